Source: an optimization exercise on an open RTL-to-GDS flow (aim: small area and a short achievable clock period). Production flows keep margins and buffers that such runs may drop.
RTL that was checked went through simulation tests only; none was proved equivalent to the original.
The runs stand in the order in which they began. Some may have run side by side, so a run need not build on the results above it, and the first need not be the original design.
Not every run is shown, and edits may drop behaviour that the tests do not exercise.
Function not checked in runs 2 to 7: the RTL went through the layout flow alone.

[flow/config.mk]
export PLATFORM = sky130hd
export DESIGN_NAME = crc_unit
export DESIGN_NICKNAME = crc_unit
export VERILOG_FILES = /design/flow/design.v
export SDC_FILE = /design/flow/constraint.sdc
export NUM_CORES = 4
export LEC_CHECK = 0
export CAP_MARGIN = 20
export CORE_MARGIN = 2
export CORE_UTILIZATION = 40
export PLACE_DENSITY = 0.6
export SLEW_MARGIN = 20
[flow/constraint.sdc]
create_clock -name core_clock -period 15.0 [get_ports {m}]
set_input_delay 3.0000 -clock core_clock [delete_from_list [all_inputs] [get_ports {m}]]
set_output_delay 3.0000 -clock core_clock [all_outputs]
set_load 0.01 [all_outputs]
[flow/design.v]
package crc_reg_pkg;
  typedef logic [1:0] reg_addr_t;
  typedef enum logic [1:0]
  {
    ORDER_NONE          = 2'd0,    
    ORDER_BITS_IN_BYTES = 2'd1,    
    ORDER_ALL_BITS      = 2'd2,    
    ORDER_BYTES         = 2'd3     
  } transpose_t;
endpackage
package crc_data_pkg;
  typedef logic [32-1:0] crc_word_t;
  typedef logic [32-1:0] crc_state_t;
  typedef logic crc_width_t;
endpackage
module crc_bit_order
(
  input  crc_data_pkg::crc_word_t  word_in,
  input  crc_reg_pkg::transpose_t  order,
  output crc_data_pkg::crc_word_t  word_out
);
  always_comb
  begin
    word_out = word_in;
    case (order)
      crc_reg_pkg::ORDER_NONE:
        word_out = word_in;
      crc_reg_pkg::ORDER_BITS_IN_BYTES:
        for (int b = 0; b < 4; b++)
          for (int i = 0; i < 8; i++)
            word_out[8*b + i] = word_in[8*b + 7 - i];    
      crc_reg_pkg::ORDER_ALL_BITS:
        for (int i = 0; i < 32; i++)
          word_out[i] = word_in[31 - i];
      crc_reg_pkg::ORDER_BYTES:
        for (int b = 0; b < 4; b++)
          word_out[8*b +: 8] = word_in[8*(3 - b) +: 8];   
      default:
        word_out = word_in;
    endcase
  end
endmodule
module crc_regs
(
  input  logic                      m,
  input  logic                      reset,
  input  logic                      wr,
  input  logic                      rd,
  input  crc_reg_pkg::reg_addr_t    addr,
  input  crc_data_pkg::crc_word_t   wdata,
  input  crc_data_pkg::crc_word_t   read_word,     
  output crc_data_pkg::crc_word_t   rdata,
  output logic                      rdata_valid,
  output crc_data_pkg::crc_word_t   gpoly,
  output crc_reg_pkg::transpose_t   ctrl_tot,
  output crc_reg_pkg::transpose_t   ctrl_totr,
  output logic                      ctrl_fxor,
  output logic                      ctrl_was,
  output crc_data_pkg::crc_width_t  ctrl_tcrc,
  output logic                      data_load,
  output logic                      seed_load
);
  logic                     data_wr;        
  crc_data_pkg::crc_word_t  ctrl_word;      
  crc_data_pkg::crc_word_t  read_mux;
  assign data_wr   = wr && (addr == 2'd0);
  assign data_load = data_wr && !ctrl_was;
  assign seed_load = data_wr && ctrl_was;
  always_ff @(posedge m)
  begin
    if (reset)
    begin
      gpoly     <= 32'h0000_1021;
      ctrl_tot  <= crc_reg_pkg::ORDER_NONE;
      ctrl_totr <= crc_reg_pkg::ORDER_NONE;
      ctrl_fxor <= 1'b0;
      ctrl_was  <= 1'b0;
      ctrl_tcrc <= 1'b0;
    end
    else if (wr)
    begin
      if (addr == 2'd1)
        gpoly <= wdata;
      if (addr == 2'd2)
      begin
        ctrl_tot  <= crc_reg_pkg::transpose_t'(wdata[31:30]);
        ctrl_totr <= crc_reg_pkg::transpose_t'(wdata[29:28]);
        ctrl_fxor <= wdata[26];
        ctrl_was  <= wdata[25];
        ctrl_tcrc <= wdata[24];    
      end
    end
  end
  always_comb
  begin
    ctrl_word                                = '0;
    ctrl_word[31:30]     = ctrl_tot;
    ctrl_word[29:28]   = ctrl_totr;
    ctrl_word[26]                 = ctrl_fxor;
    ctrl_word[25]                  = ctrl_was;
    ctrl_word[24]                 = ctrl_tcrc;
  end
  always_comb
  begin
    case (addr)
      2'd0:  read_mux = read_word;
      2'd1: read_mux = gpoly;
      2'd2:  read_mux = ctrl_word;
      default:         read_mux = '0;        
    endcase
  end
  always_ff @(posedge m)
  begin
    if (reset)
    begin
      rdata       <= '0;
      rdata_valid <= 1'b0;
    end
    else
    begin
      rdata_valid <= rd;
      if (rd)
        rdata <= read_mux;                    
    end
  end
endmodule
module crc_engine
(
  input  logic                      m,
  input  logic                      reset,
  input  crc_data_pkg::crc_word_t   order_word,    
  input  crc_data_pkg::crc_word_t   gpoly,
  input  crc_data_pkg::crc_width_t  width,
  input  logic                      data_load,
  input  logic                      seed_load,
  output crc_data_pkg::crc_state_t  state
);
  crc_data_pkg::crc_state_t  acc_32;    
  logic [15:0]               acc_16;    
  crc_data_pkg::crc_state_t  fold;
  crc_data_pkg::crc_state_t  seed;
  always_comb
  begin
    acc_32 = state;
    acc_16 = state[15:0];
    for (int i = 32 - 1; i >= 0; i--)
    begin
      if (acc_32[31])
        acc_32 = {acc_32[30:0], order_word[i]} ^ gpoly;
      else
        acc_32 = {acc_32[30:0], order_word[i]};
      if (acc_16[15])
        acc_16 = {acc_16[14:0], order_word[i]} ^ gpoly[15:0];
      else
        acc_16 = {acc_16[14:0], order_word[i]};
    end
  end
  assign fold = width ? acc_32 : {16'h0000, acc_16};
  assign seed = width ? order_word : {16'h0000, order_word[15:0]};
  always_ff @(posedge m)
  begin
    if (reset)
      state <= 32'hFFFF_FFFF;
    else if (seed_load)
      state <= seed;
    else if (data_load)
      state <= fold;
  end
endmodule
module crc_readout
(
  input  crc_data_pkg::crc_state_t  state,
  input  crc_data_pkg::crc_width_t  width,
  input  logic                      fxor,
  input  crc_reg_pkg::transpose_t   order,
  output crc_data_pkg::crc_word_t   read_word
);
  crc_data_pkg::crc_word_t  inv_mask;    
  crc_data_pkg::crc_word_t  inv_word;
  assign inv_mask = width ? 32'hFFFF_FFFF : 32'h0000_FFFF;
  assign inv_word = fxor ? (state ^ inv_mask) : state;
  crc_bit_order u_read_order
  (
    .word_in  (inv_word),
    .order    (order),
    .word_out (read_word)
  );
endmodule
module crc_unit
(
  input  logic                     m,
  input  logic                     reset,
  input  logic                     wr,            
  input  logic                     rd,            
  input  crc_reg_pkg::reg_addr_t   addr,
  input  crc_data_pkg::crc_word_t  wdata,
  output crc_data_pkg::crc_word_t  rdata,
  output logic                     rdata_valid
);
  crc_data_pkg::crc_word_t   gpoly;
  crc_reg_pkg::transpose_t   ctrl_tot;
  crc_reg_pkg::transpose_t   ctrl_totr;
  logic                      ctrl_fxor;
  logic                      ctrl_was;
  crc_data_pkg::crc_width_t  ctrl_tcrc;
  logic                      data_load;
  logic                      seed_load;
  crc_data_pkg::crc_word_t   order_word;    
  crc_data_pkg::crc_state_t  state;
  crc_data_pkg::crc_word_t   read_word;     
  crc_regs u_regs
  (
    .m           (m),
    .reset       (reset),
    .wr          (wr),
    .rd          (rd),
    .addr        (addr),
    .wdata       (wdata),
    .read_word   (read_word),
    .rdata       (rdata),
    .rdata_valid (rdata_valid),
    .gpoly       (gpoly),
    .ctrl_tot    (ctrl_tot),
    .ctrl_totr   (ctrl_totr),
    .ctrl_fxor   (ctrl_fxor),
    .ctrl_was    (ctrl_was),
    .ctrl_tcrc   (ctrl_tcrc),
    .data_load   (data_load),
    .seed_load   (seed_load)
  );
  crc_bit_order u_write_order
  (
    .word_in  (wdata),
    .order    (ctrl_tot),
    .word_out (order_word)
  );
  crc_engine u_engine
  (
    .m          (m),
    .reset      (reset),
    .order_word (order_word),
    .gpoly      (gpoly),
    .width      (ctrl_tcrc),
    .data_load  (data_load),
    .seed_load  (seed_load),
    .state      (state)
  );
  crc_readout u_readout
  (
    .state     (state),
    .width     (ctrl_tcrc),
    .fxor      (ctrl_fxor),
    .order     (ctrl_totr),
    .read_word (read_word)
  );
endmodule
[flow/run.sh]
#!/bin/bash
# synth_recipe.tcl (not shown) runs the flow's synth.tcl, then flattens the netlist and writes it again
# the make line also repeats each setting of config.mk as NAME=value (left out here)
make -C /OpenROAD-flow-scripts/flow DESIGN_CONFIG=/design/flow/config.mk WORK_HOME=/design/flow/orfs CLKGATE_MAP_FILE= SYNTH_SCRIPT=/design/flow/synth_recipe.tcl finish
==> impl_results.md, run 1 <==
- Post-synth ARST share: 0%
- Die Ht: ~310 um
- Post-Syn Area: 38,200 um2
- Port bufs: 70
- Arrival time worst endpoint: between 10,000 and 15,000 ps
- Vias in the first global route: between 30,000 and 40,000
- Clock edge transition at the registers on the reported setup and hold paths: 80 ps
- Worst Tran Pin Value: ~1200 ps
- CTS tree: done
- Maximum clock insertion buffer count: 2
- Rows: ~110
- CTS Sinks: about 100
- Total Routing Usage GR: a little under a third
- Avg Synthesized Cell Area: about 6.5 um2
- Status: complete, no violations
- Final Net Count: between 5,000 and 6,000
- Io pins: about 70
- First-pass DRT Iterations: 9
- Initial Utilization: 40.3%
- Initial DRC count: around 6,000
- First-pass GRT wire length: about 240,000 um
- Compound-Gate Fraction of Synth Area: between 20% and 30%
- Max cap viols: 0
- Final min period: approximately 15,000 ps
- Max-slew violations: 0
- Met1 usage: 44.9%
- Startpoint Class: register
- Setup CP Type: register to register
- Crit-path max cell delay: approximately 640 ps
- CTS root buf: clkbuf_16
- CP max-delay cell: or4_1
- Post-synth EDFFs: 0
- Largest net degree at the start of global routing: just over 100
- Share of layout cells above drive strength 1: ~11%
- Core region area: 94,900 um2
- Syn Inst Count: 5,846
- Final Non-Filler Cells: slightly below 7,000
- Post-Route Skew: 16.3 ps
- Final setup fails: 0
- DP Cell Count: slightly below 7,000
- Initial antenna violation count: 1
- Largest family of logic cells by synthesized area: XOR/XNOR gates
- Overflow after GRT: 0
- Worst path most repeated cell: buf_4
- Met2 Usage GRT: between 40% and 50%
- Post-synthesis cell type count: approximately 130
- Synth Warn #: 3
- DRT antenna net count: 0
- Sequential fraction of the synthesis area: under 10%
- Worst-path fanout max: 15
- HPWL Detailed: 115,000 um
- Placer congestion estimate: a little under 1
- Global routing's busiest layer: met2
- Synthesis-stage register bit count: between 100 and 150
- XOR/XNOR Fraction of Synth Area: around a third
- Met3 Use GR: 6.74%
- DRC: 0
- Setup crit end kind: register
- Wirelength per Cell: ~24 um
- Final period util: 96.7%
- Num CTS Buffers: 9
- Area added between synthesis and finish: 7.49%
- Die width: 313 um
- Max Freq: around 69 MHz
- Slew HR: roughly a fifth
- Routed via count: ~43,000
- Ys flop type: dfxtp_1
- Die ar.: 98,000 um2
- Post-synthesis adder-cell area fraction: 0%
- Worst Hold Class: register to register
- Clk Latency, worst-skew pair: around 380 ps
- Count of final hold-check violations: 0
- Post-synthesis mux area share: a little over 4%
- H-Tree Depth: 3
- Via/cell ratio: ~6.2
- Simple-Gate Fraction of Synth Area: between 20% and 30%
- Critical Path RT: ~15,000 ps
- Final WL: about 160,000 um
[Yosys cell counts, drive strengths merged, types with 61 or more instances]
library cell / number / area, um2
o211ai: 61 / 468
dfxtp: 104 / 2080
xor2: 84 / 807
a32oi: 103 / 921
o21ai: 387 / 1940
clkbuf: 414 / 1560
nor3: 83 / 457
nand2: 1272 / 4780
nor2: 393 / 1500
a21oi: 314 / 1590
a211oi: 135 / 1050
mux2i: 89 / 915
xnor2: 1151 / 10200
buf: 213 / 987
nand3: 67 / 335
[final timing paths]
kind	start	to	slack, ps	depth (start not counted)
worst max-delay path	u_engine.state[14]	u_engine.state[10]	490	49
worst min-delay path	u_regs.gpoly[20]	u_regs.gpoly[20]	460	2
worst max register to register	u_engine.state[14]	u_engine.state[10]	490	49
worst min register to register	u_regs.gpoly[20]	u_regs.gpoly[20]	460	2
[layout by cell type (no fill, tap or decap), types with 34 or more instances in the layout]
cell / Yosys / routed
xnor2_1: 1137 / 1121
a21oi_1: 308 / 306
xor2_1: 76 / 71
o21ai_0: 353 / 348
a32oi_1: 102 / 101
clkdlybuf4s50_1: 0 / 67
nand2_1: 1270 / 1269
nor2_1: 388 / 378
mux2i_1: 85 / 83
nor2b_1: 38 / 37
nor3_1: 76 / 72
o211ai_1: 59 / 59
buf_4: 23 / 283
nand3_1: 67 / 67
a31oi_1: 39 / 39
a211oi_1: 127 / 118
dfxtp_1: 104 / 64
o21ai_1: 33 / 37
xnor3_1: 35 / 34
and2_1: 48 / 47
a22oi_1: 41 / 41
o22ai_1: 50 / 48
[worst max-delay path, delay by kind of cell (launching register included)]
kind                      cells  cell delay [ps]
xor gates and xnor gates     10             3060
AOI/OAI and AO/OA            21             5260
and+or+nand+nor               9             3210
muxes                         3             1060
DFF                           1              510
buffers and inverters         6             1260
[flip-flops by register name, indices dropped and copies added, names as in the netlist]
register,cells
u_regs.ctrl_totr,2
u_regs.ctrl_tcrc,1
u_regs.ctrl_was,1
u_regs.gpoly,32
u_regs.rdata,32
u_regs.rdata_valid,1
u_regs.ctrl_fxor,1
u_engine.state,32
u_regs.ctrl_tot,2
[metal layers]
| metal | routed length (um) | part of all wire [%] |
|---|---|---|
| met1 | 69000 | 43 |
| met2 | 66200 | 41 |
| met3 | 19300 | 12 |
| met4 | 6700 | 4.2 |
| met5 | 0 | 0 |
[what timing repair did]
action,in CTS,in global routing
setup endpoints to repair,15,32
pin swaps,0,8
hold buffers,0,0
setup buffers,0,12
gates resized for setup,10,81
[logic make-up after synthesis]
family / count (synthesis)
buffers and inverters: 670
AOI/OAI and AO/OA: 1530
xor gates and xnor gates: 1278
muxes: 130
DFF: 104
and+or+nand+nor: 2134
[layout make-up]
type,count,area (um2)
clock inverter,4,55.1
clock buffer,12,236
multi-input combinational,5072,34000
antenna,1,2.50
sequential,104,2160
tap,1265,1580
timing repair buffer,359,2890
fill,9795,53800
inverter,43,165
[metrics by stage]
stage               cell area [um2]  setup slack [ps]  util [%]  hold WS [ps]  TNS [ps]
floorplan                     38200              2190         -           503         0
global placement              40200              -119      42.4           454      -581
detailed placement            40200              -284      42.4           456     -2360
CTS                           40600              21.8      42.7           466         0
global route                  41100             -59.2      43.3           508      -123
finish                        41100               491      43.3           463         0
Power of run 1 is not shown: default switching activity piles up to over one toggle a cycle in this logic, so the estimate is an artifact.
==> run 2, diff against run 1 <==
--- a/flow/design.v
+++ b/flow/design.v
@@ -125,6 +125,9 @@
   end
 endmodule
 module crc_engine
+#(
+  parameter int RADIX = 4
+)
 (
   input  logic                      m,
   input  logic                      reset,
@@ -135,27 +138,32 @@
   input  logic                      seed_load,
   output crc_data_pkg::crc_state_t  state
 );
-  crc_data_pkg::crc_state_t  acc_32;    
-  logic [15:0]               acc_16;    
+  crc_data_pkg::crc_state_t  acc;       
+  crc_data_pkg::crc_word_t   poly;
   crc_data_pkg::crc_state_t  fold;
   crc_data_pkg::crc_state_t  seed;
-  always_comb
-  begin
-    acc_32 = state;
-    acc_16 = state[15:0];
-    for (int i = 32 - 1; i >= 0; i--)
-    begin
-      if (acc_32[31])
-        acc_32 = {acc_32[30:0], order_word[i]} ^ gpoly;
-      else
-        acc_32 = {acc_32[30:0], order_word[i]};
-      if (acc_16[15])
-        acc_16 = {acc_16[14:0], order_word[i]} ^ gpoly[15:0];
-      else
-        acc_16 = {acc_16[14:0], order_word[i]};
-    end
-  end
-  assign fold = width ? acc_32 : {16'h0000, acc_16};
+  assign poly = width ? gpoly : {gpoly[15:0], 16'h0000};
+  crc_data_pkg::crc_word_t   gx [RADIX];
+  always_comb
+  begin
+    gx[0] = poly;
+    for (int i = 1; i < RADIX; i++)
+      gx[i] = {gx[i-1][30:0], 1'b0} ^ (gx[i-1][31] ? poly : '0);
+  end
+  always_comb
+  begin
+    acc = width ? state : {state[15:0], order_word[31:16]};
+    for (int s = 0; s < 32 / RADIX; s++)
+    begin
+      crc_data_pkg::crc_state_t nxt;
+      nxt = acc << RADIX;
+      for (int i = 0; i < RADIX; i++)
+        if (acc[31 - i])
+          nxt = nxt ^ gx[RADIX - 1 - i];
+      acc = nxt;
+    end
+  end
+  assign fold = width ? (acc ^ order_word) : {16'h0000, acc[31:16] ^ order_word[15:0]};
   assign seed = width ? order_word : {16'h0000, order_word[15:0]};
   always_ff @(posedge m)
   begin
--- a/flow/config.mk
+++ b/flow/config.mk
@@ -9,4 +9,5 @@
 export CORE_MARGIN = 2
 export CORE_UTILIZATION = 40
 export PLACE_DENSITY = 0.6
+export SETUP_SLACK_MARGIN = 5
 export SLEW_MARGIN = 20
==> impl_results.md, run 2 <==
- Status: complete, no violations
- CP max-delay cell: xnor3_4
- Initial antenna violation count: 7 (+6)
- Worst Hold Class: register to register
- Routed wl met2: 51,000 um (-23%)
- Most frequent cells in the layout: nor2_1 (864), xnor2_1 (753), nand2_1 (450), buf_4 (237), xor2_1 (160)
- Final period util: 68.4% (-28 points)
- DRC: 0 (unchanged)
- Number of fill cells: 6,182 (-37%)
- Synthesis-stage register bit count: 104 (unchanged)
- HPWL Detailed: 82,400 um (-28%)
- Worst Hold Path Cells: 2 (unchanged)
- Routed via count: 28,000 (-34%)
- Post-synthesis cell type count: 87 (-35%)
- First-pass GRT wire length: 175,000 um (-28%)
- Port bufs: 70 (unchanged)
- Io pins: 71 (unchanged)
- Setup CP Type: input port to register
- Count of final hold-check violations: 0 (unchanged)
- RR Endpoint: u_engine.state[4]
- Via/cell ratio: 5.96 (-4.1%)
- Final WL: 124,000 um (-23%)
- CTS tree: done
- Top Registers: u_engine.state x32, u_regs.gpoly x32, u_regs.rdata x32
- Clk Latency, worst-skew pair: 380 ps (about the same)
- Commonest non-fill, non-tap cell in the layout: nor2_1
- Synth Warn #: 4 (+1)
- Critical Path RT: 15,270 ps (+30 ps)
- Final Net Count: 3,893 (-31%)
- RSZ-0062 raised after global routing: true
- Post-Syn Area: 25,400 um2 (-33%)
- Startpoint Class: input port
- Final setup fails: 0 (unchanged)
- Slew HR: 21.8% (+2.7 points)
- Die ar.: 65,600 um2 (-33%)
- Post-synth ARST share: 0% (unchanged)
- Worst Reg-to-Reg Cells: 43 (-12%)
- Maximum clock insertion buffer count: 2 (unchanged)
- Rows: 92 (-19%)
- Top cell type's share of synthesized area: 28.4% (+2.3 points)
- Initial Utilization: 40.4% (+0.12 points)
- Worst Tran Pin Value: 1170 ps (-36.8 ps)
- Core region area: 63,000 um2 (-34%)
- Syn Inst Count: 3,717 (-36%)
- Die width: 256 um (-18%)
- Max-slew violations: 0 (unchanged)
- First-pass DRT Iterations: 6 (-3)
- HP Start: u_regs.gpoly[8]
- CTS Sinks: 104 (unchanged)
- Area added between synthesis and finish: 23.5%
- CTS root buf: clkbuf_16
- H-Tree Depth: 3 (unchanged)
- Synth area leaders: xnor2_1 (28%), nor2_1 (14%), dfxtp_1 (8.2%)
- Setup crit end kind: register
- Overflow after GRT: 0 (unchanged)
- M1 WL: 47,200 um (-32%)
- R2r startpoint: u_regs.gpoly[15]
- Top post-synthesis cells by count: nor2_1 (916), xnor2_1 (824), nand2_1 (457), clkbuf_1 (178), xor2_1 (172)
- Worst hold endpoint: u_regs.gpoly[8]
- Wirelength per Cell: 26.3 um (+12%)
- Most common cell in the netlist: nor2_1
- Max Freq: 97.5 MHz (+41%)
- Clock edge transition at the registers on the reported setup and hold paths: 90 ps (about the same)
- Top layer in use: met5
- Die Ht: 256 um (-18%)
- Cell taking the most area after synthesis: xnor2_1
- Metal3 WL: 17,900 um (-7.4%)
- Total Routing Usage GR: 35.5% (+4.3 points)
- Placer congestion estimate: 0.995 (+1.8%)
- Crit-path max cell delay: 640 ps (about the same)
- Share of layout cells above drive strength 1: 18.8% (+8.1 points)
- Num CTS Buffers: 9 (unchanged)
- Post-synth EDFFs: 0 (unchanged)
- Arrival time worst endpoint: 10,530 ps (-4210 ps)
- Avg Synthesized Cell Area: 6.85 um2 (+4.7%)
- Worst reg-to-reg setup slack: 4790 ps (+4300 ps)
- Ys flop type: dfxtp_1
- Vias in the first global route: 25,300 (-33%)
- Post-Route Skew: 18.3 ps (+2.02 ps)
- Sequential fraction of the synthesis area: 8.18% (+2.7 points)
- Max cap viols: 0 (unchanged)
- Initial DRC count: 4,293 (-29%)
- Worst-path fanout max: 7 (-8)
- Final min period: 10,260 ps (-4250 ps)
- Setup TNS Final: 0 ps (unchanged)
- DRT antenna net count: 0 (unchanged)
- Largest net degree at the start of global routing: 63 (-38%)
[run 2: changes by cell type after synthesis, moves of 106 or more]
cell / change
a21oi_1: -185
nand2_1: -813
xnor2_1: -313
nor2_1: +528
clkbuf_1: -233
o21ai_0: -250
a211oi_1: -106
[run 2: final cells by class]
cell class,instances,area (um2),share of cell area [%]
clock buffer,9,225,0.717
timing repair buffer,393,3950,12.6
multi-input combinational,3312,23900,76.0
clock inverter,7,72.6,0.231
sequential,104,2090,6.66
antenna,2,5.00,0.0159
tap,846,1060,3.37
inverter,32,129,0.410
[run 2: through the flow]
stage	instances	setup slack [ps]	utilization [%]	cell area (um2)	hold slack, ps
finish	4705	4740	49.9	31400	461
global route	4703	4560	49.9	31400	480
CTS	4625	4780	47.4	29800	463
detailed placement	4483	2160	43.1	27100	451
global placement	4483	1870	43.0	27100	446
floorplan	3717	5060	-	25500	459
[run 2: how the worst max path moves through the flow]
stage	start	to	slack, ps	cells past startpoint
after global routing	u_regs.gpoly[14]	u_engine.state[15]	4560	44
after global placement	u_regs.ctrl_tcrc	u_engine.state[14]	1870	39
after detailed placement	u_regs.ctrl_tcrc	u_engine.state[5]	2160	41
after floorplan	u_regs.ctrl_tcrc	u_engine.state[5]	5060	42
after CTS	wdata[30]	u_engine.state[6]	4780	34
final	wdata[26]	u_engine.state[4]	4740	37
[run 2: layer usage]
metal,GRT usage (%),up-vias
li1,-,12300
met2,51.8,2104
met4,18.2,8
met3,10.3,464
met5,0,-
met1,47.3,13100
[run 2: cells by family (layout without fill, tap and decap cells)]
logic type | after synthesis | after routing | synth area share (%)
AND/OR/NAND/NOR | 1584 | 1585 | 25.2
XOR/XNOR | 1095 | 1099 | 42.7
AO/OA/AOI/OAI | 471 | 472 | 12.1
buffers and inverters | 307 | 441 | 5.13
multiplexers | 153 | 153 | 6.64
flip-flops | 104 | 104 | 8.18
adder cells (fa/ha/maj) | 3 | 3 | 0.148
other | 0 | 2 | 0
[run 2: worst max-delay path: cells and delay by family]
kind            cells  cell delay, ps
mux                 2             440
xor+xnor           18            4490
compound gates      4             560
buf+inv             8            1230
simple gates        5             750
[run 2: repair_timing]
action / CTS / global route
setup buffers: 112 / 70
gates cloned: 14 / 6
resized for setup: 294 / 224
pin swaps: 131 / 172
hold buffers: 0 / 0
setup endpoints to repair: 32 / 32
hold endpoints to repair: 0 / 0
Power of run 2 is left out for the same reason.
==> run 3, diff against run 2 <==
--- a/flow/design.v
+++ b/flow/design.v
@@ -124,10 +124,40 @@
     end
   end
 endmodule
+module crc_gx_step
+(
+  input  logic [31:0]  gin,
+  input  logic [31:0]  poly,
+  output logic [31:0]  gout
+);
+  assign gout = {gin[30:0], 1'b0} ^ (gin[31] ? poly : 32'h0);
+endmodule
+module crc_stage
+#(
+  parameter int           R   = 1,
+  parameter logic [31:0]  INJ = 32'h0
+)
+(
+  input  logic [31:0]     acc_in,
+  input  logic [R*32-1:0] gx,
+  input  logic [31:0]     inj,
+  output logic [31:0]     acc_out
+);
+  always_comb
+  begin
+    for (int j = 0; j < 32; j++)
+    begin
+      logic t;
+      t = (j >= R) ? acc_in[(j >= R) ? j - R : 0] : 1'b0;
+      if (INJ[j])
+        t = t ^ inj[j];
+      for (int i = 0; i < R; i++)
+        t = t ^ (acc_in[31 - i] & gx[(R - 1 - i) * 32 + j]);
+      acc_out[j] = t;
+    end
+  end
+endmodule
 module crc_engine
-#(
-  parameter int RADIX = 4
-)
 (
   input  logic                      m,
   input  logic                      reset,
@@ -138,32 +168,35 @@
   input  logic                      seed_load,
   output crc_data_pkg::crc_state_t  state
 );
-  crc_data_pkg::crc_state_t  acc;       
-  crc_data_pkg::crc_word_t   poly;
+  logic [8*32-1:0]           gx;        
+  logic [31:0]               acc [8];   
+  logic [31:0]               inj4;
+  logic [31:0]               inj5;
+  logic [31:0]               inj6;
   crc_data_pkg::crc_state_t  fold;
   crc_data_pkg::crc_state_t  seed;
-  assign poly = width ? gpoly : {gpoly[15:0], 16'h0000};
-  crc_data_pkg::crc_word_t   gx [RADIX];
-  always_comb
-  begin
-    gx[0] = poly;
-    for (int i = 1; i < RADIX; i++)
-      gx[i] = {gx[i-1][30:0], 1'b0} ^ (gx[i-1][31] ? poly : '0);
-  end
-  always_comb
-  begin
-    acc = width ? state : {state[15:0], order_word[31:16]};
-    for (int s = 0; s < 32 / RADIX; s++)
-    begin
-      crc_data_pkg::crc_state_t nxt;
-      nxt = acc << RADIX;
-      for (int i = 0; i < RADIX; i++)
-        if (acc[31 - i])
-          nxt = nxt ^ gx[RADIX - 1 - i];
-      acc = nxt;
-    end
-  end
-  assign fold = width ? (acc ^ order_word) : {16'h0000, acc[31:16] ^ order_word[15:0]};
+  assign gx[31:0] = width ? gpoly : {gpoly[15:0], 16'h0000};
+  for (genvar i = 1; i < 8; i++)
+  begin : g_gx
+    crc_gx_step u_step
+    (
+      .gin  (gx[(i-1)*32 +: 32]),
+      .poly (gx[31:0]),
+      .gout (gx[i*32 +: 32])
+    );
+  end
+  assign acc[0] = width ? state : {state[15:0], 16'h0000};
+  assign inj4   = {(width ? 8'h00 : order_word[31:24]), 24'h0};
+  assign inj5   = {(width ? 8'h00 : order_word[23:16]), 24'h0};
+  assign inj6   = width ? order_word : {order_word[15:0], 16'h0000};
+  crc_stage #(.R(1)) u_st0 (.acc_in(acc[0]), .gx(gx[0 +: 32]),  .inj(32'h0), .acc_out(acc[1]));
+  crc_stage #(.R(1)) u_st1 (.acc_in(acc[1]), .gx(gx[0 +: 32]),  .inj(32'h0), .acc_out(acc[2]));
+  crc_stage #(.R(2)) u_st2 (.acc_in(acc[2]), .gx(gx[0 +: 64]),  .inj(32'h0), .acc_out(acc[3]));
+  crc_stage #(.R(4)) u_st3 (.acc_in(acc[3]), .gx(gx[0 +: 128]), .inj(32'h0), .acc_out(acc[4]));
+  crc_stage #(.R(8), .INJ(32'hFF00_0000)) u_st4 (.acc_in(acc[4]), .gx(gx), .inj(inj4), .acc_out(acc[5]));
+  crc_stage #(.R(8), .INJ(32'hFF00_0000)) u_st5 (.acc_in(acc[5]), .gx(gx), .inj(inj5), .acc_out(acc[6]));
+  crc_stage #(.R(8), .INJ(32'hFFFF_FFFF)) u_st6 (.acc_in(acc[6]), .gx(gx), .inj(inj6), .acc_out(acc[7]));
+  assign fold = width ? acc[7] : {16'h0000, acc[7][31:16]};
   assign seed = width ? order_word : {16'h0000, order_word[15:0]};
   always_ff @(posedge m)
   begin
--- a/flow/config.mk
+++ b/flow/config.mk
@@ -9,5 +9,6 @@
 export CORE_MARGIN = 2
 export CORE_UTILIZATION = 40
 export PLACE_DENSITY = 0.6
-export SETUP_SLACK_MARGIN = 5
 export SLEW_MARGIN = 20
+export SYNTH_HIERARCHICAL = 1
+export SYNTH_MINIMUM_KEEP_SIZE = 0
==> impl_results.md, run 3 <==
- Post-cts hold buffer count: 0 (unchanged)
- Port bufs: 70 (unchanged)
- Critical Path RT: 15,330 ps (+60 ps)
- Number of fill cells: 6,380 (+3.2%)
- Final period util: 75.5% (+7.2 points)
- Crit-path max cell delay: 700 ps (+60 ps)
- CTS root buf: clkbuf_16
- Setup crit end kind: register
- Post-Syn Area: 25,600 um2 (+0.69%)
- Wirelength per Cell: 24.7 um (-6.0%)
- Post-Route Skew: 19.4 ps (+1.11 ps)
- Area added between synthesis and finish: 6.31%
- Commonest non-fill, non-tap cell in the layout: nand2_1
- Post-CTS setup buffers: 0 (-100%)
- DRC: 0 (unchanged)
- Max Freq: 88.3 MHz (-9.5%)
- Worst-path fanout max: 44 (+37)
- Worst Reg-to-Reg Cells: 32 (-26%)
- CP max-delay cell: xnor2_1
- Num CTS Buffers: 9 (unchanged)
- Avg Synthesized Cell Area: 7.86 um2 (+15%)
- Most frequent cells in the layout: nand2_1 (1,312), xnor2_1 (721), xor2_1 (186), xnor3_1 (108), xnor2_2 (106)
- Worst Hold Class: register to register
- Clock edge transition at the registers on the reported setup and hold paths: 90 ps (about the same)
- Syn Inst Count: 3,260 (-12%)
- RSZ-0062 raised after global routing: false
- Arrival time worst endpoint: 11,660 ps (+1130 ps)
- Die Ht: 257 um (+0.34%)
- Setup TNS Final: 0 ps (unchanged)
- Worst Hold Path Cells: 2 (unchanged)
- Status: complete, no violations
- Final WL: 101,000 um (-18%)
- Initial Utilization: 40.5% (+0.13 points)
- First-pass DRT Iterations: 5 (-1)
- Final Net Count: 3,286 (-16%)
- HPWL Detailed: 70,800 um (-14%)
- Share of layout cells above drive strength 1: 10.8% (-8.0 points)
- CTS tree: done
- Core region area: 63,200 um2 (+0.37%)
- Io pins: 71 (unchanged)
- Top Registers: u_engine.state x32, u_regs.gpoly x32, u_regs.rdata x32
- Worst path most repeated cell: xnor2_2
- Worst Tran Pin Value: 1070 ps (-97.6 ps)
- Clk Latency, worst-skew pair: 390 ps (about the same)
- PnR worst setup slack: 3670 ps (-1070 ps)
- Vias in the first global route: 20,900 (-17%)
- Final min period: 11,330 ps (+1070 ps)
- Initial antenna violation count: 5 (-2)
- Routed via count: 22,800 (-19%)
- Largest net degree at the start of global routing: 67 (+6.3%)
- H-Tree Depth: 3 (unchanged)
- Post-placement setup slack: 4050 ps (+1880 ps)
- Die ar.: 66,100 um2 (+0.68%)
- Setup CP Type: register to register
- Synth Warn #: 16 (+12)
- Initial DRC count: 2,922 (-32%)
- Startpoint Class: register
- Post-cts gate resize count: 0 (-100%)
- Max-slew violations: 0 (unchanged)
- DRT antenna net count: 0 (unchanged)
- Count of final hold-check violations: 0 (unchanged)
- Maximum clock insertion buffer count: 2 (unchanged)
- Slew HR: 28.3% (+6.6 points)
- CTS Sinks: 104 (unchanged)
- Overflow after GRT: 0 (unchanged)
- Via/cell ratio: 5.56 (-6.7%)
- Final setup fails: 0 (unchanged)
- First-pass GRT wire length: 146,000 um (-16%)
- Max cap viols: 0 (unchanged)
- Placer congestion estimate: 0.955 (-4.0%)
- Die width: 257 um (+0.34%)
- Total Routing Usage GR: 29.9% (-5.6 points)
- Rows: 92 (unchanged)
[run 3: metrics by stage]
step	utilization [%]	hold slack [ps]	cell area (um2)	instances
3_5_place_dp	42.6	467	26900	4083
3_3_place_gp	42.6	465	26900	4083
5_1_grt	43.1	504	27200	4099
4_1_cts	43.1	480	27200	4099
6_report	43.1	478	27200	4101
2_1_floorplan	-	442	25600	3260
[run 3: layout make-up]
cell class / count / area [um2] / share of cell area (%)
multi-input combinational: 2944 / 22200 / 81.6
sequential: 104 / 2090 / 7.67
timing repair buffer: 174 / 1480 / 5.43
tap: 846 / 1060 / 3.89
clock buffer: 9 / 225 / 0.827
clock inverter: 7 / 86.3 / 0.317
inverter: 15 / 56.3 / 0.207
antenna: 2 / 5.00 / 0.0184
[run 3: layer usage]
metal | global-route usage, % | vias up | part of all wire (%)
met2 | 44.6 | 1422 | 42
met1 | 39.8 | 10800 | 39
met4 | 15.5 | 5 | 6.0
li1 | - | 10300 | -
met5 | 0 | - | 0.050
met3 | 7.29 | 285 | 12
[run 3: critical path: cells and delay by family (launching register included)]
family | cells | cell delay [ps]
XOR/XNOR | 16 | 5730
buffers and inverters | 6 | 2820
AND/OR/NAND/NOR | 6 | 840
multiplexers | 2 | 710
flip-flops | 1 | 670
AO/OA/AOI/OAI | 2 | 390
[run 3: worst paths after layout]
path | from | to | slack [ps]
setup / recovery | u_regs.ctrl_tcrc | u_engine.state[10] | 3670
setup reg to reg | u_regs.ctrl_tcrc | u_engine.state[10] | 3670
hold reg to reg | u_regs.gpoly[20] | u_regs.gpoly[20] | 480
hold / removal | u_regs.gpoly[20] | u_regs.gpoly[20] | 480
Power of run 3 is left out for the same reason.
==> run 4, diff against run 3 <==
--- a/flow/design.v
+++ b/flow/design.v
@@ -124,13 +124,66 @@
     end
   end
 endmodule
+module crc_ax
+(
+  input  logic  a,
+  input  logic  c,
+  input  logic  g,
+  output logic  y
+);
+  assign y = a ^ (c & g);
+endmodule
+module crc_pp
+(
+  input  logic  c0,
+  input  logic  g0,
+  input  logic  c1,
+  input  logic  g1,
+  output logic  y
+);
+  assign y = (c0 & g0) ^ (c1 & g1);
+endmodule
+module crc_x2
+(
+  input  logic  a,
+  input  logic  b,
+  output logic  y
+);
+  assign y = a ^ b;
+endmodule
+module crc_gx_top
+(
+  input  logic [31:24] poly,
+  output logic [7:0]   d           
+);
+  always_comb
+  begin
+    logic [31:24] w;
+    w = poly;
+    for (int i = 0; i < 8; i++)
+    begin
+      d[i] = w[31];
+      w = {w[30:24], 1'b0} ^ (w[31] ? poly : 8'h00);
+    end
+  end
+endmodule
 module crc_gx_step
 (
   input  logic [31:0]  gin,
+  input  logic         top,        
+  input  logic         top_out,
   input  logic [31:0]  poly,
   output logic [31:0]  gout
 );
-  assign gout = {gin[30:0], 1'b0} ^ (gin[31] ? poly : 32'h0);
+  for (genvar j = 0; j < 32; j++)
+  begin : g_bit
+    if (j == 0)
+      assign gout[j] = top & poly[j];
+    else if (j == 31)
+      assign gout[j] = top_out;
+    else
+      crc_ax u_ax (.a(gin[j-1]), .c(top), .g(poly[j]), .y(gout[j]));
+  end
 endmodule
 module crc_stage
 #(
@@ -143,17 +196,64 @@
   input  logic [31:0]     inj,
   output logic [31:0]     acc_out
 );
-  always_comb
-  begin
-    for (int j = 0; j < 32; j++)
-    begin
-      logic t;
-      t = (j >= R) ? acc_in[(j >= R) ? j - R : 0] : 1'b0;
+  logic [R-1:0] c;
+  for (genvar i = 0; i < R; i++)
+  begin : g_c
+    assign c[i] = acc_in[31 - i];    
+  end
+  for (genvar j = 0; j < 32; j++)
+  begin : g_bit
+    logic sh;                        
+    logic sum;                       
+    if (j < R)
+    begin : g_nosh
+      if (INJ[j])
+        assign sh = inj[j];
+      else
+        assign sh = 1'b0;
+    end
+    else
+    begin : g_sh
       if (INJ[j])
-        t = t ^ inj[j];
-      for (int i = 0; i < R; i++)
-        t = t ^ (acc_in[31 - i] & gx[(R - 1 - i) * 32 + j]);
-      acc_out[j] = t;
+        crc_x2 u_inj (.a(acc_in[j-R]), .b(inj[j]), .y(sh));
+      else
+        assign sh = acc_in[j-R];
+    end
+    if (R == 1)
+    begin : g_r1
+      if (j < R && !INJ[j])
+        assign acc_out[j] = c[0] & gx[j];
+      else
+        crc_ax u_ax (.a(sh), .c(c[0]), .g(gx[j]), .y(acc_out[j]));
+    end
+    else
+    begin : g_rn
+      logic [R/2-1:0] pp;
+      for (genvar k = 0; k < R/2; k++)
+      begin : g_pp
+        crc_pp u_pp (.c0(c[2*k]),   .g0(gx[(R - 1 - 2*k) * 32 + j]),
+                     .c1(c[2*k+1]), .g1(gx[(R - 2 - 2*k) * 32 + j]),
+                     .y(pp[k]));
+      end
+      if (R == 2)
+      begin : g_s2
+        assign sum = pp[0];
+      end
+      else if (R == 4)
+      begin : g_s4
+        crc_x2 u_s (.a(pp[0]), .b(pp[1]), .y(sum));
+      end
+      else
+      begin : g_s8
+        logic s0, s1;
+        crc_x2 u_s0 (.a(pp[0]), .b(pp[1]), .y(s0));
+        crc_x2 u_s1 (.a(pp[2]), .b(pp[3]), .y(s1));
+        crc_x2 u_s  (.a(s0),    .b(s1),    .y(sum));
+      end
+      if (j < R && !INJ[j])
+        assign acc_out[j] = sum;
+      else
+        crc_x2 u_out (.a(sum), .b(sh), .y(acc_out[j]));
     end
   end
 endmodule
@@ -169,34 +269,41 @@
   output crc_data_pkg::crc_state_t  state
 );
   logic [8*32-1:0]           gx;        
-  logic [31:0]               acc [8];   
+  logic [31:0]               acc [7];   
   logic [31:0]               inj4;
   logic [31:0]               inj5;
   logic [31:0]               inj6;
   crc_data_pkg::crc_state_t  fold;
   crc_data_pkg::crc_state_t  seed;
   assign gx[31:0] = width ? gpoly : {gpoly[15:0], 16'h0000};
+  logic [7:0] d;
+  crc_gx_top u_top
+  (
+    .poly (gx[31:24]),
+    .d    (d)
+  );
   for (genvar i = 1; i < 8; i++)
   begin : g_gx
     crc_gx_step u_step
     (
-      .gin  (gx[(i-1)*32 +: 32]),
-      .poly (gx[31:0]),
-      .gout (gx[i*32 +: 32])
+      .gin     (gx[(i-1)*32 +: 32]),
+      .top     (d[i-1]),
+      .top_out (d[i]),
+      .poly    (gx[31:0]),
+      .gout    (gx[i*32 +: 32])
     );
   end
   assign acc[0] = width ? state : {state[15:0], 16'h0000};
   assign inj4   = {(width ? 8'h00 : order_word[31:24]), 24'h0};
   assign inj5   = {(width ? 8'h00 : order_word[23:16]), 24'h0};
   assign inj6   = width ? order_word : {order_word[15:0], 16'h0000};
-  crc_stage #(.R(1)) u_st0 (.acc_in(acc[0]), .gx(gx[0 +: 32]),  .inj(32'h0), .acc_out(acc[1]));
-  crc_stage #(.R(1)) u_st1 (.acc_in(acc[1]), .gx(gx[0 +: 32]),  .inj(32'h0), .acc_out(acc[2]));
-  crc_stage #(.R(2)) u_st2 (.acc_in(acc[2]), .gx(gx[0 +: 64]),  .inj(32'h0), .acc_out(acc[3]));
-  crc_stage #(.R(4)) u_st3 (.acc_in(acc[3]), .gx(gx[0 +: 128]), .inj(32'h0), .acc_out(acc[4]));
-  crc_stage #(.R(8), .INJ(32'hFF00_0000)) u_st4 (.acc_in(acc[4]), .gx(gx), .inj(inj4), .acc_out(acc[5]));
-  crc_stage #(.R(8), .INJ(32'hFF00_0000)) u_st5 (.acc_in(acc[5]), .gx(gx), .inj(inj5), .acc_out(acc[6]));
-  crc_stage #(.R(8), .INJ(32'hFFFF_FFFF)) u_st6 (.acc_in(acc[6]), .gx(gx), .inj(inj6), .acc_out(acc[7]));
-  assign fold = width ? acc[7] : {16'h0000, acc[7][31:16]};
+  crc_stage #(.R(2)) u_st0 (.acc_in(acc[0]), .gx(gx[0 +: 64]),  .inj(32'h0), .acc_out(acc[1]));
+  crc_stage #(.R(2)) u_st1 (.acc_in(acc[1]), .gx(gx[0 +: 64]),  .inj(32'h0), .acc_out(acc[2]));
+  crc_stage #(.R(4)) u_st2 (.acc_in(acc[2]), .gx(gx[0 +: 128]), .inj(32'h0), .acc_out(acc[3]));
+  crc_stage #(.R(8), .INJ(32'hFF00_0000)) u_st3 (.acc_in(acc[3]), .gx(gx), .inj(inj4), .acc_out(acc[4]));
+  crc_stage #(.R(8), .INJ(32'hFF00_0000)) u_st4 (.acc_in(acc[4]), .gx(gx), .inj(inj5), .acc_out(acc[5]));
+  crc_stage #(.R(8), .INJ(32'hFFFF_FFFF)) u_st5 (.acc_in(acc[5]), .gx(gx), .inj(inj6), .acc_out(acc[6]));
+  assign fold = width ? acc[6] : {16'h0000, acc[6][31:16]};
   assign seed = width ? order_word : {16'h0000, order_word[15:0]};
   always_ff @(posedge m)
   begin
--- a/flow/config.mk
+++ b/flow/config.mk
@@ -9,6 +9,7 @@
 export CORE_MARGIN = 2
 export CORE_UTILIZATION = 40
 export PLACE_DENSITY = 0.6
+export SETUP_SLACK_MARGIN = 4
 export SLEW_MARGIN = 20
 export SYNTH_HIERARCHICAL = 1
 export SYNTH_MINIMUM_KEEP_SIZE = 0
==> impl_results.md, run 4 <==
- Clk Latency, worst-skew pair: 370 ps (-20 ps)
- Critical Path RT: 15,310 ps (-20 ps)
- Post-cts hold buffer count: 0 (unchanged)
- Share of layout cells above drive strength 1: 8.49% (-2.3 points)
- Number of fill cells: 6,186 (-3.0%)
- Final setup fails: 0 (unchanged)
- Die Ht: 250 um (-2.6%)
- Slew HR: 7.90% (-20 points)
- Total Routing Usage GR: 29.6% (-0.27 points)
- First-pass GRT wire length: 142,000 um (-3.0%)
- Status: complete, no violations
- Worst Tran Pin Value: 1380 ps (+309 ps)
- Avg Synthesized Cell Area: 7.16 um2 (-8.9%)
- Initial Utilization: 40.4% (-0.17 points)
- Final Util: 44.7% (+1.6 points)
- Routed via count: 23,200 (+2.0%)
- CP max-delay cell: dfxtp_4
- Arrival time worst endpoint: 10,860 ps (-800 ps)
- RSZ-0062 raised after global routing: false
- Worst path most repeated cell: xor2_1
- Final period util: 70.3% (-5.2 points)
- Worst-path fanout max: 48 (+9.1%)
- Die ar.: 62,700 um2 (-5.2%)
- CTS root buf: clkbuf_16
- Area added between synthesis and finish: 10.6%
- Vias in the first global route: 20,800 (-0.37%)
- First-pass DRT Iterations: 5 (unchanged)
- Crit-path max cell delay: 610 ps (-90 ps)
- RR Endpoint: u_engine.state[12]
- Overflow after GRT: 0 (unchanged)
- Initial antenna violation count: 1 (-4)
- Worst Hold Class: register to register
- Most frequent cells in the layout: nand2_1 (1,322), xor2_1 (1,023), xnor2_1 (233), dfxtp_1 (101), buf_4 (89)
- Final min period: 10,550 ps (-780 ps)
- Syn Inst Count: 3,390 (+4.0%)
- Die width: 250 um (-2.6%)
- Synth Warn #: 12 (-4)
- Setup CP Type: register to register
- Io pins: 71 (unchanged)
- Max cap viols: 0 (unchanged)
- PnR worst setup slack: 4450 ps (+780 ps)
- DRT antenna net count: 0 (unchanged)
- Post-placement setup slack: 3840 ps (-209 ps)
- Rows: 90 (-2.2%)
- Count of final hold-check violations: 0 (unchanged)
- Worst hold endpoint: u_regs.gpoly[19]
- HP Start: u_regs.gpoly[19]
- Final Net Count: 3,489 (+6.2%)
- Startpoint Class: register
- Wirelength per Cell: 22.5 um (-8.7%)
- Largest net degree at the start of global routing: 70 (+4.5%)
- Post-Syn Area: 24,300 um2 (-5.2%)
- Clock edge transition at the registers on the reported setup and hold paths: 80 ps (about the same)
- Max-slew violations: 0 (unchanged)
- Setup crit end kind: register
- H-Tree Depth: 3 (unchanged)
- Placer congestion estimate: 0.927 (-2.9%)
- CTS tree: done
- Commonest non-fill, non-tap cell in the layout: nand2_1
- Worst Hold Path Cells: 2 (unchanged)
- HPWL Detailed: 69,100 um (-2.5%)
- Port bufs: 70 (unchanged)
- Initial DRC count: 2,749 (-5.9%)
- R2r startpoint: u_regs.ctrl_tcrc
- Num CTS Buffers: 9 (unchanged)
- Post-Route Skew: 10.2 ps (-9.23 ps)
- Core region area: 60,100 um2 (-4.8%)
- DP Cell Count: 4,210 (+3.1%)
- CTS Sinks: 104 (unchanged)
- Worst Reg-to-Reg Cells: 35 (+9.4%)
- Final WL: 95,500 um (-5.6%)
- Final Non-Filler Cells: 4,236 (+3.3%)
- Worst reg-to-reg setup slack: 4450 ps (+780 ps)
- Top Registers: u_engine.state x32, u_regs.gpoly x32, u_regs.rdata x32
- Via/cell ratio: 5.49 (-1.3%)
- Max Freq: 94.8 MHz (+7.4%)
- Maximum clock insertion buffer count: 2 (unchanged)
- DRC: 0 (unchanged)
- Setup TNS Final: 0 ps (unchanged)
run 4: worst max-delay path, delay by kind of cell (launching register included):
kind | cells | cell delay (ps)
fa+ha+maj | 1 | 480
mux | 2 | 510
simple gates | 6 | 730
compound gates | 2 | 370
flops | 1 | 610
xor+xnor | 19 | 6320
buf+inv | 5 | 1400
run 4: through the flow:
step | instance area [um2] | hold WS (ps)
after floorplan | 24400 | 442
after global routing | 26900 | 504
after CTS | 26700 | 474
after detailed placement | 26300 | 463
final | 26900 | 472
after global placement | 26300 | 460
run 4: cell type report:
| class | count | area, um2 | area share (%) |
|---|---|---|---|
| Multi-Input combinational cell | 3153 | 22000 | 82.0 |
| Antenna cell | 1 | 2.50 | 0.00932 |
| Tap cell | 782 | 978 | 3.64 |
| Clock buffer | 10 | 229 | 0.853 |
| Timing Repair Buffer | 161 | 1390 | 5.19 |
| Sequential cell | 104 | 2090 | 7.78 |
| Inverter | 19 | 71.3 | 0.266 |
| Clock inverter | 6 | 68.8 | 0.256 |
run 4: what timing repair did:
item | 4_1_cts | 5_1_grt
resized for setup | 3 | 11
setup endpoints to repair | 7 | 32
setup buffers | 0 | 5
pin swaps | 0 | 1
gates cloned | 2 | 2
run 4: metal layers:
layer	share of wire, %	track usage [%]
met3	11	5.31
met1	44	43.6
met4	2.5	7.12
met2	42	44.2
met5	0	0
run 4: worst max path at each step:
stage / startpoint / to / slack [ps] / cells past startpoint
after floorplan: u_regs.ctrl_tcrc / u_engine.state[30] / 4210 / 36
after global routing: u_regs.ctrl_tcrc / u_engine.state[5] / 4050 / 35
after global placement: u_regs.ctrl_tcrc / u_engine.state[12] / 3980 / 35
after CTS: u_regs.ctrl_tcrc / u_engine.state[12] / 4050 / 35
final: u_regs.ctrl_tcrc / u_engine.state[12] / 4450 / 35
after detailed placement: u_regs.ctrl_tcrc / u_engine.state[12] / 3840 / 35
Power of run 4 is left out for the same reason.
==> run 5, diff against run 4 <==
==> flow/flow/run.sh (new file) <==
#!/bin/bash
# Standard layout, with timing repair aimed well below the clock period so
# that the achieved period shrinks; constraints are left as given.
set -o pipefail
cat standard.sh > standard_copy.log
cat config.mk > config_copy.log
export SETUP_SLACK_MARGIN=7
export TNS_END_PERCENT=20
bash standard.sh synth > synth.log 2>&1 || exit 1
bash standard.sh > finish.log 2>&1 || exit 1
==> flow/standard.sh (new file) <==
#!/bin/bash
# synth_recipe.tcl (not shown) runs the flow's synth.tcl, then flattens the netlist and writes it again
# the make line also repeats each setting of config.mk as NAME=value (left out here)
make -C /OpenROAD-flow-scripts/flow DESIGN_CONFIG=/design/flow/config.mk WORK_HOME=/design/flow/orfs CLKGATE_MAP_FILE= SYNTH_SCRIPT=/design/flow/synth_recipe.tcl "${@:-finish}"
--- a/flow/config.mk
+++ b/flow/config.mk
@@ -7,9 +7,8 @@
 export LEC_CHECK = 0
 export CAP_MARGIN = 20
 export CORE_MARGIN = 2
-export CORE_UTILIZATION = 40
-export PLACE_DENSITY = 0.6
-export SETUP_SLACK_MARGIN = 4
+export CORE_UTILIZATION = 55
+export PLACE_DENSITY = 0.7
 export SLEW_MARGIN = 20
 export SYNTH_HIERARCHICAL = 1
 export SYNTH_MINIMUM_KEEP_SIZE = 0
removed: flow/run.sh
==> impl_results.md, run 5 <==
- H-Tree Depth: 3 (unchanged)
- Worst-path fanout max: 14 (-71%)
- Critical Path RT: 15,230 ps (-80 ps)
- Setup TNS Final: 0 ps (unchanged)
- Wirelength per Cell: 27.1 um (+20%)
- Maximum clock insertion buffer count: 2 (unchanged)
- Count of final hold-check violations: 0 (unchanged)
- Overflow after GRT: 0 (unchanged)
- Most frequent cells in the layout: nand2_1 (1,309), xor2_1 (876), xnor2_1 (190), buf_4 (151), xor2_2 (141)
- Final setup fails: 0 (unchanged)
- Worst path most repeated cell: xor2_1
- Max cap viols: 0 (unchanged)
- Num CTS Buffers: 9 (unchanged)
- Worst Hold Class: register to register
- Io pins: 71 (unchanged)
- Setup CP Type: register to register
- Area added between synthesis and finish: 27.3%
- Via/cell ratio: 6.29 (+15%)
- RSZ-0062 raised after global routing: true
- Port bufs: 70 (unchanged)
- First-pass DRT Iterations: 6 (+1)
- Crit-path max cell delay: 620 ps (about the same)
- Post-Syn Area: 24,300 um2 (unchanged)
- Share of layout cells above drive strength 1: 18.3% (+9.9 points)
- Final Net Count: 3,640 (+4.3%)
- Startpoint Class: register
- Synth Warn #: 12 (unchanged)
- Final min period: 8590 ps (-1960 ps)
- Routed via count: 26,400 (+13%)
- Top Registers: u_engine.state x32, u_regs.gpoly x32, u_regs.rdata x32
- Die width: 214 um (-14%)
- CTS Sinks: 104 (unchanged)
- Die ar.: 45,800 um2 (-27%)
- Critical path endpoint: u_engine.state[25]
- First-pass GRT wire length: 161,000 um (+14%)
- Clk Latency, worst-skew pair: 380 ps (about the same)
- R2r startpoint: u_regs.ctrl_tcrc
- Setup crit start: u_regs.ctrl_tcrc
- Vias in the first global route: 24,100 (+16%)
- Avg Synthesized Cell Area: 7.16 um2 (unchanged)
- Rows: 76 (-16%)
- Initial Utilization: 56.0% (+16 points)
- Max-slew violations: 0 (unchanged)
- Post-Route Skew: 15.2 ps (+5.01 ps)
- Reg area: 2100 um2 (+0.48%)
- Clock edge transition at the registers on the reported setup and hold paths: 80 ps (about the same)
- Core region area: 43,400 um2 (-28%)
- Initial DRC count: 4,318 (+57%)
- Placer congestion estimate: 1.01 (+9.0%)
- Die Ht: 214 um (-14%)
- Largest net degree at the start of global routing: 70 (unchanged)
- HPWL Detailed: 70,400 um (+2.0%)
- Worst Tran Pin Value: 1060 ps (-312 ps)
- RR Endpoint: u_engine.state[25]
- Commonest non-fill, non-tap cell in the layout: nand2_1
- CTS root buf: clkbuf_16
- DRT antenna net count: 0 (unchanged)
- Status: complete, no violations
- Footprint of the multi-input gates: 24,000 um2 (+9.0%)
- Worst Reg-to-Reg Cells: 30 (-14%)
- Total Routing Usage GR: 46.7% (+17 points)
- Worst reg-to-reg setup slack: 6410 ps (+1960 ps)
- Post-cts hold buffer count: 0 (unchanged)
- Number of fill cells: 3,351 (-46%)
- Final period util: 57.2% (-13 points)
- Syn Inst Count: 3,390 (unchanged)
- CTS tree: done
- CP max-delay cell: xnor2_1
- Setup crit end kind: register
- DRC: 0 (unchanged)
- Slew HR: 28.5% (+21 points)
- Initial antenna violation count: 6 (+5)
- Final WL: 113,000 um (+19%)
- Max Freq: 116 MHz (+23%)
- Arrival time worst endpoint: 8820 ps (-2040 ps)
[run 5: layer usage]
metal,up-vias,GRT usage [%],wire length (um)
met5,-,0,11
met4,2,31.6,10700
met3,649,15.2,17200
met2,2259,68.2,46000
met1,12500,58.7,39600
li1,10900,-,-
[run 5: layout make-up]
cell class	instances	area share, %
diodes	3	0.0243
clock buffers	11	0.818
clock inverters	5	0.146
inverters	19	0.251
multi-input cells	3162	77.7
flip-flops and latches	104	6.79
well taps	585	2.37
repair buffers	303	11.9
[run 5: how the worst min path moves through the flow]
stage / cells after the start / from / to / slack [ps]
after global placement: 2 / u_regs.gpoly[23] / u_regs.gpoly[23] / 470
final: 2 / u_regs.gpoly[23] / u_regs.gpoly[23] / 490
after floorplan: 2 / u_regs.gpoly[20] / u_regs.gpoly[20] / 440
after detailed placement: 2 / u_regs.gpoly[16] / u_regs.gpoly[16] / 470
after global routing: 2 / u_regs.gpoly[21] / u_regs.gpoly[21] / 510
after CTS: 2 / u_regs.gpoly[16] / u_regs.gpoly[16] / 480
[run 5: repair_timing]
item                                    CTS  global route
resized for setup                       214            92
endpoints found under the setup margin   32            32
setup buffers                           110            21
pin swaps                                85           103
gates cloned                             35             6
[run 5: worst max-delay path: cells and delay by family, from the launching register on]
kind / cells / cell delay, ps
xor+xnor: 17 / 5590
buf+inv: 7 / 1220
simple gates: 4 / 790
flops: 1 / 470
compound gates: 2 / 370
[run 5: through the flow]
stage               std cells  instance area, um2  hold slack [ps]  worst slack, ps  util [%]
floorplan                3390               25200              442             6170         -
global placement         4001               26400              469             4260      60.8
detailed placement       4001               26400              468             4060      60.8
CTS                      4162               29900              481             6910      69.1
global route             4189               30900              514             6440      71.2
finish                   4192               30900              486             6410      71.2
Power of run 5 is left out for the same reason.
==> run 6, diff against run 5 <==
--- a/flow/design.v
+++ b/flow/design.v
@@ -13,31 +13,39 @@
   typedef logic [32-1:0] crc_state_t;
   typedef logic crc_width_t;
 endpackage
+module crc_sel4
+(
+  input  logic [3:0]  s,
+  input  logic [3:0]  d,
+  output logic        y
+);
+  assign y = (s[0] & d[0]) | (s[1] & d[1]) | (s[2] & d[2]) | (s[3] & d[3]);
+endmodule
 module crc_bit_order
 (
   input  crc_data_pkg::crc_word_t  word_in,
   input  crc_reg_pkg::transpose_t  order,
   output crc_data_pkg::crc_word_t  word_out
 );
-  always_comb
-  begin
-    word_out = word_in;
-    case (order)
-      crc_reg_pkg::ORDER_NONE:
-        word_out = word_in;
-      crc_reg_pkg::ORDER_BITS_IN_BYTES:
-        for (int b = 0; b < 4; b++)
-          for (int i = 0; i < 8; i++)
-            word_out[8*b + i] = word_in[8*b + 7 - i];    
-      crc_reg_pkg::ORDER_ALL_BITS:
-        for (int i = 0; i < 32; i++)
-          word_out[i] = word_in[31 - i];
-      crc_reg_pkg::ORDER_BYTES:
-        for (int b = 0; b < 4; b++)
-          word_out[8*b +: 8] = word_in[8*(3 - b) +: 8];   
-      default:
-        word_out = word_in;
-    endcase
+  logic [3:0] sel;
+  assign sel[0] = (order == crc_reg_pkg::ORDER_NONE);
+  assign sel[1] = (order == crc_reg_pkg::ORDER_BITS_IN_BYTES);
+  assign sel[2] = (order == crc_reg_pkg::ORDER_ALL_BITS);
+  assign sel[3] = (order == crc_reg_pkg::ORDER_BYTES);
+  for (genvar b = 0; b < 4; b++)
+  begin : g_byte
+    for (genvar i = 0; i < 8; i++)
+    begin : g_bit
+      crc_sel4 u_sel
+      (
+        .s (sel),
+        .d ({word_in[8*(3 - b) + i],         
+             word_in[31 - (8*b + i)],        
+             word_in[8*b + 7 - i],           
+             word_in[8*b + i]}),             
+        .y (word_out[8*b + i])
+      );
+    end
   end
 endmodule
 module crc_regs
@@ -152,18 +160,21 @@
   assign y = a ^ b;
 endmodule
 module crc_gx_top
+#(
+  parameter int N = 8
+)
 (
-  input  logic [31:24] poly,
-  output logic [7:0]   d           
+  input  logic [N-1:0] poly,       
+  output logic [N-1:0] d           
 );
   always_comb
   begin
-    logic [31:24] w;
+    logic [N-1:0] w;
     w = poly;
-    for (int i = 0; i < 8; i++)
+    for (int i = 0; i < N; i++)
     begin
-      d[i] = w[31];
-      w = {w[30:24], 1'b0} ^ (w[31] ? poly : 8'h00);
+      d[i] = w[N-1];
+      w = {w[N-2:0], 1'b0} ^ (w[N-1] ? poly : '0);
     end
   end
 endmodule
@@ -187,8 +198,9 @@
 endmodule
 module crc_stage
 #(
-  parameter int           R   = 1,
-  parameter logic [31:0]  INJ = 32'h0
+  parameter int           R    = 1,
+  parameter logic [31:0]  INJ  = 32'h0,
+  parameter logic [31:0]  POST = 32'h0
 )
 (
   input  logic [31:0]     acc_in,
@@ -196,6 +208,8 @@
   input  logic [31:0]     inj,
   output logic [31:0]     acc_out
 );
+  localparam int NP = R / 2;                   
+  localparam int NL = NP + ((R % 2) ? 1 : 0);  
   logic [R-1:0] c;
   for (genvar i = 0; i < R; i++)
   begin : g_c
@@ -203,58 +217,73 @@
   end
   for (genvar j = 0; j < 32; j++)
   begin : g_bit
-    logic sh;                        
-    logic sum;                       
+    localparam bit PRE    = INJ[j] && !POST[j];
+    localparam bit HAS_SH = (j >= R) || PRE;
+    localparam int NLEAF  = NL + ((HAS_SH && !(R % 2)) ? 1 : 0);
+    logic              sh;           
+    logic [NLEAF-1:0]  leaf;
+    logic              sum;
     if (j < R)
     begin : g_nosh
-      if (INJ[j])
+      if (PRE)
         assign sh = inj[j];
       else
         assign sh = 1'b0;
     end
     else
     begin : g_sh
-      if (INJ[j])
+      if (PRE)
         crc_x2 u_inj (.a(acc_in[j-R]), .b(inj[j]), .y(sh));
       else
         assign sh = acc_in[j-R];
     end
-    if (R == 1)
-    begin : g_r1
-      if (j < R && !INJ[j])
-        assign acc_out[j] = c[0] & gx[j];
-      else
-        crc_ax u_ax (.a(sh), .c(c[0]), .g(gx[j]), .y(acc_out[j]));
+    for (genvar k = 0; k < NP; k++)
+    begin : g_pp
+      crc_pp u_pp (.c0(c[2*k]),   .g0(gx[(R - 1 - 2*k) * 32 + j]),
+                   .c1(c[2*k+1]), .g1(gx[(R - 2 - 2*k) * 32 + j]),
+                   .y(leaf[k]));
     end
-    else
-    begin : g_rn
-      logic [R/2-1:0] pp;
-      for (genvar k = 0; k < R/2; k++)
-      begin : g_pp
-        crc_pp u_pp (.c0(c[2*k]),   .g0(gx[(R - 1 - 2*k) * 32 + j]),
-                     .c1(c[2*k+1]), .g1(gx[(R - 2 - 2*k) * 32 + j]),
-                     .y(pp[k]));
-      end
-      if (R == 2)
-      begin : g_s2
-        assign sum = pp[0];
-      end
-      else if (R == 4)
-      begin : g_s4
-        crc_x2 u_s (.a(pp[0]), .b(pp[1]), .y(sum));
-      end
-      else
-      begin : g_s8
-        logic s0, s1;
-        crc_x2 u_s0 (.a(pp[0]), .b(pp[1]), .y(s0));
-        crc_x2 u_s1 (.a(pp[2]), .b(pp[3]), .y(s1));
-        crc_x2 u_s  (.a(s0),    .b(s1),    .y(sum));
-      end
-      if (j < R && !INJ[j])
-        assign acc_out[j] = sum;
+    if (R % 2)
+    begin : g_odd
+      if (HAS_SH)
+        crc_ax u_ax (.a(sh), .c(c[R-1]), .g(gx[j]), .y(leaf[NP]));
       else
-        crc_x2 u_out (.a(sum), .b(sh), .y(acc_out[j]));
+        assign leaf[NP] = c[R-1] & gx[j];
     end
+    else if (HAS_SH)
+    begin : g_even
+      assign leaf[NP] = sh;
+    end
+    crc_xtree #(.N(NLEAF)) u_tree (.x(leaf), .y(sum));
+    if (POST[j])
+      crc_x2 u_post (.a(sum), .b(inj[j]), .y(acc_out[j]));
+    else
+      assign acc_out[j] = sum;
+  end
+endmodule
+module crc_xtree
+#(
+  parameter int N = 1
+)
+(
+  input  logic [N-1:0] x,
+  output logic         y
+);
+  if (N == 1)
+  begin : g_one
+    assign y = x[0];
+  end
+  else if (N == 2)
+  begin : g_two
+    crc_x2 u_x (.a(x[0]), .b(x[1]), .y(y));
+  end
+  else
+  begin : g_split
+    localparam int H = 1 << $clog2(N) - 1;    
+    logic ylo, yhi;
+    crc_xtree #(.N(H))     u_lo (.x(x[H-1:0]), .y(ylo));
+    crc_xtree #(.N(N - H)) u_hi (.x(x[N-1:H]), .y(yhi));
+    crc_x2 u_x (.a(ylo), .b(yhi), .y(y));
   end
 endmodule
 module crc_engine
@@ -266,23 +295,26 @@
   input  crc_data_pkg::crc_width_t  width,
   input  logic                      data_load,
   input  logic                      seed_load,
+  input  logic                      width_flip,    
   output crc_data_pkg::crc_state_t  state
 );
-  logic [8*32-1:0]           gx;        
+  logic [7*32-1:0]           gx;        
+  logic [6:0]               d;         
   logic [31:0]               acc [7];   
+  logic [15:0]               late;      
+  logic [31:0]               inj2;
+  logic [31:0]               inj3;
   logic [31:0]               inj4;
-  logic [31:0]               inj5;
-  logic [31:0]               inj6;
+  logic [31:0]               inj_last;
   crc_data_pkg::crc_state_t  fold;
   crc_data_pkg::crc_state_t  seed;
   assign gx[31:0] = width ? gpoly : {gpoly[15:0], 16'h0000};
-  logic [7:0] d;
-  crc_gx_top u_top
+  crc_gx_top #(.N(7)) u_top
   (
-    .poly (gx[31:24]),
+    .poly (gx[31:25]),
     .d    (d)
   );
-  for (genvar i = 1; i < 8; i++)
+  for (genvar i = 1; i < 7; i++)
   begin : g_gx
     crc_gx_step u_step
     (
@@ -293,26 +325,63 @@
       .gout    (gx[i*32 +: 32])
     );
   end
-  assign acc[0] = width ? state : {state[15:0], 16'h0000};
-  assign inj4   = {(width ? 8'h00 : order_word[31:24]), 24'h0};
-  assign inj5   = {(width ? 8'h00 : order_word[23:16]), 24'h0};
-  assign inj6   = width ? order_word : {order_word[15:0], 16'h0000};
-  crc_stage #(.R(2)) u_st0 (.acc_in(acc[0]), .gx(gx[0 +: 64]),  .inj(32'h0), .acc_out(acc[1]));
-  crc_stage #(.R(2)) u_st1 (.acc_in(acc[1]), .gx(gx[0 +: 64]),  .inj(32'h0), .acc_out(acc[2]));
-  crc_stage #(.R(4)) u_st2 (.acc_in(acc[2]), .gx(gx[0 +: 128]), .inj(32'h0), .acc_out(acc[3]));
-  crc_stage #(.R(8), .INJ(32'hFF00_0000)) u_st3 (.acc_in(acc[3]), .gx(gx), .inj(inj4), .acc_out(acc[4]));
-  crc_stage #(.R(8), .INJ(32'hFF00_0000)) u_st4 (.acc_in(acc[4]), .gx(gx), .inj(inj5), .acc_out(acc[5]));
-  crc_stage #(.R(8), .INJ(32'hFFFF_FFFF)) u_st5 (.acc_in(acc[5]), .gx(gx), .inj(inj6), .acc_out(acc[6]));
-  assign fold = width ? acc[6] : {16'h0000, acc[6][31:16]};
-  assign seed = width ? order_word : {16'h0000, order_word[15:0]};
+  crc_data_pkg::crc_state_t  rem;
+  assign state = width ? rem : {rem[15:0], rem[31:16]};
+  assign acc[0]   = {rem[31:16], rem[15:0] & {16{width}}};
+  assign late     = width ? 16'h0000 : order_word[31:16];
+  assign inj_last = width ? order_word : {order_word[15:0], 16'h0000};
+  always_comb
+  begin
+    inj2 = 32'h0;
+    inj2[26] = late[15];
+    inj2[25] = late[14];
+  end
+  always_comb
+  begin
+    inj3 = 32'h0;
+    inj3[31] = late[13];
+    inj3[30] = late[12];
+    inj3[29] = late[11];
+    inj3[28] = late[10];
+    inj3[27] = late[9];
+    inj3[26] = late[8];
+    inj3[25] = late[7];
+  end
+  always_comb
+  begin
+    inj4 = 32'h0;
+    inj4[31] = late[6];
+    inj4[30] = late[5];
+    inj4[29] = late[4];
+    inj4[28] = late[3];
+    inj4[27] = late[2];
+    inj4[26] = late[1];
+    inj4[25] = late[0];
+  end
+  crc_stage #(.R(1), .INJ(32'h00000000), .POST(32'h00000000)) u_st0
+    (.acc_in(acc[0]), .gx(gx[0 +: 32]), .inj(32'h0), .acc_out(acc[1]));
+  crc_stage #(.R(3), .INJ(32'h00000000), .POST(32'h00000000)) u_st1
+    (.acc_in(acc[1]), .gx(gx[0 +: 96]), .inj(32'h0), .acc_out(acc[2]));
+  crc_stage #(.R(7), .INJ(32'h06000000), .POST(32'h06000000)) u_st2
+    (.acc_in(acc[2]), .gx(gx[0 +: 224]), .inj(inj2), .acc_out(acc[3]));
+  crc_stage #(.R(7), .INJ(32'hFE000000), .POST(32'h00000000)) u_st3
+    (.acc_in(acc[3]), .gx(gx[0 +: 224]), .inj(inj3), .acc_out(acc[4]));
+  crc_stage #(.R(7), .INJ(32'hFE000000), .POST(32'h00000000)) u_st4
+    (.acc_in(acc[4]), .gx(gx[0 +: 224]), .inj(inj4), .acc_out(acc[5]));
+  crc_stage #(.R(7), .INJ(32'hFFFFFFFF), .POST(32'h00000000)) u_st5
+    (.acc_in(acc[5]), .gx(gx[0 +: 224]), .inj(inj_last), .acc_out(acc[6]));
+  assign fold = {acc[6][31:16], acc[6][15:0] & {16{width}}};
+  assign seed = inj_last;
   always_ff @(posedge m)
   begin
     if (reset)
-      state <= 32'hFFFF_FFFF;
+      rem <= 32'hFFFF_FFFF;
     else if (seed_load)
-      state <= seed;
+      rem <= seed;
     else if (data_load)
-      state <= fold;
+      rem <= fold;
+    else if (width_flip)
+      rem <= {rem[15:0], rem[31:16]};
   end
 endmodule
 module crc_readout
@@ -353,6 +422,7 @@
   crc_data_pkg::crc_width_t  ctrl_tcrc;
   logic                      data_load;
   logic                      seed_load;
+  logic                      width_flip;    
   crc_data_pkg::crc_word_t   order_word;    
   crc_data_pkg::crc_state_t  state;
   crc_data_pkg::crc_word_t   read_word;     
@@ -376,6 +446,7 @@
     .data_load   (data_load),
     .seed_load   (seed_load)
   );
+  assign width_flip = wr && (addr == 2'd2) && (wdata[24] != ctrl_tcrc);
   crc_bit_order u_write_order
   (
     .word_in  (wdata),
@@ -391,6 +462,7 @@
     .width      (ctrl_tcrc),
     .data_load  (data_load),
     .seed_load  (seed_load),
+    .width_flip (width_flip),
     .state      (state)
   );
   crc_readout u_readout
--- a/flow/config.mk
+++ b/flow/config.mk
@@ -7,8 +7,8 @@
 export LEC_CHECK = 0
 export CAP_MARGIN = 20
 export CORE_MARGIN = 2
-export CORE_UTILIZATION = 55
-export PLACE_DENSITY = 0.7
+export CORE_UTILIZATION = 40
+export PLACE_DENSITY = 0.6
 export SLEW_MARGIN = 20
 export SYNTH_HIERARCHICAL = 1
 export SYNTH_MINIMUM_KEEP_SIZE = 0
==> impl_results.md, run 6 <==
- Final period util: 54.3% (-3.0 points)
- DRC: 0 (unchanged)
- Setup crit end kind: register
- CTS root buf: clkbuf_16
- DRT antenna net count: 0 (unchanged)
- Final setup fails: 0 (unchanged)
- Top Registers: u_engine.rem x32, u_regs.gpoly x32, u_regs.rdata x32
- Post-cts hold buffer count: 0 (unchanged)
- Final min period: 8140 ps (-446 ps)
- Post-Syn Area: 25,500 um2 (+5.2%)
- Total Routing Usage GR: 31.3% (-15 points)
- Die width: 257 um (+20%)
- Via/cell ratio: 5.69 (-9.4%)
- Overflow after GRT: 0 (unchanged)
- Num CTS Buffers: 9 (unchanged)
- Post-layout instance area: 30,500 um2 (-1.4%)
- Area added between synthesis and finish: 19.3%
- Vias in the first global route: 23,100 (-4.3%)
- Largest net degree at the start of global routing: 76 (+8.6%)
- Worst Hold Class: register to register
- Setup CP Type: register to register
- First-pass DRT Iterations: 9 (+3)
- Arrival time worst endpoint: 8460 ps (-360 ps)
- Routed via count: 25,600 (-3.0%)
- Count of final hold-check violations: 0 (unchanged)
- Worst Tran Pin Value: 1150 ps (+81.8 ps)
- Max cap viols: 0 (unchanged)
- Post-Route Skew: 9.89 ps (-5.33 ps)
- Worst reg-to-reg setup slack: 6860 ps (+450 ps)
- Final WL: 110,000 um (-3.0%)
- Clock edge transition at the registers on the reported setup and hold paths: 80 ps (about the same)
- Maximum clock insertion buffer count: 2 (unchanged)
- Crit-path max cell delay: 530 ps (-90 ps)
- H-Tree Depth: 3 (unchanged)
- Syn Inst Count: 3,638 (+7.3%)
- Synth Warn #: 11 (-1)
- Avg Synthesized Cell Area: 7.02 um2 (-2.0%)
- Most frequent cells in the layout: nand2_1 (1,308), xor2_1 (792), xnor2_1 (266), buf_4 (133), a22oi_1 (128)
- Commonest non-fill, non-tap cell in the layout: nand2_1
- CP max-delay cell: xnor2_1
- Rows: 92 (+21%)
- Io pins: 71 (unchanged)
- Wirelength per Cell: 24.5 um (-9.4%)
- Slew HR: 23.0% (-5.5 points)
- Startpoint Class: register
- Max-slew violations: 0 (unchanged)
- Die Ht: 257 um (+20%)
- Core region area: 63,100 um2 (+45%)
- Setup TNS Final: 0 ps (unchanged)
- Initial Utilization: 40.5% (-16 points)
- Area after DPL: 26,400 um2 (+0.31%)
- Clk Latency, worst-skew pair: 390 ps (about the same)
- Max Freq: 123 MHz (+5.5%)
- Final Net Count: 3,680 (+1.1%)
- First-pass GRT wire length: 155,000 um (-3.8%)
- Share of layout cells above drive strength 1: 17.7% (-0.61 points)
- Critical Path RT: 15,320 ps (+90 ps)
- CTS tree: done
- Port bufs: 70 (unchanged)
- Placer congestion estimate: 0.948 (-6.2%)
- Worst-path fanout max: 32 (+18)
- CTS Sinks: 104 (unchanged)
- Initial antenna violation count: 5 (-1)
- Die ar.: 65,900 um2 (+44%)
- RSZ-0062 raised after global routing: false
- Status: complete, no violations
- HPWL Detailed: 69,800 um (-0.82%)
- Initial DRC count: 3,678 (-15%)
run 6: critical path, delay by kind of cell, from the launching register on:
family | cells | cell delay, ps
buf+inv | 9 | 1880
compound gates | 1 | 140
mux | 2 | 560
flops | 1 | 380
xor+xnor | 15 | 4430
simple gates | 5 | 640
run 6: layer usage:
layer | GRT usage, % | routed length, um | vias to the layer above
li1 | - | - | 11200
met1 | 40.5 | 41900 | 12100
met2 | 46.5 | 46000 | 1735
met3 | 6.75 | 12700 | 471
met4 | 21.2 | 9390 | 8
met5 | 0 | 61 | -
run 6: cell type report:
class                           count  area [um2]
Sequential cell                   104        2090
Fill cell                        6157       32600
Inverter                            4        25.0
Clock inverter                      4        35.0
Tap cell                          846        1060
Antenna cell                        1        2.50
Multi-Input combinational cell   3238       23700
Timing Repair inverter              1        7.51
Clock buffer                       12         267
Timing Repair Buffer              281        3280
run 6: through the flow:
stage / hold slack [ps] / util, % / setup slack [ps] / instances
floorplan: 442 / - / 7080 / 3638
global placement: 444 / 41.9 / 3520 / 4345
detailed placement: 453 / 41.9 / 3610 / 4346
CTS: 463 / 45.8 / 7000 / 4428
global route: 482 / 48.3 / 6860 / 4490
finish: 466 / 48.3 / 6860 / 4491
run 6: path summary, 6_finish.rpt:
path,startpoint,endpoint,cells past startpoint
hold reg to reg,u_regs.ctrl_fxor,u_regs.ctrl_fxor,2
hold / removal,u_regs.ctrl_fxor,u_regs.ctrl_fxor,2
setup reg to reg,u_regs.ctrl_tcrc,u_engine.rem[16],32
setup / recovery,u_regs.ctrl_tcrc,u_engine.rem[16],32
run 6: what timing repair did:
action	4_1_cts	5_1_grt
gates resized for setup	188	148
endpoints found under the setup margin	32	32
endpoints found under the hold margin	0	0
cloned	15	5
setup buffers	51	57
pin swaps	35	62
Power of run 6 is left out for the same reason.
==> run 7, diff against run 6 <==
--- a/flow/flow/run.sh
+++ b/flow/flow/run.sh
@@ -4,7 +4,7 @@
 set -o pipefail
 cat standard.sh > standard_copy.log
 cat config.mk > config_copy.log
-export SETUP_SLACK_MARGIN=7
+export SETUP_SLACK_MARGIN=8.5
 export TNS_END_PERCENT=20
 bash standard.sh synth > synth.log 2>&1 || exit 1
 bash standard.sh > finish.log 2>&1 || exit 1
==> impl_results.md, run 7 <==
- Die Ht: 257 um (unchanged)
- Area after DPL: 26,400 um2 (about the same)
- HPWL Detailed: 69,500 um (-0.48%)
- Worst Tran Pin Value: 1190 ps (+47.2 ps)
- Clock edge transition at the registers on the reported setup and hold paths: 110 ps (+30 ps)
- Commonest non-fill, non-tap cell in the layout: nand2_1
- Startpoint Class: input port
- Status: complete, no violations
- Final setup fails: 0 (unchanged)
- Max-slew violations: 0 (unchanged)
- Rows: 92 (unchanged)
- Wirelength per Cell: 26.3 um (+7.4%)
- Final min period: 7850 ps (-286 ps)
- Via/cell ratio: 5.83 (+2.3%)
- H-Tree Depth: 3 (unchanged)
- Final Net Count: 3,710 (+0.82%)
- Count of final hold-check violations: 0 (unchanged)
- Syn Inst Count: 3,638 (unchanged)
- Placer congestion estimate: 0.989 (+4.4%)
- Critical Path RT: 15,270 ps (-50 ps)
- DRC: 0 (unchanged)
- First-pass DRT Iterations: 6 (-3)
- Top Registers: u_engine.rem x32, u_regs.gpoly x32, u_regs.rdata x32
- Max Freq: 127 MHz (+3.6%)
- Overflow after GRT: 0 (unchanged)
- Setup CP Type: input port to register
- CTS tree: done
- Final WL: 119,000 um (+8.2%)
- Avg Synthesized Cell Area: 7.02 um2 (unchanged)
- Worst Hold Class: register to register
- Initial antenna violation count: 13 (+8)
- Largest net degree at the start of global routing: 66 (-13%)
- Area added between synthesis and finish: 23.5%
- Arrival time worst endpoint: 8130 ps (-330 ps)
- Die width: 257 um (unchanged)
- Core region area: 63,100 um2 (unchanged)
- Initial Utilization: 40.5% (unchanged)
- CTS root buf: clkbuf_16
- Post-layout instance area: 31,500 um2 (+3.5%)
- Setup crit start: wdata[7]
- Routed via count: 26,400 (+3.1%)
- Slew HR: 20.2% (-2.8 points)
- CTS Sinks: 104 (unchanged)
- Most frequent cells in the layout: nand2_1 (1,279), xor2_1 (775), xnor2_1 (228), buf_4 (143), a22oi_1 (128)
- Die ar.: 65,900 um2 (unchanged)
- RSZ-0062 raised after global routing: true
- R2r startpoint: u_regs.ctrl_tcrc
- Number of fill cells: 5,928 (-3.7%)
- Post-Route Skew: 29.4 ps (+19.6 ps)
- Max cap viols: 0 (unchanged)
- Synth Warn #: 11 (unchanged)
- Worst-path fanout max: 7 (-78%)
- Port bufs: 70 (unchanged)
- Total Routing Usage GR: 33.5% (+2.2 points)
- Initial DRC count: 4,079 (+11%)
- Final period util: 52.4% (-1.9 points)
- Setup crit end kind: register
- Post-Syn Area: 25,500 um2 (unchanged)
- Setup TNS Final: 0 ps (unchanged)
- DRT antenna net count: 0 (unchanged)
- Vias in the first global route: 24,200 (+4.8%)
- Post-cts hold buffer count: 0 (unchanged)
- First-pass GRT wire length: 165,000 um (+6.2%)
- HP Start: u_regs.gpoly[31]
- Io pins: 71 (unchanged)
- Clk Latency, worst-skew pair: 410 ps (+20 ps)
- Num CTS Buffers: 9 (unchanged)
- Maximum clock insertion buffer count: 2 (unchanged)
- Share of layout cells above drive strength 1: 20.8% (+3.1 points)
run 7: final cells by class:
cell class	count	area, um2	area share (%)
sequential	104	2090	6.64
timing repair buffer	315	3810	12.1
clock buffer	9	225	0.714
inverter	4	18.8	0.0595
clock inverter	7	61.3	0.194
antenna	4	10.0	0.0317
multi-input combinational	3235	24200	76.9
tap	846	1060	3.36
run 7: worst paths after layout:
kind / endpoint / slack, ps / cells after the start
setup reg to reg: u_engine.rem[29] / 7160 / 35
hold / removal: u_regs.gpoly[31] / 480 / 2
hold reg to reg: u_regs.gpoly[31] / 480 / 2
setup / recovery: u_engine.rem[29] / 7150 / 24
run 7: timing repair:
action / in CTS / in global routing
pin swaps: 101 / 67
setup endpoints to repair: 32 / 32
gates resized for setup: 363 / 105
gates cloned: 17 / 8
endpoints found under the hold margin: 0 / 0
setup buffers: 88 / 61
run 7: through the flow:
step	hold slack, ps	std cells	utilization, %	setup WS (ps)
after floorplan	442	3638	-	7220
after global placement	454	4330	41.9	4240
after detailed placement	460	4330	41.9	4000
after CTS	473	4451	47.9	7590
after global routing	515	4520	50.0	7050
final	478	4524	50.0	7150
run 7: worst max-delay path: stages:
cell,delay (ps)
clkdlybuf4s50_1,600
a22oi_1,120
nand2_2,180
nor2b_4,270
xor2_4,320
buf_12,190
nand2_1,100
xor2_2,280
xor2_2,350
xor2_4,260
buf_12,150
nand2_1,100
xor2_2,230
xor2_2,280
xor2_4,300
buf_6,170
buf_12,130
buf_12,130
nand2_1,80
xor2_1,190
xor2_1,180
xor2_1,170
mux2i_1,220
o21ai_1,100
run 7: per-layer routing:
layer	share of wire [%]	vias up	global-route usage, %
li1	-	11300	-
met1	37	12400	42.0
met2	41	2043	48.2
met3	14	596	11.2
met4	8.4	14	23.1
met5	0.078	-	0.0731
Power of run 7 is left out for the same reason.
==> run 8, diff against run 7 <==
--- a/flow/design.v
+++ b/flow/design.v
@@ -59,7 +59,7 @@
   input  crc_data_pkg::crc_word_t   read_word,     
   output crc_data_pkg::crc_word_t   rdata,
   output logic                      rdata_valid,
-  output crc_data_pkg::crc_word_t   gpoly,
+  output crc_data_pkg::crc_word_t   gpoly_q,       
   output crc_reg_pkg::transpose_t   ctrl_tot,
   output crc_reg_pkg::transpose_t   ctrl_totr,
   output logic                      ctrl_fxor,
@@ -68,17 +68,21 @@
   output logic                      data_load,
   output logic                      seed_load
 );
+  localparam crc_data_pkg::crc_word_t GPOLY_RESET = 32'h0000_1021;
   logic                     data_wr;        
   crc_data_pkg::crc_word_t  ctrl_word;      
   crc_data_pkg::crc_word_t  read_mux;
+  crc_data_pkg::crc_word_t  gpoly;          
+  logic                     width_flip;     
   assign data_wr   = wr && (addr == 2'd0);
   assign data_load = data_wr && !ctrl_was;
   assign seed_load = data_wr && ctrl_was;
+  assign width_flip = (addr == 2'd2) && (wdata[24] != ctrl_tcrc);
   always_ff @(posedge m)
   begin
     if (reset)
     begin
-      gpoly     <= 32'h0000_1021;
+      gpoly_q   <= {GPOLY_RESET[15:0], GPOLY_RESET[31:16]};    
       ctrl_tot  <= crc_reg_pkg::ORDER_NONE;
       ctrl_totr <= crc_reg_pkg::ORDER_NONE;
       ctrl_fxor <= 1'b0;
@@ -88,7 +92,9 @@
     else if (wr)
     begin
       if (addr == 2'd1)
-        gpoly <= wdata;
+        gpoly_q <= ctrl_tcrc ? wdata : {wdata[15:0], wdata[31:16]};
+      if (width_flip)
+        gpoly_q <= {gpoly_q[15:0], gpoly_q[31:16]};
       if (addr == 2'd2)
       begin
         ctrl_tot  <= crc_reg_pkg::transpose_t'(wdata[31:30]);
@@ -99,6 +105,7 @@
       end
     end
   end
+  assign gpoly = ctrl_tcrc ? gpoly_q : {gpoly_q[15:0], gpoly_q[31:16]};
   always_comb
   begin
     ctrl_word                                = '0;
@@ -279,7 +286,7 @@
   end
   else
   begin : g_split
-    localparam int H = 1 << $clog2(N) - 1;    
+    localparam int H = (N > 16) ? 16 : (N > 8) ? 8 : (N > 4) ? 4 : (N > 2) ? 2 : 1;
     logic ylo, yhi;
     crc_xtree #(.N(H))     u_lo (.x(x[H-1:0]), .y(ylo));
     crc_xtree #(.N(N - H)) u_hi (.x(x[N-1:H]), .y(yhi));
@@ -291,7 +298,7 @@
   input  logic                      m,
   input  logic                      reset,
   input  crc_data_pkg::crc_word_t   order_word,    
-  input  crc_data_pkg::crc_word_t   gpoly,
+  input  crc_data_pkg::crc_word_t   gpoly,         
   input  crc_data_pkg::crc_width_t  width,
   input  logic                      data_load,
   input  logic                      seed_load,
@@ -308,7 +315,7 @@
   logic [31:0]               inj_last;
   crc_data_pkg::crc_state_t  fold;
   crc_data_pkg::crc_state_t  seed;
-  assign gx[31:0] = width ? gpoly : {gpoly[15:0], 16'h0000};
+  assign gx[31:0] = {gpoly[31:16], gpoly[15:0] & {16{width}}};
   crc_gx_top #(.N(7)) u_top
   (
     .poly (gx[31:25]),
@@ -437,7 +444,7 @@
     .read_word   (read_word),
     .rdata       (rdata),
     .rdata_valid (rdata_valid),
-    .gpoly       (gpoly),
+    .gpoly_q     (gpoly),
     .ctrl_tot    (ctrl_tot),
     .ctrl_totr   (ctrl_totr),
     .ctrl_fxor   (ctrl_fxor),
==> impl_results.md, run 8 <==
- Status: complete, no violations
- Max-slew violations: 0 (unchanged)
- Avg Synthesized Cell Area: 6.99 um2 (-0.35%)
- Share of layout cells above drive strength 1: 20.1% (-0.66 points)
- Overflow after GRT: 0 (unchanged)
- Worst reg-to-reg setup slack: 7470 ps (+310 ps)
- Most frequent cells in the layout: nand2_1 (1,257), xor2_1 (734), xnor2_1 (238), buf_4 (177), a22oi_1 (128)
- Rows: 93 (+1.1%)
- Setup crit end kind: register
- Routed via count: 27,300 (+3.6%)
- CP max-delay cell: xor2_1
- Syn Inst Count: 3,712 (+2.0%)
- Max Freq: 133 MHz (+4.3%)
- Wirelength per Cell: 25.8 um (-1.9%)
- Post-cts hold buffer count: 0 (unchanged)
- Arrival time worst endpoint: 7830 ps (-300 ps)
- Count of final hold-check violations: 0 (unchanged)
- RSZ-0062 raised after global routing: true
- Setup CP Type: register to register
- Reg area: 2100 um2 (+0.18%)
- Synth Warn #: 11 (unchanged)
- Worst Tran Pin Value: 1130 ps (-67.1 ps)
- Top Registers: u_engine.rem x32, u_regs.gpoly_q x32, u_regs.rdata x32
- HPWL Detailed: 72,900 um (+4.9%)
- H-Tree Depth: 3 (unchanged)
- Io pins: 71 (unchanged)
- Maximum clock insertion buffer count: 2 (unchanged)
- DRT antenna net count: 0 (unchanged)
- Slew HR: 23.8% (+3.6 points)
- Commonest non-fill, non-tap cell in the layout: nand2_1
- Port bufs: 70 (unchanged)
- Post-Route Skew: 16.2 ps (-13.2 ps)
- Max cap viols: 0 (unchanged)
- Die ar.: 67,000 um2 (+1.7%)
- Startpoint Class: register
- Initial Utilization: 40.3% (-0.13 points)
- First-pass GRT wire length: 170,000 um (+3.4%)
- Crit-path max cell delay: 450 ps (-150 ps)
- Total Routing Usage GR: 34.2% (+0.66 points)
- Initial antenna violation count: 2 (-11)
- Final Net Count: 3,786 (+2.0%)
- Placer congestion estimate: 0.945 (-4.5%)
- Final min period: 7530 ps (-326 ps)
- Setup TNS Final: 0 ps (unchanged)
- CTS tree: done
- Largest net degree at the start of global routing: 73 (+11%)
- CTS root buf: clkbuf_16
- Final WL: 119,000 um (-0.12%)
- Worst Hold Class: register to register
- Initial DRC count: 4,514 (+11%)
- Area added between synthesis and finish: 24.4%
- DRC: 0 (unchanged)
- Worst-path fanout max: 16 (+9)
- Via/cell ratio: 5.93 (+1.7%)
- Post-Syn Area: 26,000 um2 (+1.7%)
- Footprint of the multi-input gates: 25,100 um2 (+3.4%)
- Die width: 259 um (+0.82%)
- Worst path most repeated cell: xor2_2
- Critical Path RT: 15,300 ps (+30 ps)
- Die Ht: 259 um (+0.82%)
- Number of fill cells: 5,906 (-0.37%)
- First-pass DRT Iterations: 7 (+1)
- Vias in the first global route: 25,200 (+4.2%)
- Clock edge transition at the registers on the reported setup and hold paths: 90 ps (-20 ps)
- Num CTS Buffers: 9 (unchanged)
- CTS Sinks: 104 (unchanged)
- Clk Latency, worst-skew pair: 380 ps (-30 ps)
- Final setup fails: 0 (unchanged)
- Final period util: 50.2% (-2.2 points)
- Core region area: 64,300 um2 (+2.0%)
run 8: what timing repair did:
item                                    CTS  global route
pin swaps                                90            29
endpoints found under the setup margin   32            32
gates resized for setup                 417            59
cloned                                   27             0
setup buffers                           113             1
run 8: routing by layer:
| layer | track usage, % | routed length [um] |
|---|---|---|
| met5 | 0 | 11 |
| met4 | 23.1 | 9630 |
| met3 | 9.90 | 16300 |
| met2 | 49.7 | 48400 |
| met1 | 43.5 | 44600 |
run 8: final timing paths:
kind,from,to,depth (start not counted)
min,u_regs.rdata[0],u_regs.rdata[0],2
min reg2reg,u_regs.rdata[0],u_regs.rdata[0],2
max,u_regs.gpoly_q[19],u_engine.rem[20],31
max reg2reg,u_regs.gpoly_q[19],u_engine.rem[20],31
run 8: critical path: cells and delay by family (launching register included):
kind                      cells  cell delay, ps
xor gates and xnor gates     18            4830
DFF                           1             430
muxes                         1              80
and+or+nand+nor               4             470
buffers and inverters         7            1450
AOI/OAI and AO/OA             1             180
run 8: final cells by class:
class                           count  area share, %
Multi-Input combinational cell   3296           77.6
Timing Repair Buffer              326           11.5
Tap cell                          855           3.31
Clock buffer                        9          0.697
Inverter                            7         0.0930
Antenna cell                        2         0.0155
Timing Repair inverter              1         0.0232
Sequential cell                   104           6.49
Clock inverter                      7          0.256
run 8: stage by stage:
stage               setup slack [ps]  cells  utilization, %  hold slack (ps)  instance area [um2]
floorplan                       7900   3712               -              470                26300
global placement                5130   4448            42.4              459                27300
detailed placement              5080   4448            42.4              462                27300
CTS                             8020   4604            49.5              476                31800
global route                    7450   4606            50.2              493                32300
finish                          7470   4607            50.2              473                32300
Power of run 8 is left out for the same reason.
==> run 9, diff against run 8 <==
--- a/flow/design.v
+++ b/flow/design.v
@@ -72,7 +72,8 @@
   logic                     data_wr;        
   crc_data_pkg::crc_word_t  ctrl_word;      
   crc_data_pkg::crc_word_t  read_mux;
-  crc_data_pkg::crc_word_t  gpoly;          
+  crc_data_pkg::crc_word_t  held;           
+  crc_data_pkg::crc_word_t  unswapped;      
   logic                     width_flip;     
   assign data_wr   = wr && (addr == 2'd0);
   assign data_load = data_wr && !ctrl_was;
@@ -105,7 +106,8 @@
       end
     end
   end
-  assign gpoly = ctrl_tcrc ? gpoly_q : {gpoly_q[15:0], gpoly_q[31:16]};
+  assign held      = (addr == 2'd1) ? gpoly_q : read_word;
+  assign unswapped = ctrl_tcrc ? held : {held[15:0], held[31:16]};
   always_comb
   begin
     ctrl_word                                = '0;
@@ -118,8 +120,8 @@
   always_comb
   begin
     case (addr)
-      2'd0:  read_mux = read_word;
-      2'd1: read_mux = gpoly;
+      2'd0:  read_mux = unswapped;
+      2'd1: read_mux = unswapped;
       2'd2:  read_mux = ctrl_word;
       default:         read_mux = '0;        
     endcase
@@ -185,23 +187,736 @@
     end
   end
 endmodule
-module crc_gx_step
+module crc_gx_pre
 (
-  input  logic [31:0]  gin,
-  input  logic         top,        
-  input  logic         top_out,
-  input  logic [31:0]  poly,
-  output logic [31:0]  gout
+  input  logic [31:0]       p,
+  input  logic [6:0]        d,
+  output logic [7*32-1:32]   gx
 );
-  for (genvar j = 0; j < 32; j++)
-  begin : g_bit
-    if (j == 0)
-      assign gout[j] = top & poly[j];
-    else if (j == 31)
-      assign gout[j] = top_out;
-    else
-      crc_ax u_ax (.a(gin[j-1]), .c(top), .g(poly[j]), .y(gout[j]));
-  end
+  logic n1;
+  logic n2;
+  logic n3;
+  logic n4;
+  logic n5;
+  logic n6;
+  logic n7;
+  logic n8;
+  logic n9;
+  logic n10;
+  logic n11;
+  logic n12;
+  logic n13;
+  logic n14;
+  logic n15;
+  logic n16;
+  logic n17;
+  logic n18;
+  logic n19;
+  logic n20;
+  logic n21;
+  logic n22;
+  logic n23;
+  logic n24;
+  logic n25;
+  logic n26;
+  logic n27;
+  logic n28;
+  logic n29;
+  logic n30;
+  logic n31;
+  logic n32;
+  logic n33;
+  logic n34;
+  logic n35;
+  logic n36;
+  logic n37;
+  logic n38;
+  logic n39;
+  logic n40;
+  logic n41;
+  logic n42;
+  logic n43;
+  logic n44;
+  logic n45;
+  logic n46;
+  logic n47;
+  logic n48;
+  logic n49;
+  logic n50;
+  logic n51;
+  logic n52;
+  logic n53;
+  logic n54;
+  logic n55;
+  logic n56;
+  logic n57;
+  logic n58;
+  logic n59;
+  logic n60;
+  logic n61;
+  logic n62;
+  logic n63;
+  logic n64;
+  logic n65;
+  logic n66;
+  logic n67;
+  logic n68;
+  logic n69;
+  logic n70;
+  logic n71;
+  logic n72;
+  logic n73;
+  logic n74;
+  logic n75;
+  logic n76;
+  logic n77;
+  logic n78;
+  logic n79;
+  logic n80;
+  logic n81;
+  logic n82;
+  logic n83;
+  logic n84;
+  logic n85;
+  logic n86;
+  logic n87;
+  logic n88;
+  logic n89;
+  logic n90;
+  logic n91;
+  logic n92;
+  logic n93;
+  logic n94;
+  logic n95;
+  logic n96;
+  logic n97;
+  logic n98;
+  logic n99;
+  logic n100;
+  logic n101;
+  logic n102;
+  logic n103;
+  logic n104;
+  logic n105;
+  logic n106;
+  logic n107;
+  logic n108;
+  logic n109;
+  logic n110;
+  logic n111;
+  logic n112;
+  logic n113;
+  logic n114;
+  logic n115;
+  logic n116;
+  logic n117;
+  logic n118;
+  logic n119;
+  logic n120;
+  logic n121;
+  logic n122;
+  logic n123;
+  logic n124;
+  logic n125;
+  logic n126;
+  logic n127;
+  logic n128;
+  logic n129;
+  logic n130;
+  logic n131;
+  logic n132;
+  logic n133;
+  logic n134;
+  logic n135;
+  logic n136;
+  logic n137;
+  logic n138;
+  logic n139;
+  logic n140;
+  logic n141;
+  logic n142;
+  logic n143;
+  logic n144;
+  logic n145;
+  logic n146;
+  logic n147;
+  logic n148;
+  logic n149;
+  logic n150;
+  logic n151;
+  logic n152;
+  logic n153;
+  logic n154;
+  logic n155;
+  logic n156;
+  logic n157;
+  logic n158;
+  logic n159;
+  logic n160;
+  logic n161;
+  logic n162;
+  logic n163;
+  logic n164;
+  logic n165;
+  logic n166;
+  logic n167;
+  logic n168;
+  logic n169;
+  logic n170;
+  logic n171;
+  logic n172;
+  logic n173;
+  logic n174;
+  logic n175;
+  logic n176;
+  logic n177;
+  logic n178;
+  logic n179;
+  logic n180;
+  logic n181;
+  logic n182;
+  logic n183;
+  logic n184;
+  logic n185;
+  logic n186;
+  logic n187;
+  logic n188;
+  logic n189;
+  logic n190;
+  logic n191;
+  logic n192;
+  logic n193;
+  logic n194;
+  logic n195;
+  logic n196;
+  logic n197;
+  logic n198;
+  logic n199;
+  logic n200;
+  logic n201;
+  logic n202;
+  logic n203;
+  logic n204;
+  logic n205;
+  logic n206;
+  logic n207;
+  logic n208;
+  logic n209;
+  logic n210;
+  logic n211;
+  logic n212;
+  logic n213;
+  logic n214;
+  logic n215;
+  logic n216;
+  logic n217;
+  logic n218;
+  logic n219;
+  logic n220;
+  logic n221;
+  logic n222;
+  logic n223;
+  logic n224;
+  logic n225;
+  logic n226;
+  logic n227;
+  logic n228;
+  logic n229;
+  logic n230;
+  logic n231;
+  logic n232;
+  logic n233;
+  logic n234;
+  logic n235;
+  logic n236;
+  logic n237;
+  logic n238;
+  logic n239;
+  logic n240;
+  logic n241;
+  logic n242;
+  logic n243;
+  logic n244;
+  logic n245;
+  logic n246;
+  logic n247;
+  logic n248;
+  logic n249;
+  logic n250;
+  logic n251;
+  logic n252;
+  logic n253;
+  logic n254;
+  logic n255;
+  logic n256;
+  logic n257;
+  logic n258;
+  logic n259;
+  logic n260;
+  logic n261;
+  logic n262;
+  logic n263;
+  logic n264;
+  logic n265;
+  logic n266;
+  crc_pp u_n1 (.c0(d[4]), .g0(p[0]), .c1(d[5]), .g1(p[1]), .y(n1));
+  crc_pp u_n2 (.c0(d[3]), .g0(p[0]), .c1(d[4]), .g1(p[1]), .y(n2));
+  crc_ax u_n3 (.a(n2), .c(d[5]), .g(p[2]), .y(n3));
+  crc_pp u_n4 (.c0(d[2]), .g0(p[0]), .c1(d[3]), .g1(p[1]), .y(n4));
+  crc_pp u_n5 (.c0(d[3]), .g0(p[1]), .c1(d[4]), .g1(p[2]), .y(n5));
+  crc_ax u_n6 (.a(n5), .c(d[2]), .g(p[0]), .y(n6));
+  crc_ax u_n7 (.a(n5), .c(d[5]), .g(p[3]), .y(n7));
+  crc_ax u_n8 (.a(n7), .c(d[2]), .g(p[0]), .y(n8));
+  crc_pp u_n9 (.c0(d[1]), .g0(p[0]), .c1(d[2]), .g1(p[1]), .y(n9));
+  crc_ax u_n10 (.a(n9), .c(d[3]), .g(p[2]), .y(n10));
+  crc_pp u_n11 (.c0(d[3]), .g0(p[2]), .c1(d[4]), .g1(p[3]), .y(n11));
+  crc_x2 u_n12 (.a(n9), .b(n11), .y(n12));
+  crc_ax u_n13 (.a(n11), .c(d[5]), .g(p[4]), .y(n13));
+  crc_x2 u_n14 (.a(n9), .b(n13), .y(n14));
+  crc_pp u_n15 (.c0(d[0]), .g0(p[0]), .c1(d[1]), .g1(p[1]), .y(n15));
+  crc_pp u_n16 (.c0(d[1]), .g0(p[1]), .c1(d[2]), .g1(p[2]), .y(n16));
+  crc_ax u_n17 (.a(n16), .c(d[0]), .g(p[0]), .y(n17));
+  crc_ax u_n18 (.a(n17), .c(d[3]), .g(p[3]), .y(n18));
+  crc_pp u_n19 (.c0(d[3]), .g0(p[3]), .c1(d[4]), .g1(p[4]), .y(n19));
+  crc_x2 u_n20 (.a(n17), .b(n19), .y(n20));
+  crc_ax u_n21 (.a(n19), .c(d[5]), .g(p[5]), .y(n21));
+  crc_x2 u_n22 (.a(n17), .b(n21), .y(n22));
+  crc_ax u_n23 (.a(p[0]), .c(d[0]), .g(p[1]), .y(n23));
+  crc_ax u_n24 (.a(n23), .c(d[1]), .g(p[2]), .y(n24));
+  crc_pp u_n25 (.c0(d[1]), .g0(p[2]), .c1(d[2]), .g1(p[3]), .y(n25));
+  crc_x2 u_n26 (.a(n23), .b(n25), .y(n26));
+  crc_ax u_n27 (.a(n26), .c(d[3]), .g(p[4]), .y(n27));
+  crc_pp u_n28 (.c0(d[3]), .g0(p[4]), .c1(d[4]), .g1(p[5]), .y(n28));
+  crc_x2 u_n29 (.a(n26), .b(n28), .y(n29));
+  crc_ax u_n30 (.a(n28), .c(d[5]), .g(p[6]), .y(n30));
+  crc_x2 u_n31 (.a(n26), .b(n30), .y(n31));
+  crc_ax u_n32 (.a(p[1]), .c(d[0]), .g(p[2]), .y(n32));
+  crc_ax u_n33 (.a(n32), .c(d[1]), .g(p[3]), .y(n33));
+  crc_pp u_n34 (.c0(d[1]), .g0(p[3]), .c1(d[2]), .g1(p[4]), .y(n34));
+  crc_x2 u_n35 (.a(n32), .b(n34), .y(n35));
+  crc_ax u_n36 (.a(n35), .c(d[3]), .g(p[5]), .y(n36));
+  crc_pp u_n37 (.c0(d[3]), .g0(p[5]), .c1(d[4]), .g1(p[6]), .y(n37));
+  crc_x2 u_n38 (.a(n35), .b(n37), .y(n38));
+  crc_ax u_n39 (.a(n37), .c(d[5]), .g(p[7]), .y(n39));
+  crc_x2 u_n40 (.a(n35), .b(n39), .y(n40));
+  crc_ax u_n41 (.a(p[2]), .c(d[0]), .g(p[3]), .y(n41));
+  crc_ax u_n42 (.a(n41), .c(d[1]), .g(p[4]), .y(n42));
+  crc_pp u_n43 (.c0(d[1]), .g0(p[4]), .c1(d[2]), .g1(p[5]), .y(n43));
+  crc_x2 u_n44 (.a(n41), .b(n43), .y(n44));
+  crc_ax u_n45 (.a(n44), .c(d[3]), .g(p[6]), .y(n45));
+  crc_pp u_n46 (.c0(d[3]), .g0(p[6]), .c1(d[4]), .g1(p[7]), .y(n46));
+  crc_x2 u_n47 (.a(n44), .b(n46), .y(n47));
+  crc_ax u_n48 (.a(n46), .c(d[5]), .g(p[8]), .y(n48));
+  crc_x2 u_n49 (.a(n44), .b(n48), .y(n49));
+  crc_ax u_n50 (.a(p[3]), .c(d[0]), .g(p[4]), .y(n50));
+  crc_ax u_n51 (.a(n50), .c(d[1]), .g(p[5]), .y(n51));
+  crc_pp u_n52 (.c0(d[1]), .g0(p[5]), .c1(d[2]), .g1(p[6]), .y(n52));
+  crc_x2 u_n53 (.a(n50), .b(n52), .y(n53));
+  crc_ax u_n54 (.a(n53), .c(d[3]), .g(p[7]), .y(n54));
+  crc_pp u_n55 (.c0(d[3]), .g0(p[7]), .c1(d[4]), .g1(p[8]), .y(n55));
+  crc_x2 u_n56 (.a(n53), .b(n55), .y(n56));
+  crc_ax u_n57 (.a(n55), .c(d[5]), .g(p[9]), .y(n57));
+  crc_x2 u_n58 (.a(n53), .b(n57), .y(n58));
+  crc_ax u_n59 (.a(p[4]), .c(d[0]), .g(p[5]), .y(n59));
+  crc_ax u_n60 (.a(n59), .c(d[1]), .g(p[6]), .y(n60));
+  crc_pp u_n61 (.c0(d[1]), .g0(p[6]), .c1(d[2]), .g1(p[7]), .y(n61));
+  crc_x2 u_n62 (.a(n59), .b(n61), .y(n62));
+  crc_ax u_n63 (.a(n62), .c(d[3]), .g(p[8]), .y(n63));
+  crc_pp u_n64 (.c0(d[3]), .g0(p[8]), .c1(d[4]), .g1(p[9]), .y(n64));
+  crc_x2 u_n65 (.a(n62), .b(n64), .y(n65));
+  crc_ax u_n66 (.a(n64), .c(d[5]), .g(p[10]), .y(n66));
+  crc_x2 u_n67 (.a(n62), .b(n66), .y(n67));
+  crc_ax u_n68 (.a(p[5]), .c(d[0]), .g(p[6]), .y(n68));
+  crc_ax u_n69 (.a(n68), .c(d[1]), .g(p[7]), .y(n69));
+  crc_pp u_n70 (.c0(d[1]), .g0(p[7]), .c1(d[2]), .g1(p[8]), .y(n70));
+  crc_x2 u_n71 (.a(n68), .b(n70), .y(n71));
+  crc_ax u_n72 (.a(n71), .c(d[3]), .g(p[9]), .y(n72));
+  crc_pp u_n73 (.c0(d[3]), .g0(p[9]), .c1(d[4]), .g1(p[10]), .y(n73));
+  crc_x2 u_n74 (.a(n71), .b(n73), .y(n74));
+  crc_ax u_n75 (.a(n73), .c(d[5]), .g(p[11]), .y(n75));
+  crc_x2 u_n76 (.a(n71), .b(n75), .y(n76));
+  crc_ax u_n77 (.a(p[6]), .c(d[0]), .g(p[7]), .y(n77));
+  crc_ax u_n78 (.a(n77), .c(d[1]), .g(p[8]), .y(n78));
+  crc_pp u_n79 (.c0(d[1]), .g0(p[8]), .c1(d[2]), .g1(p[9]), .y(n79));
+  crc_x2 u_n80 (.a(n77), .b(n79), .y(n80));
+  crc_ax u_n81 (.a(n80), .c(d[3]), .g(p[10]), .y(n81));
+  crc_pp u_n82 (.c0(d[3]), .g0(p[10]), .c1(d[4]), .g1(p[11]), .y(n82));
+  crc_x2 u_n83 (.a(n80), .b(n82), .y(n83));
+  crc_ax u_n84 (.a(n82), .c(d[5]), .g(p[12]), .y(n84));
+  crc_x2 u_n85 (.a(n80), .b(n84), .y(n85));
+  crc_ax u_n86 (.a(p[7]), .c(d[0]), .g(p[8]), .y(n86));
+  crc_ax u_n87 (.a(n86), .c(d[1]), .g(p[9]), .y(n87));
+  crc_pp u_n88 (.c0(d[1]), .g0(p[9]), .c1(d[2]), .g1(p[10]), .y(n88));
+  crc_x2 u_n89 (.a(n86), .b(n88), .y(n89));
+  crc_ax u_n90 (.a(n89), .c(d[3]), .g(p[11]), .y(n90));
+  crc_pp u_n91 (.c0(d[3]), .g0(p[11]), .c1(d[4]), .g1(p[12]), .y(n91));
+  crc_x2 u_n92 (.a(n89), .b(n91), .y(n92));
+  crc_ax u_n93 (.a(n91), .c(d[5]), .g(p[13]), .y(n93));
+  crc_x2 u_n94 (.a(n89), .b(n93), .y(n94));
+  crc_ax u_n95 (.a(p[8]), .c(d[0]), .g(p[9]), .y(n95));
+  crc_ax u_n96 (.a(n95), .c(d[1]), .g(p[10]), .y(n96));
+  crc_pp u_n97 (.c0(d[1]), .g0(p[10]), .c1(d[2]), .g1(p[11]), .y(n97));
+  crc_x2 u_n98 (.a(n95), .b(n97), .y(n98));
+  crc_ax u_n99 (.a(n98), .c(d[3]), .g(p[12]), .y(n99));
+  crc_pp u_n100 (.c0(d[3]), .g0(p[12]), .c1(d[4]), .g1(p[13]), .y(n100));
+  crc_x2 u_n101 (.a(n98), .b(n100), .y(n101));
+  crc_ax u_n102 (.a(n100), .c(d[5]), .g(p[14]), .y(n102));
+  crc_x2 u_n103 (.a(n98), .b(n102), .y(n103));
+  crc_ax u_n104 (.a(p[9]), .c(d[0]), .g(p[10]), .y(n104));
+  crc_ax u_n105 (.a(n104), .c(d[1]), .g(p[11]), .y(n105));
+  crc_pp u_n106 (.c0(d[1]), .g0(p[11]), .c1(d[2]), .g1(p[12]), .y(n106));
+  crc_x2 u_n107 (.a(n104), .b(n106), .y(n107));
+  crc_ax u_n108 (.a(n107), .c(d[3]), .g(p[13]), .y(n108));
+  crc_pp u_n109 (.c0(d[3]), .g0(p[13]), .c1(d[4]), .g1(p[14]), .y(n109));
+  crc_x2 u_n110 (.a(n107), .b(n109), .y(n110));
+  crc_ax u_n111 (.a(n109), .c(d[5]), .g(p[15]), .y(n111));
+  crc_x2 u_n112 (.a(n107), .b(n111), .y(n112));
+  crc_ax u_n113 (.a(p[10]), .c(d[0]), .g(p[11]), .y(n113));
+  crc_ax u_n114 (.a(n113), .c(d[1]), .g(p[12]), .y(n114));
+  crc_pp u_n115 (.c0(d[1]), .g0(p[12]), .c1(d[2]), .g1(p[13]), .y(n115));
+  crc_x2 u_n116 (.a(n113), .b(n115), .y(n116));
+  crc_ax u_n117 (.a(n116), .c(d[3]), .g(p[14]), .y(n117));
+  crc_pp u_n118 (.c0(d[3]), .g0(p[14]), .c1(d[4]), .g1(p[15]), .y(n118));
+  crc_x2 u_n119 (.a(n116), .b(n118), .y(n119));
+  crc_ax u_n120 (.a(n118), .c(d[5]), .g(p[16]), .y(n120));
+  crc_x2 u_n121 (.a(n116), .b(n120), .y(n121));
+  crc_ax u_n122 (.a(p[11]), .c(d[0]), .g(p[12]), .y(n122));
+  crc_ax u_n123 (.a(n122), .c(d[1]), .g(p[13]), .y(n123));
+  crc_pp u_n124 (.c0(d[1]), .g0(p[13]), .c1(d[2]), .g1(p[14]), .y(n124));
+  crc_x2 u_n125 (.a(n122), .b(n124), .y(n125));
+  crc_ax u_n126 (.a(n125), .c(d[3]), .g(p[15]), .y(n126));
+  crc_pp u_n127 (.c0(d[3]), .g0(p[15]), .c1(d[4]), .g1(p[16]), .y(n127));
+  crc_x2 u_n128 (.a(n125), .b(n127), .y(n128));
+  crc_ax u_n129 (.a(n127), .c(d[5]), .g(p[17]), .y(n129));
+  crc_x2 u_n130 (.a(n125), .b(n129), .y(n130));
+  crc_ax u_n131 (.a(p[12]), .c(d[0]), .g(p[13]), .y(n131));
+  crc_ax u_n132 (.a(n131), .c(d[1]), .g(p[14]), .y(n132));
+  crc_pp u_n133 (.c0(d[1]), .g0(p[14]), .c1(d[2]), .g1(p[15]), .y(n133));
+  crc_x2 u_n134 (.a(n131), .b(n133), .y(n134));
+  crc_ax u_n135 (.a(n134), .c(d[3]), .g(p[16]), .y(n135));
+  crc_pp u_n136 (.c0(d[3]), .g0(p[16]), .c1(d[4]), .g1(p[17]), .y(n136));
+  crc_x2 u_n137 (.a(n134), .b(n136), .y(n137));
+  crc_ax u_n138 (.a(n136), .c(d[5]), .g(p[18]), .y(n138));
+  crc_x2 u_n139 (.a(n134), .b(n138), .y(n139));
+  crc_ax u_n140 (.a(p[13]), .c(d[0]), .g(p[14]), .y(n140));
+  crc_ax u_n141 (.a(n140), .c(d[1]), .g(p[15]), .y(n141));
+  crc_pp u_n142 (.c0(d[1]), .g0(p[15]), .c1(d[2]), .g1(p[16]), .y(n142));
+  crc_x2 u_n143 (.a(n140), .b(n142), .y(n143));
+  crc_ax u_n144 (.a(n143), .c(d[3]), .g(p[17]), .y(n144));
+  crc_pp u_n145 (.c0(d[3]), .g0(p[17]), .c1(d[4]), .g1(p[18]), .y(n145));
+  crc_x2 u_n146 (.a(n143), .b(n145), .y(n146));
+  crc_ax u_n147 (.a(n145), .c(d[5]), .g(p[19]), .y(n147));
+  crc_x2 u_n148 (.a(n143), .b(n147), .y(n148));
+  crc_ax u_n149 (.a(p[14]), .c(d[0]), .g(p[15]), .y(n149));
+  crc_ax u_n150 (.a(n149), .c(d[1]), .g(p[16]), .y(n150));
+  crc_pp u_n151 (.c0(d[1]), .g0(p[16]), .c1(d[2]), .g1(p[17]), .y(n151));
+  crc_x2 u_n152 (.a(n149), .b(n151), .y(n152));
+  crc_ax u_n153 (.a(n152), .c(d[3]), .g(p[18]), .y(n153));
+  crc_pp u_n154 (.c0(d[3]), .g0(p[18]), .c1(d[4]), .g1(p[19]), .y(n154));
+  crc_x2 u_n155 (.a(n152), .b(n154), .y(n155));
+  crc_ax u_n156 (.a(n154), .c(d[5]), .g(p[20]), .y(n156));
+  crc_x2 u_n157 (.a(n152), .b(n156), .y(n157));
+  crc_ax u_n158 (.a(p[15]), .c(d[0]), .g(p[16]), .y(n158));
+  crc_ax u_n159 (.a(n158), .c(d[1]), .g(p[17]), .y(n159));
+  crc_pp u_n160 (.c0(d[1]), .g0(p[17]), .c1(d[2]), .g1(p[18]), .y(n160));
+  crc_x2 u_n161 (.a(n158), .b(n160), .y(n161));
+  crc_ax u_n162 (.a(n161), .c(d[3]), .g(p[19]), .y(n162));
+  crc_pp u_n163 (.c0(d[3]), .g0(p[19]), .c1(d[4]), .g1(p[20]), .y(n163));
+  crc_x2 u_n164 (.a(n161), .b(n163), .y(n164));
+  crc_ax u_n165 (.a(n163), .c(d[5]), .g(p[21]), .y(n165));
+  crc_x2 u_n166 (.a(n161), .b(n165), .y(n166));
+  crc_ax u_n167 (.a(p[16]), .c(d[0]), .g(p[17]), .y(n167));
+  crc_ax u_n168 (.a(n167), .c(d[1]), .g(p[18]), .y(n168));
+  crc_pp u_n169 (.c0(d[1]), .g0(p[18]), .c1(d[2]), .g1(p[19]), .y(n169));
+  crc_x2 u_n170 (.a(n167), .b(n169), .y(n170));
+  crc_ax u_n171 (.a(n170), .c(d[3]), .g(p[20]), .y(n171));
+  crc_pp u_n172 (.c0(d[3]), .g0(p[20]), .c1(d[4]), .g1(p[21]), .y(n172));
+  crc_x2 u_n173 (.a(n170), .b(n172), .y(n173));
+  crc_ax u_n174 (.a(n172), .c(d[5]), .g(p[22]), .y(n174));
+  crc_x2 u_n175 (.a(n170), .b(n174), .y(n175));
+  crc_ax u_n176 (.a(p[17]), .c(d[0]), .g(p[18]), .y(n176));
+  crc_ax u_n177 (.a(n176), .c(d[1]), .g(p[19]), .y(n177));
+  crc_pp u_n178 (.c0(d[1]), .g0(p[19]), .c1(d[2]), .g1(p[20]), .y(n178));
+  crc_x2 u_n179 (.a(n176), .b(n178), .y(n179));
+  crc_ax u_n180 (.a(n179), .c(d[3]), .g(p[21]), .y(n180));
+  crc_pp u_n181 (.c0(d[3]), .g0(p[21]), .c1(d[4]), .g1(p[22]), .y(n181));
+  crc_x2 u_n182 (.a(n179), .b(n181), .y(n182));
+  crc_ax u_n183 (.a(n181), .c(d[5]), .g(p[23]), .y(n183));
+  crc_x2 u_n184 (.a(n179), .b(n183), .y(n184));
+  crc_ax u_n185 (.a(p[18]), .c(d[0]), .g(p[19]), .y(n185));
+  crc_ax u_n186 (.a(n185), .c(d[1]), .g(p[20]), .y(n186));
+  crc_pp u_n187 (.c0(d[1]), .g0(p[20]), .c1(d[2]), .g1(p[21]), .y(n187));
+  crc_x2 u_n188 (.a(n185), .b(n187), .y(n188));
+  crc_ax u_n189 (.a(n188), .c(d[3]), .g(p[22]), .y(n189));
+  crc_pp u_n190 (.c0(d[3]), .g0(p[22]), .c1(d[4]), .g1(p[23]), .y(n190));
+  crc_x2 u_n191 (.a(n188), .b(n190), .y(n191));
+  crc_ax u_n192 (.a(n190), .c(d[5]), .g(p[24]), .y(n192));
+  crc_x2 u_n193 (.a(n188), .b(n192), .y(n193));
+  crc_ax u_n194 (.a(p[19]), .c(d[0]), .g(p[20]), .y(n194));
+  crc_ax u_n195 (.a(n194), .c(d[1]), .g(p[21]), .y(n195));
+  crc_pp u_n196 (.c0(d[1]), .g0(p[21]), .c1(d[2]), .g1(p[22]), .y(n196));
+  crc_x2 u_n197 (.a(n194), .b(n196), .y(n197));
+  crc_ax u_n198 (.a(n197), .c(d[3]), .g(p[23]), .y(n198));
+  crc_pp u_n199 (.c0(d[3]), .g0(p[23]), .c1(d[4]), .g1(p[24]), .y(n199));
+  crc_x2 u_n200 (.a(n197), .b(n199), .y(n200));
+  crc_ax u_n201 (.a(n199), .c(d[5]), .g(p[25]), .y(n201));
+  crc_x2 u_n202 (.a(n197), .b(n201), .y(n202));
+  crc_ax u_n203 (.a(p[20]), .c(d[0]), .g(p[21]), .y(n203));
+  crc_ax u_n204 (.a(n203), .c(d[1]), .g(p[22]), .y(n204));
+  crc_pp u_n205 (.c0(d[1]), .g0(p[22]), .c1(d[2]), .g1(p[23]), .y(n205));
+  crc_x2 u_n206 (.a(n203), .b(n205), .y(n206));
+  crc_ax u_n207 (.a(n206), .c(d[3]), .g(p[24]), .y(n207));
+  crc_pp u_n208 (.c0(d[3]), .g0(p[24]), .c1(d[4]), .g1(p[25]), .y(n208));
+  crc_x2 u_n209 (.a(n206), .b(n208), .y(n209));
+  crc_ax u_n210 (.a(n208), .c(d[5]), .g(p[26]), .y(n210));
+  crc_x2 u_n211 (.a(n206), .b(n210), .y(n211));
+  crc_ax u_n212 (.a(p[21]), .c(d[0]), .g(p[22]), .y(n212));
+  crc_ax u_n213 (.a(n212), .c(d[1]), .g(p[23]), .y(n213));
+  crc_pp u_n214 (.c0(d[1]), .g0(p[23]), .c1(d[2]), .g1(p[24]), .y(n214));
+  crc_x2 u_n215 (.a(n212), .b(n214), .y(n215));
+  crc_ax u_n216 (.a(n215), .c(d[3]), .g(p[25]), .y(n216));
+  crc_pp u_n217 (.c0(d[3]), .g0(p[25]), .c1(d[4]), .g1(p[26]), .y(n217));
+  crc_x2 u_n218 (.a(n215), .b(n217), .y(n218));
+  crc_ax u_n219 (.a(n217), .c(d[5]), .g(p[27]), .y(n219));
+  crc_x2 u_n220 (.a(n215), .b(n219), .y(n220));
+  crc_ax u_n221 (.a(p[22]), .c(d[0]), .g(p[23]), .y(n221));
+  crc_ax u_n222 (.a(n221), .c(d[1]), .g(p[24]), .y(n222));
+  crc_pp u_n223 (.c0(d[1]), .g0(p[24]), .c1(d[2]), .g1(p[25]), .y(n223));
+  crc_x2 u_n224 (.a(n221), .b(n223), .y(n224));
+  crc_ax u_n225 (.a(n224), .c(d[3]), .g(p[26]), .y(n225));
+  crc_pp u_n226 (.c0(d[3]), .g0(p[26]), .c1(d[4]), .g1(p[27]), .y(n226));
+  crc_x2 u_n227 (.a(n224), .b(n226), .y(n227));
+  crc_ax u_n228 (.a(n226), .c(d[5]), .g(p[28]), .y(n228));
+  crc_x2 u_n229 (.a(n224), .b(n228), .y(n229));
+  crc_ax u_n230 (.a(p[23]), .c(d[0]), .g(p[24]), .y(n230));
+  crc_ax u_n231 (.a(n230), .c(d[1]), .g(p[25]), .y(n231));
+  crc_pp u_n232 (.c0(d[1]), .g0(p[25]), .c1(d[2]), .g1(p[26]), .y(n232));
+  crc_x2 u_n233 (.a(n230), .b(n232), .y(n233));
+  crc_ax u_n234 (.a(n233), .c(d[3]), .g(p[27]), .y(n234));
+  crc_pp u_n235 (.c0(d[3]), .g0(p[27]), .c1(d[4]), .g1(p[28]), .y(n235));
+  crc_x2 u_n236 (.a(n233), .b(n235), .y(n236));
+  crc_ax u_n237 (.a(n235), .c(d[5]), .g(p[29]), .y(n237));
+  crc_x2 u_n238 (.a(n233), .b(n237), .y(n238));
+  crc_ax u_n239 (.a(p[24]), .c(d[0]), .g(p[25]), .y(n239));
+  crc_ax u_n240 (.a(n239), .c(d[1]), .g(p[26]), .y(n240));
+  crc_pp u_n241 (.c0(d[1]), .g0(p[26]), .c1(d[2]), .g1(p[27]), .y(n241));
+  crc_x2 u_n242 (.a(n239), .b(n241), .y(n242));
+  crc_ax u_n243 (.a(n242), .c(d[3]), .g(p[28]), .y(n243));
+  crc_pp u_n244 (.c0(d[3]), .g0(p[28]), .c1(d[4]), .g1(p[29]), .y(n244));
+  crc_x2 u_n245 (.a(n242), .b(n244), .y(n245));
+  crc_ax u_n246 (.a(n244), .c(d[5]), .g(p[30]), .y(n246));
+  crc_x2 u_n247 (.a(n242), .b(n246), .y(n247));
+  crc_ax u_n248 (.a(p[25]), .c(d[0]), .g(p[26]), .y(n248));
+  crc_ax u_n249 (.a(n248), .c(d[1]), .g(p[27]), .y(n249));
+  crc_pp u_n250 (.c0(d[1]), .g0(p[27]), .c1(d[2]), .g1(p[28]), .y(n250));
+  crc_x2 u_n251 (.a(n248), .b(n250), .y(n251));
+  crc_ax u_n252 (.a(n251), .c(d[3]), .g(p[29]), .y(n252));
+  crc_pp u_n253 (.c0(d[3]), .g0(p[29]), .c1(d[4]), .g1(p[30]), .y(n253));
+  crc_x2 u_n254 (.a(n251), .b(n253), .y(n254));
+  crc_ax u_n255 (.a(p[26]), .c(d[0]), .g(p[27]), .y(n255));
+  crc_ax u_n256 (.a(n255), .c(d[1]), .g(p[28]), .y(n256));
+  crc_pp u_n257 (.c0(d[1]), .g0(p[28]), .c1(d[2]), .g1(p[29]), .y(n257));
+  crc_x2 u_n258 (.a(n255), .b(n257), .y(n258));
+  crc_ax u_n259 (.a(n258), .c(d[3]), .g(p[30]), .y(n259));
+  crc_ax u_n260 (.a(p[27]), .c(d[0]), .g(p[28]), .y(n260));
+  crc_ax u_n261 (.a(n260), .c(d[1]), .g(p[29]), .y(n261));
+  crc_pp u_n262 (.c0(d[1]), .g0(p[29]), .c1(d[2]), .g1(p[30]), .y(n262));
+  crc_x2 u_n263 (.a(n260), .b(n262), .y(n263));
+  crc_ax u_n264 (.a(p[28]), .c(d[0]), .g(p[29]), .y(n264));
+  crc_ax u_n265 (.a(n264), .c(d[1]), .g(p[30]), .y(n265));
+  crc_ax u_n266 (.a(p[29]), .c(d[0]), .g(p[30]), .y(n266));
+  assign gx[192] = (d[5] & p[0]);
+  assign gx[160] = (d[4] & p[0]);
+  assign gx[193] = n1;
+  assign gx[128] = (d[3] & p[0]);
+  assign gx[161] = n2;
+  assign gx[194] = n3;
+  assign gx[96] = (d[2] & p[0]);
+  assign gx[129] = n4;
+  assign gx[162] = n6;
+  assign gx[195] = n8;
+  assign gx[64] = (d[1] & p[0]);
+  assign gx[97] = n9;
+  assign gx[130] = n10;
+  assign gx[163] = n12;
+  assign gx[196] = n14;
+  assign gx[32] = (d[0] & p[0]);
+  assign gx[65] = n15;
+  assign gx[98] = n17;
+  assign gx[131] = n18;
+  assign gx[164] = n20;
+  assign gx[197] = n22;
+  assign gx[33] = n23;
+  assign gx[66] = n24;
+  assign gx[99] = n26;
+  assign gx[132] = n27;
+  assign gx[165] = n29;
+  assign gx[198] = n31;
+  assign gx[34] = n32;
+  assign gx[67] = n33;
+  assign gx[100] = n35;
+  assign gx[133] = n36;
+  assign gx[166] = n38;
+  assign gx[199] = n40;
+  assign gx[35] = n41;
+  assign gx[68] = n42;
+  assign gx[101] = n44;
+  assign gx[134] = n45;
+  assign gx[167] = n47;
+  assign gx[200] = n49;
+  assign gx[36] = n50;
+  assign gx[69] = n51;
+  assign gx[102] = n53;
+  assign gx[135] = n54;
+  assign gx[168] = n56;
+  assign gx[201] = n58;
+  assign gx[37] = n59;
+  assign gx[70] = n60;
+  assign gx[103] = n62;
+  assign gx[136] = n63;
+  assign gx[169] = n65;
+  assign gx[202] = n67;
+  assign gx[38] = n68;
+  assign gx[71] = n69;
+  assign gx[104] = n71;
+  assign gx[137] = n72;
+  assign gx[170] = n74;
+  assign gx[203] = n76;
+  assign gx[39] = n77;
+  assign gx[72] = n78;
+  assign gx[105] = n80;
+  assign gx[138] = n81;
+  assign gx[171] = n83;
+  assign gx[204] = n85;
+  assign gx[40] = n86;
+  assign gx[73] = n87;
+  assign gx[106] = n89;
+  assign gx[139] = n90;
+  assign gx[172] = n92;
+  assign gx[205] = n94;
+  assign gx[41] = n95;
+  assign gx[74] = n96;
+  assign gx[107] = n98;
+  assign gx[140] = n99;
+  assign gx[173] = n101;
+  assign gx[206] = n103;
+  assign gx[42] = n104;
+  assign gx[75] = n105;
+  assign gx[108] = n107;
+  assign gx[141] = n108;
+  assign gx[174] = n110;
+  assign gx[207] = n112;
+  assign gx[43] = n113;
+  assign gx[76] = n114;
+  assign gx[109] = n116;
+  assign gx[142] = n117;
+  assign gx[175] = n119;
+  assign gx[208] = n121;
+  assign gx[44] = n122;
+  assign gx[77] = n123;
+  assign gx[110] = n125;
+  assign gx[143] = n126;
+  assign gx[176] = n128;
+  assign gx[209] = n130;
+  assign gx[45] = n131;
+  assign gx[78] = n132;
+  assign gx[111] = n134;
+  assign gx[144] = n135;
+  assign gx[177] = n137;
+  assign gx[210] = n139;
+  assign gx[46] = n140;
+  assign gx[79] = n141;
+  assign gx[112] = n143;
+  assign gx[145] = n144;
+  assign gx[178] = n146;
+  assign gx[211] = n148;
+  assign gx[47] = n149;
+  assign gx[80] = n150;
+  assign gx[113] = n152;
+  assign gx[146] = n153;
+  assign gx[179] = n155;
+  assign gx[212] = n157;
+  assign gx[48] = n158;
+  assign gx[81] = n159;
+  assign gx[114] = n161;
+  assign gx[147] = n162;
+  assign gx[180] = n164;
+  assign gx[213] = n166;
+  assign gx[49] = n167;
+  assign gx[82] = n168;
+  assign gx[115] = n170;
+  assign gx[148] = n171;
+  assign gx[181] = n173;
+  assign gx[214] = n175;
+  assign gx[50] = n176;
+  assign gx[83] = n177;
+  assign gx[116] = n179;
+  assign gx[149] = n180;
+  assign gx[182] = n182;
+  assign gx[215] = n184;
+  assign gx[51] = n185;
+  assign gx[84] = n186;
+  assign gx[117] = n188;
+  assign gx[150] = n189;
+  assign gx[183] = n191;
+  assign gx[216] = n193;
+  assign gx[52] = n194;
+  assign gx[85] = n195;
+  assign gx[118] = n197;
+  assign gx[151] = n198;
+  assign gx[184] = n200;
+  assign gx[217] = n202;
+  assign gx[53] = n203;
+  assign gx[86] = n204;
+  assign gx[119] = n206;
+  assign gx[152] = n207;
+  assign gx[185] = n209;
+  assign gx[218] = n211;
+  assign gx[54] = n212;
+  assign gx[87] = n213;
+  assign gx[120] = n215;
+  assign gx[153] = n216;
+  assign gx[186] = n218;
+  assign gx[219] = n220;
+  assign gx[55] = n221;
+  assign gx[88] = n222;
+  assign gx[121] = n224;
+  assign gx[154] = n225;
+  assign gx[187] = n227;
+  assign gx[220] = n229;
+  assign gx[56] = n230;
+  assign gx[89] = n231;
+  assign gx[122] = n233;
+  assign gx[155] = n234;
+  assign gx[188] = n236;
+  assign gx[221] = n238;
+  assign gx[57] = n239;
+  assign gx[90] = n240;
+  assign gx[123] = n242;
+  assign gx[156] = n243;
+  assign gx[189] = n245;
+  assign gx[222] = n247;
+  assign gx[58] = n248;
+  assign gx[91] = n249;
+  assign gx[124] = n251;
+  assign gx[157] = n252;
+  assign gx[190] = n254;
+  assign gx[59] = n255;
+  assign gx[92] = n256;
+  assign gx[125] = n258;
+  assign gx[158] = n259;
+  assign gx[60] = n260;
+  assign gx[93] = n261;
+  assign gx[126] = n263;
+  assign gx[61] = n264;
+  assign gx[94] = n265;
+  assign gx[62] = n266;
+  assign gx[63] = d[1];
+  assign gx[95] = d[2];
+  assign gx[127] = d[3];
+  assign gx[159] = d[4];
+  assign gx[191] = d[5];
+  assign gx[223] = d[6];
 endmodule
 module crc_stage
 #(
@@ -303,7 +1018,7 @@
   input  logic                      data_load,
   input  logic                      seed_load,
   input  logic                      width_flip,    
-  output crc_data_pkg::crc_state_t  state
+  output crc_data_pkg::crc_state_t  rem            
 );
   logic [7*32-1:0]           gx;        
   logic [6:0]               d;         
@@ -321,19 +1036,12 @@
     .poly (gx[31:25]),
     .d    (d)
   );
-  for (genvar i = 1; i < 7; i++)
-  begin : g_gx
-    crc_gx_step u_step
-    (
-      .gin     (gx[(i-1)*32 +: 32]),
-      .top     (d[i-1]),
-      .top_out (d[i]),
-      .poly    (gx[31:0]),
-      .gout    (gx[i*32 +: 32])
-    );
-  end
-  crc_data_pkg::crc_state_t  rem;
-  assign state = width ? rem : {rem[15:0], rem[31:16]};
+  crc_gx_pre u_pre
+  (
+    .p  (gx[31:0]),
+    .d  (d),
+    .gx (gx[7*32-1:32])
+  );
   assign acc[0]   = {rem[31:16], rem[15:0] & {16{width}}};
   assign late     = width ? 16'h0000 : order_word[31:16];
   assign inj_last = width ? order_word : {order_word[15:0], 16'h0000};
@@ -393,7 +1101,7 @@
 endmodule
 module crc_readout
 (
-  input  crc_data_pkg::crc_state_t  state,
+  input  crc_data_pkg::crc_state_t  rem,           
   input  crc_data_pkg::crc_width_t  width,
   input  logic                      fxor,
   input  crc_reg_pkg::transpose_t   order,
@@ -401,8 +1109,8 @@
 );
   crc_data_pkg::crc_word_t  inv_mask;    
   crc_data_pkg::crc_word_t  inv_word;
-  assign inv_mask = width ? 32'hFFFF_FFFF : 32'h0000_FFFF;
-  assign inv_word = fxor ? (state ^ inv_mask) : state;
+  assign inv_mask = width ? 32'hFFFF_FFFF : 32'hFFFF_0000;
+  assign inv_word = fxor ? (rem ^ inv_mask) : rem;
   crc_bit_order u_read_order
   (
     .word_in  (inv_word),
@@ -431,7 +1139,7 @@
   logic                      seed_load;
   logic                      width_flip;    
   crc_data_pkg::crc_word_t   order_word;    
-  crc_data_pkg::crc_state_t  state;
+  crc_data_pkg::crc_state_t  rem;           
   crc_data_pkg::crc_word_t   read_word;     
   crc_regs u_regs
   (
@@ -470,11 +1178,11 @@
     .data_load  (data_load),
     .seed_load  (seed_load),
     .width_flip (width_flip),
-    .state      (state)
+    .rem        (rem)
   );
   crc_readout u_readout
   (
-    .state     (state),
+    .rem       (rem),
     .width     (ctrl_tcrc),
     .fxor      (ctrl_fxor),
     .order     (ctrl_totr),
==> impl_results.md, run 9 <==
- Status: complete, no violations
- CTS Sinks: 104 (unchanged)
- PnR worst setup slack: 7300 ps (-173 ps)
- Maximum clock insertion buffer count: 2 (unchanged)
- Worst-path fanout max: 27 (+11)
- Setup TNS Final: 0 ps (unchanged)
- Die ar.: 72,700 um2 (+8.6%)
- Total Routing Usage GR: 31.4% (-2.7 points)
- Vias in the first global route: 24,700 (-2.1%)
- Worst Hold Class: register to register
- Largest net degree at the start of global routing: 67 (-8.2%)
- Die Ht: 270 um (+4.2%)
- Share of layout cells above drive strength 1: 15.8% (-4.3 points)
- Top Registers: u_engine.rem x32, u_regs.gpoly_q x32, u_regs.rdata x32
- CP max-delay cell: xnor2_1
- Avg Synthesized Cell Area: 6.98 um2 (-0.20%)
- Clock edge transition at the registers on the reported setup and hold paths: 100 ps (about the same)
- Port bufs: 70 (unchanged)
- HPWL Detailed: 76,800 um (+5.4%)
- Max cap viols: 0 (unchanged)
- Reg area: 2090 um2 (-0.12%)
- Setup crit end kind: register
- Number of fill cells: 6,951 (+18%)
- Setup CP Type: register to register
- Footprint of the multi-input gates: 24,700 um2 (-1.6%)
- Area added between synthesis and finish: 12.5%
- CTS tree: done
- Rows: 97 (+4.3%)
- DRC: 0 (unchanged)
- Wirelength per Cell: 25.6 um (-0.70%)
- Via/cell ratio: 5.73 (-3.2%)
- Placer congestion estimate: 0.994 (+5.3%)
- First-pass GRT wire length: 172,000 um (+0.75%)
- Clk Latency, worst-skew pair: 400 ps (+20 ps)
- Final setup fails: 0 (unchanged)
- Max-slew violations: 0 (unchanged)
- Overflow after GRT: 0 (unchanged)
- Initial antenna violation count: 3 (+1)
- Critical Path RT: 15,320 ps (+20 ps)
- Worst hold slack: 471 ps (-2.03 ps)
- Die width: 270 um (+4.2%)
- Startpoint Class: register
- Routed via count: 27,500 (+0.59%)
- Most frequent cells in the layout: nand2_1 (1,339), xor2_1 (886), xnor2_1 (260), a22oi_1 (128), xor2_2 (127)
- Max Freq: 130 MHz (-2.2%)
- Final WL: 123,000 um (+3.2%)
- Io pins: 71 (unchanged)
- Number of diodes: 0 (-2)
- Area after DPL: 27,800 um2 (+1.8%)
- Initial Utilization: 40.4% (about the same)
- Crit-path max cell delay: 860 ps (+410 ps)
- Post-layout instance area: 31,800 um2 (-1.7%)
- Initial DRC count: 4,431 (-1.8%)
- Worst path most repeated cell: xor2_1
- DRT antenna net count: 0 (unchanged)
- RSZ-0062 raised after global routing: true
- Commonest non-fill, non-tap cell in the layout: nand2_1
- Synth Warn #: 11 (unchanged)
- Count of final hold-check violations: 0 (unchanged)
- Final period util: 51.3% (+1.2 points)
- Slew HR: 22.1% (-1.7 points)
- Post-Route Skew: 20.4 ps (+4.13 ps)
- Post-placement setup slack: 5310 ps (+238 ps)
- Arrival time worst endpoint: 8020 ps (+190 ps)
- Final min period: 7700 ps (+173 ps)
- Final Net Count: 3,885 (+2.6%)
- Worst Tran Pin Value: 1170 ps (+40.3 ps)
- H-Tree Depth: 3 (unchanged)
- Num CTS Buffers: 9 (unchanged)
- Syn Inst Count: 4,044 (+8.9%)
- First-pass DRT Iterations: 10 (+3)
- Post-Syn Area: 28,200 um2 (+8.7%)
- CTS root buf: clkbuf_16
- Core region area: 69,900 um2 (+8.6%)
==> run 9: what timing repair did <==
item / CTS / global route
resized for setup: 213 / 138
gates cloned: 15 / 11
pin swaps: 74 / 87
hold buffers: 0 / 0
setup buffers: 61 / 47
endpoints found under the setup margin: 32 / 32
==> run 9: area by class of cell <==
class	count	share of cell area, %
multi-input combinational	3428	77.7
timing repair buffer	294	11.1
sequential	104	6.59
tap	940	3.70
clock buffer	10	0.721
clock inverter	6	0.165
inverter	7	0.102
==> run 9: per-layer routing <==
layer	global-route usage, %	share of wire [%]
met1	41.0	38
met2	45.0	41
met3	7.96	13
met4	21.6	8.2
met5	0	0.048
==> run 9: path summary, 6_finish.rpt <==
path                      start  cells past startpoint  slack [ps]          endpoint
max          u_regs.gpoly_q[31]                     31        7300  u_engine.rem[29]
min            u_regs.rdata[10]                      2         470  u_regs.rdata[10]
max reg2reg  u_regs.gpoly_q[31]                     31        7300  u_engine.rem[29]
min reg2reg    u_regs.rdata[10]                      2         470  u_regs.rdata[10]
==> run 9: metrics by stage <==
step,utilization [%],instances
detailed placement,39.8,4639
floorplan,-,4044
finish,45.4,4789
CTS,43.2,4731
global placement,39.7,4638
global route,45.4,4789
==> run 9: worst max-delay path, delay by kind of cell (launching register included) <==
kind | cells | cell delay (ps)
and+or+nand+nor | 4 | 390
AOI/OAI and AO/OA | 1 | 220
buffers and inverters | 7 | 1270
muxes | 1 | 110
DFF | 1 | 440
xor gates and xnor gates | 18 | 5170
Power of run 9 is left out for the same reason.
==> run 10, diff against run 9 <==
--- a/flow/design.v
+++ b/flow/design.v
@@ -60,6 +60,7 @@
   output crc_data_pkg::crc_word_t   rdata,
   output logic                      rdata_valid,
   output crc_data_pkg::crc_word_t   gpoly_q,       
+  output crc_data_pkg::crc_word_t   gpoly_next,    
   output crc_reg_pkg::transpose_t   ctrl_tot,
   output crc_reg_pkg::transpose_t   ctrl_totr,
   output logic                      ctrl_fxor,
@@ -79,11 +80,25 @@
   assign data_load = data_wr && !ctrl_was;
   assign seed_load = data_wr && ctrl_was;
   assign width_flip = (addr == 2'd2) && (wdata[24] != ctrl_tcrc);
+  always_comb
+  begin
+    gpoly_next = gpoly_q;
+    if (reset)
+      gpoly_next = {GPOLY_RESET[15:0], GPOLY_RESET[31:16]};    
+    else if (wr)
+    begin
+      if (addr == 2'd1)
+        gpoly_next = ctrl_tcrc ? wdata : {wdata[15:0], wdata[31:16]};
+      if (width_flip)
+        gpoly_next = {gpoly_q[15:0], gpoly_q[31:16]};
+    end
+  end
+  always_ff @(posedge m)
+    gpoly_q <= gpoly_next;
   always_ff @(posedge m)
   begin
     if (reset)
     begin
-      gpoly_q   <= {GPOLY_RESET[15:0], GPOLY_RESET[31:16]};    
       ctrl_tot  <= crc_reg_pkg::ORDER_NONE;
       ctrl_totr <= crc_reg_pkg::ORDER_NONE;
       ctrl_fxor <= 1'b0;
@@ -92,10 +107,6 @@
     end
     else if (wr)
     begin
-      if (addr == 2'd1)
-        gpoly_q <= ctrl_tcrc ? wdata : {wdata[15:0], wdata[31:16]};
-      if (width_flip)
-        gpoly_q <= {gpoly_q[15:0], gpoly_q[31:16]};
       if (addr == 2'd2)
       begin
         ctrl_tot  <= crc_reg_pkg::transpose_t'(wdata[31:30]);
@@ -1014,6 +1025,7 @@
   input  logic                      reset,
   input  crc_data_pkg::crc_word_t   order_word,    
   input  crc_data_pkg::crc_word_t   gpoly,         
+  input  logic [31:25]               gpoly_top_next,   
   input  crc_data_pkg::crc_width_t  width,
   input  logic                      data_load,
   input  logic                      seed_load,
@@ -1031,11 +1043,16 @@
   crc_data_pkg::crc_state_t  fold;
   crc_data_pkg::crc_state_t  seed;
   assign gx[31:0] = {gpoly[31:16], gpoly[15:0] & {16{width}}};
+  logic [6:0]               d_next;
+  logic [6:1]               d_q;
   crc_gx_top #(.N(7)) u_top
   (
-    .poly (gx[31:25]),
-    .d    (d)
+    .poly (gpoly_top_next),
+    .d    (d_next)
   );
+  always_ff @(posedge m)
+    d_q <= d_next[6:1];
+  assign d = {d_q, gx[31]};
   crc_gx_pre u_pre
   (
     .p  (gx[31:0]),
@@ -1130,6 +1147,7 @@
   output logic                     rdata_valid
 );
   crc_data_pkg::crc_word_t   gpoly;
+  crc_data_pkg::crc_word_t   gpoly_next;    
   crc_reg_pkg::transpose_t   ctrl_tot;
   crc_reg_pkg::transpose_t   ctrl_totr;
   logic                      ctrl_fxor;
@@ -1153,6 +1171,7 @@
     .rdata       (rdata),
     .rdata_valid (rdata_valid),
     .gpoly_q     (gpoly),
+    .gpoly_next  (gpoly_next),
     .ctrl_tot    (ctrl_tot),
     .ctrl_totr   (ctrl_totr),
     .ctrl_fxor   (ctrl_fxor),
@@ -1174,6 +1193,7 @@
     .reset      (reset),
     .order_word (order_word),
     .gpoly      (gpoly),
+    .gpoly_top_next (gpoly_next[31:25]),
     .width      (ctrl_tcrc),
     .data_load  (data_load),
     .seed_load  (seed_load),
--- a/flow/flow/run.sh
+++ b/flow/flow/run.sh
@@ -6,5 +6,7 @@
 cat config.mk > config_copy.log
 export SETUP_SLACK_MARGIN=8.5
 export TNS_END_PERCENT=20
+# port buffers: the smallest plain buffer, resized later where timing needs it
+export BUFFER_PORTS_ARGS="-buffer_cell sky130_fd_sc_hd__buf_1"
 bash standard.sh synth > synth.log 2>&1 || exit 1
 bash standard.sh > finish.log 2>&1 || exit 1
==> impl_results.md, run 10 <==
- Status: complete, no violations
- Number of fill cells: 7,092 (+2.0%)
- Worst Hold Class: register to register
- Crit-path max cell delay: 410 ps (-450 ps)
- Worst reg-to-reg setup slack: 7840 ps (+540 ps)
- Placer congestion estimate: 1.05 (+6.0%)
- Cell depth of the worst setup path: 22 (-29%)
- Final setup fails: 0 (unchanged)
- Critical path endpoint: u_engine.rem[30]
- Met1 usage: 40.3% (-0.77 points)
- Reg area: 2220 um2 (+6.0%)
- Syn Inst Count: 4,072 (+0.69%)
- Total Routing Usage GR: 30.7% (-0.68 points)
- Vias in the first global route: 24,600 (-0.33%)
- Wirelength per Cell: 25.0 um (-2.3%)
- Arrival time worst endpoint: 7530 ps (-490 ps)
- Die Ht: 270 um (+0.29%)
- Setup TNS Final: 0 ps (unchanged)
- Overflow after GRT: 0 (unchanged)
- Worst Reg-to-Reg Cells: 28 (-9.7%)
- Initial antenna violation count: 5 (+2)
- CTS tree: done
- Post-Syn Area: 28,400 um2 (+0.60%)
- Via/cell ratio: 5.76 (+0.45%)
- Slew HR: 27.0% (+5.0 points)
- First-pass GRT wire length: 169,000 um (-1.5%)
- RR Endpoint: u_engine.rem[30]
- CP max-delay cell: xor2_2
- Commonest non-fill, non-tap cell in the layout: nand2_1
- R2r startpoint: u_regs.gpoly_q[21]
- Initial Utilization: 40.5% (+0.10 points)
- Final WL: 120,000 um (-2.6%)
- Max cap viols: 0 (unchanged)
- Met2 Usage GRT: 44.9% (-0.16 points)
- Worst-path fanout max: 16 (-41%)
- Share of layout cells above drive strength 1: 13.5% (-2.4 points)
- Avg Synthesized Cell Area: 6.97 um2 (about the same)
- Setup CP Type: input port to register
- Met3 Use GR: 8.22% (+0.26 points)
- Startpoint Class: input port
- Buf+Inv Stages, Crit Path: 4 (-3)
- Worst Hold Path Cells: 2 (unchanged)
- Final min period: 7220 ps (-485 ps)
- Critical Path RT: 15,310 ps (about the same)
- Worst path most repeated cell: xor2_1
- Final Non-Filler Cells: 4,775 (-0.29%)
- First-pass DRT Iterations: 7 (-3)
- Max Freq: 139 MHz (+6.7%)
- CTS root buf: clkbuf_16
- Max-slew violations: 0 (unchanged)
- Core region area: 70,100 um2 (+0.35%)
- DRC: 0 (unchanged)
- Setup crit start: wdata[1]
- CTS Sinks: 110 (+5.8%)
- Die width: 270 um (+0.29%)
- HPWL Detailed: 77,400 um (+0.72%)
- Clock edge transition at the registers on the reported setup and hold paths: 100 ps (about the same)
- Final period util: 48.1% (-3.2 points)
- Synth Warn #: 11 (unchanged)
- H-Tree Depth: 3 (unchanged)
- Rows: 97 (unchanged)
- Post-Route Skew: 16.5 ps (-3.83 ps)
- Maximum clock insertion buffer count: 2 (unchanged)
- Count of final hold-check violations: 0 (unchanged)
- Final Net Count: 3,868 (-0.44%)
- DP Cell Count: 4,673 (+0.73%)
- Worst Tran Pin Value: 1090 ps (-80.5 ps)
- Port bufs: 70 (unchanged)
- Initial DRC count: 4,162 (-6.1%)
- Routed via count: 27,500 (+0.16%)
- Most frequent cells in the layout: nand2_1 (1,364), xor2_1 (914), xnor2_1 (260), a22oi_1 (142), buf_4 (116)
- Top Registers: u_engine.rem x32, u_regs.gpoly_q x32, u_regs.rdata x32
- Io pins: 71 (unchanged)
- Die ar.: 73,100 um2 (+0.59%)
- Largest net degree at the start of global routing: 125 (+87%)
- Global routing's busiest layer: met2
- Setup crit end kind: register
- Clk Latency, worst-skew pair: 390 ps (about the same)
- CP top delay family: XOR/XNOR gates
- Num CTS Buffers: 9 (unchanged)
- Area added between synthesis and finish: 7.91%
- Footprint of the multi-input gates: 24,300 um2 (-1.5%)
- DRT antenna net count: 0 (unchanged)
- Worst-path cell chain: buf_2 > a22oi_2 > nand2_2 > nor2b_4 > xor2_4 > buf_12 > nand2_1 > xnor2_1 > xor2_1 > xor2_2 > xor2_2 > xnor2_2 > xor2_2 > xor2_4 > buf_12 > clkbuf_16 > nand2_1 > xor2_1 > xor2_1 > xor2_1 > mux2i_1 > o21ai_0
- RSZ-0062 raised after global routing: true
-- run 10: cell count changes in the layout (fill, tap and decap cells not counted), sizes merged, moves of 23 or more --
cell,change
clkdlybuf4s50,-60
buf,+33
mux2,-27
a311oi,+25
o2bb2ai,-27
o211ai,+28
nor2b,-25
nor2,+69
o31a,+29
nand2b,-23
a311o,-25
mux2i,-32
-- run 10: repair_timing --
action | 4_1_cts | 5_1_grt
cloned | 7 | 9
hold buffers | 0 | 0
pin swaps | 36 | 37
endpoints found under the hold margin | 0 | 0
setup buffers | 30 | 37
setup endpoints to repair | 35 | 35
resized for setup | 192 | 107
-- run 10: how the worst min path moves through the flow --
stage                                 from               end  slack (ps)
after CTS                 u_regs.rdata[29]  u_regs.rdata[29]         490
final                     u_regs.rdata[28]  u_regs.rdata[28]         490
after floorplan            u_regs.ctrl_was   u_regs.ctrl_was         450
after global placement    u_regs.rdata[30]  u_regs.rdata[30]         470
after detailed placement  u_regs.rdata[24]  u_regs.rdata[24]         480
after global routing      u_regs.rdata[13]  u_regs.rdata[13]         520
-- run 10: area by class of cell --
cell class | instances | share of cell area [%]
Clock inverter | 7 | 0.343
Clock buffer | 9 | 0.735
Tap cell | 940 | 3.84
Multi-Input combinational cell | 3438 | 79.3
Timing Repair Buffer | 260 | 8.45
Inverter | 8 | 0.0980
Antenna cell | 3 | 0.0245
Sequential cell | 110 | 7.24
-- run 10: routing by layer --
layer | up-vias | share of wire, %
met5 | - | 0.041
met4 | 4 | 7.5
met3 | 476 | 13
met2 | 1991 | 41
met1 | 13000 | 38
li1 | 12000 | -
-- run 10: worst min-delay path, cell delays in order (launching register included) --
cell,delay (ps)
dfxtp_1,320
nor2_1,80
a311oi_1,50
-- run 10: per-stage QoR --
| stage | cell area [um2] | hold slack, ps | worst slack [ps] | util (%) |
|---|---|---|---|---|
| floorplan | 28600 | 453 | 8310 | - |
| global placement | 27600 | 469 | 6060 | 39.4 |
| detailed placement | 27600 | 483 | 6020 | 39.4 |
| CTS | 29500 | 489 | 8020 | 42.0 |
| global route | 30600 | 517 | 7690 | 43.7 |
| finish | 30600 | 492 | 7780 | 43.7 |
Power of run 10 is left out for the same reason.
==> run 11, diff against run 10 <==
--- a/flow/flow/run.sh
+++ b/flow/flow/run.sh
@@ -4,7 +4,7 @@
 set -o pipefail
 cat standard.sh > standard_copy.log
 cat config.mk > config_copy.log
-export SETUP_SLACK_MARGIN=8.5
+export SETUP_SLACK_MARGIN=10
 export TNS_END_PERCENT=20
 # port buffers: the smallest plain buffer, resized later where timing needs it
 export BUFFER_PORTS_ARGS="-buffer_cell sky130_fd_sc_hd__buf_1"
==> impl_results.md, run 11 <==
- Worst Hold Path Cells: 2 (unchanged)
- Largest net degree at the start of global routing: 66 (-47%)
- Rows: 97 (unchanged)
- Most frequent cells in the layout: nand2_1 (1,362), xor2_1 (905), xnor2_1 (254), a22oi_1 (143), buf_4 (130)
- Worst hold endpoint: u_regs.rdata[28]
- Worst-path fanout max: 10 (-6)
- Total Routing Usage GR: 31.9% (+1.2 points)
- Final Net Count: 3,891 (+0.59%)
- Max cap viols: 0 (unchanged)
- Initial Utilization: 40.5% (unchanged)
- R2r startpoint: u_regs.gpoly_q[10]
- Core region area: 70,100 um2 (unchanged)
- Max Freq: 138 MHz (-0.38%)
- Worst Hold Class: register to register
- RR Endpoint: u_engine.rem[11]
- Setup crit end kind: register
- Startpoint Class: input port
- H-Tree Depth: 3 (unchanged)
- Commonest non-fill, non-tap cell in the layout: nand2_1
- Final WL: 124,000 um (+3.3%)
- Share of layout cells above drive strength 1: 14.4% (+0.96 points)
- Setup CP Type: input port to register
- Critical Path RT: 15,330 ps (+20 ps)
- Worst Reg-to-Reg Cells: 25 (-11%)
- Clk Latency, worst-skew pair: 420 ps (+30 ps)
- Wirelength per Cell: 25.7 um (+2.8%)
- Syn Inst Count: 4,072 (unchanged)
- Area after DPL: 27,600 um2 (+0.14%)
- Synth Warn #: 11 (unchanged)
- HPWL Detailed: 77,300 um (-0.16%)
- Via/cell ratio: 5.82 (+1.0%)
- Final period util: 48.3% (+0.18 points)
- Arrival time worst endpoint: 7580 ps (+50 ps)
- Overflow after GRT: 0 (unchanged)
- Area added between synthesis and finish: 10.1%
- Num CTS Buffers: 9 (unchanged)
- Worst reg-to-reg setup slack: 7840 ps (about the same)
- Clock edge transition at the registers on the reported setup and hold paths: 100 ps (about the same)
- Post-Syn Area: 28,400 um2 (unchanged)
- Io pins: 71 (unchanged)
- Placer congestion estimate: 0.993 (-5.8%)
- Status: complete, no violations
- Max-slew violations: 0 (unchanged)
- Worst Tran Pin Value: 1040 ps (-47.9 ps)
- Count of final hold-check violations: 0 (unchanged)
- Post-Route Skew: 26.7 ps (+10.2 ps)
- Slew HR: 30.3% (+3.2 points)
- CTS Sinks: 110 (unchanged)
- HP Start: u_regs.rdata[28]
- Final setup fails: 0 (unchanged)
- First-pass DRT Iterations: 10 (+3)
- Initial antenna violation count: 6 (+1)
- Top Registers: u_engine.rem x32, u_regs.gpoly_q x32, u_regs.rdata x32
- Maximum clock insertion buffer count: 2 (unchanged)
- Die Ht: 270 um (unchanged)
- DRT antenna net count: 0 (unchanged)
- Port bufs: 70 (unchanged)
- DP Cell Count: 4,674 (+0.021%)
- CTS root buf: clkbuf_16
- Die ar.: 73,100 um2 (unchanged)
- Post-layout instance area: 31,300 um2 (+2.1%)
- Avg Synthesized Cell Area: 6.97 um2 (unchanged)
- DRC: 0 (unchanged)
- First-pass GRT wire length: 175,000 um (+3.4%)
- Vias in the first global route: 25,600 (+4.2%)
- RSZ-0062 raised after global routing: true
- Setup TNS Final: 0 ps (unchanged)
- CTS tree: done
- Initial DRC count: 4,475 (+7.5%)
- Final Non-Filler Cells: 4,798 (+0.48%)
- Routed via count: 27,900 (+1.5%)
- Final min period: 7240 ps (+27.3 ps)
- Die width: 270 um (unchanged)
## run 11: stage by stage
| step | utilization, % | hold slack, ps | worst slack [ps] |
|---|---|---|---|
| final | 44.6 | 482 | 7760 |
| after global placement | 39.4 | 447 | 5910 |
| after global routing | 44.6 | 494 | 7720 |
| after CTS | 43.1 | 468 | 8070 |
| after detailed placement | 39.4 | 456 | 5730 |
| after floorplan | - | 453 | 8320 |
## run 11: worst max-delay path, stage by stage
cell       delay (ps)
buf_2             150
a22oi_2           100
nand2_2           150
nor2b_4           220
xor2_4            190
buf_12            170
buf_12            130
nand2_1            90
xnor2_2           240
xor2_2            250
xor2_4            210
buf_12            140
buf_4             140
nand2_1            90
xor2_2            200
xor2_2            320
xor2_4            270
buf_4             240
clkbuf_16         210
nand2_1            80
xnor2_1           190
xor2_1            200
xor2_1            230
a221oi_2          100
o31ai_1           250
## run 11: layout make-up
type,count,area (um2)
Fill cell,7053,38900
Multi-Input combinational cell,3438,24500
Timing Repair Buffer,283,2990
Sequential cell,110,2220
Tap cell,940,1180
Clock buffer,10,239
Clock inverter,6,70.1
Inverter,8,30.0
Antenna cell,3,7.51
## run 11: repair_timing
action | in CTS | in global routing
endpoints found under the setup margin | 45 | 45
gates resized for setup | 224 | 98
hold buffers | 0 | 0
setup buffers | 52 | 32
gates cloned | 15 | 6
pin swaps | 55 | 76
## run 11: metal layers
| metal | part of all wire, % | routed length, um | global-route usage [%] |
|---|---|---|---|
| met1 | 38 | 46500 | 41.0 |
| met2 | 40 | 49800 | 45.7 |
| met3 | 14 | 17400 | 9.45 |
| met4 | 7.9 | 9800 | 21.5 |
| met5 | 0.011 | 14 | 0 |
## run 11: how the worst max path moves through the flow
stage                             startpoint          endpoint  slack [ps]  cells past startpoint
after floorplan                    wdata[31]  u_engine.rem[10]        8320                     21
after global placement    u_regs.gpoly_q[31]  u_engine.rem[20]        5910                     29
after detailed placement  u_regs.gpoly_q[31]  u_engine.rem[17]        5730                     29
after CTS                          wdata[30]   u_engine.rem[2]        8070                     24
after global routing        u_engine.rem[31]  u_engine.rem[20]        7720                     31
final                               wdata[1]  u_engine.rem[11]        7760                     25
Power of run 11 is left out for the same reason.
==> run 12, diff against run 11 <==
--- a/flow/design.v
+++ b/flow/design.v
@@ -22,29 +22,40 @@
   assign y = (s[0] & d[0]) | (s[1] & d[1]) | (s[2] & d[2]) | (s[3] & d[3]);
 endmodule
 module crc_bit_order
+#(
+  parameter int LOW = 0
+)
 (
+  input  logic                     en,
   input  crc_data_pkg::crc_word_t  word_in,
   input  crc_reg_pkg::transpose_t  order,
   output crc_data_pkg::crc_word_t  word_out
 );
   logic [3:0] sel;
-  assign sel[0] = (order == crc_reg_pkg::ORDER_NONE);
-  assign sel[1] = (order == crc_reg_pkg::ORDER_BITS_IN_BYTES);
-  assign sel[2] = (order == crc_reg_pkg::ORDER_ALL_BITS);
-  assign sel[3] = (order == crc_reg_pkg::ORDER_BYTES);
+  assign sel[0] = en && (order == crc_reg_pkg::ORDER_NONE);
+  assign sel[1] = en && (order == crc_reg_pkg::ORDER_BITS_IN_BYTES);
+  assign sel[2] = en && (order == crc_reg_pkg::ORDER_ALL_BITS);
+  assign sel[3] = en && (order == crc_reg_pkg::ORDER_BYTES);
   for (genvar b = 0; b < 4; b++)
   begin : g_byte
     for (genvar i = 0; i < 8; i++)
     begin : g_bit
-      crc_sel4 u_sel
-      (
-        .s (sel),
-        .d ({word_in[8*(3 - b) + i],         
-             word_in[31 - (8*b + i)],        
-             word_in[8*b + 7 - i],           
-             word_in[8*b + i]}),             
-        .y (word_out[8*b + i])
-      );
+      if (8*b + i < LOW)
+      begin : g_off
+        assign word_out[8*b + i] = 1'b0;
+      end
+      else
+      begin : g_on
+        crc_sel4 u_sel
+        (
+          .s (sel),
+          .d ({word_in[8*(3 - b) + i],         
+               word_in[31 - (8*b + i)],        
+               word_in[8*b + 7 - i],           
+               word_in[8*b + i]}),             
+          .y (word_out[8*b + i])
+        );
+      end
     end
   end
 endmodule
@@ -1024,6 +1035,7 @@
   input  logic                      m,
   input  logic                      reset,
   input  crc_data_pkg::crc_word_t   order_word,    
+  input  logic [15:0]               late,          
   input  crc_data_pkg::crc_word_t   gpoly,         
   input  logic [31:25]               gpoly_top_next,   
   input  crc_data_pkg::crc_width_t  width,
@@ -1035,7 +1047,6 @@
   logic [7*32-1:0]           gx;        
   logic [6:0]               d;         
   logic [31:0]               acc [7];   
-  logic [15:0]               late;      
   logic [31:0]               inj2;
   logic [31:0]               inj3;
   logic [31:0]               inj4;
@@ -1060,48 +1071,47 @@
     .gx (gx[7*32-1:32])
   );
   assign acc[0]   = {rem[31:16], rem[15:0] & {16{width}}};
-  assign late     = width ? 16'h0000 : order_word[31:16];
   assign inj_last = width ? order_word : {order_word[15:0], 16'h0000};
   always_comb
   begin
     inj2 = 32'h0;
-    inj2[26] = late[15];
-    inj2[25] = late[14];
+    inj2[31] = late[15];
+    inj2[30] = late[14];
+    inj2[29] = late[13];
+    inj2[28] = late[12];
+    inj2[27] = late[11];
+    inj2[26] = late[10];
+    inj2[25] = late[9];
   end
   always_comb
   begin
     inj3 = 32'h0;
-    inj3[31] = late[13];
-    inj3[30] = late[12];
-    inj3[29] = late[11];
-    inj3[28] = late[10];
-    inj3[27] = late[9];
-    inj3[26] = late[8];
-    inj3[25] = late[7];
+    inj3[31] = late[8];
+    inj3[30] = late[7];
+    inj3[29] = late[6];
+    inj3[28] = late[5];
+    inj3[27] = late[4];
+    inj3[26] = late[3];
+    inj3[25] = late[2];
   end
   always_comb
   begin
     inj4 = 32'h0;
-    inj4[31] = late[6];
-    inj4[30] = late[5];
-    inj4[29] = late[4];
-    inj4[28] = late[3];
-    inj4[27] = late[2];
-    inj4[26] = late[1];
-    inj4[25] = late[0];
+    inj4[31] = late[1];
+    inj4[30] = late[0];
   end
-  crc_stage #(.R(1), .INJ(32'h00000000), .POST(32'h00000000)) u_st0
-    (.acc_in(acc[0]), .gx(gx[0 +: 32]), .inj(32'h0), .acc_out(acc[1]));
-  crc_stage #(.R(3), .INJ(32'h00000000), .POST(32'h00000000)) u_st1
-    (.acc_in(acc[1]), .gx(gx[0 +: 96]), .inj(32'h0), .acc_out(acc[2]));
-  crc_stage #(.R(7), .INJ(32'h06000000), .POST(32'h06000000)) u_st2
+  crc_stage #(.R(3), .INJ(32'h00000000), .POST(32'h00000000)) u_st0
+    (.acc_in(acc[0]), .gx(gx[0 +: 96]), .inj(32'h0), .acc_out(acc[1]));
+  crc_stage #(.R(6), .INJ(32'h00000000), .POST(32'h00000000)) u_st1
+    (.acc_in(acc[1]), .gx(gx[0 +: 192]), .inj(32'h0), .acc_out(acc[2]));
+  crc_stage #(.R(7), .INJ(32'hFE000000), .POST(32'hFE000000)) u_st2
     (.acc_in(acc[2]), .gx(gx[0 +: 224]), .inj(inj2), .acc_out(acc[3]));
   crc_stage #(.R(7), .INJ(32'hFE000000), .POST(32'h00000000)) u_st3
     (.acc_in(acc[3]), .gx(gx[0 +: 224]), .inj(inj3), .acc_out(acc[4]));
-  crc_stage #(.R(7), .INJ(32'hFE000000), .POST(32'h00000000)) u_st4
+  crc_stage #(.R(7), .INJ(32'hC0000000), .POST(32'h00000000)) u_st4
     (.acc_in(acc[4]), .gx(gx[0 +: 224]), .inj(inj4), .acc_out(acc[5]));
-  crc_stage #(.R(7), .INJ(32'hFFFFFFFF), .POST(32'h00000000)) u_st5
-    (.acc_in(acc[5]), .gx(gx[0 +: 224]), .inj(inj_last), .acc_out(acc[6]));
+  crc_stage #(.R(2), .INJ(32'hFFFFFFFF), .POST(32'h00000000)) u_st5
+    (.acc_in(acc[5]), .gx(gx[0 +: 64]), .inj(inj_last), .acc_out(acc[6]));
   assign fold = {acc[6][31:16], acc[6][15:0] & {16{width}}};
   assign seed = inj_last;
   always_ff @(posedge m)
@@ -1130,6 +1140,7 @@
   assign inv_word = fxor ? (rem ^ inv_mask) : rem;
   crc_bit_order u_read_order
   (
+    .en       (1'b1),
     .word_in  (inv_word),
     .order    (order),
     .word_out (read_word)
@@ -1157,6 +1168,7 @@
   logic                      seed_load;
   logic                      width_flip;    
   crc_data_pkg::crc_word_t   order_word;    
+  crc_data_pkg::crc_word_t   late_word;     
   crc_data_pkg::crc_state_t  rem;           
   crc_data_pkg::crc_word_t   read_word;     
   crc_regs u_regs
@@ -1183,15 +1195,24 @@
   assign width_flip = wr && (addr == 2'd2) && (wdata[24] != ctrl_tcrc);
   crc_bit_order u_write_order
   (
+    .en       (1'b1),
     .word_in  (wdata),
     .order    (ctrl_tot),
     .word_out (order_word)
   );
+  crc_bit_order #(.LOW(16)) u_late_order
+  (
+    .en       (!ctrl_tcrc),
+    .word_in  (wdata),
+    .order    (ctrl_tot),
+    .word_out (late_word)
+  );
   crc_engine u_engine
   (
     .m          (m),
     .reset      (reset),
     .order_word (order_word),
+    .late       (late_word[31:16]),
     .gpoly      (gpoly),
     .gpoly_top_next (gpoly_next[31:25]),
     .width      (ctrl_tcrc),
--- a/flow/flow/run.sh
+++ b/flow/flow/run.sh
@@ -4,7 +4,7 @@
 set -o pipefail
 cat standard.sh > standard_copy.log
 cat config.mk > config_copy.log
-export SETUP_SLACK_MARGIN=10
+export SETUP_SLACK_MARGIN=8.5
 export TNS_END_PERCENT=20
 # port buffers: the smallest plain buffer, resized later where timing needs it
 export BUFFER_PORTS_ARGS="-buffer_cell sky130_fd_sc_hd__buf_1"
==> impl_results.md, run 12 <==
- HP Start: u_regs.ctrl_fxor
- Most frequent cells in the layout: nand2_1 (1,315), xor2_1 (885), buf_4 (241), xnor2_1 (183), a22oi_1 (178)
- Vias in the first global route: 26,300 (+2.6%)
- Syn Inst Count: 4,078 (+0.15%)
- Via/cell ratio: 5.94 (+2.0%)
- DP Cell Count: 4,735 (+1.3%)
- Die Ht: 271 um (+0.21%)
- Final Net Count: 4,109 (+5.6%)
- Clock edge transition at the registers on the reported setup and hold paths: 90 ps (about the same)
- Critical Path RT: 15,310 ps (-20 ps)
- Worst-path fanout max: 18 (+8)
- Setup CP Type: register to register
- H-Tree Depth: 3 (unchanged)
- Final setup fails: 0 (unchanged)
- DRT antenna net count: 0 (unchanged)
- Number of fill cells: 6,363 (-9.8%)
- First-pass GRT wire length: 184,000 um (+5.1%)
- Post-Route Skew: 17.5 ps (-9.20 ps)
- CP max-delay cell: dfxtp_1
- Post-cts hold buffer count: 0 (unchanged)
- RR Endpoint: u_engine.rem[12]
- Die ar.: 73,400 um2 (+0.43%)
- Worst Hold Path Cells: 2 (unchanged)
- Startpoint Class: register
- DRC: 0 (unchanged)
- First-pass DRT Iterations: 7 (-3)
- Top Registers: u_engine.rem x32, u_regs.gpoly_q x32, u_regs.rdata x32
- Io pins: 71 (unchanged)
- Initial DRC count: 4,888 (+9.2%)
- Synth Warn #: 11 (unchanged)
- Worst Hold Class: register to register
- Rows: 97 (unchanged)
- Worst path most repeated cell: xor2_1
- Placer congestion estimate: 1.01 (+1.2%)
- CTS root buf: clkbuf_16
- Port bufs: 70 (unchanged)
- Post-placement setup slack: 5150 ps (-580 ps)
- Die width: 271 um (+0.21%)
- Avg Synthesized Cell Area: 6.99 um2 (+0.28%)
- Initial antenna violation count: 3 (-3)
- Area added between synthesis and finish: 23.0%
- Arrival time worst endpoint: 8230 ps (+650 ps)
- Num CTS Buffers: 9 (unchanged)
- Largest net degree at the start of global routing: 83 (+26%)
- RSZ-0062 raised after global routing: true
- Max-slew violations: 0 (unchanged)
- Worst Tran Pin Value: 1170 ps (+131 ps)
- Final min period: 7920 ps (+672 ps)
- Final period util: 52.8% (+4.5 points)
- Clk Latency, worst-skew pair: 400 ps (-20 ps)
- Commonest non-fill, non-tap cell in the layout: nand2_1
- Setup crit end kind: register
- Wirelength per Cell: 27.3 um (+6.2%)
- CTS Sinks: 110 (unchanged)
- Post-Syn Area: 28,500 um2 (+0.43%)
- Slew HR: 22.0% (-8.3 points)
- Initial Utilization: 40.6% (+0.10 points)
- Overflow after GRT: 0 (unchanged)
- Final WL: 137,000 um (+11%)
- PnR worst setup slack: 7080 ps (-672 ps)
- Crit-path max cell delay: 760 ps (+440 ps)
- Final Non-Filler Cells: 5,014 (+4.5%)
- Worst Reg-to-Reg Cells: 30 (+20%)
- Count of final hold-check violations: 0 (unchanged)
- Worst reg-to-reg setup slack: 7080 ps (-760 ps)
- Core region area: 70,300 um2 (+0.17%)
- R2r startpoint: u_regs.gpoly_q[16]
- Status: complete, no violations
- Share of layout cells above drive strength 1: 21.7% (+7.2 points)
- Maximum clock insertion buffer count: 2 (unchanged)
- Max Freq: 126 MHz (-8.5%)
- Routed via count: 29,800 (+6.6%)
- HPWL Detailed: 81,300 um (+5.3%)
- CTS tree: done
- Worst hold endpoint: u_regs.ctrl_fxor
- Total Routing Usage GR: 33.6% (+1.7 points)
- Max cap viols: 0 (unchanged)
- Setup TNS Final: 0 ps (unchanged)
run 12: through the flow:
step / hold WS (ps) / util, % / instance area [um2]
after CTS: 473 / 46.6 / 32800
after detailed placement: 461 / 40.1 / 28200
after global placement: 445 / 40.1 / 28200
after floorplan: 453 / - / 28900
final: 478 / 49.9 / 35100
after global routing: 496 / 49.9 / 35100
run 12: how the worst max path moves through the flow:
stage                                  end  slack (ps)  depth (start not counted)          startpoint
after floorplan            u_engine.rem[7]        8470                         34  u_regs.gpoly_q[31]
after global placement     u_engine.rem[0]        5250                         32     u_engine.d_q[1]
after detailed placement  u_engine.rem[12]        5150                         31     u_engine.d_q[1]
after CTS                 u_engine.rem[15]        8060                         36  u_regs.gpoly_q[31]
after global routing       u_engine.rem[0]        6980                         30  u_regs.gpoly_q[16]
final                     u_engine.rem[12]        7080                         30  u_regs.gpoly_q[16]
run 12: final cells by class:
cell class / instances / area [um2] / share of cell area (%)
Multi-Input combinational cell: 3486 / 26400 / 75.4
Timing Repair Buffer: 452 / 4860 / 13.9
Sequential cell: 110 / 2240 / 6.40
Tap cell: 940 / 1180 / 3.35
Clock buffer: 9 / 225 / 0.642
Clock inverter: 7 / 91.3 / 0.260
Inverter: 9 / 33.8 / 0.0963
Antenna cell: 1 / 2.50 / 0.00713
run 12: worst max-delay path: cells and delay by family (launching register included):
family,cells,cell delay (ps)
AO/OA/AOI/OAI,2,330
XOR/XNOR,19,5140
buffers and inverters,6,1180
flip-flops,1,760
AND/OR/NAND/NOR,3,360
run 12: layer usage:
layer,share of wire [%],up-vias,global-route usage (%)
met5,0.071,-,0
met4,8.1,6,18.0
met3,14,644,8.97
met2,42,2468,50.8
met1,36,14100,43.4
li1,-,12600,-
run 12: repair_timing:
action	CTS	global route
gates cloned	31	11
setup endpoints to repair	35	35
setup buffers	152	68
gates resized for setup	331	239
pin swaps	125	132
Power of run 12 is left out for the same reason.
==> run 13, diff against run 12 <==
==> flow/design.v: back to that of run 10 <==
--- a/flow/flow/run.sh
+++ b/flow/flow/run.sh
@@ -4,7 +4,7 @@
 set -o pipefail
 cat standard.sh > standard_copy.log
 cat config.mk > config_copy.log
-export SETUP_SLACK_MARGIN=8.5
+export SETUP_SLACK_MARGIN=7.5
 export TNS_END_PERCENT=20
 # port buffers: the smallest plain buffer, resized later where timing needs it
 export BUFFER_PORTS_ARGS="-buffer_cell sky130_fd_sc_hd__buf_1"
==> impl_results.md, run 13 <==
- Status: complete, no violations
- First-pass DRT Iterations: 7 (unchanged)
- Vias in the first global route: 24,200 (-8.0%)
- Post-cts hold buffer count: 0 (unchanged)
- RSZ-0062 raised after global routing: false
- Max Freq: 135 MHz (+6.6%)
- Count of final hold-check violations: 0 (unchanged)
- Die width: 270 um (-0.21%)
- Area added between synthesis and finish: 2.38%
- Max cap viols: 0 (unchanged)
- Die Ht: 270 um (-0.21%)
- Port bufs: 70 (unchanged)
- Final min period: 7430 ps (-487 ps)
- First-pass GRT wire length: 163,000 um (-11%)
- Initial DRC count: 3,415 (-30%)
- Max-slew violations: 0 (unchanged)
- Setup TNS Final: 0 ps (unchanged)
- Routed via count: 26,200 (-12%)
- Initial Utilization: 40.5% (-0.10 points)
- Placer congestion estimate: 1.04 (+3.4%)
- Startpoint Class: input port
- Final period util: 49.5% (-3.2 points)
- Worst Hold Class: register to register
- Avg Synthesized Cell Area: 6.97 um2 (-0.28%)
- Die ar.: 73,100 um2 (-0.42%)
- Worst Tran Pin Value: 1110 ps (-61.3 ps)
- Via/cell ratio: 5.57 (-6.2%)
- Maximum clock insertion buffer count: 2 (unchanged)
- Clock edge transition at the registers on the reported setup and hold paths: 90 ps (about the same)
- Post-layout instance area: 29,100 um2 (-17%)
- Initial antenna violation count: 5 (+2)
- DRC: 0 (unchanged)
- Overflow after GRT: 0 (unchanged)
- Number of diodes: 0 (-1)
- Arrival time worst endpoint: 7720 ps (-510 ps)
- Synth Warn #: 11 (unchanged)
- Setup CP Type: input port to register
- Core region area: 70,100 um2 (-0.17%)
- Total Routing Usage GR: 29.1% (-4.5 points)
- Rows: 97 (unchanged)
- H-Tree Depth: 3 (unchanged)
- Setup crit end kind: register
- Slew HR: 26.1% (+4.1 points)
- CTS root buf: clkbuf_16
- HPWL Detailed: 77,200 um (-5.1%)
- Final setup fails: 0 (unchanged)
- Clk Latency, worst-skew pair: 390 ps (about the same)
- Share of layout cells above drive strength 1: 10.0% (-12 points)
- Largest net degree at the start of global routing: 66 (-20%)
- Num CTS Buffers: 9 (unchanged)
- Top Registers: u_engine.rem x32, u_regs.gpoly_q x32, u_regs.rdata x32
- Io pins: 71 (unchanged)
- PnR worst setup slack: 7570 ps (+487 ps)
- Most frequent cells in the layout: nand2_1 (1,375), xor2_1 (952), xnor2_1 (270), a22oi_1 (146), dfxtp_1 (103)
- Post-placement setup slack: 5410 ps (+254 ps)
- Syn Inst Count: 4,072 (-0.15%)
- Wirelength per Cell: 23.4 um (-14%)
- Final WL: 110,000 um (-20%)
- Worst-path fanout max: 32 (+14)
- CTS tree: done
- Final Net Count: 3,803 (-7.4%)
- Area after DPL: 27,500 um2 (-2.4%)
- CTS Sinks: 110 (unchanged)
- Critical Path RT: 15,290 ps (-20 ps)
- Commonest non-fill, non-tap cell in the layout: nand2_1
- DRT antenna net count: 0 (unchanged)
- Post-Route Skew: 11.8 ps (-5.77 ps)
- Post-Syn Area: 28,400 um2 (-0.43%)
-- run 13: metal layers --
metal	GRT usage (%)	share of wire (%)
met5	0	0.068
met2	43.7	43
met1	38.3	41
met3	7.07	11
met4	15.4	6.0
-- run 13: critical path: stages --
cell and delay (ps):
buf_1 60, buf_4 190, a22oi_1 90, nand2_1 130
nor2b_4 260, xor2_4 260, buf_6 220, nand2_1 120
xor2_2 230, xor2_2 270, xor2_4 190, buf_12 210
nand2_1 130, xor2_2 320, xor2_4 290, xor2_4 260
buf_8 230, nand2_1 90, xor2_1 220, xor2_1 320
xor2_1 180, a221oi_1 90, o31ai_1 310
-- run 13: layout make-up --
cell class,count,area [um2]
fill,7321,41100
multi-input combinational,3438,23800
sequential,110,2220
timing repair buffer,195,1550
tap,940,1180
clock buffer,9,225
clock inverter,7,77.6
inverter,8,30.0
-- run 13: worst paths after layout --
| path | from | to | slack, ps | cells after the start |
|---|---|---|---|---|
| setup / recovery | wdata[24] | u_engine.rem[15] | 7570 | 23 |
| hold / removal | u_regs.ctrl_fxor | u_regs.ctrl_fxor | 460 | 2 |
| setup reg to reg | u_regs.gpoly_q[26] | u_engine.rem[15] | 7670 | 29 |
| hold reg to reg | u_regs.ctrl_fxor | u_regs.ctrl_fxor | 460 | 2 |
-- run 13: through the flow --
stage / hold slack [ps] / utilization, % / std cells
2_1_floorplan: 453 / - / 4072
3_3_place_gp: 444 / 39.2 / 4673
3_5_place_dp: 449 / 39.2 / 4673
4_1_cts: 461 / 40.5 / 4698
5_1_grt: 483 / 41.4 / 4707
6_report: 459 / 41.4 / 4707
-- run 13: what timing repair did --
item | CTS | global route
cloned | 0 | 0
setup endpoints to repair | 32 | 32
pin swaps | 13 | 31
setup buffers | 9 | 9
gates resized for setup | 103 | 98
Power of run 13 is left out for the same reason.
==> run 14, diff against run 13 <==
--- a/flow/flow/run.sh
+++ b/flow/flow/run.sh
@@ -4,7 +4,7 @@
 set -o pipefail
 cat standard.sh > standard_copy.log
 cat config.mk > config_copy.log
-export SETUP_SLACK_MARGIN=7.5
+export SETUP_SLACK_MARGIN=8.5
 export TNS_END_PERCENT=20
 # port buffers: the smallest plain buffer, resized later where timing needs it
 export BUFFER_PORTS_ARGS="-buffer_cell sky130_fd_sc_hd__buf_1"
--- a/flow/config.mk
+++ b/flow/config.mk
@@ -7,8 +7,8 @@
 export LEC_CHECK = 0
 export CAP_MARGIN = 20
 export CORE_MARGIN = 2
-export CORE_UTILIZATION = 40
-export PLACE_DENSITY = 0.6
+export CORE_UTILIZATION = 50
+export PLACE_DENSITY = 0.65
 export SLEW_MARGIN = 20
 export SYNTH_HIERARCHICAL = 1
 export SYNTH_MINIMUM_KEEP_SIZE = 0
==> impl_results.md, run 14 <==
- Status: complete, no violations
- Worst Tran Pin Value: 1050 ps (-55.7 ps)
- Post-Route Skew: 16.2 ps (+4.42 ps)
- CTS Sinks: 110 (unchanged)
- Final setup fails: 0 (unchanged)
- Maximum clock insertion buffer count: 2 (unchanged)
- Met2 Usage GRT: 55.0% (+11 points)
- Die Ht: 242 um (-10%)
- First-pass DRT Iterations: 9 (+2)
- HPWL Detailed: 75,000 um (-2.9%)
- DRC: 0 (unchanged)
- CTS root buf: clkbuf_16
- Post-Syn Area: 28,400 um2 (unchanged)
- Max-slew violations: 0 (unchanged)
- Vias in the first global route: 25,100 (+3.7%)
- Max Freq: 133 MHz (-1.3%)
- Syn Inst Count: 4,072 (unchanged)
- Port bufs: 70 (unchanged)
- Largest net degree at the start of global routing: 75 (+14%)
- Slew HR: 29.3% (+3.2 points)
- Io pins: 71 (unchanged)
- Worst Hold Class: register to register
- Rows: 87 (-10%)
- DRT antenna net count: 0 (unchanged)
- Die ar.: 58,700 um2 (-20%)
- Top Registers: u_engine.rem x32, u_regs.gpoly_q x32, u_regs.rdata x32
- Overflow after GRT: 0 (unchanged)
- Worst-path fanout max: 48 (+50%)
- Arrival time worst endpoint: 7870 ps (+150 ps)
- Final period util: 50.2% (+0.63 points)
- H-Tree Depth: 3 (unchanged)
- Commonest non-fill, non-tap cell in the layout: nand2_1
- Core region area: 56,300 um2 (-20%)
- Die width: 242 um (-10%)
- Share of layout cells above drive strength 1: 15.8% (+5.8 points)
- Final Net Count: 3,900 (+2.6%)
- Total Routing Usage GR: 39.2% (+10 points)
- Final WL: 124,000 um (+12%)
- Via/cell ratio: 6.10 (+9.4%)
- Met3 Use GR: 15.1% (+8.0 points)
- Initial Utilization: 50.5% (+10 points)
- Startpoint Class: register
- Wirelength per Cell: 26.8 um (+14%)
- First-pass GRT wire length: 172,000 um (+5.5%)
- Setup crit end kind: register
- Clk Latency, worst-skew pair: 410 ps (+20 ps)
- Placer congestion estimate: 1.01 (-2.5%)
- Routed via count: 28,200 (+7.5%)
- RSZ-0062 raised after global routing: true
- Setup CP Type: register to register
- Initial antenna violation count: 8 (+3)
- Num CTS Buffers: 9 (unchanged)
- Initial DRC count: 4,541 (+33%)
- Max cap viols: 0 (unchanged)
- Avg Synthesized Cell Area: 6.97 um2 (unchanged)
- CTS tree: done
- Met1 usage: 49.8% (+12 points)
- Area added between synthesis and finish: 10.9%
- Critical Path RT: 15,340 ps (+50 ps)
- Clock edge transition at the registers on the reported setup and hold paths: 100 ps (about the same)
- Synth Warn #: 11 (unchanged)
- Most frequent cells in the layout: nand2_1 (1,348), xor2_1 (897), xnor2_1 (240), a22oi_1 (142), buf_4 (131)
- Count of final hold-check violations: 0 (unchanged)
- Setup TNS Final: 0 ps (unchanged)
- Final min period: 7520 ps (+94.4 ps)
- Global routing's busiest layer: met2
run 14: changes by cell type in the layout (fill, tap and decap cells not counted), moves of 9 or more:
cell,delta
xnor2_1,-30
xnor2_4,+13
buf_16,+10
nand2_2,+18
buf_1,-9
buf_6,+16
buf_12,+23
nand2_1,-27
nand2_4,+9
xnor2_2,+17
xor2_1,-55
buf_4,+46
bufbuf_16,+9
xor2_2,+51
run 14: timing repair:
item                       4_1_cts  5_1_grt
cloned                          18        8
hold endpoints to repair         0        0
gates resized for setup        247      169
pin swaps                       50      105
setup buffers                   55       37
hold buffers                     0        0
setup endpoints to repair       35       35
run 14: routing by layer:
metal	vias up	wire, um
li1	12100	-
met1	13300	45200
met2	2223	48900
met3	604	19700
met4	12	9690
met5	-	302
run 14: final cells by class:
class / instances / area [um2]
inverters: 8 / 30.0
clock buffers: 9 / 225
diodes: 5 / 12.5
fillers: 5199 / 24800
repair buffers: 292 / 3160
clock inverters: 7 / 77.6
well taps: 756 / 946
multi-input cells: 3438 / 24800
flip-flops and latches: 110 / 2230
run 14: path summary, 6_finish.rpt:
check	start	endpoint	slack (ps)	cells past startpoint
min reg2reg	u_regs.rdata[13]	u_regs.rdata[13]	490	1
max	u_regs.ctrl_tcrc	u_engine.rem[25]	7480	22
max reg2reg	u_regs.ctrl_tcrc	u_engine.rem[25]	7480	22
min	u_regs.rdata[13]	u_regs.rdata[13]	490	1
run 14: stage by stage:
step / setup WS (ps) / hold slack [ps] / utilization (%) / cell area (um2) / instances
6_report: 7480 / 488 / 56.0 / 31500 / 4625
5_1_grt: 7630 / 502 / 55.9 / 31500 / 4621
4_1_cts: 8070 / 489 / 53.4 / 30000 / 4575
2_1_floorplan: 8310 / 453 / - / 28600 / 4072
3_5_place_dp: 5990 / 464 / 48.6 / 27300 / 4486
3_3_place_gp: 6050 / 464 / 48.6 / 27300 / 4486
run 14: worst max-delay path, cell delays in order, from the launching register on:
cell and delay [ps]:
dfxtp_4 480, buf_6 330, and2_1 640, nand2_1 140, xnor2_1 850, xor2_2 470
xnor2_1 600, nand2_1 130, xor2_1 210, xor2_1 180, xor2_1 360, xnor2_1 190
xor2_1 300, xor2_1 330, xnor2_1 190, xor2_1 230, xor2_1 720, xor2_1 200
xnor2_1 240, xor2_1 210, xor2_1 200, mux2i_1 90, o21ai_1 130
Power of run 14 is left out for the same reason.
==> run 15, diff against run 14 <==
--- a/flow/flow/run.sh
+++ b/flow/flow/run.sh
@@ -4,7 +4,7 @@
 set -o pipefail
 cat standard.sh > standard_copy.log
 cat config.mk > config_copy.log
-export SETUP_SLACK_MARGIN=8.5
+export SETUP_SLACK_MARGIN=6.5
 export TNS_END_PERCENT=20
 # port buffers: the smallest plain buffer, resized later where timing needs it
 export BUFFER_PORTS_ARGS="-buffer_cell sky130_fd_sc_hd__buf_1"
--- a/flow/config.mk
+++ b/flow/config.mk
@@ -7,8 +7,8 @@
 export LEC_CHECK = 0
 export CAP_MARGIN = 20
 export CORE_MARGIN = 2
-export CORE_UTILIZATION = 50
-export PLACE_DENSITY = 0.65
+export CORE_UTILIZATION = 40
+export PLACE_DENSITY = 0.6
 export SLEW_MARGIN = 20
 export SYNTH_HIERARCHICAL = 1
 export SYNTH_MINIMUM_KEEP_SIZE = 0
==> impl_results.md, run 15 <==
- Final Net Count: 3,793 (-2.7%)
- Arrival time worst endpoint: 8670 ps (+800 ps)
- HPWL Detailed: 77,200 um (+3.0%)
- Initial Utilization: 40.5% (-10 points)
- Via/cell ratio: 5.55 (-9.0%)
- Largest net degree at the start of global routing: 66 (-12%)
- Die ar.: 73,100 um2 (+25%)
- Most frequent cells in the layout: nand2_1 (1,376), xor2_1 (998), xnor2_1 (298), a22oi_1 (146), dfxtp_1 (104)
- Post-cts hold buffer count: 0 (unchanged)
- Final min period: 8360 ps (+838 ps)
- Area added between synthesis and finish: -1.14%
- Final setup fails: 0 (unchanged)
- Crit-path max cell delay: 620 ps (-230 ps)
- CP top delay family: XOR/XNOR gates
- Total Routing Usage GR: 29.0% (-10 points)
- Wirelength per Cell: 23.3 um (-13%)
- Setup TNS Final: 0 ps (unchanged)
- Num CTS Buffers: 9 (unchanged)
- Final WL: 109,000 um (-12%)
- Maximum clock insertion buffer count: 2 (unchanged)
- Post-Route Skew: 10.9 ps (-5.29 ps)
- Worst-path cell chain: buf_1 > a22oi_1 > nand2_1 > nor2b_1 > xor2_4 > buf_6 > nand2_1 > xnor2_1 > xor2_2 > xor2_4 > buf_6 > nand2_1 > xnor2_1 > xor2_2 > xor2_4 > buf_6 > nand2_1 > xor2_1 > xor2_1 > xor2_1 > a221oi_2 > o31ai_1
- Status: complete, no violations
- DRT antenna net count: 0 (unchanged)
- Vias in the first global route: 23,900 (-4.5%)
- Overflow after GRT: 0 (unchanged)
- Clock edge transition at the registers on the reported setup and hold paths: 90 ps (about the same)
- Clk Latency, worst-skew pair: 390 ps (-20 ps)
- Setup crit end kind: register
- Max cap viols: 0 (unchanged)
- Post-Syn Area: 28,400 um2 (unchanged)
- Top Registers: u_engine.rem x32, u_regs.gpoly_q x32, u_regs.rdata x32
- CTS root buf: clkbuf_16
- Initial DRC count: 3,349 (-26%)
- DRC: 0 (unchanged)
- Buf+Inv Stages, Crit Path: 4 (+3)
- Synth Warn #: 11 (unchanged)
- Core region area: 70,100 um2 (+25%)
- Final Non-Filler Cells: 4,698 (+1.6%)
- CTS Sinks: 110 (unchanged)
- Rows: 97 (+11%)
- Syn Inst Count: 4,072 (unchanged)
- Die width: 270 um (+12%)
- Max-slew violations: 0 (unchanged)
- Worst Tran Pin Value: 1200 ps (+142 ps)
- Worst path most repeated cell: nand2_1
- Avg Synthesized Cell Area: 6.97 um2 (unchanged)
- Placer congestion estimate: 1.04 (+2.6%)
- Initial antenna violation count: 5 (-3)
- DP Cell Count: 4,673 (+4.2%)
- Count of final hold-check violations: 0 (unchanged)
- Setup CP Type: input port to register
- First-pass GRT wire length: 162,000 um (-5.7%)
- H-Tree Depth: 3 (unchanged)
- RSZ-0062 raised after global routing: false
- Share of layout cells above drive strength 1: 7.51% (-8.3 points)
- CTS tree: done
- Critical Path RT: 15,310 ps (-30 ps)
- Final period util: 55.7% (+5.6 points)
- First-pass DRT Iterations: 6 (-3)
- Worst-path fanout max: 32 (-33%)
- Worst Hold Class: register to register
- Commonest non-fill, non-tap cell in the layout: nand2_1
- CP max-delay cell: nor2b_1
- Port bufs: 70 (unchanged)
- Max Freq: 120 MHz (-10%)
- Io pins: 71 (unchanged)
- Startpoint Class: input port
- Routed via count: 26,100 (-7.6%)
- Slew HR: 19.7% (-9.6 points)
- Die Ht: 270 um (+12%)
[run 15: cell count changes in the layout (fill, tap and decap cells not counted), sizes merged]
| cell | change |
|---|---|
| bufbuf | -9 |
| buf | -85 |
| diode | -4 |
| inv | -1 |
| clkinvlp | +1 |
| clkbuf | -13 |
[run 15: area by class of cell]
cell class | instances | area (um2)
diodes | 1 | 2.50
clock buffers | 9 | 225
repair buffers | 185 | 1190
inverters | 8 | 30.0
multi-input cells | 3438 | 23100
clock inverters | 7 | 77.6
flip-flops and latches | 110 | 2210
fillers | 7437 | 42100
well taps | 940 | 1180
[run 15: metal layers]
layer  share of wire, %  vias to the layer above  track usage, %
met5              0.054                        -               0
met4                5.9                        8            15.0
met3                 10                      332            6.21
met2                 43                     1493            43.9
met1                 41                    12300            38.4
li1                   -                    11900               -
[run 15: worst register-to-register path: cells and delay by family, from the launching register on]
| family | cells | cell delay (ps) |
|---|---|---|
| buf+inv | 5 | 1740 |
| compound gates | 2 | 340 |
| xor+xnor | 16 | 4650 |
| simple gates | 6 | 950 |
| flops | 1 | 480 |
[run 15: worst paths after layout]
path,from,to,slack (ps),cells past startpoint
hold / removal,u_regs.ctrl_fxor,u_regs.ctrl_fxor,460,2
setup reg to reg,u_regs.gpoly_q[31],u_engine.rem[6],6760,29
setup / recovery,wdata[25],u_engine.rem[6],6640,22
hold reg to reg,u_regs.ctrl_fxor,u_regs.ctrl_fxor,460,2
[run 15: timing repair]
| item | in CTS | in global routing |
|---|---|---|
| resized for setup | 14 | 22 |
| setup buffers | 6 | 2 |
| setup endpoints to repair | 32 | 32 |
| pin swaps | 3 | 1 |
[run 15: stage by stage]
stage          hold slack [ps]  util, %  worst slack (ps)  area (um2)
2_1_floorplan              453        -              7540       28400
3_3_place_gp               444     39.2              5400       27500
3_5_place_dp               449     39.2              5410       27500
4_1_cts                    461     39.8              6510       27900
5_1_grt                    483     40.0              6520       28100
6_report                   460     40.0              6640       28100
Power of run 15 is left out for the same reason.
==> run 16, diff against run 15 <==
--- a/flow/flow/run.sh
+++ b/flow/flow/run.sh
@@ -4,7 +4,7 @@
 set -o pipefail
 cat standard.sh > standard_copy.log
 cat config.mk > config_copy.log
-export SETUP_SLACK_MARGIN=6.5
+export SETUP_SLACK_MARGIN=7
 export TNS_END_PERCENT=20
 # port buffers: the smallest plain buffer, resized later where timing needs it
 export BUFFER_PORTS_ARGS="-buffer_cell sky130_fd_sc_hd__buf_1"
==> impl_results.md, run 16 <==
- Status: complete, no violations
- Post-Route Skew: 10.8 ps (-0.0419 ps)
- Wirelength per Cell: 23.3 um (+0.11%)
- Largest net degree at the start of global routing: 66 (unchanged)
- Max Freq: 127 MHz (+6.4%)
- Clk Latency, worst-skew pair: 390 ps (about the same)
- Port bufs: 70 (unchanged)
- RSZ-0062 raised after global routing: false
- Area added between synthesis and finish: 0.0925%
- Die width: 270 um (unchanged)
- Critical Path RT: 15,320 ps (about the same)
- Total Routing Usage GR: 29.0% (about the same)
- CTS Sinks: 110 (unchanged)
- Top Registers: u_engine.rem x32, u_regs.gpoly_q x32, u_regs.rdata x32
- Initial DRC count: 3,368 (+0.57%)
- Commonest non-fill, non-tap cell in the layout: nand2_1
- Vias in the first global route: 24,000 (+0.33%)
- Final WL: 110,000 um (+0.18%)
- Io pins: 71 (unchanged)
- Syn Inst Count: 4,072 (unchanged)
- Rows: 97 (unchanged)
- Count of final hold-check violations: 0 (unchanged)
- Post-cts hold buffer count: 0 (unchanged)
- Synth Warn #: 11 (unchanged)
- Setup CP Type: input port to register
- Routed via count: 26,100 (+0.20%)
- Final setup fails: 0 (unchanged)
- Slew HR: 25.1% (+5.4 points)
- First-pass GRT wire length: 162,000 um (about the same)
- Worst-path fanout max: 32 (unchanged)
- CTS tree: done
- Clock edge transition at the registers on the reported setup and hold paths: 90 ps (about the same)
- Final Net Count: 3,796 (+0.079%)
- Share of layout cells above drive strength 1: 8.43% (+0.92 points)
- Num CTS Buffers: 9 (unchanged)
- Post-Syn Area: 28,400 um2 (unchanged)
- Max-slew violations: 0 (unchanged)
- Avg Synthesized Cell Area: 6.97 um2 (unchanged)
- H-Tree Depth: 3 (unchanged)
- Max cap viols: 0 (unchanged)
- Placer congestion estimate: 1.04 (unchanged)
- Startpoint Class: input port
- DRT antenna net count: 0 (unchanged)
- Die ar.: 73,100 um2 (unchanged)
- Reg area: 2220 um2 (+0.17%)
- CTS root buf: clkbuf_16
- Footprint of the multi-input gates: 23,400 um2 (+0.99%)
- First-pass DRT Iterations: 6 (unchanged)
- Setup TNS Final: 0 ps (unchanged)
- Overflow after GRT: 0 (unchanged)
- Setup crit end kind: register
- Most frequent cells in the layout: nand2_1 (1,376), xor2_1 (986), xnor2_1 (283), a22oi_1 (146), dfxtp_1 (103)
- Initial Utilization: 40.5% (unchanged)
- Arrival time worst endpoint: 8180 ps (-490 ps)
- DRC: 0 (unchanged)
- Initial antenna violation count: 4 (-1)
- Worst Tran Pin Value: 1120 ps (-79.8 ps)
- Final min period: 7860 ps (-501 ps)
- Final period util: 52.4% (-3.3 points)
- Via/cell ratio: 5.55 (+0.13%)
- Number of fill cells: 7,392 (-0.61%)
- Maximum clock insertion buffer count: 2 (unchanged)
- HPWL Detailed: 77,200 um (unchanged)
- Die Ht: 270 um (unchanged)
- Core region area: 70,100 um2 (unchanged)
- Worst Hold Class: register to register
[run 16: worst paths after layout]
check             slack [ps]  cells after the start          endpoint               start
setup / recovery        7140                     22   u_engine.rem[6]           wdata[30]
hold / removal           460                      2  u_regs.ctrl_fxor    u_regs.ctrl_fxor
setup reg to reg        7170                     29   u_engine.rem[6]  u_regs.gpoly_q[31]
hold reg to reg          460                      2  u_regs.ctrl_fxor    u_regs.ctrl_fxor
[run 16: worst max-delay path, stage by stage]
cell and delay, ps:
buf_1 270, a22oi_1 150, nand2_1 220, nor2b_4 320, xor2_4 180, buf_8 280
nand2_1 110, xnor2_1 280, xor2_2 290, xor2_4 300, buf_8 300, nand2_1 110
xnor2_1 220, xor2_1 400, xor2_4 190, buf_6 350, nand2_1 130, xor2_1 210
xor2_1 190, xor2_1 280, a221oi_2 90, o31ai_1 250
[run 16: per-stage QoR]
| stage | utilization [%] | setup slack (ps) | hold WS [ps] | instance area (um2) | cells |
|---|---|---|---|---|---|
| after floorplan | - | 7540 | 453 | 28400 | 4072 |
| after global placement | 39.2 | 5400 | 444 | 27500 | 4673 |
| after CTS | 40.0 | 7020 | 461 | 28100 | 4697 |
| after detailed placement | 39.2 | 5410 | 449 | 27500 | 4673 |
| final | 40.5 | 7140 | 459 | 28400 | 4701 |
| after global routing | 40.5 | 6970 | 483 | 28400 | 4701 |
[run 16: final cells by class]
class | instances | share of cell area (%)
diodes | 1 | 0.00880
clock buffers | 9 | 0.792
clock inverters | 7 | 0.273
inverters | 8 | 0.106
multi-input cells | 3438 | 82.3
flip-flops and latches | 110 | 7.81
well taps | 940 | 4.14
repair buffers | 188 | 4.61
[run 16: timing repair]
action / in CTS / in global routing
endpoints found under the setup margin: 32 / 32
setup buffers: 8 / 2
resized for setup: 41 / 61
pin swaps: 4 / 6
gates cloned: 0 / 0
[run 16: routing by layer]
layer	wire length [um]	part of all wire (%)	up-vias	GRT usage [%]
li1	-	-	11900	-
met1	44800	41	12300	38.4
met2	46700	43	1515	43.9
met3	11600	11	337	6.18
met4	6460	5.9	6	15.1
met5	40	0.036	-	0
Power of run 16 is left out for the same reason.
==> run 17, diff against run 16 <==
--- a/flow/flow/run.sh
+++ b/flow/flow/run.sh
@@ -4,8 +4,8 @@
 set -o pipefail
 cat standard.sh > standard_copy.log
 cat config.mk > config_copy.log
-export SETUP_SLACK_MARGIN=7
-export TNS_END_PERCENT=20
+export SETUP_SLACK_MARGIN=7.5
+export TNS_END_PERCENT=100
 # port buffers: the smallest plain buffer, resized later where timing needs it
 export BUFFER_PORTS_ARGS="-buffer_cell sky130_fd_sc_hd__buf_1"
 bash standard.sh synth > synth.log 2>&1 || exit 1
==> impl_results.md, run 17 <==
- DP Cell Count: 4,673 (unchanged)
- Count of final hold-check violations: 0 (unchanged)
- Largest net degree at the start of global routing: 66 (unchanged)
- Post-placement setup slack: 5410 ps (unchanged)
- PnR worst setup slack: 7570 ps (+431 ps)
- Routed via count: 26,200 (+0.45%)
- RSZ-0062 raised after global routing: false
- Final WL: 110,000 um (+0.59%)
- CTS tree: done
- Final Non-Filler Cells: 4,707 (+0.13%)
- Final min period: 7430 ps (-431 ps)
- Setup crit end kind: register
- Met3 Use GR: 7.07% (+0.89 points)
- Top Registers: u_engine.rem x32, u_regs.gpoly_q x32, u_regs.rdata x32
- Die width: 270 um (unchanged)
- H-Tree Depth: 3 (unchanged)
- First-pass GRT wire length: 163,000 um (+0.55%)
- HP Start: u_regs.ctrl_fxor
- Arrival time worst endpoint: 7720 ps (-460 ps)
- Worst-path fanout max: 32 (unchanged)
- Via/cell ratio: 5.57 (+0.32%)
- Final Net Count: 3,803 (+0.18%)
- Initial Utilization: 40.5% (unchanged)
- Overflow after GRT: 0 (unchanged)
- Critical Path RT: 15,290 ps (-30 ps)
- Post-cts hold buffer count: 0 (unchanged)
- Number of diodes: 0 (-1)
- Initial antenna violation count: 5 (+1)
- Area added between synthesis and finish: 2.38%
- Setup TNS Final: 0 ps (unchanged)
- Status: complete, no violations
- Synth Warn #: 11 (unchanged)
- Worst Tran Pin Value: 1110 ps (-6.74 ps)
- Port bufs: 70 (unchanged)
- CTS Sinks: 110 (unchanged)
- Setup CP Type: input port to register
- Num CTS Buffers: 9 (unchanged)
- DRC: 0 (unchanged)
- Rows: 97 (unchanged)
- Syn Inst Count: 4,072 (unchanged)
- Vias in the first global route: 24,200 (+0.69%)
- Slew HR: 26.1% (+0.98 points)
- R2r startpoint: u_regs.gpoly_q[26]
- Total Routing Usage GR: 29.1% (+0.13 points)
- Worst Hold Class: register to register
- Most frequent cells in the layout: nand2_1 (1,375), xor2_1 (952), xnor2_1 (270), a22oi_1 (146), dfxtp_1 (103)
- Avg Synthesized Cell Area: 6.97 um2 (unchanged)
- Initial DRC count: 3,415 (+1.4%)
- HPWL Detailed: 77,200 um (unchanged)
- Io pins: 71 (unchanged)
- Max-slew violations: 0 (unchanged)
- Max Freq: 135 MHz (+5.8%)
- Max cap viols: 0 (unchanged)
- Core region area: 70,100 um2 (unchanged)
- Post-Route Skew: 11.8 ps (+0.913 ps)
- Number of fill cells: 7,321 (-0.96%)
- Global routing's busiest layer: met2
- Wirelength per Cell: 23.4 um (+0.46%)
- DRT antenna net count: 0 (unchanged)
- Clk Latency, worst-skew pair: 390 ps (about the same)
- Setup crit start: wdata[24]
- Die Ht: 270 um (unchanged)
- Commonest non-fill, non-tap cell in the layout: nand2_1
- Placer congestion estimate: 1.04 (unchanged)
- Clock edge transition at the registers on the reported setup and hold paths: 90 ps (about the same)
- First-pass DRT Iterations: 7 (+1)
- Met1 usage: 38.3% (-0.14 points)
- Die ar.: 73,100 um2 (unchanged)
- Startpoint Class: input port
- Maximum clock insertion buffer count: 2 (unchanged)
- Met2 Usage GRT: 43.7% (-0.16 points)
- Share of layout cells above drive strength 1: 10.0% (+1.6 points)
- Post-Syn Area: 28,400 um2 (unchanged)
- Final period util: 49.5% (-2.9 points)
- CTS root buf: clkbuf_16
- Final setup fails: 0 (unchanged)
[run 17: path summary, 6_finish.rpt]
path              slack (ps)  depth (start not counted)               end
hold reg to reg          460                          2  u_regs.ctrl_fxor
hold / removal           460                          2  u_regs.ctrl_fxor
setup / recovery        7570                         23  u_engine.rem[15]
setup reg to reg        7670                         29  u_engine.rem[15]
[run 17: layout make-up]
cell class / instances / area [um2] / share of cell area, %
Sequential cell: 110 / 2220 / 7.64
Tap cell: 940 / 1180 / 4.05
Inverter: 8 / 30.0 / 0.103
Clock buffer: 9 / 225 / 0.775
Clock inverter: 7 / 77.6 / 0.267
Multi-Input combinational cell: 3438 / 23800 / 81.8
Timing Repair Buffer: 195 / 1550 / 5.33
[run 17: through the flow]
stage	hold slack, ps	instance area (um2)	util [%]
after floorplan	453	28400	-
after global placement	444	27500	39.2
after detailed placement	449	27500	39.2
after CTS	461	28400	40.5
after global routing	483	29100	41.4
final	459	29100	41.4
[run 17: repair_timing]
action                                  in CTS  in global routing
endpoints found under the setup margin      32                 32
setup buffers                                9                  9
hold endpoints to repair                     0                  0
gates resized for setup                    103                 98
pin swaps                                   13                 31
[run 17: worst max-delay path: stages]
cell and delay (ps):
buf_1 60, buf_4 190, a22oi_1 90, nand2_1 130, nor2b_4 260, xor2_4 260
buf_6 220, nand2_1 120, xor2_2 230, xor2_2 270, xor2_4 190, buf_12 210
nand2_1 130, xor2_2 320, xor2_4 290, xor2_4 260, buf_8 230, nand2_1 90
xor2_1 220, xor2_1 320, xor2_1 180, a221oi_1 90, o31ai_1 310
[run 17: metal layers]
| layer | wire, um | vias up | part of all wire, % |
|---|---|---|---|
| met3 | 11800 | 359 | 11 |
| met1 | 44800 | 12400 | 41 |
| li1 | - | 11900 | - |
| met5 | 75 | - | 0.068 |
| met2 | 47000 | 1523 | 43 |
| met4 | 6650 | 10 | 6.0 |
Power of run 17 is left out for the same reason.
==> run 18, diff against run 17 <==
--- a/flow/flow/run.sh
+++ b/flow/flow/run.sh
@@ -5,7 +5,7 @@
 cat standard.sh > standard_copy.log
 cat config.mk > config_copy.log
 export SETUP_SLACK_MARGIN=7.5
-export TNS_END_PERCENT=100
+export TNS_END_PERCENT=5
 # port buffers: the smallest plain buffer, resized later where timing needs it
 export BUFFER_PORTS_ARGS="-buffer_cell sky130_fd_sc_hd__buf_1"
 bash standard.sh synth > synth.log 2>&1 || exit 1
==> impl_results.md, run 18 <==
- Status: complete, no violations
- H-Tree Depth: 3 (unchanged)
- Syn Inst Count: 4,072 (unchanged)
- Worst Tran Pin Value: 1110 ps (unchanged)
- Initial antenna violation count: 5 (unchanged)
- HPWL Detailed: 77,200 um (unchanged)
- Most frequent cells in the layout: nand2_1 (1,375), xor2_1 (952), xnor2_1 (270), a22oi_1 (146), dfxtp_1 (103)
- Die Ht: 270 um (unchanged)
- Clk Latency, worst-skew pair: 390 ps (about the same)
- CTS tree: done
- Post-Route Skew: 11.8 ps (unchanged)
- First-pass GRT wire length: 163,000 um (unchanged)
- Share of layout cells above drive strength 1: 10.0% (unchanged)
- Initial Utilization: 40.5% (unchanged)
- Slew HR: 26.1% (unchanged)
- Startpoint Class: input port
- Number of diodes: 0 (unchanged)
- DRT antenna net count: 0 (unchanged)
- Crit-path max cell delay: 320 ps (about the same)
- Final WL: 110,000 um (unchanged)
- Die width: 270 um (unchanged)
- Port bufs: 70 (unchanged)
- Setup TNS Final: 0 ps (unchanged)
- First-pass DRT Iterations: 7 (unchanged)
- Avg Synthesized Cell Area: 6.97 um2 (unchanged)
- Initial DRC count: 3,415 (unchanged)
- Placer congestion estimate: 1.04 (unchanged)
- Final period util: 49.5% (unchanged)
- Buf+Inv Stages, Crit Path: 5 (unchanged)
- Worst hold slack: 459 ps (unchanged)
- Max Freq: 135 MHz (unchanged)
- Maximum clock insertion buffer count: 2 (unchanged)
- Area added between synthesis and finish: 2.38% (unchanged)
- CTS root buf: clkbuf_16
- Via/cell ratio: 5.57 (unchanged)
- Final min period: 7430 ps (unchanged)
- Clock edge transition at the registers on the reported setup and hold paths: 90 ps (about the same)
- Post-cts hold buffer count: 0 (unchanged)
- Routed via count: 26,200 (unchanged)
- Rows: 97 (unchanged)
- Post-placement setup slack: 5410 ps (unchanged)
- Largest net degree at the start of global routing: 66 (unchanged)
- CTS Sinks: 110 (unchanged)
- PnR worst setup slack: 7570 ps (unchanged)
- RSZ-0062 raised after global routing: false
- Num CTS Buffers: 9 (unchanged)
- Synth Warn #: 11 (unchanged)
- Arrival time worst endpoint: 7720 ps (about the same)
- Final Net Count: 3,803 (unchanged)
- Worst-path fanout max: 32 (unchanged)
- Critical Path RT: 15,290 ps (about the same)
- Post-Syn Area: 28,400 um2 (unchanged)
- Io pins: 71 (unchanged)
- Total Routing Usage GR: 29.1% (unchanged)
- Top Registers: u_engine.rem x32, u_regs.gpoly_q x32, u_regs.rdata x32
- Overflow after GRT: 0 (unchanged)
- Vias in the first global route: 24,200 (unchanged)
- Die ar.: 73,100 um2 (unchanged)
- Wirelength per Cell: 23.4 um (unchanged)
- Count of final hold-check violations: 0 (unchanged)
- Max cap viols: 0 (unchanged)
- Max-slew violations: 0 (unchanged)
- Worst Hold Class: register to register
- Commonest non-fill, non-tap cell in the layout: nand2_1
- CP top delay family: XOR/XNOR gates
- Core region area: 70,100 um2 (unchanged)
- Worst-path cell chain: buf_1 > buf_4 > a22oi_1 > nand2_1 > nor2b_4 > xor2_4 > buf_6 > nand2_1 > xor2_2 > xor2_2 > xor2_4 > buf_12 > nand2_1 > xor2_2 > xor2_4 > xor2_4 > buf_8 > nand2_1 > xor2_1 > xor2_1 > xor2_1 > a221oi_1 > o31ai_1
- Setup CP Type: input port to register
- CP max-delay cell: xor2_2
- DRC: 0 (unchanged)
- Final setup fails: 0 (unchanged)
- Setup crit end kind: register
-- run 18: worst paths after layout --
check | startpoint | end | slack (ps) | cells after the start
worst max-delay path | wdata[24] | u_engine.rem[15] | 7570 | 23
worst min register to register | u_regs.ctrl_fxor | u_regs.ctrl_fxor | 460 | 2
worst min-delay path | u_regs.ctrl_fxor | u_regs.ctrl_fxor | 460 | 2
worst max register to register | u_regs.gpoly_q[26] | u_engine.rem[15] | 7670 | 29
-- run 18: area by class of cell --
class / count / area [um2]
Clock buffer: 9 / 225
Tap cell: 940 / 1180
Clock inverter: 7 / 77.6
Timing Repair Buffer: 195 / 1550
Inverter: 8 / 30.0
Multi-Input combinational cell: 3438 / 23800
Fill cell: 7321 / 41100
Sequential cell: 110 / 2220
-- run 18: worst min-delay path, cell delays in order (launching register included) --
cell and delay [ps]:
dfxtp_1 320, nand2_1 50, a21oi_1 50
-- run 18: metal layers --
layer | part of all wire, % | global-route usage, % | wire (um)
met5 | 0.068 | 0 | 75
met4 | 6.0 | 15.4 | 6650
met3 | 11 | 7.07 | 11800
met2 | 43 | 43.7 | 47000
met1 | 41 | 38.3 | 44800
-- run 18: per-stage QoR --
step / area (um2) / instances / util [%]
6_report: 29100 / 4707 / 41.4
3_5_place_dp: 27500 / 4673 / 39.2
5_1_grt: 29100 / 4707 / 41.4
2_1_floorplan: 28400 / 4072 / -
3_3_place_gp: 27500 / 4673 / 39.2
4_1_cts: 28400 / 4698 / 40.5
-- run 18: repair_timing --
action                                  in CTS  in global routing
setup buffers                                9                  9
pin swaps                                   13                 31
gates resized for setup                    103                 98
endpoints found under the setup margin      32                 32
Power of run 18 is left out for the same reason.
==> run 19, diff against run 18 <==
==> flow/design.v (replaced) <==
package crc_reg_pkg;
  typedef logic [1:0] reg_addr_t;
  typedef enum logic [1:0]
  {
    ORDER_NONE          = 2'd0,    
    ORDER_BITS_IN_BYTES = 2'd1,    
    ORDER_ALL_BITS      = 2'd2,    
    ORDER_BYTES         = 2'd3     
  } transpose_t;
endpackage
package crc_data_pkg;
  typedef logic [32-1:0] crc_word_t;
  typedef logic [32-1:0] crc_state_t;
  typedef logic crc_width_t;
endpackage
module crc_sel4
(
  input  logic [3:0]  s,
  input  logic [3:0]  d,
  output logic        y
);
  assign y = (s[0] & d[0]) | (s[1] & d[1]) | (s[2] & d[2]) | (s[3] & d[3]);
endmodule
module crc_bit_order
(
  input  crc_data_pkg::crc_word_t  word_in,
  input  crc_reg_pkg::transpose_t  order,
  output crc_data_pkg::crc_word_t  word_out
);
  logic [3:0] sel;
  assign sel[0] = (order == crc_reg_pkg::ORDER_NONE);
  assign sel[1] = (order == crc_reg_pkg::ORDER_BITS_IN_BYTES);
  assign sel[2] = (order == crc_reg_pkg::ORDER_ALL_BITS);
  assign sel[3] = (order == crc_reg_pkg::ORDER_BYTES);
  for (genvar b = 0; b < 4; b++)
  begin : g_byte
    for (genvar i = 0; i < 8; i++)
    begin : g_bit
      crc_sel4 u_sel
      (
        .s (sel),
        .d ({word_in[8*(3 - b) + i],         
             word_in[31 - (8*b + i)],        
             word_in[8*b + 7 - i],           
             word_in[8*b + i]}),             
        .y (word_out[8*b + i])
      );
    end
  end
endmodule
module crc_regs
(
  input  logic                      m,
  input  logic                      reset,
  input  logic                      wr,
  input  logic                      rd,
  input  crc_reg_pkg::reg_addr_t    addr,
  input  crc_data_pkg::crc_word_t   wdata,
  input  crc_data_pkg::crc_word_t   read_word,     
  output crc_data_pkg::crc_word_t   rdata,
  output logic                      rdata_valid,
  output crc_data_pkg::crc_word_t   gpoly_q,       
  output crc_data_pkg::crc_word_t   gpoly_next,    
  output crc_reg_pkg::transpose_t   ctrl_tot,
  output crc_reg_pkg::transpose_t   ctrl_totr,
  output logic                      ctrl_fxor,
  output logic                      ctrl_was,
  output crc_data_pkg::crc_width_t  ctrl_tcrc,
  output logic                      data_load,
  output logic                      seed_load
);
  localparam crc_data_pkg::crc_word_t GPOLY_RESET = 32'h0000_1021;
  logic                     data_wr;        
  crc_data_pkg::crc_word_t  ctrl_word;      
  crc_data_pkg::crc_word_t  read_mux;
  crc_data_pkg::crc_word_t  held;           
  crc_data_pkg::crc_word_t  unswapped;      
  logic                     width_flip;     
  assign data_wr   = wr && (addr == 2'd0);
  assign data_load = data_wr && !ctrl_was;
  assign seed_load = data_wr && ctrl_was;
  assign width_flip = (addr == 2'd2) && (wdata[24] != ctrl_tcrc);
  always_comb
  begin
    gpoly_next = gpoly_q;
    if (reset)
      gpoly_next = {GPOLY_RESET[15:0], GPOLY_RESET[31:16]};    
    else if (wr)
    begin
      if (addr == 2'd1)
        gpoly_next = ctrl_tcrc ? wdata : {wdata[15:0], wdata[31:16]};
      if (width_flip)
        gpoly_next = {gpoly_q[15:0], gpoly_q[31:16]};
    end
  end
  always_ff @(posedge m)
    gpoly_q <= gpoly_next;
  always_ff @(posedge m)
  begin
    if (reset)
    begin
      ctrl_tot  <= crc_reg_pkg::ORDER_NONE;
      ctrl_totr <= crc_reg_pkg::ORDER_NONE;
      ctrl_fxor <= 1'b0;
      ctrl_was  <= 1'b0;
      ctrl_tcrc <= 1'b0;
    end
    else if (wr)
    begin
      if (addr == 2'd2)
      begin
        ctrl_tot  <= crc_reg_pkg::transpose_t'(wdata[31:30]);
        ctrl_totr <= crc_reg_pkg::transpose_t'(wdata[29:28]);
        ctrl_fxor <= wdata[26];
        ctrl_was  <= wdata[25];
        ctrl_tcrc <= wdata[24];    
      end
    end
  end
  assign held      = (addr == 2'd1) ? gpoly_q : read_word;
  assign unswapped = ctrl_tcrc ? held : {held[15:0], held[31:16]};
  always_comb
  begin
    ctrl_word                                = '0;
    ctrl_word[31:30]     = ctrl_tot;
    ctrl_word[29:28]   = ctrl_totr;
    ctrl_word[26]                 = ctrl_fxor;
    ctrl_word[25]                  = ctrl_was;
    ctrl_word[24]                 = ctrl_tcrc;
  end
  always_comb
  begin
    case (addr)
      2'd0:  read_mux = unswapped;
      2'd1: read_mux = unswapped;
      2'd2:  read_mux = ctrl_word;
      default:         read_mux = '0;        
    endcase
  end
  always_ff @(posedge m)
  begin
    if (reset)
    begin
      rdata       <= '0;
      rdata_valid <= 1'b0;
    end
    else
    begin
      rdata_valid <= rd;
      if (rd)
        rdata <= read_mux;                    
    end
  end
endmodule
module crc_ax
(
  input  logic  a,
  input  logic  c,
  input  logic  g,
  output logic  y
);
  assign y = a ^ (c & g);
endmodule
module crc_pp
(
  input  logic  c0,
  input  logic  g0,
  input  logic  c1,
  input  logic  g1,
  output logic  y
);
  assign y = (c0 & g0) ^ (c1 & g1);
endmodule
module crc_x2
(
  input  logic  a,
  input  logic  b,
  output logic  y
);
  assign y = a ^ b;
endmodule
module crc_gx_top
#(
  parameter int N = 8
)
(
  input  logic [N-1:0] poly,       
  output logic [N-1:0] d           
);
  always_comb
  begin
    logic [N-1:0] w;
    w = poly;
    for (int i = 0; i < N; i++)
    begin
      d[i] = w[N-1];
      w = {w[N-2:0], 1'b0} ^ (w[N-1] ? poly : '0);
    end
  end
endmodule
module crc_gx_step
(
  input  logic [31:0]  gin,
  input  logic         top,        
  input  logic         top_out,
  input  logic [31:0]  poly,
  output logic [31:0]  gout
);
  for (genvar j = 0; j < 32; j++)
  begin : g_bit
    if (j == 0)
      assign gout[j] = top & poly[j];
    else if (j == 31)
      assign gout[j] = top_out;
    else
      crc_ax u_ax (.a(gin[j-1]), .c(top), .g(poly[j]), .y(gout[j]));
  end
endmodule
module crc_stage
#(
  parameter int           R    = 1,
  parameter logic [31:0]  INJ  = 32'h0,
  parameter logic [31:0]  POST = 32'h0
)
(
  input  logic [31:0]     acc_in,
  input  logic [R*32-1:0] gx,
  input  logic [31:0]     inj,
  output logic [31:0]     acc_out
);
  localparam int NP = R / 2;                   
  localparam int NL = NP + ((R % 2) ? 1 : 0);  
  logic [R-1:0] c;
  for (genvar i = 0; i < R; i++)
  begin : g_c
    assign c[i] = acc_in[31 - i];    
  end
  for (genvar j = 0; j < 32; j++)
  begin : g_bit
    localparam bit PRE    = INJ[j] && !POST[j];
    localparam bit HAS_SH = (j >= R) || PRE;
    localparam int NLEAF  = NL + ((HAS_SH && !(R % 2)) ? 1 : 0);
    logic              sh;           
    logic [NLEAF-1:0]  leaf;
    logic              sum;
    if (j < R)
    begin : g_nosh
      if (PRE)
        assign sh = inj[j];
      else
        assign sh = 1'b0;
    end
    else
    begin : g_sh
      if (PRE)
        crc_x2 u_inj (.a(acc_in[j-R]), .b(inj[j]), .y(sh));
      else
        assign sh = acc_in[j-R];
    end
    for (genvar k = 0; k < NP; k++)
    begin : g_pp
      crc_pp u_pp (.c0(c[2*k]),   .g0(gx[(R - 1 - 2*k) * 32 + j]),
                   .c1(c[2*k+1]), .g1(gx[(R - 2 - 2*k) * 32 + j]),
                   .y(leaf[k]));
    end
    if (R % 2)
    begin : g_odd
      if (HAS_SH)
        crc_ax u_ax (.a(sh), .c(c[R-1]), .g(gx[j]), .y(leaf[NP]));
      else
        assign leaf[NP] = c[R-1] & gx[j];
    end
    else if (HAS_SH)
    begin : g_even
      assign leaf[NP] = sh;
    end
    crc_xtree #(.N(NLEAF)) u_tree (.x(leaf), .y(sum));
    if (POST[j])
      crc_x2 u_post (.a(sum), .b(inj[j]), .y(acc_out[j]));
    else
      assign acc_out[j] = sum;
  end
endmodule
module crc_xtree
#(
  parameter int N = 1
)
(
  input  logic [N-1:0] x,
  output logic         y
);
  if (N == 1)
  begin : g_one
    assign y = x[0];
  end
  else if (N == 2)
  begin : g_two
    crc_x2 u_x (.a(x[0]), .b(x[1]), .y(y));
  end
  else
  begin : g_split
    localparam int H = (N > 16) ? 16 : (N > 8) ? 8 : (N > 4) ? 4 : (N > 2) ? 2 : 1;
    logic ylo, yhi;
    crc_xtree #(.N(H))     u_lo (.x(x[H-1:0]), .y(ylo));
    crc_xtree #(.N(N - H)) u_hi (.x(x[N-1:H]), .y(yhi));
    crc_x2 u_x (.a(ylo), .b(yhi), .y(y));
  end
endmodule
module crc_engine
(
  input  logic                      m,
  input  logic                      reset,
  input  crc_data_pkg::crc_word_t   order_word,    
  input  crc_data_pkg::crc_word_t   gpoly,         
  input  logic [31:25]               gpoly_top_next,   
  input  crc_data_pkg::crc_width_t  width,
  input  logic                      data_load,
  input  logic                      seed_load,
  input  logic                      width_flip,    
  output crc_data_pkg::crc_state_t  rem            
);
  logic [7*32-1:0]           gx;        
  logic [6:0]               d;         
  logic [31:0]               acc [7];   
  logic [15:0]               late;      
  logic [31:0]               inj2;
  logic [31:0]               inj3;
  logic [31:0]               inj4;
  logic [31:0]               inj_last;
  crc_data_pkg::crc_state_t  fold;
  crc_data_pkg::crc_state_t  seed;
  assign gx[31:0] = {gpoly[31:16], gpoly[15:0] & {16{width}}};
  logic [6:0]               d_next;
  logic [6:1]               d_q;
  crc_gx_top #(.N(7)) u_top
  (
    .poly (gpoly_top_next),
    .d    (d_next)
  );
  always_ff @(posedge m)
    d_q <= d_next[6:1];
  assign d = {d_q, gx[31]};
  for (genvar i = 1; i < 7; i++)
  begin : g_gx
    crc_gx_step u_step
    (
      .gin     (gx[(i-1)*32 +: 32]),
      .top     (d[i-1]),
      .top_out (d[i]),
      .poly    (gx[31:0]),
      .gout    (gx[i*32 +: 32])
    );
  end
  assign acc[0]   = {rem[31:16], rem[15:0] & {16{width}}};
  assign late     = width ? 16'h0000 : order_word[31:16];
  assign inj_last = width ? order_word : {order_word[15:0], 16'h0000};
  always_comb
  begin
    inj2 = 32'h0;
    inj2[26] = late[15];
    inj2[25] = late[14];
  end
  always_comb
  begin
    inj3 = 32'h0;
    inj3[31] = late[13];
    inj3[30] = late[12];
    inj3[29] = late[11];
    inj3[28] = late[10];
    inj3[27] = late[9];
    inj3[26] = late[8];
    inj3[25] = late[7];
  end
  always_comb
  begin
    inj4 = 32'h0;
    inj4[31] = late[6];
    inj4[30] = late[5];
    inj4[29] = late[4];
    inj4[28] = late[3];
    inj4[27] = late[2];
    inj4[26] = late[1];
    inj4[25] = late[0];
  end
  crc_stage #(.R(1), .INJ(32'h00000000), .POST(32'h00000000)) u_st0
    (.acc_in(acc[0]), .gx(gx[0 +: 32]), .inj(32'h0), .acc_out(acc[1]));
  crc_stage #(.R(3), .INJ(32'h00000000), .POST(32'h00000000)) u_st1
    (.acc_in(acc[1]), .gx(gx[0 +: 96]), .inj(32'h0), .acc_out(acc[2]));
  crc_stage #(.R(7), .INJ(32'h06000000), .POST(32'h06000000)) u_st2
    (.acc_in(acc[2]), .gx(gx[0 +: 224]), .inj(inj2), .acc_out(acc[3]));
  crc_stage #(.R(7), .INJ(32'hFE000000), .POST(32'h00000000)) u_st3
    (.acc_in(acc[3]), .gx(gx[0 +: 224]), .inj(inj3), .acc_out(acc[4]));
  crc_stage #(.R(7), .INJ(32'hFE000000), .POST(32'h00000000)) u_st4
    (.acc_in(acc[4]), .gx(gx[0 +: 224]), .inj(inj4), .acc_out(acc[5]));
  crc_stage #(.R(7), .INJ(32'hFFFFFFFF), .POST(32'h00000000)) u_st5
    (.acc_in(acc[5]), .gx(gx[0 +: 224]), .inj(inj_last), .acc_out(acc[6]));
  assign fold = {acc[6][31:16], acc[6][15:0] & {16{width}}};
  assign seed = inj_last;
  always_ff @(posedge m)
  begin
    if (reset)
      rem <= 32'hFFFF_FFFF;
    else if (seed_load)
      rem <= seed;
    else if (data_load)
      rem <= fold;
    else if (width_flip)
      rem <= {rem[15:0], rem[31:16]};
  end
endmodule
module crc_readout
(
  input  crc_data_pkg::crc_state_t  rem,           
  input  crc_data_pkg::crc_width_t  width,
  input  logic                      fxor,
  input  crc_reg_pkg::transpose_t   order,
  output crc_data_pkg::crc_word_t   read_word
);
  crc_data_pkg::crc_word_t  inv_mask;    
  crc_data_pkg::crc_word_t  inv_word;
  assign inv_mask = width ? 32'hFFFF_FFFF : 32'hFFFF_0000;
  assign inv_word = fxor ? (rem ^ inv_mask) : rem;
  crc_bit_order u_read_order
  (
    .word_in  (inv_word),
    .order    (order),
    .word_out (read_word)
  );
endmodule
module crc_unit
(
  input  logic                     m,
  input  logic                     reset,
  input  logic                     wr,            
  input  logic                     rd,            
  input  crc_reg_pkg::reg_addr_t   addr,
  input  crc_data_pkg::crc_word_t  wdata,
  output crc_data_pkg::crc_word_t  rdata,
  output logic                     rdata_valid
);
  crc_data_pkg::crc_word_t   gpoly;
  crc_data_pkg::crc_word_t   gpoly_next;    
  crc_reg_pkg::transpose_t   ctrl_tot;
  crc_reg_pkg::transpose_t   ctrl_totr;
  logic                      ctrl_fxor;
  logic                      ctrl_was;
  crc_data_pkg::crc_width_t  ctrl_tcrc;
  logic                      data_load;
  logic                      seed_load;
  logic                      width_flip;    
  crc_data_pkg::crc_word_t   order_word;    
  crc_data_pkg::crc_state_t  rem;           
  crc_data_pkg::crc_word_t   read_word;     
  crc_regs u_regs
  (
    .m           (m),
    .reset       (reset),
    .wr          (wr),
    .rd          (rd),
    .addr        (addr),
    .wdata       (wdata),
    .read_word   (read_word),
    .rdata       (rdata),
    .rdata_valid (rdata_valid),
    .gpoly_q     (gpoly),
    .gpoly_next  (gpoly_next),
    .ctrl_tot    (ctrl_tot),
    .ctrl_totr   (ctrl_totr),
    .ctrl_fxor   (ctrl_fxor),
    .ctrl_was    (ctrl_was),
    .ctrl_tcrc   (ctrl_tcrc),
    .data_load   (data_load),
    .seed_load   (seed_load)
  );
  assign width_flip = wr && (addr == 2'd2) && (wdata[24] != ctrl_tcrc);
  crc_bit_order u_write_order
  (
    .word_in  (wdata),
    .order    (ctrl_tot),
    .word_out (order_word)
  );
  crc_engine u_engine
  (
    .m          (m),
    .reset      (reset),
    .order_word (order_word),
    .gpoly      (gpoly),
    .gpoly_top_next (gpoly_next[31:25]),
    .width      (ctrl_tcrc),
    .data_load  (data_load),
    .seed_load  (seed_load),
    .width_flip (width_flip),
    .rem        (rem)
  );
  crc_readout u_readout
  (
    .rem       (rem),
    .width     (ctrl_tcrc),
    .fxor      (ctrl_fxor),
    .order     (ctrl_totr),
    .read_word (read_word)
  );
endmodule
--- a/flow/flow/run.sh
+++ b/flow/flow/run.sh
@@ -5,7 +5,7 @@
 cat standard.sh > standard_copy.log
 cat config.mk > config_copy.log
 export SETUP_SLACK_MARGIN=7.5
-export TNS_END_PERCENT=5
+export TNS_END_PERCENT=20
 # port buffers: the smallest plain buffer, resized later where timing needs it
 export BUFFER_PORTS_ARGS="-buffer_cell sky130_fd_sc_hd__buf_1"
 bash standard.sh synth > synth.log 2>&1 || exit 1
==> impl_results.md, run 19 <==
- Status: complete, no violations
- Die Ht: 259 um (-4.2%)
- Worst Hold Class: register to register
- Post-Syn Area: 26,000 um2 (-8.3%)
- Final min period: 7540 ps (+114 ps)
- Routed via count: 26,300 (+0.16%)
- Worst hold slack: 483 ps (+23.8 ps)
- Final WL: 114,000 um (+3.8%)
- CP max-delay cell: dfxtp_4
- Top Registers: u_engine.rem x32, u_regs.gpoly_q x32, u_regs.rdata x32
- Setup TNS Final: 0 ps (unchanged)
- Io pins: 71 (unchanged)
- Num CTS Buffers: 9 (unchanged)
- Avg Synthesized Cell Area: 6.96 um2 (-0.14%)
- DP Cell Count: 4,450 (-4.8%)
- Worst Tran Pin Value: 1020 ps (-89.7 ps)
- Setup crit end kind: register
- Share of layout cells above drive strength 1: 13.6% (+3.6 points)
- Slew HR: 32.1% (+6.0 points)
- Clk Latency, worst-skew pair: 410 ps (+20 ps)
- CTS Sinks: 110 (unchanged)
- Arrival time worst endpoint: 7870 ps (+150 ps)
- HPWL Detailed: 74,300 um (-3.8%)
- Area after DPL: 26,500 um2 (-3.7%)
- Initial DRC count: 3,885 (+14%)
- Worst Hold Path Cells: 2 (unchanged)
- Count of final hold-check violations: 0 (unchanged)
- Max Freq: 133 MHz (-1.5%)
- Max-slew violations: 0 (unchanged)
- R2r startpoint: u_engine.rem[31]
- Initial antenna violation count: 2 (-3)
- Wirelength per Cell: 25.4 um (+8.2%)
- CTS tree: done
- Vias in the first global route: 23,800 (-1.5%)
- Initial Utilization: 40.4% (-0.079 points)
- Critical Path RT: 15,320 ps (+30 ps)
- Final setup fails: 0 (unchanged)
- Most frequent cells in the layout: nand2_1 (1,309), xor2_1 (817), xnor2_1 (245), a22oi_1 (146), buf_4 (118)
- RR Endpoint: u_engine.rem[4]
- Number of diodes: 0 (unchanged)
- Startpoint Class: register
- Clock edge transition at the registers on the reported setup and hold paths: 90 ps (about the same)
- Port bufs: 70 (unchanged)
- Worst Reg-to-Reg Cells: 33 (+14%)
- Worst reg-to-reg setup slack: 7460 ps (-210 ps)
- Post-layout instance area: 29,300 um2 (+0.63%)
- CP top delay family: XOR/XNOR gates
- HP Start: u_regs.rdata[30]
- Overflow after GRT: 0 (unchanged)
- Buf+Inv Stages, Crit Path: 10 (+5)
- Placer congestion estimate: 1.00 (-3.7%)
- Die width: 259 um (-4.2%)
- Worst hold endpoint: u_regs.rdata[30]
- Post-Route Skew: 22.5 ps (+10.7 ps)
- Commonest non-fill, non-tap cell in the layout: nand2_1
- First-pass DRT Iterations: 6 (-1)
- Area added between synthesis and finish: 12.3%
- First-pass GRT wire length: 163,000 um (about the same)
- Final period util: 50.3% (+0.76 points)
- Crit-path max cell delay: 450 ps (+130 ps)
- Die ar.: 67,200 um2 (-8.2%)
- Core region area: 64,500 um2 (-8.1%)
- Setup CP Type: register to register
- Final Non-Filler Cells: 4,514 (-4.1%)
- H-Tree Depth: 3 (unchanged)
- Largest net degree at the start of global routing: 66 (unchanged)
- Max cap viols: 0 (unchanged)
- DRC: 0 (unchanged)
- DRT antenna net count: 0 (unchanged)
- Via/cell ratio: 5.82 (+4.4%)
- Total Routing Usage GR: 32.5% (+3.4 points)
- Synth Warn #: 11 (unchanged)
- Syn Inst Count: 3,740 (-8.2%)
- Rows: 93 (-4.1%)
- Post-cts hold buffer count: 0 (unchanged)
- Maximum clock insertion buffer count: 2 (unchanged)
- RSZ-0062 raised after global routing: true
- CTS root buf: clkbuf_16
- Worst-path fanout max: 32 (unchanged)
- Final Net Count: 3,695 (-2.8%)
## run 19: routing by layer
layer	up-vias	share of wire, %	GRT usage, %
li1	11600	-	-
met1	12400	38	41.6
met2	1816	42	48.1
met3	445	12	8.19
met4	2	7.7	21.8
met5	-	0.011	0
## run 19: final cells by class
class / count / area (um2)
fillers: 6505 / 35200
clock inverters: 7 / 75.1
flip-flops and latches: 110 / 2220
inverters: 8 / 30.0
clock buffers: 9 / 225
repair buffers: 239 / 2050
multi-input cells: 3286 / 23600
well taps: 855 / 1070
## run 19: worst reg2reg max path, delay by kind of cell (launching register included)
| kind | cells | cell delay [ps] |
|---|---|---|
| DFF | 1 | 450 |
| buffers and inverters | 10 | 2230 |
| AOI/OAI and AO/OA | 2 | 360 |
| xor gates and xnor gates | 15 | 3570 |
| and+or+nand+nor | 6 | 860 |
## run 19: worst max path at each step
stage	start	end	slack, ps	cells after the start
after CTS	wdata[1]	u_engine.rem[14]	7480	22
after global placement	u_regs.gpoly_q[31]	u_engine.rem[11]	5660	30
after floorplan	u_regs.gpoly_q[31]	u_engine.rem[2]	7580	29
final	u_engine.rem[31]	u_engine.rem[4]	7460	33
after detailed placement	u_regs.gpoly_q[31]	u_engine.rem[11]	5600	30
after global routing	u_regs.gpoly_q[31]	u_engine.rem[4]	7350	34
## run 19: metrics by stage
step / utilization (%) / worst slack (ps)
after floorplan: - / 7580
after global placement: 41.1 / 5660
after detailed placement: 41.1 / 5600
after CTS: 43.2 / 7480
after global routing: 45.4 / 7350
final: 45.4 / 7460
## run 19: what timing repair did
| action | in CTS | in global routing |
|---|---|---|
| endpoints found under the setup margin | 32 | 32 |
| resized for setup | 164 | 142 |
| pin swaps | 14 | 32 |
| setup buffers | 14 | 29 |
| cloned | 0 | 5 |
Power of run 19 is left out for the same reason.
==> run 20, diff against run 19 <==
==> flow/design.v: back to that of run 10 <==
--- a/flow/flow/run.sh
+++ b/flow/flow/run.sh
@@ -4,7 +4,7 @@
 set -o pipefail
 cat standard.sh > standard_copy.log
 cat config.mk > config_copy.log
-export SETUP_SLACK_MARGIN=7.5
+export SETUP_SLACK_MARGIN=8
 export TNS_END_PERCENT=20
 # port buffers: the smallest plain buffer, resized later where timing needs it
 export BUFFER_PORTS_ARGS="-buffer_cell sky130_fd_sc_hd__buf_1"
==> impl_results.md, run 20 <==
- Number of fill cells: 6,953 (+6.9%)
- Share of layout cells above drive strength 1: 15.1% (+1.5 points)
- Post-Syn Area: 28,400 um2 (+9.0%)
- CTS root buf: clkbuf_16
- Commonest non-fill, non-tap cell in the layout: nand2_1
- Overflow after GRT: 0 (unchanged)
- Io pins: 71 (unchanged)
- Via/cell ratio: 5.81 (-0.15%)
- Worst-path fanout max: 17 (-47%)
- Post-Route Skew: 12.5 ps (-9.97 ps)
- Startpoint Class: register
- Final WL: 122,000 um (+6.7%)
- Die width: 270 um (+4.4%)
- Final Net Count: 3,904 (+5.7%)
- Setup TNS Final: 0 ps (unchanged)
- Largest net degree at the start of global routing: 80 (+21%)
- Top Registers: u_engine.rem x32, u_regs.gpoly_q x32, u_regs.rdata x32
- Final period util: 48.9% (-1.4 points)
- Slew HR: 19.1% (-13 points)
- Count of final hold-check violations: 0 (unchanged)
- Wirelength per Cell: 25.4 um (about the same)
- Vias in the first global route: 24,600 (+3.3%)
- Final min period: 7330 ps (-209 ps)
- Critical Path RT: 15,320 ps (about the same)
- CP top delay family: XOR/XNOR gates
- Max-slew violations: 0 (unchanged)
- H-Tree Depth: 3 (unchanged)
- CTS tree: done
- Routed via count: 28,000 (+6.5%)
- Setup CP Type: register to register
- Area added between synthesis and finish: 11.0%
- Clock edge transition at the registers on the reported setup and hold paths: 90 ps (about the same)
- DRC: 0 (unchanged)
- Syn Inst Count: 4,072 (+8.9%)
- Avg Synthesized Cell Area: 6.97 um2 (+0.14%)
- Worst Tran Pin Value: 1210 ps (+192 ps)
- Setup crit end kind: register
- Status: complete, no violations
- Placer congestion estimate: 1.00 (about the same)
- Total Routing Usage GR: 30.7% (-1.8 points)
- Num CTS Buffers: 9 (unchanged)
- DRT antenna net count: 0 (unchanged)
- RSZ-0062 raised after global routing: true
- Die ar.: 73,100 um2 (+8.9%)
- Core region area: 70,100 um2 (+8.8%)
- First-pass DRT Iterations: 6 (unchanged)
- Max cap viols: 0 (unchanged)
- Worst Hold Class: register to register
- Arrival time worst endpoint: 7660 ps (-210 ps)
- HPWL Detailed: 77,400 um (+4.2%)
- Initial Utilization: 40.5% (+0.079 points)
- Buf+Inv Stages, Crit Path: 5 (-5)
- Initial antenna violation count: 6 (+4)
- CTS Sinks: 110 (unchanged)
- First-pass GRT wire length: 169,000 um (+3.9%)
- Port bufs: 70 (unchanged)
- Die Ht: 270 um (+4.4%)
- Clk Latency, worst-skew pair: 400 ps (about the same)
- Maximum clock insertion buffer count: 2 (unchanged)
- Max Freq: 136 MHz (+2.8%)
- Crit-path max cell delay: 510 ps (+60 ps)
- Worst path most repeated cell: xor2_1
- Rows: 97 (+4.3%)
- Synth Warn #: 11 (unchanged)
- Initial DRC count: 4,313 (+11%)
- CP max-delay cell: xor2_1
- Most frequent cells in the layout: nand2_1 (1,364), xor2_1 (891), xnor2_1 (252), a22oi_1 (142), buf_4 (141)
- Final setup fails: 0 (unchanged)
run 20: tightest hold or removal path, cell delays in order, from the launching register on:
cell and delay, ps:
dfxtp_1 320, nand2_1 50, a21oi_1 50
run 20: what timing repair did:
action                     CTS  global route
gates cloned                10            14
hold buffers                 0             0
setup buffers               50            43
setup endpoints to repair   32            34
pin swaps                   55           102
resized for setup          232           142
run 20: area by class of cell:
cell class / count / area (um2) / share of cell area (%)
multi-input combinational: 3438 / 24600 / 78.1
timing repair buffer: 296 / 3140 / 9.95
sequential: 110 / 2220 / 7.05
tap: 940 / 1180 / 3.73
clock buffer: 9 / 225 / 0.715
clock inverter: 7 / 83.8 / 0.266
inverter: 8 / 30.0 / 0.0953
antenna: 7 / 17.5 / 0.0556
run 20: layer usage:
metal / vias up / global-route usage, % / share of wire (%)
li1: 12100 / - / -
met1: 13200 / 40.2 / 38
met2: 2136 / 43.7 / 40
met3: 519 / 9.32 / 14
met4: 4 / 18.9 / 7.2
met5: - / 0 / 0.024
run 20: stage by stage:
step                      hold slack (ps)  instance area [um2]  util [%]  instances  worst slack (ps)
final                                 460                31500      44.9       4815              7670
after global routing                  479                31500      44.9       4808              7530
after CTS                             461                30000      42.8       4751              8000
after detailed placement              449                27500      39.2       4675              5820
after global placement                443                27500      39.2       4674              5820
after floorplan                       453                28400         -       4072              8020
run 20: path summary, 6_finish.rpt:
path	start	endpoint	slack (ps)	cells past startpoint
min	u_regs.ctrl_fxor	u_regs.ctrl_fxor	460	2
max	u_regs.gpoly_q[22]	u_engine.rem[29]	7670	28
min reg2reg	u_regs.ctrl_fxor	u_regs.ctrl_fxor	460	2
max reg2reg	u_regs.gpoly_q[22]	u_engine.rem[29]	7670	28
Power of run 20 is left out for the same reason.
==> run 21, diff against run 20 <==
--- a/flow/flow/run.sh
+++ b/flow/flow/run.sh
@@ -4,7 +4,7 @@
 set -o pipefail
 cat standard.sh > standard_copy.log
 cat config.mk > config_copy.log
-export SETUP_SLACK_MARGIN=8
+export SETUP_SLACK_MARGIN=7.5
 export TNS_END_PERCENT=20
 # port buffers: the smallest plain buffer, resized later where timing needs it
 export BUFFER_PORTS_ARGS="-buffer_cell sky130_fd_sc_hd__buf_1"
--- a/flow/config.mk
+++ b/flow/config.mk
@@ -7,7 +7,7 @@
 export LEC_CHECK = 0
 export CAP_MARGIN = 20
 export CORE_MARGIN = 2
-export CORE_UTILIZATION = 40
+export CORE_UTILIZATION = 35
 export PLACE_DENSITY = 0.6
 export SLEW_MARGIN = 20
 export SYNTH_HIERARCHICAL = 1
==> impl_results.md, run 21 <==
- DRC: 0 (unchanged)
- Vias in the first global route: 23,700 (-3.5%)
- Worst-path fanout max: 32 (+15)
- Initial DRC count: 3,716 (-14%)
- PnR worst setup slack: 7520 ps (-143 ps)
- Startpoint Class: input port
- Clk Latency, worst-skew pair: 400 ps (about the same)
- CP top delay family: XOR/XNOR gates
- HPWL Detailed: 77,700 um (+0.38%)
- Share of layout cells above drive strength 1: 10.4% (-4.7 points)
- Worst Hold Class: register to register
- Max cap viols: 0 (unchanged)
- Critical Path RT: 15,310 ps (about the same)
- DRT antenna net count: 0 (unchanged)
- CTS tree: done
- Area added between synthesis and finish: 3.56%
- Final setup fails: 0 (unchanged)
- Avg Synthesized Cell Area: 6.97 um2 (unchanged)
- First-pass GRT wire length: 160,000 um (-5.3%)
- Number of fill cells: 8,423 (+21%)
- Worst path most repeated cell: xor2_2
- DP Cell Count: 4,791 (+2.5%)
- Rows: 104 (+7.2%)
- Post-Syn Area: 28,400 um2 (unchanged)
- Setup TNS Final: 0 ps (unchanged)
- Top Registers: u_engine.rem x32, u_regs.gpoly_q x32, u_regs.rdata x32
- CTS Sinks: 110 (unchanged)
- Setup CP Type: input port to register
- Initial Utilization: 35.3% (-5.2 points)
- Most frequent cells in the layout: nand2_1 (1,375), xor2_1 (956), xnor2_1 (263), a22oi_1 (146), dfxtp_1 (104)
- Worst-path cell chain: buf_1 > a22oi_1 > nand2_1 > nor2b_1 > xor2_1 > xnor2_2 > xor2_2 > xor2_4 > buf_12 > nand2_1 > xor2_1 > xor2_2 > xor2_4 > buf_6 > nand2_1 > xor2_2 > xor2_2 > xor2_1 > a221oi_2 > o31ai_2
- Num CTS Buffers: 9 (unchanged)
- Routed via count: 26,300 (-5.8%)
- Syn Inst Count: 4,072 (unchanged)
- CP max-delay cell: buf_1
- Synth Warn #: 11 (unchanged)
- Footprint of the multi-input gates: 23,800 um2 (-3.3%)
- Die ar.: 83,400 um2 (+14%)
- RSZ-0062 raised after global routing: false
- Count of final hold-check violations: 0 (unchanged)
- CTS root buf: clkbuf_16
- Initial antenna violation count: 4 (-2)
- Max-slew violations: 0 (unchanged)
- Total Routing Usage GR: 25.4% (-5.3 points)
- Largest net degree at the start of global routing: 66 (-18%)
- First-pass DRT Iterations: 6 (unchanged)
- Setup crit end kind: register
- Placer congestion estimate: 1.00 (+0.12%)
- Die Ht: 289 um (+6.8%)
- Io pins: 71 (unchanged)
- Port bufs: 70 (unchanged)
- Die width: 289 um (+6.8%)
- Maximum clock insertion buffer count: 2 (unchanged)
- Final period util: 49.9% (+0.96 points)
- Post-Route Skew: 10.9 ps (-1.57 ps)
- H-Tree Depth: 3 (unchanged)
- Final WL: 110,000 um (-9.8%)
- Wirelength per Cell: 22.7 um (-10%)
- Final min period: 7480 ps (+143 ps)
- Via/cell ratio: 5.44 (-6.3%)
- Final Non-Filler Cells: 4,839 (+0.50%)
- Crit-path max cell delay: 430 ps (-80 ps)
- Slew HR: 26.9% (+7.8 points)
- Reg area: 2210 um2 (-0.39%)
- Post-placement setup slack: 5800 ps (-20.3 ps)
- Status: complete, no violations
- Worst Tran Pin Value: 1090 ps (-117 ps)
- Overflow after GRT: 0 (unchanged)
- Arrival time worst endpoint: 7780 ps (+120 ps)
- Max Freq: 134 MHz (-1.9%)
- Buf+Inv Stages, Crit Path: 3 (-2)
- Core region area: 80,400 um2 (+15%)
- Commonest non-fill, non-tap cell in the layout: nand2_1
- Final Net Count: 3,813 (-2.3%)
- Clock edge transition at the registers on the reported setup and hold paths: 90 ps (about the same)
==> run 21: changes by cell type in the layout (fill, tap and decap cells not counted), moves of 7 or more <==
cell	change
xor2_2	-57
xor2_4	-8
nand2_1	+11
xor2_1	+65
clkbuf_16	-12
buf_12	-26
nand2_2	-9
buf_1	+7
xnor2_1	+11
buf_4	-53
==> run 21: what timing repair did <==
item | in CTS | in global routing
endpoints found under the setup margin | 32 | 32
pin swaps | 10 | 28
setup buffers | 12 | 17
gates cloned | 0 | 1
resized for setup | 105 | 95
hold buffers | 0 | 0
==> run 21: worst register-to-register path: cells and delay by family, from the launching register on <==
| family | cells | cell delay [ps] |
|---|---|---|
| AO/OA/AOI/OAI | 2 | 330 |
| buffers and inverters | 6 | 1450 |
| XOR/XNOR | 16 | 4360 |
| AND/OR/NAND/NOR | 6 | 860 |
| flip-flops | 1 | 320 |
==> run 21: area by class of cell <==
| cell class | instances | area share [%] |
|---|---|---|
| diodes | 2 | 0.0170 |
| clock buffers | 9 | 0.766 |
| clock inverters | 7 | 0.336 |
| inverters | 8 | 0.102 |
| multi-input cells | 3438 | 81.0 |
| flip-flops and latches | 110 | 7.52 |
| well taps | 1060 | 4.51 |
| repair buffers | 205 | 5.74 |
==> run 21: final timing paths <==
path | startpoint | to | slack (ps) | cells past startpoint
min | u_regs.ctrl_fxor | u_regs.ctrl_fxor | 460 | 2
max | wdata[5] | u_engine.rem[10] | 7520 | 20
min reg2reg | u_regs.ctrl_fxor | u_regs.ctrl_fxor | 460 | 2
max reg2reg | u_regs.gpoly_q[26] | u_engine.rem[10] | 7600 | 30
==> run 21: layer usage <==
metal	track usage [%]	vias up	routed length (um)
li1	-	11900	-
met3	5.88	316	11300
met2	38.9	1515	48000
met1	32.9	12600	43900
met4	13.8	2	6860
met5	0	-	12
==> run 21: metrics by stage <==
| stage | area, um2 | utilization (%) | hold slack (ps) |
|---|---|---|---|
| 2_1_floorplan | 28400 | - | 453 |
| 3_3_place_gp | 27600 | 34.4 | 448 |
| 3_5_place_dp | 27600 | 34.4 | 451 |
| 4_1_cts | 28700 | 35.6 | 465 |
| 5_1_grt | 29400 | 36.6 | 506 |
| 6_report | 29400 | 36.6 | 464 |
Power of run 21 is left out for the same reason.
==> run 22, diff against run 21 <==
==> flow/design.v: back to that of run 19 <==
--- a/flow/flow/run.sh
+++ b/flow/flow/run.sh
@@ -4,7 +4,7 @@
 set -o pipefail
 cat standard.sh > standard_copy.log
 cat config.mk > config_copy.log
-export SETUP_SLACK_MARGIN=7.5
+export SETUP_SLACK_MARGIN=7
 export TNS_END_PERCENT=20
 # port buffers: the smallest plain buffer, resized later where timing needs it
 export BUFFER_PORTS_ARGS="-buffer_cell sky130_fd_sc_hd__buf_1"
--- a/flow/config.mk
+++ b/flow/config.mk
@@ -7,7 +7,7 @@
 export LEC_CHECK = 0
 export CAP_MARGIN = 20
 export CORE_MARGIN = 2
-export CORE_UTILIZATION = 35
+export CORE_UTILIZATION = 40
 export PLACE_DENSITY = 0.6
 export SLEW_MARGIN = 20
 export SYNTH_HIERARCHICAL = 1
==> impl_results.md, run 22 <==
- Status: complete, no violations
- Placer congestion estimate: 1.04 (+3.4%)
- RR Endpoint: u_engine.rem[15]
- Commonest non-fill, non-tap cell in the layout: nand2_1
- Wirelength per Cell: 25.1 um (+11%)
- Avg Synthesized Cell Area: 6.96 um2 (-0.14%)
- Crit-path max cell delay: 510 ps (+80 ps)
- Initial DRC count: 3,168 (-15%)
- Setup crit start: u_engine.d_q[1]
- Final Net Count: 3,662 (-4.0%)
- Count of final hold-check violations: 0 (unchanged)
- Setup crit end kind: register
- First-pass GRT wire length: 162,000 um (+1.4%)
- Vias in the first global route: 23,300 (-1.8%)
- Worst Hold Path Cells: 2 (unchanged)
- Arrival time worst endpoint: 8140 ps (+360 ps)
- Final Util: 43.8% (+7.3 points)
- Clk Latency, worst-skew pair: 440 ps (+40 ps)
- DRC: 0 (unchanged)
- Routed via count: 25,800 (-2.1%)
- Via/cell ratio: 5.75 (+5.6%)
- Worst hold endpoint: u_regs.ctrl_fxor
- CP max-delay cell: buf_4
- Final period util: 52.3% (+2.4 points)
- Overflow after GRT: 0 (unchanged)
- Post-cts hold buffer count: 0 (unchanged)
- R2r startpoint: u_engine.d_q[1]
- DP Cell Count: 4,439 (-7.3%)
- Setup CP Type: register to register
- Worst reg-to-reg setup slack: 7160 ps (-440 ps)
- HPWL Detailed: 76,100 um (-2.1%)
- Num CTS Buffers: 9 (unchanged)
- Die width: 259 um (-10%)
- Startpoint Class: register
- Io pins: 71 (unchanged)
- Most frequent cells in the layout: nand2_1 (1,310), xor2_1 (844), xnor2_1 (277), a22oi_1 (146), dfxtp_1 (108)
- Worst hold slack: 465 ps (+1.39 ps)
- Top Registers: u_engine.rem x32, u_regs.gpoly_q x32, u_regs.rdata x32
- Worst-path fanout max: 36 (+13%)
- Worst Hold Class: register to register
- Max-slew violations: 0 (unchanged)
- Final WL: 113,000 um (+2.4%)
- Initial antenna violation count: 4 (unchanged)
- Number of fill cells: 6,571 (-22%)
- Die ar.: 67,200 um2 (-19%)
- Slew HR: 40.6% (+14 points)
- Clock edge transition at the registers on the reported setup and hold paths: 110 ps (+20 ps)
- Die Ht: 259 um (-10%)
- H-Tree Depth: 3 (unchanged)
- Initial Utilization: 40.4% (+5.1 points)
- Share of layout cells above drive strength 1: 10.9% (+0.51 points)
- Largest net degree at the start of global routing: 73 (+11%)
- Syn Inst Count: 3,740 (-8.2%)
- Setup TNS Final: 0 ps (unchanged)
- Worst path most repeated cell: xor2_1
- HP Start: u_regs.ctrl_fxor
- CTS root buf: clkbuf_16
- CTS Sinks: 110 (unchanged)
- Post-Route Skew: 37.4 ps (+26.5 ps)
- Final min period: 7840 ps (+362 ps)
- Core region area: 64,500 um2 (-20%)
- Synth Warn #: 11 (unchanged)
- Post-Syn Area: 26,000 um2 (-8.3%)
- DRT antenna net count: 0 (unchanged)
- Total Routing Usage GR: 32.5% (+7.2 points)
- Port bufs: 70 (unchanged)
- Final setup fails: 0 (unchanged)
- Critical Path RT: 15,300 ps (about the same)
- Worst Tran Pin Value: 890 ps (-204 ps)
- Area added between synthesis and finish: 8.52%
- Rows: 93 (-11%)
- Final Non-Filler Cells: 4,483 (-7.4%)
- CTS tree: done
- First-pass DRT Iterations: 6 (unchanged)
- Maximum clock insertion buffer count: 2 (unchanged)
- RSZ-0062 raised after global routing: true
- Worst Reg-to-Reg Cells: 31 (+3.3%)
- Max cap viols: 0 (unchanged)
- Max Freq: 128 MHz (-4.6%)
==> run 22: repair_timing <==
action,4_1_cts,5_1_grt
cloned,1,0
pin swaps,12,8
endpoints found under the setup margin,32,32
gates resized for setup,94,77
setup buffers,18,6
hold endpoints to repair,0,0
==> run 22: final cells by class <==
class	count	area, um2	area share, %
multi-input combinational	3287	23100	81.7
sequential	110	2210	7.82
timing repair buffer	205	1540	5.44
tap	855	1070	3.79
clock buffer	9	225	0.797
clock inverter	7	90.1	0.319
inverter	8	30.0	0.106
antenna	2	5.00	0.0177
==> run 22: metal layers <==
layer	wire length (um)	vias to the layer above	GRT usage (%)
met3	13600	414	8.58
met1	44100	12100	42.8
met4	8390	0	21.0
met2	46600	1734	46.8
li1	-	11500	-
met5	0	-	0
==> run 22: worst max-delay path: cells and delay by family, from the launching register on <==
kind / cells / cell delay [ps]
compound gates: 2 / 400
flops: 1 / 320
buf+inv: 6 / 1720
simple gates: 5 / 630
xor+xnor: 18 / 4550
==> run 22: how the worst max path moves through the flow <==
stage,to,cells after the start
6_report,u_engine.rem[15],31
5_1_grt,u_engine.rem[28],26
4_1_cts,u_engine.rem[11],30
3_5_place_dp,u_engine.rem[10],30
3_3_place_gp,u_engine.rem[9],29
2_1_floorplan,u_engine.rem[2],29
==> run 22: metrics by stage <==
| step | instance area [um2] | setup WS (ps) |
|---|---|---|
| after floorplan | 26000 | 7480 |
| after global placement | 26400 | 5560 |
| after detailed placement | 26500 | 5720 |
| after CTS | 27600 | 7000 |
| after global routing | 28300 | 6900 |
| final | 28300 | 7160 |
Power of run 22 is left out for the same reason.

re-timing with driven ports:
The results above use ideal ports. As a check the final layouts listed here were re-extracted and re-timed, cells and wires unchanged.
Step 1 sets driving cells, clkbuf_16 on the clock port and buf_2 on the other inputs (assumed; they add their load-dependent delay and slew).
Step 2 moves the port delays by t, midway between the first and last clock arrival at a register: inputs arrive t later, outputs are due t later. That takes back most of the time a late clock gives input paths.
a / b / c = ideal ports / drivers / drivers and shift; a / b = the first two.
run | shift t [ns] | slack for setup (ns) | worst setup path after step 2 | worst register clock-pin slew, ns | worst slew at a driven data input, ns
run 1 | 0.408 | 0.491 / 0.491 / 0.491 | register to register | 0.08 / 0.08 | 0.04
run 2 | 0.416 | 4.744 / 4.750 / 4.334 | input to register | 0.09 / 0.09 | 0.06
run 3 | 0.432 | 3.671 / 3.671 / 3.671 | register to register | 0.10 / 0.10 | 0.04
run 4 | 0.410 | 4.452 / 4.452 / 4.452 | register to register | 0.08 / 0.08 | 0.10
run 5 | 0.415 | 6.414 / 6.414 / 6.182 | input to register | 0.08 / 0.08 | 0.07
run 6 | 0.437 | 6.860 / 6.860 / 6.569 | input to register | 0.08 / 0.08 | 0.06
run 7 | 0.455 | 7.146 / 7.160 / 6.726 | input to register | 0.11 / 0.11 | 0.05
run 8 | 0.417 | 7.471 / 7.471 / 7.340 | input to register | 0.09 / 0.09 | 0.05
run 9 | 0.440 | 7.298 / 7.298 / 6.971 | input to register | 0.10 / 0.10 | 0.05
run 10 | 0.434 | 7.783 / 7.801 / 7.366 | input to register | 0.10 / 0.10 | 0.05
run 11 | 0.456 | 7.756 / 7.762 / 7.307 | input to register | 0.11 / 0.11 | 0.07
run 12 | 0.450 | 7.084 / 7.084 / 7.036 | input to register | 0.10 / 0.10 | 0.03
run 13 | 0.440 | 7.571 / 7.594 / 7.154 | input to register | 0.09 / 0.09 | 0.07
run 14 | 0.451 | 7.477 / 7.477 / 7.198 | input to register | 0.10 / 0.10 | 0.07
run 15 | 0.440 | 6.639 / 6.669 / 6.229 | input to register | 0.09 / 0.09 | 0.06
run 16 | 0.443 | 7.140 / 7.168 / 6.725 | input to register | 0.09 / 0.09 | 0.06
run 17 | 0.440 | 7.571 / 7.594 / 7.154 | input to register | 0.09 / 0.09 | 0.07
run 18 | 0.440 | 7.571 / 7.594 / 7.154 | input to register | 0.09 / 0.09 | 0.07
run 19 | 0.456 | 7.457 / 7.457 / 7.109 | input to register | 0.10 / 0.10 | 0.08
run 20 | 0.443 | 7.666 / 7.666 / 7.261 | input to register | 0.09 / 0.09 | 0.05
run 21 | 0.446 | 7.522 / 7.556 / 7.110 | input to register | 0.09 / 0.09 | 0.04
run 22 | 0.480 | 7.160 / 7.160 / 6.681 | input to register | 0.11 / 0.11 | 0.08
After both steps setup and hold are still met in every run listed. For run 22, which loses most, drivers alone change the setup slack by 0.000 ns; drivers and shift together by -0.479 ns.
